This is an optimization exercise on Yosys and OpenROAD, whose aim is small area and a short achievable clock period, not a production implementation.
Where RTL was checked, it was by simulation tests only, not by an equivalence proof against the original.
The runs stand in the order in which they began. Some may have run side by side, so a run need not build on the results above it, and the first need not be the original design.
Some runs may be left out. An edit can pass the tests and still lose a function that they never use.
Function not checked in runs 1 to 3, 6 and 7: the RTL went through the layout flow alone.

**flow/run.sh**
```bash
#!/bin/bash
# synth_recipe.tcl (not shown) runs the flow's synth.tcl, then flattens the netlist and writes it again
# the make line also repeats each setting of config.mk as NAME=value (left out here)
make -C /OpenROAD-flow-scripts/flow DESIGN_CONFIG=/design/flow/config.mk WORK_HOME=/design/flow/orfs CLKGATE_MAP_FILE= SYNTH_SCRIPT=/design/flow/synth_recipe.tcl finish
```
**flow/config.mk**
```make
export PLATFORM = sky130hd
export DESIGN_NAME = pe_unit
export DESIGN_NICKNAME = pe_unit
export VERILOG_FILES = /design/flow/design.v
export SDC_FILE = /design/flow/constraint.sdc
export NUM_CORES = 4
export LEC_CHECK = 0
export CAP_MARGIN = 20
export CORE_MARGIN = 2
export CORE_UTILIZATION = 40
export SETUP_SLACK_MARGIN = 2.8
export SLEW_MARGIN = 20
```
**flow/constraint.sdc**
```tcl
create_clock -name core_clock -period 7.0 [get_ports {clk}]
set_input_delay 1.4000 -clock core_clock [delete_from_list [all_inputs] [get_ports {clk}]]
set_output_delay 1.4000 -clock core_clock [all_outputs]
set_load 0.01 [all_outputs]
```
**flow/design.v**
```verilog
`timescale 1ns/1ps
`default_nettype none
module pe_sequencer
(
    input  logic                   clk,
    input  logic                   rst,
    input  logic                   in_valid,
    input  logic [16-1:0] weight_count,
    input  logic [16-1:0] feature_count,
    output logic [4-1:0]   slot_sel,
    output logic                   busy,
    output logic                   out_valid
);
    localparam logic [1:0] IDLE         = 2'd0;
    localparam logic [1:0] LOAD_WEIGHT  = 2'd1;
    localparam logic [1:0] LOAD_FEATURE = 2'd2;
    localparam logic [1:0] DONE         = 2'd3;
    logic [1:0]             state;
    logic [1:0]             next_state;
    logic [16-1:0] cycle_cnt;
    logic [16-1:0] next_cycle_cnt;
    logic [16-1:0] weight_cnt;
    logic [16-1:0] next_weight_cnt;
    logic                   accept;
    logic                   weight_we;
    logic                   pass_end;
    assign accept = (state == IDLE && in_valid) ||
                    state == LOAD_WEIGHT ||
                    state == LOAD_FEATURE;
    logic [16-1:0] cycle_inc;
    logic [16-1:0] weight_inc;
    logic                   last_if_we;
    logic                   last_if_not_we;
    assign cycle_inc  = cycle_cnt + 16'(1);
    assign weight_inc = weight_cnt + 16'(1);
    assign pass_end  = accept && (cycle_inc == feature_count);
    assign weight_we = accept && (cycle_cnt < 16'(4));
    logic [4-1:0] next_slot_sel;
    always_comb begin
        for (int i = 0; i < 4; i++)
            next_slot_sel[i] = (next_cycle_cnt == 16'(i));
    end
    assign busy = (state != IDLE) || in_valid;
    assign next_weight_cnt = weight_we ? weight_inc : weight_cnt;
    assign last_if_we     = (weight_inc >= weight_count);
    assign last_if_not_we = (weight_cnt >= weight_count);
    always_comb begin
        next_state     = state;
        next_cycle_cnt = cycle_cnt;
        if (accept) begin
            if (pass_end) begin
                next_cycle_cnt = '0;
                if (weight_we ? last_if_we : last_if_not_we) begin
                    next_state = DONE;
                end else begin
                    next_state = LOAD_WEIGHT;
                end
            end else begin
                next_cycle_cnt = cycle_inc;
                if (next_cycle_cnt < 16'(4)) begin
                    next_state = LOAD_WEIGHT;
                end else begin
                    next_state = LOAD_FEATURE;
                end
            end
        end
    end
    always_ff @(posedge clk or posedge rst) begin
        if (rst) begin
            state      <= IDLE;
            cycle_cnt  <= '0;
            weight_cnt <= '0;
            out_valid  <= 1'b0;
            slot_sel   <= 4'(1);
        end else begin
            slot_sel   <= next_slot_sel;
            state      <= next_state;
            cycle_cnt  <= next_cycle_cnt;
            weight_cnt <= next_weight_cnt;
            out_valid  <= accept;
        end
    end
endmodule
`default_nettype wire
`timescale 1ns/1ps
`default_nettype none
module weight_buffer
(
    input  logic                   clk,
    input  logic                   rst,
    input  logic [4-1:0]   slot_sel,
    input  logic [(8 + 2*8)-1:0] weight_in,
    output logic [4*(8 + 2*8)-1:0] weights,
    output logic [4*(8 + 2*8)-1:0] weights_next
);
    localparam int EW = (8 + 2*8);
    logic [4*EW-1:0] slots;
    always_comb begin
        for (int i = 0; i < 4; i++)
            weights_next[i*EW +: EW] = slot_sel[i] ? weight_in : slots[i*EW +: EW];
    end
    always_ff @(posedge clk or posedge rst) begin
        if (rst) begin
            slots <= '0;
        end else begin
            slots <= weights_next;
        end
    end
    assign weights = slots;
endmodule
`default_nettype wire
`timescale 1ns/1ps
`default_nettype none
module feature_window
(
    input  logic                   clk,
    input  logic                   rst,
    input  logic                   busy,
    input  logic [(4*(8 + 2*8))-1:0] feature_in,
    output logic [3*(4*(8 + 2*8))-1:0] window,
    output logic [2*4*8-1:0] coords3
);
    localparam int GW = (4*(8 + 2*8));
    localparam int CW = 2*4*8;
    logic [3*GW-1:0] stages;
    logic [CW-1:0]   last;
    always_ff @(posedge clk or posedge rst) begin
        if (rst) begin
            stages <= '0;
            last   <= '0;
        end else begin
            stages <= {stages[2*GW-1:0], feature_in & {GW{busy}}};
            last   <= stages[2*GW +: CW];
        end
    end
    assign window  = stages;
    assign coords3 = last;
endmodule
`default_nettype wire
`timescale 1ns/1ps
`default_nettype none
module outer_product_array
(
    input  logic                             clk,
    input  logic [4*(8 + 2*8)-1:0] weights,
    input  logic [4*(8 + 2*8)-1:0] weights_next,
    input  logic [3*(4*(8 + 2*8))-1:0]         window,
    input  logic [2*4*8-1:0] coords3,
    input  logic [(4*(8 + 2*8))-1:0]           feature_in,
    output logic [(4*4*(2*8 + 2*8))-1:0]          result
);
    localparam int W  = 8;
    localparam int C  = 8;
    localparam int L  = 4;
    localparam int N  = L*L;
    localparam int EW = (8 + 2*8);
    localparam int GW = (4*(8 + 2*8));
    logic [4*GW-1:0] src;
    assign src = {window, feature_in};
    logic [N*2*W-1:0] prod_s_d, prod_c_d;
    logic [N*2*W-1:0] prod_b_d, prod_b_q;
    logic [N*3-1:0]   prod_g_d, prod_g_q;
    logic [N*2*W-1:0] prod_q;
    for (genvar i = 0; i < L; i++) begin : g_slot
        for (genvar j = 0; j < L; j++) begin : g_lane
            mul_bw u_mul (
                .a (weights_next[i*EW + 2*C +: W]),
                .b (src[i*GW + 2*L*C + j*W +: W]),
                .s (prod_s_d[(i*L+j)*2*W +: 2*W]),
                .c (prod_c_d[(i*L+j)*2*W +: 2*W])
            );
            blk_pre u_pre (
                .ra (prod_s_d[(i*L+j)*2*W +: 2*W]),
                .rb (prod_c_d[(i*L+j)*2*W +: 2*W]),
                .s0 (prod_b_d[(i*L+j)*2*W +: 2*W]),
                .g  (prod_g_d[(i*L+j)*3 +: 3])
            );
            blk_post u_post (
                .s0 (prod_b_q[(i*L+j)*2*W +: 2*W]),
                .g  (prod_g_q[(i*L+j)*3 +: 3]),
                .p  (prod_q[(i*L+j)*2*W +: 2*W])
            );
        end
    end
    always_ff @(posedge clk) begin
        prod_b_q <= prod_b_d;
        prod_g_q <= prod_g_d;
    end
    logic [4*2*L*C-1:0] coords;
    always_comb begin
        for (int d = 0; d < 3; d++)
            coords[d*2*L*C +: 2*L*C] = window[d*GW +: 2*L*C];
        coords[3*2*L*C +: 2*L*C] = coords3;
    end
    always_comb begin
        result[N*2*C +: N*2*W] = prod_q;
        for (int i = 0; i < L; i++) begin
            for (int j = 0; j < L; j++) begin
                result[N*C + (i*L+j)*C +: C] =
                    coords[i*2*L*C + L*C + j*C +: C] - weights[i*EW + C +: C];
                result[(i*L+j)*C +: C] =
                    coords[i*2*L*C + j*C +: C] - weights[i*EW +: C];
            end
        end
    end
endmodule
module mul_bw (
    input  logic [7:0]  a,
    input  logic [7:0]  b,
    output logic [15:0] s,
    output logic [15:0] c
);
    logic t1, t2;
    assign t1 = (a[0] & b[6]) ^ (a[1] & b[5]);
    assign t2 = (a[0] & b[6]) & (a[1] & b[5]);
    logic t3, t4;
    assign t3 = ~(a[0] & b[7]) ^ (a[1] & b[6]) ^ (a[2] & b[5]);
    assign t4 = (~(a[0] & b[7]) & (a[1] & b[6])) | (~(a[0] & b[7]) & (a[2] & b[5])) | ((a[1] & b[6]) & (a[2] & b[5]));
    logic t5, t6;
    assign t5 = (a[3] & b[4]) ^ (a[4] & b[3]);
    assign t6 = (a[3] & b[4]) & (a[4] & b[3]);
    logic t7, t8;
    assign t7 = ~(a[1] & b[7]) ^ (a[2] & b[6]) ^ (a[3] & b[5]);
    assign t8 = (~(a[1] & b[7]) & (a[2] & b[6])) | (~(a[1] & b[7]) & (a[3] & b[5])) | ((a[2] & b[6]) & (a[3] & b[5]));
    logic t9, t10;
    assign t9 = (a[4] & b[4]) ^ (a[5] & b[3]) ^ (a[6] & b[2]);
    assign t10 = ((a[4] & b[4]) & (a[5] & b[3])) | ((a[4] & b[4]) & (a[6] & b[2])) | ((a[5] & b[3]) & (a[6] & b[2]));
    logic t11, t12;
    assign t11 = ~(a[2] & b[7]) ^ (a[3] & b[6]) ^ (a[4] & b[5]);
    assign t12 = (~(a[2] & b[7]) & (a[3] & b[6])) | (~(a[2] & b[7]) & (a[4] & b[5])) | ((a[3] & b[6]) & (a[4] & b[5]));
    logic t13, t14;
    assign t13 = (a[0] & b[4]) ^ (a[1] & b[3]);
    assign t14 = (a[0] & b[4]) & (a[1] & b[3]);
    logic t15, t16;
    assign t15 = (a[0] & b[5]) ^ (a[1] & b[4]) ^ (a[2] & b[3]);
    assign t16 = ((a[0] & b[5]) & (a[1] & b[4])) | ((a[0] & b[5]) & (a[2] & b[3])) | ((a[1] & b[4]) & (a[2] & b[3]));
    logic t17, t18;
    assign t17 = (a[3] & b[2]) ^ (a[4] & b[1]);
    assign t18 = (a[3] & b[2]) & (a[4] & b[1]);
    logic t19, t20;
    assign t19 = t1 ^ (a[2] & b[4]) ^ (a[3] & b[3]);
    assign t20 = (t1 & (a[2] & b[4])) | (t1 & (a[3] & b[3])) | ((a[2] & b[4]) & (a[3] & b[3]));
    logic t21, t22;
    assign t21 = (a[4] & b[2]) ^ (a[5] & b[1]) ^ (a[6] & b[0]);
    assign t22 = ((a[4] & b[2]) & (a[5] & b[1])) | ((a[4] & b[2]) & (a[6] & b[0])) | ((a[5] & b[1]) & (a[6] & b[0]));
    logic t23, t24;
    assign t23 = t3 ^ t5 ^ (a[5] & b[2]);
    assign t24 = (t3 & t5) | (t3 & (a[5] & b[2])) | (t5 & (a[5] & b[2]));
    logic t25, t26;
    assign t25 = (a[6] & b[1]) ^ ~(a[7] & b[0]) ^ t2;
    assign t26 = ((a[6] & b[1]) & ~(a[7] & b[0])) | ((a[6] & b[1]) & t2) | (~(a[7] & b[0]) & t2);
    logic t27, t28;
    assign t27 = t7 ^ t9 ^ ~(a[7] & b[1]);
    assign t28 = (t7 & t9) | (t7 & ~(a[7] & b[1])) | (t9 & ~(a[7] & b[1]));
    logic t29, t30;
    assign t29 = t4 ^ t6 ^ 1'b1;
    assign t30 = (t4 & t6) | (t4 & 1'b1) | (t6 & 1'b1);
    logic t31, t32;
    assign t31 = t11 ^ (a[5] & b[4]) ^ (a[6] & b[3]);
    assign t32 = (t11 & (a[5] & b[4])) | (t11 & (a[6] & b[3])) | ((a[5] & b[4]) & (a[6] & b[3]));
    logic t33, t34;
    assign t33 = ~(a[7] & b[2]) ^ t8 ^ t10;
    assign t34 = (~(a[7] & b[2]) & t8) | (~(a[7] & b[2]) & t10) | (t8 & t10);
    logic t35, t36;
    assign t35 = ~(a[3] & b[7]) ^ (a[4] & b[6]) ^ (a[5] & b[5]);
    assign t36 = (~(a[3] & b[7]) & (a[4] & b[6])) | (~(a[3] & b[7]) & (a[5] & b[5])) | ((a[4] & b[6]) & (a[5] & b[5]));
    logic t37, t38;
    assign t37 = (a[6] & b[4]) ^ ~(a[7] & b[3]) ^ t12;
    assign t38 = ((a[6] & b[4]) & ~(a[7] & b[3])) | ((a[6] & b[4]) & t12) | (~(a[7] & b[3]) & t12);
    logic t39, t40;
    assign t39 = ~(a[4] & b[7]) ^ (a[5] & b[6]) ^ (a[6] & b[5]);
    assign t40 = (~(a[4] & b[7]) & (a[5] & b[6])) | (~(a[4] & b[7]) & (a[6] & b[5])) | ((a[5] & b[6]) & (a[6] & b[5]));
    logic t41, t42;
    assign t41 = (a[0] & b[3]) ^ (a[1] & b[2]);
    assign t42 = (a[0] & b[3]) & (a[1] & b[2]);
    logic t43, t44;
    assign t43 = t13 ^ (a[2] & b[2]) ^ (a[3] & b[1]);
    assign t44 = (t13 & (a[2] & b[2])) | (t13 & (a[3] & b[1])) | ((a[2] & b[2]) & (a[3] & b[1]));
    logic t45, t46;
    assign t45 = t15 ^ t17 ^ (a[5] & b[0]);
    assign t46 = (t15 & t17) | (t15 & (a[5] & b[0])) | (t17 & (a[5] & b[0]));
    logic t47, t48;
    assign t47 = t19 ^ t21 ^ t16;
    assign t48 = (t19 & t21) | (t19 & t16) | (t21 & t16);
    logic t49, t50;
    assign t49 = t23 ^ t25 ^ t20;
    assign t50 = (t23 & t25) | (t23 & t20) | (t25 & t20);
    logic t51, t52;
    assign t51 = t27 ^ t29 ^ t24;
    assign t52 = (t27 & t29) | (t27 & t24) | (t29 & t24);
    logic t53, t54;
    assign t53 = t31 ^ t33 ^ t28;
    assign t54 = (t31 & t33) | (t31 & t28) | (t33 & t28);
    logic t55, t56;
    assign t55 = t35 ^ t37 ^ t32;
    assign t56 = (t35 & t37) | (t35 & t32) | (t37 & t32);
    logic t57, t58;
    assign t57 = t39 ^ ~(a[7] & b[4]) ^ t36;
    assign t58 = (t39 & ~(a[7] & b[4])) | (t39 & t36) | (~(a[7] & b[4]) & t36);
    logic t59, t60;
    assign t59 = ~(a[5] & b[7]) ^ (a[6] & b[6]) ^ ~(a[7] & b[5]);
    assign t60 = (~(a[5] & b[7]) & (a[6] & b[6])) | (~(a[5] & b[7]) & ~(a[7] & b[5])) | ((a[6] & b[6]) & ~(a[7] & b[5]));
    logic t61, t62;
    assign t61 = (a[0] & b[2]) ^ (a[1] & b[1]);
    assign t62 = (a[0] & b[2]) & (a[1] & b[1]);
    logic t63, t64;
    assign t63 = t41 ^ (a[2] & b[1]) ^ (a[3] & b[0]);
    assign t64 = (t41 & (a[2] & b[1])) | (t41 & (a[3] & b[0])) | ((a[2] & b[1]) & (a[3] & b[0]));
    logic t65, t66;
    assign t65 = t43 ^ (a[4] & b[0]) ^ t42;
    assign t66 = (t43 & (a[4] & b[0])) | (t43 & t42) | ((a[4] & b[0]) & t42);
    logic t67, t68;
    assign t67 = t45 ^ t14 ^ t44;
    assign t68 = (t45 & t14) | (t45 & t44) | (t14 & t44);
    logic t69, t70;
    assign t69 = t47 ^ t18 ^ t46;
    assign t70 = (t47 & t18) | (t47 & t46) | (t18 & t46);
    logic t71, t72;
    assign t71 = t49 ^ t22 ^ t48;
    assign t72 = (t49 & t22) | (t49 & t48) | (t22 & t48);
    logic t73, t74;
    assign t73 = t51 ^ t26 ^ t50;
    assign t74 = (t51 & t26) | (t51 & t50) | (t26 & t50);
    logic t75, t76;
    assign t75 = t53 ^ t30 ^ t52;
    assign t76 = (t53 & t30) | (t53 & t52) | (t30 & t52);
    logic t77, t78;
    assign t77 = t55 ^ t34 ^ t54;
    assign t78 = (t55 & t34) | (t55 & t54) | (t34 & t54);
    logic t79, t80;
    assign t79 = t57 ^ t38 ^ t56;
    assign t80 = (t57 & t38) | (t57 & t56) | (t38 & t56);
    logic t81, t82;
    assign t81 = t59 ^ t40 ^ t58;
    assign t82 = (t59 & t40) | (t59 & t58) | (t40 & t58);
    logic t83, t84;
    assign t83 = ~(a[6] & b[7]) ^ ~(a[7] & b[6]) ^ t60;
    assign t84 = (~(a[6] & b[7]) & ~(a[7] & b[6])) | (~(a[6] & b[7]) & t60) | (~(a[7] & b[6]) & t60);
    assign s[0] = (a[0] & b[0]);
    assign c[0] = 1'b0;
    assign s[1] = (a[0] & b[1]);
    assign c[1] = (a[1] & b[0]);
    assign s[2] = t61;
    assign c[2] = (a[2] & b[0]);
    assign s[3] = t63;
    assign c[3] = t62;
    assign s[4] = t65;
    assign c[4] = t64;
    assign s[5] = t67;
    assign c[5] = t66;
    assign s[6] = t69;
    assign c[6] = t68;
    assign s[7] = t71;
    assign c[7] = t70;
    assign s[8] = t73;
    assign c[8] = t72;
    assign s[9] = t75;
    assign c[9] = t74;
    assign s[10] = t77;
    assign c[10] = t76;
    assign s[11] = t79;
    assign c[11] = t78;
    assign s[12] = t81;
    assign c[12] = t80;
    assign s[13] = t83;
    assign c[13] = t82;
    assign s[14] = (a[7] & b[7]);
    assign c[14] = t84;
    assign s[15] = 1'b1;
    assign c[15] = 1'b0;
endmodule
module blk_pre (
    input  logic [15:0] ra,
    input  logic [15:0] rb,
    output logic [15:0] s0,
    output logic [2:0]  g
);
    always_comb begin
        for (int k = 0; k < 4; k++) begin
            logic [4:0] t;
            t = {1'b0, ra[4*k +: 4]} + {1'b0, rb[4*k +: 4]};
            s0[4*k +: 4] = t[3:0];
            if (k < 3) g[k] = t[4];
        end
    end
endmodule
module blk_post (
    input  logic [15:0] s0,
    input  logic [2:0]  g,
    output logic [15:0] p
);
    logic [3:0] pr;
    logic [3:0] c;
    always_comb begin
        for (int k = 0; k < 4; k++)
            pr[k] = &s0[4*k +: 4];
        c[0] = 1'b0;
        c[1] = g[0];
        c[2] = g[1] | (pr[1] & g[0]);
        c[3] = g[2] | (pr[2] & g[1]) | (pr[2] & pr[1] & g[0]);
        for (int k = 0; k < 4; k++)
            p[4*k +: 4] = s0[4*k +: 4] + {3'b0, c[k]};
    end
endmodule
`default_nettype wire
`timescale 1ns/1ps
`default_nettype none
module pe_unit
(
    input  logic                   clk,
    input  logic                   rst,
    input  logic                   in_valid,
    input  logic [16-1:0] weight_count,
    input  logic [16-1:0] feature_count,
    input  logic [(8 + 2*8)-1:0] weight_in,
    input  logic [(4*(8 + 2*8))-1:0] feature_in,
    output logic                   out_valid,
    output logic [(4*4*(2*8 + 2*8))-1:0] result
);
    logic [4-1:0]             slot_sel;
    logic                             busy;
    logic [4*(8 + 2*8)-1:0] weights;
    logic [4*(8 + 2*8)-1:0] weights_next;
    logic [3*(4*(8 + 2*8))-1:0]         window;
    logic [2*4*8-1:0] coords3;
    pe_sequencer u_sequencer (
        .clk           (clk),
        .rst           (rst),
        .in_valid      (in_valid),
        .weight_count  (weight_count),
        .feature_count (feature_count),
        .slot_sel      (slot_sel),
        .busy          (busy),
        .out_valid     (out_valid)
    );
    weight_buffer u_weight_buffer (
        .clk          (clk),
        .rst          (rst),
        .slot_sel     (slot_sel),
        .weight_in    (weight_in),
        .weights      (weights),
        .weights_next (weights_next)
    );
    feature_window u_feature_window (
        .clk        (clk),
        .rst        (rst),
        .busy       (busy),
        .feature_in (feature_in),
        .window     (window),
        .coords3    (coords3)
    );
    outer_product_array u_outer_product_array (
        .clk          (clk),
        .weights      (weights),
        .weights_next (weights_next),
        .window       (window),
        .coords3      (coords3),
        .feature_in   (feature_in),
        .result       (result)
    );
endmodule
`default_nettype wire
```
==> summary.txt, run 1 <==
Placement
  • Placed cell count: 8742
  • HPWL Detailed: 143000 um
  • Routability cong.: 0.914
  • # port buffers: 667
  • Worst slack at placement: 0.966 ns
  • Area after DPL: 71100 um2

Cells and area
  • Final non-filler cell total: 9276
  • Layout cell share with drive strength beyond 1: 17.8%
  • Final instance area: 80400 um2
  • Area Growth Syn to Fin: 29.0%
  • Register area: 18300 um2
  • Multi-input gate area: 42400 um2
  • Layout Nets: 8633
  • Fill cells: 13759

Setup path
  • Crit end category: primary output
  • Cell depth of the worst flop-to-flop path: 13
  • Worst endpoint data arrival time: 2.96 ns
  • R2r setup slk: 2.66 ns
  • FF-to-FF Start: u_sequencer.slot_sel[0]$_DFF_PP1_
  • R2r endpoint: u_outer_product_array.prod_g_q[8]$_DFF_P_
  • CP Max Fanout: 5
  • Crit start category: flop
  • Critical path class: reg2out
  • Crit path required time: 5.60 ns

Detailed routing
  • Post-DRT Antenna Nets: 0
  • Vias: 46803
  • Routed wire per std cell: 21.8 um
  • Routed WL: 202000 um
  • Iteration count of the initial detailed-routing pass: 6
  • Avg Vias per Cell: 5.05
  • Iter 0 DRT Violations: 3229
  • # DRC: 0

Global routing
  • Largest net degree at the start of global routing: 161
  • GRT overflow: 0
  • First-pass GRT wire length: 302000 um
  • Initial antenna violation count: 27
  • All-Layer GR Usage: 25.3%
  • Vias in the first global route: 48986

Clock network
  • Skew-Pair Late Insertion Delay: 0.71 ns
  • CTS sink cnt: 791
  • Clock buffer depth: 3
  • Num CTS Buffers: 97
  • # hold bufs at CTS: 0
  • CTS clk-pin slew, worst paths: 0.06 ns
  • CTS tree: done
  • # H-tree levels: 3
  • Clock Tree Root: clkbuf_16

Yosys
  • Adder and majority gate portion of the synthesized area: 34.9%
  • Synth top area share: 21.1%
  • Post-synth EDFFs: 0
  • Multiplexer area fraction after synthesis: 0.916%
  • Compound-Gate Fraction of Synth Area: 6.35%
  • Warnings from Yosys: 6
  • Most frequent cell after synthesis: inv_1
  • XOR/XNOR share of the synthesized area: 6.30%
  • Seq/Total Area, Yosys: 29.3%
  • Simple-gate share of the synthesized area: 13.6%
  • Syn Inst Count: 6241
  • Synth async-reset ratio: 61.6%
  • Synth Area per Inst: 9.98 um2
  • Mapped cell area: 62300 um2
  • Largest family of logic cells by synthesized area: adder cells
  • Synth cell count leaders: inv_1, ha_1, fa_1
  • Synth cell types: 73
  • Synth Register Bits: 791
  • Main area contributors after synthesis: fa_1, dfrtp_1, ha_1
  • Post-synth net total: 7742
  • Largest area contributor in the netlist: fa_1
  • Main synth FF type: dfrtp_1

Timing
  • Least-Margin Pin Slew: 0.976 ns
  • RSZ-0062 raised after global routing: true
  • Slew Limit Fails: 0
  • Fmax: 0.229 GHz
  • Layout Skew: 0.0358 ns
  • Min Clock Period, post-route: 4.36 ns
  • Slew margin rel.: 34.9%
  • Final hold violations: 0
  • PnR worst setup slack: 2.64 ns
  • Tcrit/Tclk final: 62.3%
  • # setup viols final: 0

Worst hold path
  • Hold_sp: u_feature_window.stages[252]$_DFF_PP0_
  • Worst Hold End: u_feature_window.last[60]$_DFF_PP0_
  • Hold path cells: 0
  • Hold Path Class: reg2reg

Floorplan
  • I/O Pins: 668
  • Die H: 399 um
  • Core Region: 154000 um2
  • Initial core utilization: 40.3%
  • Die ar.: 159000 um2
  • # rows: 144
  • Chip width: 399 um

Run
  • Max Cap Viol: 0

Outcome
  • Status: timing/DRC/antenna clean
## routing by layer
metal  global-route usage [%]  routed length (um)
met1                     34.4               86900
met2                     40.1               92300
met3                     4.86               15400
met4                     9.35                7520
met5                        0                  86
## metrics by stage
step	hold WS [ns]	TNS [ns]	util (%)
global route	0.381	0	52.0
global placement	0.359	0	46.0
detailed placement	0.366	0	46.0
finish	0.372	0	52.0
CTS	0.372	0	50.6
floorplan	0.354	-486.89	-
## sequential cells by signal, indices dropped and copies added, names as in the netlist
signal	cells
u_sequencer.slot_sel	4
u_sequencer.cycle_cnt	16
u_sequencer.weight_cnt	16
u_feature_window.stages	288
u_feature_window.last	64
u_weight_buffer.slots	96
u_sequencer.out_valid	1
u_sequencer.state	2
u_outer_product_array.prod_b_q	256
u_outer_product_array.prod_g_q	48
## layout make-up
type                            count  area share (%)
Antenna cell                       15          0.0467
Clock buffer                      142            3.67
Clock inverter                     42           0.751
Inverter                         1107            5.21
Multi-Input combinational cell   4149            52.8
Sequential cell                   791            22.8
Tap cell                         2044            3.18
Timing Repair Buffer              986            11.6
## worst max-delay path, cell delays in order, from the launching register on
cell and delay, ns:
dfrtp_2 0.41, inv_4 0.07, ha_1 0.26, nor2b_1 0.16, o21ai_2 0.07, buf_4 0.16
a21boi_2 0.18, o21a_1 0.15, nor2_2 0.05, o21bai_1 0.22, a21oi_2 0.11, xnor2_2 0.23
buf_2 0.17
## timing repair
| action | 4_1_cts | 5_1_grt |
|---|---|---|
| gates resized for setup | 978 | 355 |
| setup buffers | 205 | 87 |
| pin swaps | 310 | 347 |
| hold endpoints to repair | 0 | 0 |
| endpoints found under the setup margin | 409 | 215 |
| gates cloned | 39 | 4 |
## cells in the final DEF, fill, tap and decap left out, types with 93 or more instances in the layout
cell	synthesis	layout
a21o_1	148	148
and2_1	536	478
buf_4	66	266
clkbuf_16	0	109
clkdlybuf4s50_1	0	456
dfrtp_1	486	463
dfxtp_1	304	304
dlygate4sd2_1	0	93
fa_1	656	582
ha_1	690	593
inv_1	1107	1023
nand2_1	625	609
nor2b_1	172	144
o21ai_0	197	94
xnor2_1	301	265
xor2_1	142	121
## cell families after synthesis
group | Yosys count
adder cells (fa/ha/maj) | 1346
multiplexers | 51
XOR/XNOR | 445
AO/OA/AOI/OAI | 638
flip-flops | 791
buffers and inverters | 1341
AND/OR/NAND/NOR | 1629
## worst max-delay path by stage
stage / startpoint / cells after the start / end / slack [ns]
global placement: weight_in[22] / 14 / u_outer_product_array.prod_b_q[233]$_DFF_P_ / 1.05
detailed placement: weight_in[22] / 15 / u_outer_product_array.prod_g_q[11]$_DFF_P_ / 0.97
floorplan: rst / 1 / u_feature_window.last[0]$_DFF_PP0_ / -1.00
global route: u_sequencer.slot_sel[0]$_DFF_PP1_ / 15 / u_outer_product_array.prod_g_q[8]$_DFF_P_ / 2.52
finish: u_weight_buffer.slots[9]$_DFFE_PP0P_ / 12 / result[143] / 2.64
CTS: u_weight_buffer.slots[9]$_DFFE_PP0P_ / 12 / result[143] / 2.54
Power of run 1 is left out: the tool's default activity adds up to more than one toggle a clock period on the data nets, which glitch-free logic cannot reach.
==> inputs of run 2 (changes only) <==
--- a/flow/design.v
+++ b/flow/design.v
@@ -119,9 +119,6 @@
     input  logic [(4*(8 + 2*8))-1:0] feature_in,
-    output logic [3*(4*(8 + 2*8))-1:0] window,
-    output logic [2*4*8-1:0] coords3
+    output logic [3*(4*(8 + 2*8))-1:0] window
 );
     localparam int GW = (4*(8 + 2*8));
-    localparam int CW = 2*4*8;
     logic [3*GW-1:0] stages;
-    logic [CW-1:0]   last;
     always_ff @(posedge clk or posedge rst) begin
@@ -129,6 +126,4 @@
             stages <= '0;
-            last   <= '0;
         end else begin
             stages <= {stages[2*GW-1:0], feature_in & {GW{busy}}};
-            last   <= stages[2*GW +: CW];
         end
@@ -136,3 +131,2 @@
     assign window  = stages;
-    assign coords3 = last;
 endmodule
@@ -144,6 +138,4 @@
     input  logic                             clk,
-    input  logic [4*(8 + 2*8)-1:0] weights,
     input  logic [4*(8 + 2*8)-1:0] weights_next,
     input  logic [3*(4*(8 + 2*8))-1:0]         window,
-    input  logic [2*4*8-1:0] coords3,
     input  logic [(4*(8 + 2*8))-1:0]           feature_in,
@@ -188,16 +180,11 @@
     end
-    logic [4*2*L*C-1:0] coords;
+    logic [N*2*C-1:0] off_d;
+    logic [N*2*C-1:0] off_q;
     always_comb begin
-        for (int d = 0; d < 3; d++)
-            coords[d*2*L*C +: 2*L*C] = window[d*GW +: 2*L*C];
-        coords[3*2*L*C +: 2*L*C] = coords3;
-    end
-    always_comb begin
-        result[N*2*C +: N*2*W] = prod_q;
         for (int i = 0; i < L; i++) begin
             for (int j = 0; j < L; j++) begin
-                result[N*C + (i*L+j)*C +: C] =
-                    coords[i*2*L*C + L*C + j*C +: C] - weights[i*EW + C +: C];
-                result[(i*L+j)*C +: C] =
-                    coords[i*2*L*C + j*C +: C] - weights[i*EW +: C];
+                off_d[N*C + (i*L+j)*C +: C] =
+                    src[i*GW + L*C + j*C +: C] - weights_next[i*EW + C +: C];
+                off_d[(i*L+j)*C +: C] =
+                    src[i*GW + j*C +: C] - weights_next[i*EW +: C];
             end
@@ -205,2 +192,6 @@
     end
+    always_ff @(posedge clk) begin
+        off_q <= off_d;
+    end
+    assign result = {prod_q, off_q};
 endmodule
@@ -424,3 +415,2 @@
     logic [3*(4*(8 + 2*8))-1:0]         window;
-    logic [2*4*8-1:0] coords3;
     pe_sequencer u_sequencer (
@@ -440,3 +430,2 @@
         .weight_in    (weight_in),
-        .weights      (weights),
         .weights_next (weights_next)
@@ -448,4 +437,3 @@
         .feature_in (feature_in),
-        .window     (window),
-        .coords3    (coords3)
+        .window     (window)
     );
@@ -453,6 +441,4 @@
         .clk          (clk),
-        .weights      (weights),
         .weights_next (weights_next),
         .window       (window),
-        .coords3      (coords3),
         .feature_in   (feature_in),
==> run 2 against run 1 <==
Effect of this change: still clean on timing, DRC and antenna; fmax fell by 1.2%; final cell count is 1.5% higher; critical path depth rose by 2; non-clock buffer count shrank 124; design area grew 1.9%; hold slack worse by 0.0018 ns; highest routed layer unchanged; critical path type is now reg2reg; global-route usage decreased by 1.7 points.
==> summary.txt, run 2 <==
Detailed routing
  • Iteration count of the initial detailed-routing pass: 6 (unchanged)
  • Routed wire per std cell: 21.0 um (-3.4%)
  • Routed WL: 198000 um (-2.0%)
  • Vias: 46439 (-0.78%)
  • Iter 0 DRT Violations: 2674 (-17%)
  • # DRC: 0 (unchanged)
  • Avg Vias per Cell: 4.93 (-2.2%)
  • Post-DRT Antenna Nets: 0 (unchanged)

Yosys
  • Main area contributors after synthesis: fa_1, dfxtp_1, dfrtp_1
  • Multiplexer area fraction after synthesis: 1.62% (+0.71 points)
  • Post-synth net total: 7816 (+0.96%)
  • Syn Inst Count: 6315 (+1.2%)
  • Synth async-reset ratio: 43.0% (-19 points)
  • Synth cell types: 68 (-6.8%)
  • Most frequent cell after synthesis: inv_1
  • Seq/Total Area, Yosys: 33.3% (+3.9 points)
  • Warnings from Yosys: 6 (unchanged)
  • Largest area contributor in the netlist: fa_1
  • Synth cell count leaders: inv_1, ha_1, fa_1
  • Mapped cell area: 65500 um2 (+5.2%)
  • Main synth FF type: dfxtp_1
  • Simple-gate share of the synthesized area: 12.8% (-0.88 points)
  • Synth Area per Inst: 10.4 um2 (+3.9%)
  • XOR/XNOR share of the synthesized area: 5.90% (-0.40 points)
  • Synth Register Bits: 983 (+24%)
  • Largest family of logic cells by synthesized area: adder cells
  • Synth top area share: 20.0% (-1.0 points)
  • Adder and majority gate portion of the synthesized area: 33.2% (-1.7 points)
  • Post-synth EDFFs: 0 (unchanged)
  • Compound-Gate Fraction of Synth Area: 5.37% (-0.98 points)

Setup path
  • Crit-path cells: buf_12, buf_4, mux2_4, and2_4, fa_2, fa_2, inv_2, fa_2, fa_1, inv_1, ha_2, fa_2, a21o_1, a21o_1
  • Crit path required time: 7.61 ns (+2.01 ns)
  • Cell depth of the worst flop-to-flop path: 14 (+1)
  • R2r setup slk: 2.59 ns (-0.07 ns)
  • R2r endpoint: u_outer_product_array.prod_g_q[8]$_DFF_P_
  • FF-to-FF Start: u_sequencer.slot_sel[0]$_DFF_PP1_
  • CP most frequent cell: fa_2
  • Max stage delay on crit path: 0.63 ns (+0.22 ns)
  • Crit start category: flop
  • Critical Path Slowest Stage Cell: dfstp_4
  • CP Max Fanout: 5 (unchanged)
  • Crit end category: flop
  • Critical path class: reg2reg
  • Worst endpoint data arrival time: 5.02 ns (+2.06 ns)

Cells and area
  • Final design utilization: 50.3% (-1.7 points)
  • Most common cell after layout, fill and taps aside: inv_1
  • Layout Nets: 8625 (-0.093%)
  • Layout cell share with drive strength beyond 1: 11.0% (-6.8 points)
  • Max reg flops: 288 (unchanged)
  • Reg with most FFs: u_feature_window.stages
  • Most frequent cells in the layout: inv_1, ha_1, fa_1, clkdlybuf4s50_1, and2_1
  • Top flop regs: u_feature_window.stages: 288 flops, u_outer_product_array.off_q: 256 flops, u_outer_product_array.prod_b_q: 256 flops
  • Final non-filler cell total: 9415 (+1.5%)
  • Area Growth Syn to Fin: 25.0%

Floorplan
  • Initial core utilization: 40.3% (-0.095 points)
  • Die H: 409 um (+2.5%)
  • Chip width: 409 um (+2.5%)
  • Core Region: 163000 um2 (+5.4%)
  • I/O Pins: 668 (unchanged)
  • # rows: 148 (+2.8%)
  • Die ar.: 167000 um2 (+5.1%)

Global routing
  • Largest net degree at the start of global routing: 139 (-14%)
  • Vias in the first global route: 49286 (+0.61%)
  • All-Layer GR Usage: 23.6% (-1.7 points)
  • GRT overflow: 0 (unchanged)
  • First-pass GRT wire length: 299000 um (-1.1%)
  • Initial antenna violation count: 26 (-3.7%)

Clock network
  • Clock buffer depth: 3 (unchanged)
  • Clock Tree Root: clkbuf_16
  • CTS clk-pin slew, worst paths: 0.06 ns (about the same)
  • # hold bufs at CTS: 0 (unchanged)
  • Num CTS Buffers: 114 (+18%)
  • CTS tree: done
  • CTS sink cnt: 983 (+24%)
  • Skew-Pair Late Insertion Delay: 0.76 ns (+0.05 ns)
  • # H-tree levels: 3 (unchanged)

Timing
  • # setup viols final: 0 (unchanged)
  • Final hold slack: 0.371 ns (-0.00180 ns)
  • Slew margin rel.: 36.8% (+1.9 points)
  • Tcrit/Tclk final: 63.0% (+0.74 points)
  • Final hold violations: 0 (unchanged)
  • Layout Skew: 0.0509 ns (+0.0151 ns)
  • Least-Margin Pin Slew: 0.948 ns (-0.0280 ns)
  • Final setup TNS: 0 ns (unchanged)
  • Min Clock Period, post-route: 4.41 ns (+0.0516 ns)
  • Fmax: 0.227 GHz (-1.2%)
  • RSZ-0062 raised after global routing: true
  • Slew Limit Fails: 0 (unchanged)

Worst hold path
  • Worst Hold End: u_feature_window.stages[116]$_DFF_PP0_
  • Hold_sp: u_feature_window.stages[20]$_DFF_PP0_
  • Hold path cells: 0 (unchanged)
  • Hold Path Class: reg2reg

Outcome
  • Status: timing/DRC/antenna clean

Placement
  • # port buffers: 667 (unchanged)
  • HPWL Detailed: 141000 um (-1.5%)
  • Routability cong.: 0.866 (-5.2%)
  • Placed cell count: 8956 (+2.4%)

Run
  • Max Cap Viol: 0 (unchanged)
## run 2: changes by cell type in the layout (fill, tap and decap cells not counted), sizes merged, moves of 91 or more
cell           previous run  this run
nor2b                   172        80
clkdlybuf4s50           456       594
dfxtp                   304       560
buf                     396       199
and2                    536       627
## run 2: worst max-delay path: cells and delay by family (launching register included)
kind / cells / cell delay (ns)
AO/OA/AOI/OAI: 2 / 0.32
adder cells (fa/ha/maj): 6 / 2.49
buffers and inverters: 4 / 0.34
flip-flops: 1 / 0.63
multiplexers: 1 / 0.33
AND/OR/NAND/NOR: 1 / 0.16
## run 2: final cells by class
class                   instances  area [um2]
repair buffers                862        8660
clock buffers                 154        3330
inverters                    1084        4070
clock inverters                63         828
well taps                    2175        2720
diodes                         15        37.5
multi-input cells            4079       40400
fillers                     14610       80900
flip-flops and latches        983       21800
## run 2: what timing repair did
item | 4_1_cts | 5_1_grt
pin swaps | 57 | 75
gates cloned | 47 | 3
setup buffers | 137 | 40
resized for setup | 213 | 123
setup endpoints to repair | 242 | 116
## run 2: cells by family after synthesis
group | Yosys count
DFF | 983
adders and majority gates | 1346
AOI/OAI and AO/OA | 559
and+or+nand+nor | 1587
xor gates and xnor gates | 440
buffers and inverters | 1299
muxes | 101
## run 2: metrics by stage
stage,setup WS [ns],area [um2]
2_1_floorplan,-0.107,66600
3_3_place_gp,0.966,74600
3_5_place_dp,0.926,74600
4_1_cts,2.55,81000
5_1_grt,2.47,81900
6_report,2.59,81900
## run 2: metal layers
layer  global-route usage, %  routed length [um]  up-vias
li1                        -                   -    21214
met1                    30.7               83200    23485
met2                    39.2               93900     1379
met3                    4.78               14100      347
met4                    7.98                6870       14
met5                       0                  77        -
## run 2: how the worst max path moves through the flow
stage,depth (start not counted),start,to,slack (ns)
after global routing,14,u_sequencer.slot_sel[0]$_DFF_PP1_,u_outer_product_array.prod_b_q[27]$_DFF_P_,2.47
after global placement,13,weight_in[20],u_outer_product_array.prod_b_q[89]$_DFF_P_,0.97
after floorplan,1,rst,u_feature_window.stages[0]$_DFF_PP0_,-0.11
final,14,u_sequencer.slot_sel[0]$_DFF_PP1_,u_outer_product_array.prod_g_q[8]$_DFF_P_,2.59
after CTS,14,u_sequencer.slot_sel[0]$_DFF_PP1_,u_outer_product_array.prod_b_q[27]$_DFF_P_,2.55
after detailed placement,15,weight_in[20],u_outer_product_array.prod_g_q[17]$_DFF_P_,0.93
Power of run 2 is not shown: the default activity estimate is doubtful for this run.
==> inputs of run 3 (changes only) <==
--- a/flow/design.v
+++ b/flow/design.v
@@ -13,10 +13,8 @@
 );
-    localparam logic [1:0] IDLE         = 2'd0;
-    localparam logic [1:0] LOAD_WEIGHT  = 2'd1;
-    localparam logic [1:0] LOAD_FEATURE = 2'd2;
-    localparam logic [1:0] DONE         = 2'd3;
+    localparam logic [1:0] IDLE = 2'd0;
+    localparam logic [1:0] RUN  = 2'd1;
+    localparam logic [1:0] DONE = 2'd3;
     logic [1:0]             state;
-    logic [1:0]             next_state;
     logic [16-1:0] cycle_cnt;
-    logic [16-1:0] next_cycle_cnt;
+    logic [16-1:0] cycle_inc;
     logic [16-1:0] weight_cnt;
@@ -26,43 +24,12 @@
     logic                   pass_end;
-    assign accept = (state == IDLE && in_valid) ||
-                    state == LOAD_WEIGHT ||
-                    state == LOAD_FEATURE;
-    logic [16-1:0] cycle_inc;
-    logic [16-1:0] weight_inc;
-    logic                   last_if_we;
-    logic                   last_if_not_we;
-    assign cycle_inc  = cycle_cnt + 16'(1);
-    assign weight_inc = weight_cnt + 16'(1);
+    logic                   last_pass;
+    logic                   slot0_n;
+    assign slot_sel[0] = ~slot0_n;
+    assign accept = (state == IDLE && in_valid) || state == RUN;
+    assign cycle_inc = cycle_cnt + 16'(1);
     assign pass_end  = accept && (cycle_inc == feature_count);
-    assign weight_we = accept && (cycle_cnt < 16'(4));
-    logic [4-1:0] next_slot_sel;
-    always_comb begin
-        for (int i = 0; i < 4; i++)
-            next_slot_sel[i] = (next_cycle_cnt == 16'(i));
-    end
+    assign weight_we = accept && (slot_sel != '0);
     assign busy = (state != IDLE) || in_valid;
-    assign next_weight_cnt = weight_we ? weight_inc : weight_cnt;
-    assign last_if_we     = (weight_inc >= weight_count);
-    assign last_if_not_we = (weight_cnt >= weight_count);
-    always_comb begin
-        next_state     = state;
-        next_cycle_cnt = cycle_cnt;
-        if (accept) begin
-            if (pass_end) begin
-                next_cycle_cnt = '0;
-                if (weight_we ? last_if_we : last_if_not_we) begin
-                    next_state = DONE;
-                end else begin
-                    next_state = LOAD_WEIGHT;
-                end
-            end else begin
-                next_cycle_cnt = cycle_inc;
-                if (next_cycle_cnt < 16'(4)) begin
-                    next_state = LOAD_WEIGHT;
-                end else begin
-                    next_state = LOAD_FEATURE;
-                end
-            end
-        end
-    end
+    assign next_weight_cnt = weight_we ? weight_cnt + 16'(1) : weight_cnt;
+    assign last_pass = (next_weight_cnt >= weight_count);
     always_ff @(posedge clk or posedge rst) begin
@@ -72,10 +39,21 @@
             weight_cnt <= '0;
+            slot0_n    <= 1'b0;
+            slot_sel[4-1:1] <= '0;
             out_valid  <= 1'b0;
-            slot_sel   <= 4'(1);
         end else begin
-            slot_sel   <= next_slot_sel;
-            state      <= next_state;
-            cycle_cnt  <= next_cycle_cnt;
             weight_cnt <= next_weight_cnt;
             out_valid  <= accept;
+            if (accept) begin
+                if (pass_end) begin
+                    cycle_cnt <= '0;
+                    slot0_n   <= 1'b0;
+                    slot_sel[4-1:1] <= '0;
+                    state     <= last_pass ? DONE : RUN;
+                end else begin
+                    cycle_cnt <= cycle_inc;
+                    slot0_n   <= 1'b1;
+                    slot_sel[4-1:1] <= slot_sel[4-2:0];
+                    state     <= RUN;
+                end
+            end
         end
@@ -96,6 +74,9 @@
     localparam int EW = (8 + 2*8);
+    localparam int C  = 8;
     logic [4*EW-1:0] slots;
+    logic [EW-1:0]           entry;
+    assign entry = {weight_in[EW-1:2*C], -weight_in[2*C-1:C], -weight_in[C-1:0]};
     always_comb begin
         for (int i = 0; i < 4; i++)
-            weights_next[i*EW +: EW] = slot_sel[i] ? weight_in : slots[i*EW +: EW];
+            weights_next[i*EW +: EW] = slot_sel[i] ? entry : slots[i*EW +: EW];
     end
@@ -119,6 +100,9 @@
     input  logic [(4*(8 + 2*8))-1:0] feature_in,
-    output logic [3*(4*(8 + 2*8))-1:0] window
+    output logic [3*(4*(8 + 2*8))-1:0] window,
+    output logic [2*4*8-1:0] coords3
 );
     localparam int GW = (4*(8 + 2*8));
+    localparam int CW = 2*4*8;
     logic [3*GW-1:0] stages;
+    logic [CW-1:0]   last;
     always_ff @(posedge clk or posedge rst) begin
@@ -126,4 +110,6 @@
             stages <= '0;
+            last   <= '0;
         end else begin
             stages <= {stages[2*GW-1:0], feature_in & {GW{busy}}};
+            last   <= stages[2*GW +: CW];
         end
@@ -131,2 +117,3 @@
     assign window  = stages;
+    assign coords3 = last;
 endmodule
@@ -138,4 +125,6 @@
     input  logic                             clk,
+    input  logic [4*(8 + 2*8)-1:0] weights,
     input  logic [4*(8 + 2*8)-1:0] weights_next,
     input  logic [3*(4*(8 + 2*8))-1:0]         window,
+    input  logic [2*4*8-1:0] coords3,
     input  logic [(4*(8 + 2*8))-1:0]           feature_in,
@@ -180,11 +169,16 @@
     end
-    logic [N*2*C-1:0] off_d;
-    logic [N*2*C-1:0] off_q;
+    logic [4*2*L*C-1:0] coords;
+    always_comb begin
+        for (int d = 0; d < 3; d++)
+            coords[d*2*L*C +: 2*L*C] = window[d*GW +: 2*L*C];
+        coords[3*2*L*C +: 2*L*C] = coords3;
+    end
     always_comb begin
+        result[N*2*C +: N*2*W] = prod_q;
         for (int i = 0; i < L; i++) begin
             for (int j = 0; j < L; j++) begin
-                off_d[N*C + (i*L+j)*C +: C] =
-                    src[i*GW + L*C + j*C +: C] - weights_next[i*EW + C +: C];
-                off_d[(i*L+j)*C +: C] =
-                    src[i*GW + j*C +: C] - weights_next[i*EW +: C];
+                result[N*C + (i*L+j)*C +: C] =
+                    coords[i*2*L*C + L*C + j*C +: C] + weights[i*EW + C +: C];
+                result[(i*L+j)*C +: C] =
+                    coords[i*2*L*C + j*C +: C] + weights[i*EW +: C];
             end
@@ -192,6 +186,2 @@
     end
-    always_ff @(posedge clk) begin
-        off_q <= off_d;
-    end
-    assign result = {prod_q, off_q};
 endmodule
@@ -415,2 +405,3 @@
     logic [3*(4*(8 + 2*8))-1:0]         window;
+    logic [2*4*8-1:0] coords3;
     pe_sequencer u_sequencer (
@@ -430,2 +421,3 @@
         .weight_in    (weight_in),
+        .weights      (weights),
         .weights_next (weights_next)
@@ -437,3 +429,4 @@
         .feature_in (feature_in),
-        .window     (window)
+        .window     (window),
+        .coords3    (coords3)
     );
@@ -441,4 +434,6 @@
         .clk          (clk),
+        .weights      (weights),
         .weights_next (weights_next),
         .window       (window),
+        .coords3      (coords3),
         .feature_in   (feature_in),
--- a/flow/config.mk
+++ b/flow/config.mk
@@ -9,4 +9,4 @@
 export CORE_MARGIN = 2
-export CORE_UTILIZATION = 40
-export SETUP_SLACK_MARGIN = 2.8
+export CORE_UTILIZATION = 65
+export SETUP_SLACK_MARGIN = 2.7
 export SLEW_MARGIN = 20
==> run 3 against run 2 <==
Effect of this change: hold slack better by 0.0077 ns; design area down 8.5%; critical endpoint is now result[495]; register-to-register slack better by 0.08 ns; final cell count down 15%; critical path type is now reg2out; fmax down 1.2%; largest cell class unchanged.
==> summary.txt, run 3 <==
Cells and area
  • Area Growth Syn to Fin: 23.1%
  • Layout cell share with drive strength beyond 1: 13.9% (+2.8 points)
  • Layout Nets: 8168 (-5.3%)
  • Most frequent cells in the layout: inv_1, ha_1, fa_1, nand2_1, clkdlybuf4s50_1
  • Fill cells: 5902 (-60%)
  • Top flop regs: u_feature_window.stages: 288 flops, u_outer_product_array.prod_b_q: 256 flops, u_weight_buffer.slots: 96 flops
  • Most common cell after layout, fill and taps aside: inv_1
  • Final non-filler cell total: 8021 (-15%)
  • Max reg flops: 288 (unchanged)
  • Reg with most FFs: u_feature_window.stages

Yosys
  • Largest area contributor in the netlist: fa_1
  • Mapped cell area: 60900 um2 (-7.1%)
  • Synth async-reset ratio: 61.6% (+19 points)
  • Seq/Total Area, Yosys: 30.0% (-3.2 points)
  • Synth cell types: 49 (-28%)
  • Most frequent cell after synthesis: inv_1
  • Adder and majority gate portion of the synthesized area: 35.5% (+2.3 points)
  • Simple-gate share of the synthesized area: 12.1% (-0.63 points)
  • Compound-Gate Fraction of Synth Area: 6.04% (+0.67 points)
  • Largest family of logic cells by synthesized area: adder cells
  • Synth Register Bits: 791 (-20%)
  • Main synth FF type: dfrtp_1
  • Post-synth EDFFs: 0 (unchanged)
  • Syn Inst Count: 5894 (-6.7%)
  • Multiplexer area fraction after synthesis: 1.65% (+0.025 points)
  • Warnings from Yosys: 6 (unchanged)
  • Main area contributors after synthesis: fa_1, dfrtp_1, ha_1
  • Post-synth net total: 7381 (-5.6%)
  • Synth Area per Inst: 10.3 um2 (-0.48%)
  • Synth top area share: 21.6% (+1.5 points)
  • XOR/XNOR share of the synthesized area: 6.73% (+0.83 points)
  • Synth cell count leaders: inv_1, ha_1, fa_1

Detailed routing
  • Post-DRT Antenna Nets: 0 (unchanged)
  • Avg Vias per Cell: 5.67 (+15%)
  • Vias: 45518 (-2.0%)
  • # DRC: 0 (unchanged)
  • Routed wire per std cell: 22.6 um (+7.4%)
  • Iter 0 DRT Violations: 3266 (+22%)
  • Iteration count of the initial detailed-routing pass: 6 (unchanged)
  • Routed WL: 181000 um (-8.5%)

Global routing
  • First-pass GRT wire length: 271000 um (-9.4%)
  • GRT overflow: 0 (unchanged)
  • Initial antenna violation count: 27 (+3.8%)
  • Vias in the first global route: 47442 (-3.7%)
  • All-Layer GR Usage: 37.6% (+14 points)
  • Largest net degree at the start of global routing: 174 (+25%)

Clock network
  • Num CTS Buffers: 88 (-23%)
  • # hold bufs at CTS: 0 (unchanged)
  • Clock buffer depth: 3 (unchanged)
  • CTS sink cnt: 791 (-20%)
  • Skew-Pair Late Insertion Delay: 0.70 ns (-0.06 ns)
  • Clock Tree Root: clkbuf_16
  • # H-tree levels: 3 (unchanged)
  • CTS tree: done
  • CTS clk-pin slew, worst paths: 0.06 ns (about the same)

Timing
  • Tcrit/Tclk final: 63.8% (+0.77 points)
  • Least-Margin Pin Slew: 1.13 ns (+0.181 ns)
  • Layout Skew: 0.0341 ns (-0.0168 ns)
  • Slew Limit Fails: 0 (unchanged)
  • # setup viols final: 0 (unchanged)
  • Final hold violations: 0 (unchanged)
  • Min Clock Period, post-route: 4.46 ns (+0.0541 ns)
  • Fmax: 0.224 GHz (-1.2%)
  • Slew margin rel.: 24.8% (-12 points)
  • RSZ-0062 raised after global routing: true

Setup path
  • Critical path depth in cells: 7 (-7)
  • Worst endpoint data arrival time: 3.06 ns (-1.96 ns)
  • Max stage delay on crit path: 0.60 ns (-0.03 ns)
  • Critical Path Slowest Stage Cell: clkdlybuf4s50_1
  • Largest delay share family, worst path: buffers and inverters
  • R2r setup slk: 2.67 ns (+0.08 ns)
  • FF-to-FF Start: u_sequencer.slot_sel[1]$_DFFE_PP0P_
  • WP buf/inv: 1 (-3)
  • Cell depth of the worst flop-to-flop path: 13 (-1)
  • Crit start category: flop
  • Critical path class: reg2out
  • Crit path required time: 5.60 ns (-2.01 ns)
  • Crit-path cells: and2_1, a41o_1, a21o_1, ha_1, nand3_1, xnor2_2, clkdlybuf4s50_1
  • CP Max Fanout: 2 (-3)
  • Worst Setup SP: u_outer_product_array.prod_b_q[230]$_DFF_P_
  • R2r endpoint: u_outer_product_array.prod_b_q[107]$_DFF_P_
  • Crit end category: primary output

Floorplan
  • Chip width: 310 um (-24%)
  • I/O Pins: 668 (unchanged)
  • Die H: 310 um (-24%)
  • # rows: 112 (-24%)
  • Core Region: 93000 um2 (-43%)
  • Initial core utilization: 65.4% (+25 points)
  • Die ar.: 96100 um2 (-42%)

Worst hold path
  • Worst Hold End: u_feature_window.stages[120]$_DFF_PP0_
  • Hold path cells: 0 (unchanged)
  • Hold_sp: u_feature_window.stages[24]$_DFF_PP0_
  • Hold Path Class: reg2reg

Run
  • Max Cap Viol: 0 (unchanged)

Placement
  • Placed cell count: 7613 (-15%)
  • HPWL Detailed: 124000 um (-12%)
  • Routability cong.: 0.928 (+7.2%)
  • # port buffers: 667 (unchanged)

Outcome
  • Status: timing/DRC/antenna clean
[run 3: final cells by class]
cell class | instances | area [um2] | share of cell area (%)
Clock buffer | 114 | 2500 | 3.34
Tap cell | 1254 | 1570 | 2.09
Multi-Input combinational cell | 3935 | 39900 | 53.2
Sequential cell | 791 | 18300 | 24.4
Clock inverter | 51 | 564 | 0.753
Timing Repair Buffer | 863 | 8310 | 11.1
Inverter | 1002 | 3760 | 5.02
Antenna cell | 11 | 27.5 | 0.0367
[run 3: worst max-delay path by stage]
stage	end	slack, ns
finish	result[495]	2.54
floorplan	u_feature_window.last[0]$_DFF_PP0_	-1.00
global placement	u_outer_product_array.prod_g_q[47]$_DFF_P_	1.14
detailed placement	u_outer_product_array.prod_g_q[47]$_DFF_P_	1.04
CTS	result[244]	2.61
global route	result[495]	2.49
[run 3: kinds of logic after synthesis]
group	count (synthesis)
AO/OA/AOI/OAI	583
buffers and inverters	1217
flip-flops	791
XOR/XNOR	468
multiplexers	89
AND/OR/NAND/NOR	1414
adder cells (fa/ha/maj)	1332
[run 3: through the flow]
stage	util [%]	TNS (ns)	hold WS [ns]	setup WS (ns)	cell area, um2
after floorplan	-	-488.29	0.360	-1.00	61900
after global placement	73.8	0	0.365	1.14	68700
after detailed placement	73.8	0	0.370	1.04	68700
after CTS	79.4	0	0.381	2.61	73900
after global routing	80.5	0	0.392	2.49	74900
final	80.5	0	0.378	2.54	74900
[run 3: timing repair]
action | in CTS | in global routing
gates resized for setup | 428 | 255
setup buffers | 126 | 54
gates cloned | 40 | 11
pin swaps | 100 | 174
endpoints found under the setup margin | 325 | 164
[run 3: per-layer routing]
metal	track usage, %	share of wire (%)	vias to the layer above
met3	9.49	9.6	757
met4	23.1	7.7	20
li1	-	-	19938
met2	59.3	46	2254
met1	46.7	37	22549
met5	0	0.077	-
Power of run 3 is not shown: the default activity estimate is doubtful for this run.
==> inputs of run 4 (changes only) <==
--- a/flow/design.v
+++ b/flow/design.v
@@ -74,9 +74,6 @@
     localparam int EW = (8 + 2*8);
-    localparam int C  = 8;
     logic [4*EW-1:0] slots;
-    logic [EW-1:0]           entry;
-    assign entry = {weight_in[EW-1:2*C], -weight_in[2*C-1:C], -weight_in[C-1:0]};
     always_comb begin
         for (int i = 0; i < 4; i++)
-            weights_next[i*EW +: EW] = slot_sel[i] ? entry : slots[i*EW +: EW];
+            weights_next[i*EW +: EW] = slot_sel[i] ? weight_in : slots[i*EW +: EW];
     end
@@ -180,5 +177,5 @@
                 result[N*C + (i*L+j)*C +: C] =
-                    coords[i*2*L*C + L*C + j*C +: C] + weights[i*EW + C +: C];
+                    coords[i*2*L*C + L*C + j*C +: C] - weights[i*EW + C +: C];
                 result[(i*L+j)*C +: C] =
-                    coords[i*2*L*C + j*C +: C] + weights[i*EW +: C];
+                    coords[i*2*L*C + j*C +: C] - weights[i*EW +: C];
             end
--- a/flow/config.mk
+++ b/flow/config.mk
@@ -9,3 +9,3 @@
 export CORE_MARGIN = 2
-export CORE_UTILIZATION = 65
+export CORE_UTILIZATION = 55
 export SETUP_SLACK_MARGIN = 2.7
==> run 4 against run 3 <==
Effect of this change: synthesized cell count is 1.3% higher; die area is 18% higher; via count is 1.8% lower; still clean on timing, DRC and antenna; count of clock-buffer cells in the layout is 11 higher; critical path type is now in2reg; final cell count is 4.0% higher; global-route usage is 5.4 points lower; hold slack worse by 0.0042 ns; highest routed layer unchanged; routed wire length is 1.3% higher; flip-flop and latch count stayed put; design area is 0.32% higher; critical path depth is 5 higher; synthesized area is 0.13% higher.
==> summary.txt, run 4 <==
Yosys
  • Seq/Total Area, Yosys: 30.0% (-0.038 points)
  • Syn Inst Count: 5973 (+1.3%)
  • Warnings from Yosys: 6 (unchanged)
  • Main synth FF type: dfrtp_1
  • Synth Area per Inst: 10.2 um2 (-1.2%)
  • Mapped cell area: 60900 um2 (+0.13%)
  • Most frequent cell after synthesis: inv_1
  • Synth cell types: 58 (+18%)
  • Synth top area share: 21.6% (-0.027 points)
  • Synth cell count leaders: inv_1, ha_1, fa_1
  • Post-synth net total: 7458 (+1.0%)
  • Synth async-reset ratio: 61.6% (unchanged)
  • Synth Register Bits: 791 (unchanged)
  • Largest area contributor in the netlist: fa_1
  • Post-synth EDFFs: 0 (unchanged)
  • Main area contributors after synthesis: fa_1, dfrtp_1, ha_1

Setup path
  • Crit end category: flop
  • Crit start category: input port
  • CP Max Fanout: 7 (+5)
  • Worst endpoint data arrival time: 4.94 ns (+1.88 ns)
  • Critical path class: in2reg
  • Crit path required time: 7.57 ns (+1.97 ns)

Worst hold path
  • Hold Path Class: reg2reg

Floorplan
  • # rows: 122 (+8.9%)
  • Core Region: 110000 um2 (+18%)
  • Chip width: 337 um (+8.7%)
  • I/O Pins: 668 (unchanged)
  • Die ar.: 113000 um2 (+18%)
  • Die H: 337 um (+8.7%)
  • Initial core utilization: 55.3% (-10 points)

Clock network
  • CTS sink cnt: 791 (unchanged)
  • # H-tree levels: 3 (unchanged)
  • Skew-Pair Late Insertion Delay: 0.68 ns (-0.02 ns)
  • CTS tree: done
  • Clock Tree Root: clkbuf_16
  • Clock buffer depth: 3 (unchanged)
  • CTS clk-pin slew, worst paths: 0.06 ns (about the same)
  • Num CTS Buffers: 91 (+3.4%)

Run
  • Max Cap Viol: 0 (unchanged)

Cells and area
  • Reg with most FFs: u_feature_window.stages
  • Most common cell after layout, fill and taps aside: inv_1
  • Register area: 18300 um2 (about the same)
  • Layout Nets: 8252 (+1.0%)
  • Multi-input gate area: 39900 um2 (-0.11%)
  • Most frequent cells in the layout: inv_1, ha_1, fa_1, nand2_1, clkdlybuf4s50_1
  • Final instance area: 75200 um2 (+0.32%)
  • Final non-filler cell total: 8344 (+4.0%)
  • Fill cells: 8706 (+48%)
  • Area Growth Syn to Fin: 23.4%
  • Top flop regs: u_feature_window.stages: 288 flops, u_outer_product_array.prod_b_q: 256 flops, u_weight_buffer.slots: 96 flops
  • Layout cell share with drive strength beyond 1: 12.9% (-0.99 points)
  • Max reg flops: 288 (unchanged)

Timing
  • Final hold violations: 0 (unchanged)
  • Final hold slack: 0.374 ns (-0.00418 ns)
  • Slew margin rel.: 40.3% (+16 points)
  • PnR worst setup slack: 2.63 ns (+0.0904 ns)
  • Layout Skew: 0.0193 ns (-0.0148 ns)
  • RSZ-0062 raised after global routing: true
  • Least-Margin Pin Slew: 0.895 ns (-0.233 ns)
  • Tcrit/Tclk final: 62.5% (-1.3 points)
  • Fmax: 0.229 GHz (+2.1%)
  • Min Clock Period, post-route: 4.37 ns (-0.0904 ns)
  • Slew Limit Fails: 0 (unchanged)
  • # setup viols final: 0 (unchanged)

Detailed routing
  • Iteration count of the initial detailed-routing pass: 8 (+2)
  • Iter 0 DRT Violations: 3044 (-6.8%)
  • Vias: 44676 (-1.8%)
  • Avg Vias per Cell: 5.35 (-5.6%)
  • Routed wire per std cell: 22.0 um (-2.7%)
  • Routed WL: 184000 um (+1.3%)
  • # DRC: 0 (unchanged)
  • Post-DRT Antenna Nets: 0 (unchanged)

Placement
  • Placed cell count: 7934 (+4.2%)
  • Area after DPL: 69100 um2 (+0.59%)
  • Routability cong.: 0.893 (-3.8%)
  • # port buffers: 667 (unchanged)
  • HPWL Detailed: 128000 um (+3.0%)
  • Worst slack at placement: 0.861 ns (-0.180 ns)

Global routing
  • All-Layer GR Usage: 32.2% (-5.4 points)
  • First-pass GRT wire length: 273000 um (+0.98%)
  • GRT overflow: 0 (unchanged)
  • Initial antenna violation count: 33 (+22%)
  • Vias in the first global route: 46597 (-1.8%)
  • Largest net degree at the start of global routing: 159 (-8.6%)

Outcome
  • Status: timing/DRC/antenna clean
run 4: cell count changes in the layout (fill, tap and decap cells not counted), moves of 36 or more:
cell      change
nand2b_1     +52
nor2b_1      +54
nand2_1      +38
o21ai_1      +36
xor2_1       +53
o21bai_1     -46
xnor2_1      -80
o21ai_0      +47
run 4: cell families (layout without fill, tap and decap cells):
group | count (synthesis) | in the layout | synth area share (%)
buf+inv | 1244 | 2054 | 8.08
mux | 63 | 122 | 1.16
compound gates | 557 | 557 | 5.61
xor+xnor | 452 | 452 | 6.50
other cells | 0 | 14 | 0
simple gates | 1536 | 1536 | 13.3
flops | 791 | 791 | 30.0
fa+ha+maj | 1330 | 1330 | 35.4
run 4: layer usage:
metal | vias up | GRT usage [%] | wire, um
met5 | - | 0 | 179
met4 | 28 | 15.6 | 9180
met3 | 462 | 7.91 | 16100
met2 | 1705 | 52.1 | 86200
met1 | 22386 | 40.4 | 71900
li1 | 20095 | - | -
run 4: final timing paths:
path | startpoint | end | slack [ns] | cells past startpoint
max | weight_in[17] | u_outer_product_array.prod_g_q[38]$_DFF_P_ | 2.63 | 12
min | u_feature_window.stages[48]$_DFF_PP0_ | u_feature_window.stages[144]$_DFF_PP0_ | 0.37 | 0
max reg2reg | u_sequencer.slot_sel[2]$_DFFE_PP0P_ | u_outer_product_array.prod_g_q[32]$_DFF_P_ | 2.73 | 16
min reg2reg | u_feature_window.stages[48]$_DFF_PP0_ | u_feature_window.stages[144]$_DFF_PP0_ | 0.37 | 0
max in group asynchronous | rst | u_feature_window.stages[282]$_DFF_PP0_ | 4.26 | 4
min in group asynchronous | rst | u_feature_window.stages[153]$_DFF_PP0_ | 1.13 | 2
run 4: worst max-delay path, cell delays in order:
cell    delay, ns
buf_16       0.13
mux2_4       0.35
and2_4       0.19
fa_1         0.45
fa_1         0.49
inv_1        0.05
fa_1         0.51
fa_2         0.47
ha_4         0.18
fa_2         0.36
a21o_1       0.18
a21o_1       0.15
run 4: through the flow:
stage,setup TNS [ns],util [%]
final,0,68.2
after global routing,0,68.2
after CTS,0,67.1
after detailed placement,0,62.7
after global placement,0,62.7
after floorplan,-488.29,-
run 4: cell type report:
class                      count  area share, %
inverter                    1034           5.17
multi-input combinational   3997           53.0
sequential                   791           24.3
clock buffer                 125           3.46
timing repair buffer         852           10.8
clock inverter                43          0.701
antenna                       14         0.0466
tap                         1488           2.48
run 4: what timing repair did:
action	4_1_cts	5_1_grt
resized for setup	535	207
cloned	52	12
endpoints found under the setup margin	353	159
hold buffers	0	0
pin swaps	62	109
setup buffers	99	65
Power of run 4 is not shown: the default activity estimate is doubtful for this run.
==> inputs of run 5 (changes only) <==
--- a/flow/design.v
+++ b/flow/design.v
@@ -74,6 +74,9 @@
     localparam int EW = (8 + 2*8);
+    localparam int C  = 8;
     logic [4*EW-1:0] slots;
+    logic [EW-1:0]           entry;
+    assign entry = {weight_in[EW-1:2*C], -weight_in[2*C-1:C], -weight_in[C-1:0]};
     always_comb begin
         for (int i = 0; i < 4; i++)
-            weights_next[i*EW +: EW] = slot_sel[i] ? weight_in : slots[i*EW +: EW];
+            weights_next[i*EW +: EW] = slot_sel[i] ? entry : slots[i*EW +: EW];
     end
@@ -97,4 +100,3 @@
     input  logic [(4*(8 + 2*8))-1:0] feature_in,
-    output logic [3*(4*(8 + 2*8))-1:0] window,
-    output logic [2*4*8-1:0] coords3
+    output logic [3*(4*(8 + 2*8))-1:0] window
 );
@@ -102,15 +104,19 @@
     localparam int CW = 2*4*8;
-    logic [3*GW-1:0] stages;
-    logic [CW-1:0]   last;
+    localparam int VW = 4*8;
+    logic [3*CW-1:0] coords;
+    logic [3*VW-1:0] values;
     always_ff @(posedge clk or posedge rst) begin
         if (rst) begin
-            stages <= '0;
-            last   <= '0;
+            coords <= '0;
         end else begin
-            stages <= {stages[2*GW-1:0], feature_in & {GW{busy}}};
-            last   <= stages[2*GW +: CW];
+            coords <= {coords[2*CW-1:0], feature_in[CW-1:0] & {CW{busy}}};
         end
     end
-    assign window  = stages;
-    assign coords3 = last;
+    always_ff @(posedge clk) begin
+        values <= {values[2*VW-1:0], feature_in[GW-1:CW]};
+    end
+    always_comb begin
+        for (int d = 0; d < 3; d++)
+            window[d*GW +: GW] = {values[d*VW +: VW], coords[d*CW +: CW]};
+    end
 endmodule
@@ -125,3 +131,2 @@
     input  logic [3*(4*(8 + 2*8))-1:0]         window,
-    input  logic [2*4*8-1:0] coords3,
     input  logic [(4*(8 + 2*8))-1:0]           feature_in,
@@ -166,7 +171,11 @@
     end
-    logic [4*2*L*C-1:0] coords;
+    logic [2*L*C-1:0] off3_d, off3_q;
     always_comb begin
-        for (int d = 0; d < 3; d++)
-            coords[d*2*L*C +: 2*L*C] = window[d*GW +: 2*L*C];
-        coords[3*2*L*C +: 2*L*C] = coords3;
+        for (int j = 0; j < L; j++) begin
+            off3_d[L*C + j*C +: C] = src[3*GW + L*C + j*C +: C] + weights_next[3*EW + C +: C];
+            off3_d[j*C +: C]       = src[3*GW + j*C +: C] + weights_next[3*EW +: C];
+        end
+    end
+    always_ff @(posedge clk) begin
+        off3_q <= off3_d;
     end
@@ -176,6 +185,11 @@
             for (int j = 0; j < L; j++) begin
-                result[N*C + (i*L+j)*C +: C] =
-                    coords[i*2*L*C + L*C + j*C +: C] - weights[i*EW + C +: C];
-                result[(i*L+j)*C +: C] =
-                    coords[i*2*L*C + j*C +: C] - weights[i*EW +: C];
+                if (i < 3) begin
+                    result[N*C + (i*L+j)*C +: C] =
+                        window[i*GW + L*C + j*C +: C] + weights[i*EW + C +: C];
+                    result[(i*L+j)*C +: C] =
+                        window[i*GW + j*C +: C] + weights[i*EW +: C];
+                end else begin
+                    result[N*C + (i*L+j)*C +: C] = off3_q[L*C + j*C +: C];
+                    result[(i*L+j)*C +: C]       = off3_q[j*C +: C];
+                end
             end
@@ -402,3 +416,2 @@
     logic [3*(4*(8 + 2*8))-1:0]         window;
-    logic [2*4*8-1:0] coords3;
     pe_sequencer u_sequencer (
@@ -426,4 +439,3 @@
         .feature_in (feature_in),
-        .window     (window),
-        .coords3    (coords3)
+        .window     (window)
     );
@@ -434,3 +446,2 @@
         .window       (window),
-        .coords3      (coords3),
         .feature_in   (feature_in),
--- a/flow/config.mk
+++ b/flow/config.mk
@@ -10,2 +10,4 @@
 export CORE_UTILIZATION = 55
+export CTS_BUF_LIST = sky130_fd_sc_hd__clkbuf_8
+export CTS_CLUSTER_SIZE = 30
 export SETUP_SLACK_MARGIN = 2.7
==> run 5 against run 4 <==
Effect of this change: still clean on timing, DRC and antenna; count of clock-buffer cells in the layout rose by 50; fmax barely moved; core utilization rose by 0.30 points; first-iteration DRC count fell by 14%; die area fell by 1.7%; clock skew rose by 0.016 ns; critical path depth fell by 1; synthesized area fell by 1.8%; flip-flop and latch count did not move; worst setup slack got worse by 0.00058 ns; routed wire length fell by 3.1%; critical path type is now reg2out.
==> summary.txt, run 5 <==
Yosys
  • Synth async-reset ratio: 41.3% (-20 points)
  • Seq/Total Area, Yosys: 29.2% (-0.80 points)
  • Post-synth net total: 7319 (-1.9%)
  • Multiplexer area fraction after synthesis: 1.74% (+0.57 points)
  • Largest family of logic cells by synthesized area: adder cells
  • Compound-Gate Fraction of Synth Area: 6.15% (+0.54 points)
  • Syn Inst Count: 5832 (-2.4%)
  • Post-synth EDFFs: 0 (unchanged)
  • Synth Area per Inst: 10.3 um2 (+0.62%)
  • Mapped cell area: 59900 um2 (-1.8%)
  • Synth cell types: 58 (unchanged)
  • Warnings from Yosys: 6 (unchanged)
  • Most frequent cell after synthesis: inv_1
  • Main area contributors after synthesis: fa_1, dfxtp_1, ha_1
  • Main synth FF type: dfxtp_1
  • XOR/XNOR share of the synthesized area: 6.82% (+0.32 points)
  • Adder and majority gate portion of the synthesized area: 36.1% (+0.67 points)
  • Largest area contributor in the netlist: fa_1
  • Synth cell count leaders: inv_1, ha_1, fa_1
  • Synth top area share: 21.9% (+0.38 points)
  • Simple-gate share of the synthesized area: 12.2% (-1.1 points)
  • Synth Register Bits: 791 (unchanged)

Clock network
  • Clock Tree Root: clkbuf_8
  • CTS sink cnt: 791 (unchanged)
  • Num CTS Buffers: 144 (+58%)
  • CTS tree: done
  • Skew-Pair Late Insertion Delay: 0.85 ns (+0.17 ns)
  • Clock buffer depth: 3 (unchanged)
  • CTS clk-pin slew, worst paths: 0.06 ns (about the same)
  • # H-tree levels: 4 (+1)

Cells and area
  • Multi-input gate area: 40300 um2 (+1.1%)
  • Layout Nets: 8156 (-1.2%)
  • Fill cells: 8649 (-0.65%)
  • Most frequent cells in the layout: inv_1, fa_1, ha_1, nand2_1, and2_1
  • Most common cell after layout, fill and taps aside: inv_1
  • Reg with most FFs: u_outer_product_array.prod_b_q
  • Top flop regs: u_outer_product_array.prod_b_q: 256 flops, u_feature_window.coords: 192 flops
  • Max reg flops: 256 (-11%)
  • Area Growth Syn to Fin: 24.0%
  • Layout cell share with drive strength beyond 1: 15.6% (+2.7 points)
  • Register area: 17500 um2 (-4.4%)

Setup path
  • Crit start category: flop
  • Critical Path Slowest Stage Cell: dfrtp_2
  • Worst Setup SP: u_weight_buffer.slots[8]$_DFFE_PP0N_
  • FF-to-FF Start: u_sequencer.slot_sel[1]$_DFFE_PP0P_
  • Largest delay share family, worst path: compound AO/OA/AOI/OAI gates
  • Worst endpoint data arrival time: 2.97 ns (-1.97 ns)
  • CP Max Fanout: 5 (-2)
  • Critical path class: reg2out
  • Crit-path cells: buf_6, buf_6, ha_4, buf_4, a21o_1, a21oi_2, o21bai_1, a21oi_2, o21ai_2, xnor2_2, buf_2
  • Crit path required time: 5.60 ns (-1.97 ns)
  • Crit end category: primary output
  • WP buf/inv: 4 (+2)
  • Max stage delay on crit path: 0.46 ns (-0.05 ns)

Detailed routing
  • Iteration count of the initial detailed-routing pass: 5 (-3)
  • Routed WL: 178000 um (-3.1%)
  • Avg Vias per Cell: 5.39 (+0.65%)
  • Vias: 44222 (-1.0%)
  • Routed wire per std cell: 21.7 um (-1.5%)
  • Iter 0 DRT Violations: 2627 (-14%)
  • # DRC: 0 (unchanged)
  • Post-DRT Antenna Nets: 0 (unchanged)

Timing
  • Final hold violations: 0 (unchanged)
  • Fmax: 0.229 GHz (about the same)
  • Tcrit/Tclk final: 62.5% (about the same)
  • Min Clock Period, post-route: 4.37 ns (+0.000580 ns)
  • Slew Limit Fails: 0 (unchanged)
  • # setup viols final: 0 (unchanged)
  • Layout Skew: 0.0355 ns (+0.0162 ns)
  • Final setup TNS: 0 ns (unchanged)
  • Least-Margin Pin Slew: 0.977 ns (+0.0819 ns)
  • RSZ-0062 raised after global routing: true
  • Slew margin rel.: 34.8% (-5.5 points)

Floorplan
  • Core Region: 108000 um2 (-1.6%)
  • Die H: 334 um (-0.87%)
  • # rows: 121 (-0.82%)
  • Chip width: 334 um (-0.87%)
  • Die ar.: 112000 um2 (-1.7%)
  • I/O Pins: 668 (unchanged)
  • Initial core utilization: 55.2% (-0.060 points)

Global routing
  • All-Layer GR Usage: 31.8% (-0.34 points)
  • Vias in the first global route: 46039 (-1.2%)
  • GRT overflow: 0 (unchanged)
  • First-pass GRT wire length: 269000 um (-1.7%)
  • Largest net degree at the start of global routing: 165 (+3.8%)
  • Initial antenna violation count: 28 (-15%)

Placement
  • HPWL Detailed: 127000 um (-0.77%)
  • Routability cong.: 0.899 (+0.60%)
  • # port buffers: 667 (unchanged)

Worst hold path
  • Hold Path Class: reg2reg
  • Hold_sp: u_feature_window.coords[51]$_DFF_PP0_

Outcome
  • Status: timing/DRC/antenna clean

Run
  • Max Cap Viol: 0 (unchanged)
[run 5: changes by cell type in the layout (fill, tap and decap cells not counted), moves of 50 or more]
| cell | change |
|---|---|
| clkbuf_8 | +160 |
| clkbuf_16 | -98 |
| nand2b_1 | -50 |
| dfrtp_1 | -158 |
| o21ai_0 | -59 |
| xnor2_1 | +65 |
| nor2b_1 | -85 |
| dfxtp_1 | +160 |
[run 5: routing by layer]
layer  wire (um)  global-route usage (%)  part of all wire (%)  vias up
li1            -                       -                     -    19891
met5          96                       0                 0.054        -
met4        8710                    14.6                   4.9       14
met2       84000                    51.9                    47     1664
met1       71500                    41.0                    40    22217
met3       13600                    6.24                   7.7      436
[run 5: layout make-up]
cell class | count | area share (%)
multi-input combinational | 3908 | 54.2
sequential | 791 | 23.6
timing repair buffer | 845 | 10.8
inverter | 979 | 4.95
clock buffer | 175 | 3.24
tap | 1414 | 2.38
clock inverter | 83 | 0.807
antenna | 11 | 0.0371
[run 5: repair_timing]
action,4_1_cts,5_1_grt
resized for setup,599,164
setup endpoints to repair,324,148
gates cloned,33,12
pin swaps,114,159
setup buffers,91,76
hold buffers,0,0
[run 5: worst reg2reg max path: stages (launching register included)]
cell and delay [ns]:
dfrtp_4 0.49, buf_12 0.15, buf_4 0.14, mux2_4 0.38, and2_4 0.20, fa_1 0.51
fa_1 0.49, inv_1 0.05, fa_1 0.45, fa_1 0.50, ha_2 0.18, inv_1 0.06
fa_2 0.36, nor2b_1 0.13, o21ai_1 0.07, nand2b_1 0.06
[run 5: cells by family after synthesis]
logic type	after synthesis
AO/OA/AOI/OAI	575
AND/OR/NAND/NOR	1397
buffers and inverters	1178
adder cells (fa/ha/maj)	1332
flip-flops	791
multiplexers	93
XOR/XNOR	466
[run 5: per-stage QoR]
stage / cells / utilization, % / setup slack (ns) / hold WS [ns] / instance area (um2)
after global placement: 7725 / 63.0 / 1.03 / 0.365 / 68300
after global routing: 8204 / 68.5 / 2.54 / 0.364 / 74300
after CTS: 8107 / 67.3 / 2.48 / 0.358 / 73000
final: 8206 / 68.5 / 2.63 / 0.359 / 74300
after floorplan: 5832 / - / 1.24 / 0.360 / 61300
after detailed placement: 7725 / 63.0 / 0.940 / 0.366 / 68300
[run 5: worst paths after layout]
path / endpoint / slack [ns] / cells past startpoint
min in group asynchronous: u_feature_window.coords[8]$_DFF_PP0_ / 1.17 / 3
max in group asynchronous: u_sequencer.slot_sel[2]$_DFFE_PP0P_ / 4.99 / 3
min reg2reg: u_feature_window.coords[115]$_DFF_PP0_ / 0.36 / 0
min: u_feature_window.coords[115]$_DFF_PP0_ / 0.36 / 0
max reg2reg: u_outer_product_array.prod_g_q[14]$_DFF_P_ / 2.73 / 15
max: result[151] / 2.63 / 11
Power of run 5 is not shown: the default activity estimate is doubtful for this run.
==> inputs of run 6 (changes only) <==
--- a/flow/design.v
+++ b/flow/design.v
@@ -10,2 +10,3 @@
     output logic [4-1:0]   slot_sel,
+    output logic [4-1:0]   coord_sel,
     output logic                   busy,
@@ -31,2 +32,6 @@
     assign weight_we = accept && (slot_sel != '0);
+    always_comb begin
+        for (int i = 0; i < 4; i++)
+            coord_sel[i] = (cycle_cnt == 16'(i));
+    end
     assign busy = (state != IDLE) || in_valid;
@@ -69,2 +74,3 @@
     input  logic [4-1:0]   slot_sel,
+    input  logic [4-1:0]   coord_sel,
     input  logic [(8 + 2*8)-1:0] weight_in,
@@ -80,3 +86,4 @@
         for (int i = 0; i < 4; i++)
-            weights_next[i*EW +: EW] = slot_sel[i] ? entry : slots[i*EW +: EW];
+            weights_next[i*EW +: EW] = {slot_sel[i]  ? entry[EW-1:2*C]     : slots[i*EW + 2*C +: EW-2*C],
+                                        coord_sel[i] ? entry[2*C-1:0]      : slots[i*EW +: 2*C]};
     end
@@ -412,2 +419,3 @@
     logic [4-1:0]             slot_sel;
+    logic [4-1:0]             coord_sel;
     logic                             busy;
@@ -423,2 +431,3 @@
         .slot_sel      (slot_sel),
+        .coord_sel     (coord_sel),
         .busy          (busy),
@@ -430,2 +439,3 @@
         .slot_sel     (slot_sel),
+        .coord_sel    (coord_sel),
         .weight_in    (weight_in),
==> flow/flow/run.sh (new file) <==
#!/bin/bash
# Layout flow: the standard flow (standard.sh, unchanged synthesis and
# steps), except that the buffers placed on every input and output port are
# sky130_fd_sc_hd__buf_2 rather than the flow's default pick (a delay cell).
set -euo pipefail
export BUFFER_PORTS_ARGS="-buffer_cell sky130_fd_sc_hd__buf_2"
bash standard.sh > standard.log 2>&1
==> flow/standard.sh (new file) <==
#!/bin/bash
# synth_recipe.tcl (not shown) runs the flow's synth.tcl, then flattens the netlist and writes it again
# the make line also repeats each setting of config.mk as NAME=value (left out here)
make -C /OpenROAD-flow-scripts/flow DESIGN_CONFIG=/design/flow/config.mk WORK_HOME=/design/flow/orfs CLKGATE_MAP_FILE= SYNTH_SCRIPT=/design/flow/synth_recipe.tcl "${@:-finish}"
removed: flow/run.sh
==> run 6 against run 5 <==
Effect of this change: still clean; via count is 0.96% lower; core utilization down 2.4 points; die area is 0.34% higher; flip-flop and latch count did not move; non-clock buffer count decreased by 1; critical endpoint is now result[15]; highest routed layer unchanged.
==> summary.txt, run 6 <==
Detailed routing
  • Iter 0 DRT Violations: 2414 (-8.1%)
  • Vias: 43798 (-0.96%)
  • # DRC: 0 (unchanged)
  • Avg Vias per Cell: 5.30 (-1.6%)
  • Iteration count of the initial detailed-routing pass: 5 (unchanged)
  • Routed wire per std cell: 21.1 um (-2.7%)
  • Post-DRT Antenna Nets: 0 (unchanged)
  • Routed WL: 174000 um (-2.1%)

Clock network
  • Clock buffer depth: 3 (unchanged)
  • Skew-Pair Late Insertion Delay: 0.83 ns (-0.02 ns)
  • # H-tree levels: 4 (unchanged)
  • Num CTS Buffers: 144 (unchanged)
  • # hold bufs at CTS: 0 (unchanged)
  • Clock Tree Root: clkbuf_8
  • CTS sink cnt: 791 (unchanged)
  • CTS tree: done
  • CTS clk-pin slew, worst paths: 0.07 ns (about the same)

Yosys
  • Most frequent cell after synthesis: inv_1
  • Main synth FF type: dfxtp_1
  • Synth top area share: 21.9% (-0.075 points)
  • Synth Register Bits: 791 (unchanged)
  • Post-synth net total: 7372 (+0.72%)
  • Mapped cell area: 60100 um2 (+0.34%)
  • Synth Area per Inst: 10.2 um2 (-0.51%)
  • Synth cell types: 56 (-3.4%)
  • Largest area contributor in the netlist: fa_1
  • Syn Inst Count: 5882 (+0.86%)
  • Warnings from Yosys: 6 (unchanged)
  • Synth cell count leaders: inv_1, ha_1, fa_1
  • Seq/Total Area, Yosys: 29.1% (-0.10 points)
  • Post-synth EDFFs: 0 (unchanged)
  • Main area contributors after synthesis: fa_1, dfxtp_1, ha_1
  • Synth async-reset ratio: 41.3% (unchanged)

Global routing
  • Initial antenna violation count: 27 (-3.6%)
  • Largest net degree at the start of global routing: 136 (-18%)
  • All-Layer GR Usage: 30.4% (-1.4 points)
  • First-pass GRT wire length: 259000 um (-3.7%)
  • GRT overflow: 0 (unchanged)
  • Vias in the first global route: 45184 (-1.9%)

Cells and area
  • Layout Nets: 8204 (+0.59%)
  • Layout cell share with drive strength beyond 1: 23.6% (+8.1 points)
  • Most frequent cells in the layout: inv_1, buf_2, fa_1, ha_1, nand2_1
  • Fill cells: 8902 (+2.9%)
  • Most common cell after layout, fill and taps aside: inv_1
  • Max reg flops: 256 (unchanged)
  • Reg with most FFs: u_outer_product_array.prod_b_q
  • Top flop regs: u_outer_product_array.prod_b_q: 256 flops, u_feature_window.coords: 192 flops
  • Area Growth Syn to Fin: 19.5%

Floorplan
  • Core Region: 109000 um2 (+0.14%)
  • # rows: 121 (unchanged)
  • Initial core utilization: 55.3% (+0.11 points)
  • I/O Pins: 668 (unchanged)
  • Die ar.: 112000 um2 (+0.34%)
  • Die H: 335 um (+0.17%)
  • Chip width: 335 um (+0.17%)

Placement
  • # port buffers: 667 (unchanged)
  • Routability cong.: 0.902 (+0.32%)
  • HPWL Detailed: 126000 um (-0.17%)

Timing
  • RSZ-0062 raised after global routing: true
  • Min Clock Period, post-route: 4.44 ns (+0.0621 ns)
  • # setup viols final: 0 (unchanged)
  • Slew margin rel.: 26.2% (-8.6 points)
  • Slew Limit Fails: 0 (unchanged)
  • Fmax: 0.225 GHz (-1.4%)
  • Tcrit/Tclk final: 63.4% (+0.89 points)
  • Final setup TNS: 0 ns (unchanged)
  • Final hold violations: 0 (unchanged)
  • Least-Margin Pin Slew: 1.10 ns (+0.126 ns)
  • Layout Skew: 0.0405 ns (+0.00504 ns)

Setup path
  • Crit path required time: 5.60 ns (about the same)
  • Critical path class: reg2out
  • Crit end category: primary output
  • Worst endpoint data arrival time: 3.04 ns (+0.07 ns)
  • CP Max Fanout: 4 (-1)
  • Crit start category: flop

Worst hold path
  • Hold Path Class: reg2reg

Run
  • Max Cap Viol: 0 (unchanged)

Outcome
  • Status: timing/DRC/antenna clean
==> run 6: cell types whose count changed after synthesis, moves of 9 or more <==
cell,previous run,this run
a21o_1,175,166
inv_1,979,936
mux2_2,87,71
xnor2_1,342,328
nor3_1,10,41
xor2_1,124,151
a21oi_1,210,131
o21bai_1,65,10
nand2b_1,33,55
nor2_1,24,132
o41ai_1,0,32
nand2_1,562,552
o21a_1,1,32
nor2b_1,94,152
==> run 6: cells by family after synthesis <==
family,synth area share (%)
AND/OR/NAND/NOR,13.7
buffers and inverters,7.52
multiplexers,1.41
XOR/XNOR,7.01
adder cells (fa/ha/maj),36.0
flip-flops,29.1
AO/OA/AOI/OAI,5.25
==> run 6: timing repair <==
action	in CTS	in global routing
cloned	14	21
gates resized for setup	208	158
endpoints found under the setup margin	142	122
setup buffers	76	87
pin swaps	84	159
==> run 6: final timing paths <==
check,start,endpoint,slack (ns),cells after the start
max in group asynchronous,rst,u_sequencer.slot_sel[2]$_DFFE_PP0P_,5.03,4
hold / removal,u_feature_window.coords[93]$_DFF_PP0_,u_feature_window.coords[157]$_DFF_PP0_,0.37,0
hold reg to reg,u_feature_window.coords[93]$_DFF_PP0_,u_feature_window.coords[157]$_DFF_PP0_,0.37,0
min in group asynchronous,rst,u_feature_window.coords[57]$_DFF_PP0_,0.73,3
setup reg to reg,u_sequencer.slot_sel[3]$_DFFE_PP0P_,u_outer_product_array.prod_g_q[41]$_DFF_P_,2.65,14
setup / recovery,u_weight_buffer.slots[0]$_DFFE_PP0N_,result[15],2.56,10
==> run 6: stage by stage <==
stage | worst slack [ns] | hold slack, ns | util, % | area (um2) | cells
floorplan | 1.24 | 0.360 | - | 61500 | 5882
global route | 2.46 | 0.380 | 66.1 | 71800 | 8251
detailed placement | 1.55 | 0.368 | 60.0 | 65200 | 7783
CTS | 2.54 | 0.374 | 64.6 | 70100 | 8133
global placement | 1.60 | 0.366 | 60.0 | 65200 | 7783
finish | 2.56 | 0.372 | 66.1 | 71800 | 8257
==> run 6: cell type report <==
class	instances	area, um2	area share (%)
Sequential cell	791	17500	24.4
Timing Repair Buffer	844	5020	6.99
Clock inverter	68	586	0.816
Antenna cell	15	37.5	0.0523
Inverter	937	3520	4.91
Multi-Input combinational cell	3996	40700	56.7
Tap cell	1414	1770	2.46
Clock buffer	192	2640	3.68
==> run 6: worst max-delay path, stage by stage, from the launching register on <==
cell     delay, ns
dfrtp_2       0.42
buf_4         0.15
ha_4          0.17
buf_6         0.10
a21o_1        0.18
a21oi_2       0.17
nor2b_1       0.07
o21a_2        0.23
o41ai_4       0.29
xnor2_2       0.23
buf_2         0.20
==> run 6: metal layers <==
metal	share of wire [%]	global-route usage, %	wire (um)	vias up
li1	-	-	-	20007
met1	41	38.9	70900	21985
met2	48	51.0	84400	1405
met3	6.2	5.04	10800	389
met4	4.7	13.2	8150	12
met5	0.042	0	73	-
Power of run 6 is not shown: the default activity estimate is doubtful for this run.
==> inputs of run 7 (changes only) <==
--- a/flow/design.v
+++ b/flow/design.v
@@ -151,3 +151,3 @@
     logic [N*2*W-1:0] prod_b_d, prod_b_q;
-    logic [N*3-1:0]   prod_g_d, prod_g_q;
+    logic [N*4-1:0]   prod_g_d, prod_g_q;
     logic [N*2*W-1:0] prod_q;
@@ -165,3 +165,3 @@
                 .s0 (prod_b_d[(i*L+j)*2*W +: 2*W]),
-                .g  (prod_g_d[(i*L+j)*3 +: 3])
+                .g  (prod_g_d[(i*L+j)*4 +: 4])
             );
@@ -169,3 +169,3 @@
                 .s0 (prod_b_q[(i*L+j)*2*W +: 2*W]),
-                .g  (prod_g_q[(i*L+j)*3 +: 3]),
+                .g  (prod_g_q[(i*L+j)*4 +: 4]),
                 .p  (prod_q[(i*L+j)*2*W +: 2*W])
@@ -374,12 +374,23 @@
     output logic [15:0] s0,
-    output logic [2:0]  g
+    output logic [3:0]  g
 );
-    always_comb begin
-        for (int k = 0; k < 4; k++) begin
-            logic [4:0] t;
-            t = {1'b0, ra[4*k +: 4]} + {1'b0, rb[4*k +: 4]};
-            s0[4*k +: 4] = t[3:0];
-            if (k < 3) g[k] = t[4];
-        end
-    end
+    logic [3:0] t0;
+    assign t0 = {1'b0, ra[2:0]} + {1'b0, rb[2:0]};
+    assign s0[2:0] = t0[2:0];
+    assign g[0] = t0[3];
+    logic [3:0] t1;
+    assign t1 = {1'b0, ra[5:3]} + {1'b0, rb[5:3]};
+    assign s0[5:3] = t1[2:0];
+    assign g[1] = t1[3];
+    logic [3:0] t2;
+    assign t2 = {1'b0, ra[8:6]} + {1'b0, rb[8:6]};
+    assign s0[8:6] = t2[2:0];
+    assign g[2] = t2[3];
+    logic [3:0] t3;
+    assign t3 = {1'b0, ra[11:9]} + {1'b0, rb[11:9]};
+    assign s0[11:9] = t3[2:0];
+    assign g[3] = t3[3];
+    logic [4:0] t4;
+    assign t4 = {1'b0, ra[15:12]} + {1'b0, rb[15:12]};
+    assign s0[15:12] = t4[3:0];
 endmodule
@@ -387,17 +398,21 @@
     input  logic [15:0] s0,
-    input  logic [2:0]  g,
+    input  logic [3:0]  g,
     output logic [15:0] p
 );
-    logic [3:0] pr;
-    logic [3:0] c;
-    always_comb begin
-        for (int k = 0; k < 4; k++)
-            pr[k] = &s0[4*k +: 4];
-        c[0] = 1'b0;
-        c[1] = g[0];
-        c[2] = g[1] | (pr[1] & g[0]);
-        c[3] = g[2] | (pr[2] & g[1]) | (pr[2] & pr[1] & g[0]);
-        for (int k = 0; k < 4; k++)
-            p[4*k +: 4] = s0[4*k +: 4] + {3'b0, c[k]};
-    end
+    logic [4:0] pr, c;
+    assign pr[0] = &s0[2:0];
+    assign pr[1] = &s0[5:3];
+    assign pr[2] = &s0[8:6];
+    assign pr[3] = &s0[11:9];
+    assign pr[4] = &s0[15:12];
+    assign c[0] = 1'b0;
+    assign c[1] = (g[0]);
+    assign c[2] = (g[1]) | (g[0] & pr[1]);
+    assign c[3] = (g[2]) | (g[1] & pr[2]) | (g[0] & pr[1] & pr[2]);
+    assign c[4] = (g[3]) | (g[2] & pr[3]) | (g[1] & pr[2] & pr[3]) | (g[0] & pr[1] & pr[2] & pr[3]);
+    assign p[2:0] = s0[2:0] + {2'b0, c[0]};
+    assign p[5:3] = s0[5:3] + {2'b0, c[1]};
+    assign p[8:6] = s0[8:6] + {2'b0, c[2]};
+    assign p[11:9] = s0[11:9] + {2'b0, c[3]};
+    assign p[15:12] = s0[15:12] + {3'b0, c[4]};
 endmodule
--- a/flow/config.mk
+++ b/flow/config.mk
@@ -12,3 +12,3 @@
 export CTS_CLUSTER_SIZE = 30
-export SETUP_SLACK_MARGIN = 2.7
+export SETUP_SLACK_MARGIN = 2.85
 export SLEW_MARGIN = 20
==> run 7 against run 6 <==
Effect of this change: non-clock buffer count rose by 111; flip-flop and latch count rose by 16; synthesized area up 0.68%.
==> summary.txt, run 7 <==
Yosys
  • Main area contributors after synthesis: fa_1, dfxtp_1, ha_1
  • Synth top area share: 22.2% (+0.38 points)
  • Synth cell count leaders: inv_1, ha_1, fa_1
  • Post-synth net total: 7451 (+1.1%)
  • Main synth FF type: dfxtp_1
  • Seq/Total Area, Yosys: 29.4% (+0.33 points)
  • Adder and majority gate portion of the synthesized area: 36.6% (+0.62 points)
  • Syn Inst Count: 5929 (+0.80%)
  • Warnings from Yosys: 4 (-2)
  • Largest area contributor in the netlist: fa_1
  • Compound-Gate Fraction of Synth Area: 5.53% (+0.28 points)
  • Synth cell types: 57 (+1.8%)
  • Post-synth EDFFs: 0 (unchanged)
  • Synth Register Bits: 807 (+2.0%)
  • Most frequent cell after synthesis: inv_1
  • Multiplexer area fraction after synthesis: 1.35% (-0.061 points)
  • XOR/XNOR share of the synthesized area: 5.59% (-1.4 points)
  • Simple-gate share of the synthesized area: 13.3% (-0.40 points)
  • Mapped cell area: 60500 um2 (+0.68%)
  • Synth async-reset ratio: 40.5% (-0.82 points)
  • Largest family of logic cells by synthesized area: adder cells
  • Synth Area per Inst: 10.2 um2 (-0.12%)

Setup path
  • Max stage delay on crit path: 0.41 ns (about the same)
  • Worst endpoint data arrival time: 2.97 ns (-0.07 ns)
  • Largest delay share family, worst path: buffers and inverters
  • Critical path class: reg2out
  • Crit-path cells: buf_6, clkinvlp_4, fa_2, nor2b_2, o21ai_2, a21oi_2, o21a_1, nor2_1, xnor2_2, buf_2
  • CP Max Fanout: 4 (unchanged)
  • Crit start category: flop
  • Crit end category: primary output
  • Critical Path Slowest Stage Cell: dfrtp_2
  • WP buf/inv: 3 (unchanged)
  • Crit path required time: 5.60 ns (about the same)

Clock network
  • CTS tree: done
  • CTS sink cnt: 807 (+2.0%)
  • # H-tree levels: 4 (unchanged)
  • Clock buffer depth: 3 (unchanged)
  • Skew-Pair Late Insertion Delay: 0.86 ns (+0.03 ns)
  • # hold bufs at CTS: 0 (unchanged)
  • Clock Tree Root: clkbuf_8
  • CTS clk-pin slew, worst paths: 0.06 ns (about the same)
  • Num CTS Buffers: 148 (+2.8%)

Timing
  • Tcrit/Tclk final: 62.4% (-0.97 points)
  • RSZ-0062 raised after global routing: true
  • Layout Skew: 0.0414 ns (+0.000838 ns)
  • Final hold violations: 0 (unchanged)
  • Least-Margin Pin Slew: 1.02 ns (-0.0829 ns)
  • Slew margin rel.: 31.4% (+5.2 points)
  • Final hold slack: 0.359 ns (-0.0137 ns)
  • # setup viols final: 0 (unchanged)
  • Fmax: 0.229 GHz (+1.6%)
  • Slew Limit Fails: 0 (unchanged)
  • Min Clock Period, post-route: 4.37 ns (-0.0681 ns)
  • Final setup TNS: 0 ns (unchanged)

Detailed routing
  • Post-DRT Antenna Nets: 0 (unchanged)
  • Routed WL: 177000 um (+1.5%)
  • Avg Vias per Cell: 5.31 (about the same)
  • Vias: 44824 (+2.3%)
  • Iteration count of the initial detailed-routing pass: 5 (unchanged)
  • Iter 0 DRT Violations: 2398 (-0.66%)
  • Routed wire per std cell: 20.9 um (-0.75%)
  • # DRC: 0 (unchanged)

Floorplan
  • I/O Pins: 668 (unchanged)
  • Die ar.: 113000 um2 (+0.68%)
  • Core Region: 109000 um2 (+0.42%)
  • Initial core utilization: 55.5% (+0.15 points)
  • Chip width: 336 um (+0.34%)
  • # rows: 121 (unchanged)
  • Die H: 336 um (+0.34%)

Cells and area
  • Most common cell after layout, fill and taps aside: inv_1
  • Register area: 17800 um2 (+1.9%)
  • Top flop regs: u_outer_product_array.prod_b_q: 256 flops, u_feature_window.coords: 192 flops
  • Layout cell share with drive strength beyond 1: 27.4% (+3.8 points)
  • Layout Nets: 8417 (+2.6%)
  • Multi-input gate area: 41200 um2 (+1.2%)
  • Fill cells: 8618 (-3.2%)
  • Max reg flops: 256 (unchanged)
  • Area Growth Syn to Fin: 22.8%
  • Reg with most FFs: u_outer_product_array.prod_b_q
  • Most frequent cells in the layout: inv_1, buf_2, ha_1, fa_1, and2_1

Global routing
  • First-pass GRT wire length: 265000 um (+2.3%)
  • GRT overflow: 0 (unchanged)
  • Vias in the first global route: 46290 (+2.4%)
  • All-Layer GR Usage: 31.3% (+0.92 points)
  • Initial antenna violation count: 29 (+7.4%)
  • Largest net degree at the start of global routing: 153 (+13%)

Placement
  • # port buffers: 667 (unchanged)
  • Routability cong.: 0.938 (+4.1%)
  • HPWL Detailed: 123000 um (-2.4%)

Run
  • Max Cap Viol: 0 (unchanged)

Worst hold path
  • Hold Path Class: reg2reg

Outcome
  • Status: timing/DRC/antenna clean
[run 7: cell types whose count changed after synthesis, sizes merged, moves of 19 or more]
cell,delta
a21boi,+36
a21o,-19
a21oi,-50
a41o,+37
inv,+145
nand2,-44
nand2b,-21
nor2,+63
nor2b,-54
nor3b,+19
o41a,+24
o41ai,-23
xnor2,-62
xor2,-32
[run 7: cell families after synthesis]
group,count (synthesis)
xor+xnor,386
mux,73
flops,807
buf+inv,1265
fa+ha+maj,1367
compound gates,466
simple gates,1565
[run 7: worst paths after layout]
path,startpoint,cells after the start,slack (ns),to
worst max-delay path,u_weight_buffer.slots[57]$_DFFE_PP0N_,10,2.63,result[214]
worst min register to register,u_feature_window.coords[30]$_DFF_PP0_,0,0.36,u_feature_window.coords[94]$_DFF_PP0_
max in group asynchronous,rst,3,4.93,u_sequencer.slot_sel[1]$_DFFE_PP0P_
worst min-delay path,u_feature_window.coords[30]$_DFF_PP0_,0,0.36,u_feature_window.coords[94]$_DFF_PP0_
worst max register to register,u_sequencer.slot_sel[1]$_DFFE_PP0P_,15,2.77,u_outer_product_array.prod_b_q[122]$_DFF_P_
min in group asynchronous,rst,2,0.68,u_sequencer.weight_cnt[5]$_DFF_PP0_
[run 7: final cells by class]
cell class / instances / share of cell area, %
Clock inverter: 90 / 1.04
Inverter: 1082 / 5.49
Tap cell: 1414 / 2.38
Clock buffer: 182 / 3.37
Timing Repair Buffer: 955 / 8.19
Sequential cell: 807 / 24.0
Multi-Input combinational cell: 3901 / 55.5
Antenna cell: 15 / 0.0505
[run 7: timing repair]
action,4_1_cts,5_1_grt
setup endpoints to repair,212,188
cloned,35,9
setup buffers,196,80
pin swaps,165,218
resized for setup,342,290
[run 7: worst reg2reg max path, cell delays in order, from the launching register on]
cell and delay [ns]:
dfrtp_4 0.49, buf_6 0.13, buf_12 0.14, mux2_4 0.32, buf_12 0.14, nand2_1 0.07, fa_2 0.42, fa_1 0.52
inv_1 0.06, fa_2 0.52, inv_1 0.05, fa_2 0.55, ha_4 0.14, inv_2 0.03, fa_2 0.51, inv_1 0.04
[run 7: layer usage]
layer | track usage (%) | part of all wire, %
met1 | 40.4 | 41
met2 | 51.0 | 47
met3 | 6.51 | 7.4
met4 | 13.8 | 4.7
met5 | 0 | 0.091
[run 7: metrics by stage]
stage | area (um2) | util, % | instances | worst slack (ns)
floorplan | 61700 | - | 5929 | 1.24
global route | 74300 | 68.1 | 8440 | 2.54
detailed placement | 65600 | 60.2 | 7839 | 1.50
finish | 74300 | 68.1 | 8446 | 2.63
global placement | 65600 | 60.2 | 7837 | 1.58
CTS | 72300 | 66.4 | 8342 | 2.51
Power of run 7 is not shown: the default activity estimate is doubtful for this run.
==> inputs of run 8 (changes only) <==
==> flow/design.v: back to that of run 5 <==
--- a/flow/config.mk
+++ b/flow/config.mk
@@ -10,5 +10,3 @@
 export CORE_UTILIZATION = 55
-export CTS_BUF_LIST = sky130_fd_sc_hd__clkbuf_8
-export CTS_CLUSTER_SIZE = 30
-export SETUP_SLACK_MARGIN = 2.85
+export SETUP_SLACK_MARGIN = 2.7
 export SLEW_MARGIN = 20
==> run 8 against run 7 <==
Effect of this change: fmax fell by 0.72%; synthesized area fell by 1.0%; critical path depth rose by 4; worst setup slack got worse by 0.032 ns; non-clock buffer count fell by 124; die area fell by 1.0%; sequential share of layout area rose by 0.67 points; design area fell by 4.6%.
==> summary.txt, run 8 <==
Cells and area
  • Top flop regs: u_outer_product_array.prod_b_q: 256 flops, u_feature_window.coords: 192 flops
  • Final design utilization: 65.4% (-2.8 points)
  • Fill cells: 8905 (+3.3%)
  • Area Growth Syn to Fin: 18.4%
  • Layout cell share with drive strength beyond 1: 21.5% (-5.9 points)
  • Reg with most FFs: u_outer_product_array.prod_b_q
  • Most common cell after layout, fill and taps aside: inv_1
  • Layout Nets: 8081 (-4.0%)
  • Most frequent cells in the layout: inv_1, buf_2, ha_1, fa_1, nand2_1
  • Max reg flops: 256 (unchanged)

Timing
  • Final setup TNS: 0 ns (unchanged)
  • # setup viols final: 0 (unchanged)
  • PnR worst setup slack: 2.60 ns (-0.0317 ns)
  • Layout Skew: 0.0361 ns (-0.00527 ns)
  • Fmax: 0.227 GHz (-0.72%)
  • Tcrit/Tclk final: 62.9% (+0.45 points)
  • Final hold slack: 0.379 ns (+0.0200 ns)
  • Min Clock Period, post-route: 4.40 ns (+0.0317 ns)
  • Slew Limit Fails: 0 (unchanged)
  • RSZ-0062 raised after global routing: true
  • Least-Margin Pin Slew: 0.901 ns (-0.120 ns)
  • Slew margin rel.: 39.9% (+8.5 points)
  • Final hold violations: 0 (unchanged)

Yosys
  • Seq/Total Area, Yosys: 29.2% (-0.23 points)
  • Synth async-reset ratio: 41.3% (+0.82 points)
  • Main synth FF type: dfxtp_1
  • Largest area contributor in the netlist: fa_1
  • Synth cell count leaders: inv_1, ha_1, fa_1
  • Synth Area per Inst: 10.3 um2 (+0.63%)
  • Syn Inst Count: 5832 (-1.6%)
  • Main area contributors after synthesis: fa_1, dfxtp_1, ha_1
  • Synth cell types: 58 (+1.8%)
  • Synth top area share: 21.9% (-0.31 points)
  • Post-synth EDFFs: 0 (unchanged)
  • Mapped cell area: 59900 um2 (-1.0%)
  • Most frequent cell after synthesis: inv_1
  • Post-synth net total: 7319 (-1.8%)
  • Warnings from Yosys: 6 (+2)
  • Synth Register Bits: 791 (-2.0%)

Clock network
  • Skew-Pair Late Insertion Delay: 0.70 ns (-0.16 ns)
  • Num CTS Buffers: 92 (-38%)
  • # hold bufs at CTS: 0 (unchanged)
  • # H-tree levels: 3 (-1)
  • CTS clk-pin slew, worst paths: 0.06 ns (about the same)
  • Clock buffer depth: 3 (unchanged)
  • Clock Tree Root: clkbuf_16
  • CTS sink cnt: 791 (-2.0%)
  • CTS tree: done

Setup path
  • Worst Setup SP: weight_in[19]
  • R2r setup slk: 2.72 ns (-0.05 ns)
  • Cell depth of the worst flop-to-flop path: 11 (-4)
  • Worst endpoint data arrival time: 5.01 ns (+2.04 ns)
  • Critical Path Sink: u_outer_product_array.prod_b_q[75]$_DFF_P_
  • Crit end category: flop
  • Critical path class: in2reg
  • Crit start category: input port
  • CP Max Fanout: 8 (+4)
  • FF-to-FF Start: u_sequencer.slot_sel[3]$_DFFE_PP0P_
  • Crit path required time: 7.61 ns (+2.01 ns)
  • R2r endpoint: u_outer_product_array.prod_g_q[44]$_DFF_P_

Placement
  • Worst slack at placement: 1.51 ns (+0.00266 ns)
  • HPWL Detailed: 126000 um (+2.2%)
  • # port buffers: 667 (unchanged)
  • Routability cong.: 0.906 (-3.5%)

Detailed routing
  • Avg Vias per Cell: 5.34 (+0.59%)
  • Vias: 43247 (-3.5%)
  • Routed WL: 174000 um (-1.5%)
  • Routed wire per std cell: 21.5 um (+2.7%)
  • Iteration count of the initial detailed-routing pass: 6 (+1)
  • # DRC: 0 (unchanged)
  • Post-DRT Antenna Nets: 0 (unchanged)
  • Iter 0 DRT Violations: 2549 (+6.3%)

Outcome
  • Status: timing/DRC/antenna clean

Global routing
  • Vias in the first global route: 44347 (-4.2%)
  • Largest net degree at the start of global routing: 149 (-2.6%)
  • All-Layer GR Usage: 30.9% (-0.37 points)
  • GRT overflow: 0 (unchanged)
  • First-pass GRT wire length: 261000 um (-1.4%)
  • Initial antenna violation count: 29 (unchanged)

Floorplan
  • Die H: 334 um (-0.51%)
  • Initial core utilization: 55.2% (-0.26 points)
  • Die ar.: 112000 um2 (-1.0%)
  • Core Region: 108000 um2 (-0.56%)
  • I/O Pins: 668 (unchanged)
  • Chip width: 334 um (-0.51%)
  • # rows: 121 (unchanged)

Worst hold path
  • Hold Path Class: reg2reg
  • Hold_sp: u_feature_window.coords[35]$_DFF_PP0_

Run
  • Max Cap Viol: 0 (unchanged)
==> run 8: changes by cell type in the layout (fill, tap and decap cells not counted), sizes merged, moves of 28 or more <==
cell,before,now
clkbuf,183,131
a21oi,81,210
nor2,196,24
o21bai,1,65
nand2,508,562
inv,1121,986
nor3,57,10
a21o,147,175
buf,954,830
a41o,48,11
o21a,33,1
a21boi,36,0
xnor2,266,342
==> run 8: logic make-up after synthesis <==
group	share of synthesized area, %
DFF	29.2
buffers and inverters	7.83
xor gates and xnor gates	6.82
muxes	1.74
and+or+nand+nor	12.2
AOI/OAI and AO/OA	6.15
adders and majority gates	36.1
==> run 8: per-stage QoR <==
step	area, um2	instances
after global placement	65000	7727
after global routing	70800	8094
after CTS	69600	7996
after floorplan	61300	5832
final	70900	8101
after detailed placement	65000	7727
==> run 8: area by class of cell <==
class / instances / area [um2] / share of cell area, %
Multi-Input combinational cell: 3899 / 39600 / 55.9
Sequential cell: 791 / 17500 / 24.7
Timing Repair Buffer: 831 / 4920 / 6.95
Inverter: 979 / 3680 / 5.19
Clock buffer: 130 / 2700 / 3.81
Tap cell: 1414 / 1770 / 2.50
Clock inverter: 44 / 666 / 0.939
Antenna cell: 13 / 32.5 / 0.0459
==> run 8: routing by layer <==
metal  global-route usage [%]  routed length [um]
met5                        0                 111
met4                     11.4                6880
met3                     5.18               12200
met2                     50.8               82500
met1                     41.4               72700
==> run 8: worst max-delay path, stage by stage <==
cell and delay [ns]:
buf_16 0.13, mux2_4 0.34, buf_6 0.14, and2_4 0.15, fa_1 0.50, inv_1 0.07
fa_1 0.50, fa_1 0.52, inv_1 0.05, fa_1 0.47, ha_1 0.29, a21o_1 0.17
a21oi_2 0.13, xnor2_1 0.12
==> run 8: how the worst min path moves through the flow <==
| stage | to | depth (start not counted) |
|---|---|---|
| 6_report | u_feature_window.coords[99]$_DFF_PP0_ | 0 |
| 5_1_grt | u_feature_window.coords[104]$_DFF_PP0_ | 0 |
| 4_1_cts | u_feature_window.coords[104]$_DFF_PP0_ | 0 |
| 3_5_place_dp | u_feature_window.coords[98]$_DFF_PP0_ | 0 |
| 3_3_place_gp | u_feature_window.coords[104]$_DFF_PP0_ | 0 |
| 2_1_floorplan | u_feature_window.coords[100]$_DFF_PP0_ | 0 |
==> run 8: what timing repair did <==
item | CTS | global route
gates cloned | 24 | 13
resized for setup | 74 | 123
endpoints found under the setup margin | 85 | 99
setup buffers | 71 | 79
pin swaps | 38 | 85
Power of run 8 is not shown: the default activity estimate is doubtful for this run.
==> inputs of run 9 (changes only) <==
--- a/flow/design.v
+++ b/flow/design.v
@@ -10,3 +10,5 @@
     output logic [4-1:0]   slot_sel,
+    output logic [4-1:0]   coord_sel,
     output logic                   busy,
+    output logic                   idle,
     output logic                   out_valid
@@ -26,2 +28,4 @@
     logic                   slot0_n;
+    logic                   coord0_n;
+    logic [16-1:0] next_cycle_cnt;
     assign slot_sel[0] = ~slot0_n;
@@ -31,3 +35,6 @@
     assign weight_we = accept && (slot_sel != '0);
+    assign next_cycle_cnt = !accept ? cycle_cnt : pass_end ? '0 : cycle_inc;
+    assign coord_sel[0]   = ~coord0_n;
     assign busy = (state != IDLE) || in_valid;
+    assign idle = (state == IDLE);
     assign next_weight_cnt = weight_we ? weight_cnt + 16'(1) : weight_cnt;
@@ -41,4 +48,9 @@
             slot_sel[4-1:1] <= '0;
+            coord0_n   <= 1'b0;
+            coord_sel[4-1:1] <= '0;
             out_valid  <= 1'b0;
         end else begin
+            coord0_n   <= (next_cycle_cnt != '0);
+            for (int i = 1; i < 4; i++)
+                coord_sel[i] <= (next_cycle_cnt == 16'(i));
             weight_cnt <= next_weight_cnt;
@@ -69,2 +81,3 @@
     input  logic [4-1:0]   slot_sel,
+    input  logic [4-1:0]   coord_sel,
     input  logic [(8 + 2*8)-1:0] weight_in,
@@ -77,6 +90,7 @@
     logic [EW-1:0]           entry;
-    assign entry = {weight_in[EW-1:2*C], -weight_in[2*C-1:C], -weight_in[C-1:0]};
+    assign entry = weight_in;
     always_comb begin
         for (int i = 0; i < 4; i++)
-            weights_next[i*EW +: EW] = slot_sel[i] ? entry : slots[i*EW +: EW];
+            weights_next[i*EW +: EW] = {slot_sel[i]  ? entry[EW-1:2*C]     : slots[i*EW + 2*C +: EW-2*C],
+                                        coord_sel[i] ? entry[2*C-1:0]      : slots[i*EW +: 2*C]};
     end
@@ -97,26 +111,12 @@
     input  logic                   clk,
-    input  logic                   rst,
-    input  logic                   busy,
     input  logic [(4*(8 + 2*8))-1:0] feature_in,
-    output logic [3*(4*(8 + 2*8))-1:0] window
+    output logic [3*4*8-1:0] values
 );
-    localparam int GW = (4*(8 + 2*8));
     localparam int CW = 2*4*8;
     localparam int VW = 4*8;
-    logic [3*CW-1:0] coords;
-    logic [3*VW-1:0] values;
-    always_ff @(posedge clk or posedge rst) begin
-        if (rst) begin
-            coords <= '0;
-        end else begin
-            coords <= {coords[2*CW-1:0], feature_in[CW-1:0] & {CW{busy}}};
-        end
-    end
+    logic [3*VW-1:0] stages;
     always_ff @(posedge clk) begin
-        values <= {values[2*VW-1:0], feature_in[GW-1:CW]};
-    end
-    always_comb begin
-        for (int d = 0; d < 3; d++)
-            window[d*GW +: GW] = {values[d*VW +: VW], coords[d*CW +: CW]};
+        stages <= {stages[2*VW-1:0], feature_in[CW +: VW]};
     end
+    assign values = stages;
 endmodule
@@ -128,5 +128,8 @@
     input  logic                             clk,
+    input  logic                             rst,
+    input  logic                             busy,
+    input  logic                             idle,
     input  logic [4*(8 + 2*8)-1:0] weights,
     input  logic [4*(8 + 2*8)-1:0] weights_next,
-    input  logic [3*(4*(8 + 2*8))-1:0]         window,
+    input  logic [3*4*8-1:0] values,
     input  logic [(4*(8 + 2*8))-1:0]           feature_in,
@@ -140,7 +143,8 @@
     localparam int GW = (4*(8 + 2*8));
-    logic [4*GW-1:0] src;
-    assign src = {window, feature_in};
+    localparam int VW = L*W;
+    logic [4*VW-1:0] src;
+    assign src = {values, feature_in[2*L*C +: VW]};
     logic [N*2*W-1:0] prod_s_d, prod_c_d;
     logic [N*2*W-1:0] prod_b_d, prod_b_q;
-    logic [N*3-1:0]   prod_g_d, prod_g_q;
+    logic [N*4-1:0]   prod_g_d, prod_g_q;
     logic [N*2*W-1:0] prod_q;
@@ -150,3 +154,3 @@
                 .a (weights_next[i*EW + 2*C +: W]),
-                .b (src[i*GW + 2*L*C + j*W +: W]),
+                .b (src[i*VW + j*W +: W]),
                 .s (prod_s_d[(i*L+j)*2*W +: 2*W]),
@@ -158,3 +162,3 @@
                 .s0 (prod_b_d[(i*L+j)*2*W +: 2*W]),
-                .g  (prod_g_d[(i*L+j)*3 +: 3])
+                .g  (prod_g_d[(i*L+j)*4 +: 4])
             );
@@ -162,3 +166,3 @@
                 .s0 (prod_b_q[(i*L+j)*2*W +: 2*W]),
-                .g  (prod_g_q[(i*L+j)*3 +: 3]),
+                .g  (prod_g_q[(i*L+j)*4 +: 4]),
                 .p  (prod_q[(i*L+j)*2*W +: 2*W])
@@ -171,11 +175,28 @@
     end
-    logic [2*L*C-1:0] off3_d, off3_q;
+    logic [4*2*L*C-1:0] off_d, off_q;
+    logic [3*2*C-1:0]   delta;
     always_comb begin
-        for (int j = 0; j < L; j++) begin
-            off3_d[L*C + j*C +: C] = src[3*GW + L*C + j*C +: C] + weights_next[3*EW + C +: C];
-            off3_d[j*C +: C]       = src[3*GW + j*C +: C] + weights_next[3*EW +: C];
+        for (int d = 0; d < 3; d++) begin
+            for (int f = 0; f < 2; f++) begin
+                delta[d*2*C + f*C +: C] =
+                    (idle && d == 0 ? C'(0) : weights[d*EW + f*C +: C]) -
+                    weights_next[(d+1)*EW + f*C +: C];
+            end
+        end
+        for (int f = 0; f < 2; f++) begin
+            for (int j = 0; j < L; j++) begin
+                off_d[f*L*C + j*C +: C] = busy ?
+                    feature_in[f*L*C + j*C +: C] - weights_next[f*C +: C] : C'(0);
+                for (int d = 0; d < 3; d++)
+                    off_d[(d+1)*2*L*C + f*L*C + j*C +: C] =
+                        off_q[d*2*L*C + f*L*C + j*C +: C] + delta[d*2*C + f*C +: C];
+            end
         end
     end
-    always_ff @(posedge clk) begin
-        off3_q <= off3_d;
+    always_ff @(posedge clk or posedge rst) begin
+        if (rst) begin
+            off_q <= '0;
+        end else begin
+            off_q <= off_d;
+        end
     end
@@ -185,11 +206,4 @@
             for (int j = 0; j < L; j++) begin
-                if (i < 3) begin
-                    result[N*C + (i*L+j)*C +: C] =
-                        window[i*GW + L*C + j*C +: C] + weights[i*EW + C +: C];
-                    result[(i*L+j)*C +: C] =
-                        window[i*GW + j*C +: C] + weights[i*EW +: C];
-                end else begin
-                    result[N*C + (i*L+j)*C +: C] = off3_q[L*C + j*C +: C];
-                    result[(i*L+j)*C +: C]       = off3_q[j*C +: C];
-                end
+                result[N*C + (i*L+j)*C +: C] = off_q[i*2*L*C + L*C + j*C +: C];
+                result[(i*L+j)*C +: C]       = off_q[i*2*L*C + j*C +: C];
             end
@@ -367,12 +381,23 @@
     output logic [15:0] s0,
-    output logic [2:0]  g
+    output logic [3:0]  g
 );
-    always_comb begin
-        for (int k = 0; k < 4; k++) begin
-            logic [4:0] t;
-            t = {1'b0, ra[4*k +: 4]} + {1'b0, rb[4*k +: 4]};
-            s0[4*k +: 4] = t[3:0];
-            if (k < 3) g[k] = t[4];
-        end
-    end
+    logic [3:0] t0;
+    assign t0 = {1'b0, ra[2:0]} + {1'b0, rb[2:0]};
+    assign s0[2:0] = t0[2:0];
+    assign g[0] = t0[3];
+    logic [3:0] t1;
+    assign t1 = {1'b0, ra[5:3]} + {1'b0, rb[5:3]};
+    assign s0[5:3] = t1[2:0];
+    assign g[1] = t1[3];
+    logic [3:0] t2;
+    assign t2 = {1'b0, ra[8:6]} + {1'b0, rb[8:6]};
+    assign s0[8:6] = t2[2:0];
+    assign g[2] = t2[3];
+    logic [3:0] t3;
+    assign t3 = {1'b0, ra[11:9]} + {1'b0, rb[11:9]};
+    assign s0[11:9] = t3[2:0];
+    assign g[3] = t3[3];
+    logic [4:0] t4;
+    assign t4 = {1'b0, ra[15:12]} + {1'b0, rb[15:12]};
+    assign s0[15:12] = t4[3:0];
 endmodule
@@ -380,17 +405,21 @@
     input  logic [15:0] s0,
-    input  logic [2:0]  g,
+    input  logic [3:0]  g,
     output logic [15:0] p
 );
-    logic [3:0] pr;
-    logic [3:0] c;
-    always_comb begin
-        for (int k = 0; k < 4; k++)
-            pr[k] = &s0[4*k +: 4];
-        c[0] = 1'b0;
-        c[1] = g[0];
-        c[2] = g[1] | (pr[1] & g[0]);
-        c[3] = g[2] | (pr[2] & g[1]) | (pr[2] & pr[1] & g[0]);
-        for (int k = 0; k < 4; k++)
-            p[4*k +: 4] = s0[4*k +: 4] + {3'b0, c[k]};
-    end
+    logic [4:0] pr, c;
+    assign pr[0] = &s0[2:0];
+    assign pr[1] = &s0[5:3];
+    assign pr[2] = &s0[8:6];
+    assign pr[3] = &s0[11:9];
+    assign pr[4] = &s0[15:12];
+    assign c[0] = 1'b0;
+    assign c[1] = (g[0]);
+    assign c[2] = (g[1]) | (g[0] & pr[1]);
+    assign c[3] = (g[2]) | (g[1] & pr[2]) | (g[0] & pr[1] & pr[2]);
+    assign c[4] = (g[3]) | (g[2] & pr[3]) | (g[1] & pr[2] & pr[3]) | (g[0] & pr[1] & pr[2] & pr[3]);
+    assign p[2:0] = s0[2:0] + {2'b0, c[0]};
+    assign p[5:3] = s0[5:3] + {2'b0, c[1]};
+    assign p[8:6] = s0[8:6] + {2'b0, c[2]};
+    assign p[11:9] = s0[11:9] + {2'b0, c[3]};
+    assign p[15:12] = s0[15:12] + {3'b0, c[4]};
 endmodule
@@ -412,2 +441,3 @@
     logic [4-1:0]             slot_sel;
+    logic [4-1:0]             coord_sel;
     logic                             busy;
@@ -415,3 +445,4 @@
     logic [4*(8 + 2*8)-1:0] weights_next;
-    logic [3*(4*(8 + 2*8))-1:0]         window;
+    logic                             idle;
+    logic [3*4*8-1:0] values;
     pe_sequencer u_sequencer (
@@ -423,3 +454,5 @@
         .slot_sel      (slot_sel),
+        .coord_sel     (coord_sel),
         .busy          (busy),
+        .idle          (idle),
         .out_valid     (out_valid)
@@ -430,2 +463,3 @@
         .slot_sel     (slot_sel),
+        .coord_sel    (coord_sel),
         .weight_in    (weight_in),
@@ -436,6 +470,4 @@
         .clk        (clk),
-        .rst        (rst),
-        .busy       (busy),
         .feature_in (feature_in),
-        .window     (window)
+        .values     (values)
     );
@@ -443,5 +475,8 @@
         .clk          (clk),
+        .rst          (rst),
+        .busy         (busy),
+        .idle         (idle),
         .weights      (weights),
         .weights_next (weights_next),
-        .window       (window),
+        .values       (values),
         .feature_in   (feature_in),
--- a/flow/config.mk
+++ b/flow/config.mk
@@ -10,3 +10,6 @@
 export CORE_UTILIZATION = 55
-export SETUP_SLACK_MARGIN = 2.7
+export CTS_BUF_LIST = sky130_fd_sc_hd__clkbuf_8
+export CTS_CLUSTER_SIZE = 30
+export SETUP_SLACK_MARGIN = 2.85
 export SLEW_MARGIN = 20
+export TNS_END_PERCENT = 20
==> run 9 against run 8 <==
Effect of this change: hold slack gained 0.10 ns; clock skew up 0.0070 ns; highest routed layer unchanged; design area rose by 2.1%; global-route usage is 0.72 points higher; core utilization shrank 0.79 points; critical path depth rose by 1.
==> summary.txt, run 9 <==
Outcome
  • Status: timing/DRC/antenna clean

Detailed routing
  • Vias: 45142 (+4.4%)
  • Post-DRT Antenna Nets: 0 (unchanged)
  • Routed wire per std cell: 21.4 um (-0.45%)
  • Iteration count of the initial detailed-routing pass: 5 (-1)
  • # DRC: 0 (unchanged)
  • Iter 0 DRT Violations: 2894 (+14%)
  • Routed WL: 183000 um (+4.8%)
  • Avg Vias per Cell: 5.29 (-0.86%)

Cells and area
  • Most common cell after layout, fill and taps aside: inv_1
  • Top flop regs: u_outer_product_array.off_q: 256 flops, u_outer_product_array.prod_b_q: 256 flops
  • Area Growth Syn to Fin: 16.9%
  • Final instance area: 72400 um2 (+2.1%)
  • Most frequent cells in the layout: inv_1, ha_1, buf_2, fa_1, nand2_1
  • Layout cell share with drive strength beyond 1: 19.1% (-2.4 points)
  • Layout Nets: 8456 (+4.6%)

Clock network
  • Clock buffer depth: 3 (unchanged)
  • CTS clk-pin slew, worst paths: 0.06 ns (about the same)
  • Skew-Pair Late Insertion Delay: 0.85 ns (+0.15 ns)
  • # H-tree levels: 4 (+1)
  • # hold bufs at CTS: 0 (unchanged)
  • CTS tree: done
  • CTS sink cnt: 811 (+2.5%)
  • Num CTS Buffers: 147 (+60%)
  • Clock Tree Root: clkbuf_8

Yosys
  • Compound-Gate Fraction of Synth Area: 6.73% (+0.58 points)
  • Multiplexer area fraction after synthesis: 1.61% (-0.13 points)
  • Post-synth EDFFs: 0 (unchanged)
  • Synth Area per Inst: 10.3 um2 (-0.15%)
  • Main synth FF type: dfxtp_1
  • XOR/XNOR share of the synthesized area: 6.07% (-0.75 points)
  • Main area contributors after synthesis: fa_1, dfrtp_1, ha_1
  • Warnings from Yosys: 4 (-2)
  • Simple-gate share of the synthesized area: 11.2% (-0.98 points)
  • Largest area contributor in the netlist: fa_1
  • Synth Register Bits: 811 (+2.5%)
  • Syn Inst Count: 6037 (+3.5%)
  • Largest family of logic cells by synthesized area: adder cells
  • Seq/Total Area, Yosys: 29.4% (+0.25 points)
  • Most frequent cell after synthesis: inv_1
  • Synth cell types: 60 (+3.4%)
  • Synth cell count leaders: inv_1, ha_1, fa_1
  • Synth top area share: 21.9% (about the same)
  • Post-synth net total: 7602 (+3.9%)
  • Mapped cell area: 61900 um2 (+3.4%)
  • Adder and majority gate portion of the synthesized area: 36.7% (+0.67 points)
  • Synth async-reset ratio: 48.7% (+7.4 points)

Setup path
  • FF-to-FF Start: u_sequencer.slot_sel[1]$_DFFE_PP0N_
  • Worst Setup SP: weight_in[19]
  • CP Max Fanout: 11 (+3)
  • Critical path class: in2reg
  • Worst endpoint data arrival time: 5.07 ns (+0.06 ns)
  • Crit end category: flop
  • Crit path required time: 7.74 ns (+0.13 ns)
  • Crit start category: input port

Timing
  • RSZ-0062 raised after global routing: true
  • Min Clock Period, post-route: 4.33 ns (-0.0698 ns)
  • Tcrit/Tclk final: 61.9% (-1.0 points)
  • Layout Skew: 0.0431 ns (+0.00697 ns)
  • Slew margin rel.: 32.7% (-7.2 points)
  • Final setup TNS: 0 ns (unchanged)
  • PnR worst setup slack: 2.67 ns (+0.0698 ns)
  • Least-Margin Pin Slew: 1.00 ns (+0.101 ns)
  • Final hold violations: 0 (unchanged)
  • Fmax: 0.231 GHz (+1.6%)
  • Slew Limit Fails: 0 (unchanged)
  • # setup viols final: 0 (unchanged)

Floorplan
  • Core Region: 112000 um2 (+3.4%)
  • I/O Pins: 668 (unchanged)
  • Initial core utilization: 55.2% (about the same)
  • Die H: 339 um (+1.6%)
  • Chip width: 339 um (+1.6%)
  • Die ar.: 115000 um2 (+3.3%)
  • # rows: 123 (+1.7%)

Placement
  • Routability cong.: 0.936 (+3.4%)
  • HPWL Detailed: 131000 um (+3.8%)
  • # port buffers: 667 (unchanged)
  • Area after DPL: 66400 um2 (+2.1%)
  • Worst slack at placement: 1.36 ns (-0.145 ns)

Worst hold path
  • Hold_sp: u_sequencer.weight_cnt[15]$_DFF_PP0_
  • Hold Path Class: reg2reg

Global routing
  • Largest net degree at the start of global routing: 156 (+4.7%)
  • Vias in the first global route: 46172 (+4.1%)
  • First-pass GRT wire length: 275000 um (+5.2%)
  • Initial antenna violation count: 53 (+83%)
  • All-Layer GR Usage: 31.7% (+0.72 points)
  • GRT overflow: 0 (unchanged)

Run
  • Max Cap Viol: 0 (unchanged)
-- run 9: changes by cell type after synthesis, moves of 44 or more --
cell,change
dfxtp_1,-48
inv_1,+127
dfrtp_1,+68
xor2_1,+46
ha_1,+56
nor2b_1,-80
xnor2_1,-102
nor2_1,+68
mux2i_1,+44
-- run 9: critical path, cell delays in order --
cell    delay [ns]
buf_12        0.14
mux2_4        0.36
buf_6         0.17
buf_12        0.12
and2_4        0.15
fa_2          0.36
fa_1          0.48
inv_1         0.05
fa_1          0.49
inv_1         0.05
fa_1          0.49
ha_2          0.20
inv_2         0.04
fa_2          0.51
inv_1         0.04
-- run 9: cell type report --
class | instances | area, um2
flip-flops and latches | 811 | 18200
diodes | 20 | 50.0
fillers | 9453 | 39700
inverters | 1106 | 4160
clock buffers | 180 | 2480
multi-input cells | 3974 | 39800
clock inverters | 87 | 669
well taps | 1500 | 1880
repair buffers | 851 | 5110
-- run 9: kinds of logic after synthesis --
| family | count (synthesis) |
|---|---|
| flip-flops | 811 |
| XOR/XNOR | 417 |
| adder cells (fa/ha/maj) | 1410 |
| buffers and inverters | 1294 |
| multiplexers | 94 |
| AO/OA/AOI/OAI | 623 |
| AND/OR/NAND/NOR | 1388 |
-- run 9: what timing repair did --
action	in CTS	in global routing
setup buffers	114	51
gates cloned	33	9
endpoints found under the setup margin	152	155
resized for setup	112	160
pin swaps	44	98
-- run 9: per-layer routing --
metal / vias up / global-route usage, % / share of wire (%)
met2: 1658 / 51.3 / 47
met3: 412 / 6.18 / 7.6
li1: 20604 / - / -
met1: 22452 / 41.7 / 41
met4: 16 / 13.4 / 4.5
met5: - / 0 / 0.060
-- run 9: final timing paths --
kind,end,slack [ns],depth (start not counted)
max,u_outer_product_array.prod_b_q[122]$_DFF_P_,2.67,15
min,u_sequencer.weight_cnt[15]$_DFF_PP0_,0.48,1
max reg2reg,u_outer_product_array.prod_b_q[122]$_DFF_P_,2.68,15
min reg2reg,u_sequencer.weight_cnt[15]$_DFF_PP0_,0.48,1
max in group asynchronous,u_sequencer.coord_sel[2]$_DFF_PP0_,4.64,4
min in group asynchronous,u_outer_product_array.off_q[161]$_DFF_PP0_,0.63,2
-- run 9: metrics by stage --
stage / instances / hold slack (ns) / util, %
final: 8529 / 0.483 / 64.6
after global routing: 8521 / 0.514 / 64.6
after CTS: 8449 / 0.483 / 63.6
after detailed placement: 8035 / 0.471 / 59.2
after global placement: 8035 / 0.467 / 59.2
after floorplan: 6037 / 0.394 / -
Power of run 9 is not shown: the default activity estimate is doubtful for this run.
==> inputs of run 10 (changes only) <==
--- a/flow/config.mk
+++ b/flow/config.mk
@@ -14,2 +14 @@
 export SLEW_MARGIN = 20
-export TNS_END_PERCENT = 20
==> run 10 against run 9 <==
Effect of this change: critical path depth down 2; non-clock buffer count up 5; flip-flop and latch count unchanged; count of clock-buffer cells in the layout up 6; synthesized area unchanged; register-to-register slack better by 0.11 ns; clock skew up 0.0023 ns; first-iteration DRC count down 15%; synthesized cell count unchanged; largest cell class unchanged; highest routed layer unchanged.
==> summary.txt, run 10 <==
Outcome
  • Status: timing/DRC/antenna clean

Floorplan
  • # rows: 123 (unchanged)
  • Die ar.: 115000 um2 (unchanged)
  • Chip width: 339 um (unchanged)
  • I/O Pins: 668 (unchanged)
  • Initial core utilization: 55.2% (unchanged)
  • Core Region: 112000 um2 (unchanged)
  • Die H: 339 um (unchanged)

Detailed routing
  • Routed wire per std cell: 21.5 um (+0.27%)
  • Avg Vias per Cell: 5.30 (about the same)
  • # DRC: 0 (unchanged)
  • Vias: 45284 (+0.31%)
  • Routed WL: 184000 um (+0.54%)
  • Post-DRT Antenna Nets: 0 (unchanged)
  • Iteration count of the initial detailed-routing pass: 5 (unchanged)
  • Iter 0 DRT Violations: 2458 (-15%)

Worst hold path
  • Hold Path Class: reg2reg

Global routing
  • First-pass GRT wire length: 275000 um (+0.27%)
  • Initial antenna violation count: 40 (-25%)
  • Vias in the first global route: 46747 (+1.2%)
  • Largest net degree at the start of global routing: 166 (+6.4%)
  • GRT overflow: 0 (unchanged)
  • All-Layer GR Usage: 31.6% (-0.059 points)

Setup path
  • CP Max Fanout: 11 (unchanged)
  • Crit end category: flop
  • Max stage delay on crit path: 0.54 ns (+0.03 ns)
  • Critical Path Slowest Stage Cell: fa_2
  • Crit-path cells: buf_12, mux2_8, and2_4, fa_1, inv_2, fa_1, fa_2, inv_2, fa_2, ha_4, inv_2, fa_2, inv_2
  • Critical path class: in2reg
  • Largest delay share family, worst path: adder cells
  • Crit path required time: 7.74 ns (about the same)
  • Worst endpoint data arrival time: 4.98 ns (-0.09 ns)
  • Crit start category: input port
  • WP buf/inv: 5 (-2)
  • CP most frequent cell: inv_2

Yosys
  • Post-synth EDFFs: 0 (unchanged)
  • Post-synth net total: 7602 (unchanged)
  • Main area contributors after synthesis: fa_1, dfrtp_1, ha_1
  • Main synth FF type: dfxtp_1
  • Synth Area per Inst: 10.3 um2 (unchanged)
  • Synth cell count leaders: inv_1, ha_1, fa_1
  • Syn Inst Count: 6037 (unchanged)
  • Seq/Total Area, Yosys: 29.4% (unchanged)
  • Largest area contributor in the netlist: fa_1
  • Synth top area share: 21.9% (unchanged)
  • Synth async-reset ratio: 48.7% (unchanged)
  • Synth cell types: 60 (unchanged)
  • Most frequent cell after synthesis: inv_1
  • Synth Register Bits: 811 (unchanged)
  • Warnings from Yosys: 4 (unchanged)
  • Mapped cell area: 61900 um2 (unchanged)

Timing
  • Layout Skew: 0.0453 ns (+0.00225 ns)
  • Slew Limit Fails: 0 (unchanged)
  • Least-Margin Pin Slew: 1.01 ns (+0.00375 ns)
  • Final setup TNS: 0 ns (unchanged)
  • Slew margin rel.: 32.5% (-0.25 points)
  • # setup viols final: 0 (unchanged)
  • Min Clock Period, post-route: 4.23 ns (-0.0976 ns)
  • Tcrit/Tclk final: 60.5% (-1.4 points)
  • Fmax: 0.236 GHz (+2.3%)
  • Final hold violations: 0 (unchanged)
  • RSZ-0062 raised after global routing: true

Clock network
  • Clock Tree Root: clkbuf_8
  • # H-tree levels: 4 (unchanged)
  • Clock buffer depth: 3 (unchanged)
  • Skew-Pair Late Insertion Delay: 0.86 ns (about the same)
  • CTS sink cnt: 811 (unchanged)
  • CTS clk-pin slew, worst paths: 0.06 ns (about the same)
  • Num CTS Buffers: 151 (+2.7%)
  • CTS tree: done

Cells and area
  • Layout cell share with drive strength beyond 1: 21.3% (+2.2 points)
  • Area Growth Syn to Fin: 18.4%
  • Top flop regs: u_outer_product_array.off_q: 256 flops, u_outer_product_array.prod_b_q: 256 flops
  • Most common cell after layout, fill and taps aside: inv_1
  • Most frequent cells in the layout: inv_1, buf_2, ha_1, fa_1, nand2_1
  • Layout Nets: 8466 (+0.12%)

Placement
  • HPWL Detailed: 129000 um (-1.0%)
  • # port buffers: 667 (unchanged)
  • Routability cong.: 0.919 (-1.8%)

Run
  • Max Cap Viol: 0 (unchanged)
==> run 10: changes by cell type in the layout (fill, tap and decap cells not counted), sizes merged <==
cell	delta
inv	-3
clkinvlp	+4
mux2	+1
diode	+9
bufinv	-3
clkbuf	+9
buf	+2
clkinv	+4
==> run 10: path summary, 6_finish.rpt <==
| check | startpoint | to | slack, ns | cells after the start |
|---|---|---|---|---|
| worst max-delay path | weight_in[19] | u_outer_product_array.prod_b_q[106]$_DFF_P_ | 2.77 | 13 |
| worst min-delay path | u_feature_window.stages[52]$_DFF_P_ | u_feature_window.stages[84]$_DFF_P_ | 0.48 | 0 |
| worst max register to register | u_sequencer.slot_sel[1]$_DFFE_PP0N_ | u_outer_product_array.prod_b_q[74]$_DFF_P_ | 2.79 | 13 |
| worst min register to register | u_feature_window.stages[52]$_DFF_P_ | u_feature_window.stages[84]$_DFF_P_ | 0.48 | 0 |
| max in group asynchronous | rst | u_outer_product_array.off_q[2]$_DFF_PP0_ | 5.07 | 3 |
| min in group asynchronous | rst | u_outer_product_array.off_q[102]$_DFF_PP0_ | 0.64 | 2 |
==> run 10: cells by family after synthesis <==
family / synth area share [%]
muxes: 1.61
DFF: 29.4
xor gates and xnor gates: 6.07
adders and majority gates: 36.7
and+or+nand+nor: 11.2
AOI/OAI and AO/OA: 6.73
buffers and inverters: 8.18
==> run 10: cell type report <==
type / instances / area (um2)
Antenna cell: 29 / 72.6
Clock buffer: 186 / 2560
Clock inverter: 89 / 633
Fill cell: 9406 / 38800
Inverter: 1106 / 4160
Multi-Input combinational cell: 3975 / 40600
Sequential cell: 811 / 18200
Tap cell: 1500 / 1880
Timing Repair Buffer: 856 / 5130
==> run 10: through the flow <==
stage / hold slack [ns] / area [um2] / utilization [%] / setup WS, ns / cells
6_report: 0.478 / 73200 / 65.4 / 2.77 / 8552
5_1_grt: 0.493 / 73200 / 65.3 / 2.70 / 8540
4_1_cts: 0.468 / 71600 / 63.9 / 2.73 / 8405
3_5_place_dp: 0.474 / 67100 / 59.9 / 1.42 / 8029
3_3_place_gp: 0.467 / 67100 / 59.9 / 1.48 / 8029
2_1_floorplan: 0.394 / 63000 / - / 0.284 / 6037
==> run 10: metal layers <==
metal / global-route usage (%) / vias up / routed length, um
met1: 40.3 / 22622 / 73400
met2: 51.8 / 1601 / 86800
met4: 13.9 / 18 / 8680
met3: 7.04 / 437 / 14700
li1: - / 20606 / -
met5: 0 / - / 129
==> run 10: repair_timing <==
action | CTS | global route
setup buffers | 69 | 106
gates cloned | 32 | 12
endpoints found under the setup margin | 148 | 137
pin swaps | 23 | 90
hold buffers | 0 | 0
resized for setup | 75 | 139
endpoints found under the hold margin | 0 | 0
Power of run 10 is not shown: the default activity estimate is doubtful for this run.
==> inputs of run 11 (changes only) <==
--- a/flow/config.mk
+++ b/flow/config.mk
@@ -10,4 +10,2 @@
 export CORE_UTILIZATION = 55
-export CTS_BUF_LIST = sky130_fd_sc_hd__clkbuf_8
-export CTS_CLUSTER_SIZE = 30
 export SETUP_SLACK_MARGIN = 2.85
==> run 11 against run 10 <==
Effect of this change: routed wire length shrank 1.0%; still clean; final cell count shrank 1.4%; critical endpoint unchanged; critical path type unchanged; global-route usage hardly changed; largest cell class unchanged; critical path depth is the same.
==> summary.txt, run 11 <==
Outcome
  • Status: timing/DRC/antenna clean

Floorplan
  • Die H: 339 um (unchanged)
  • Initial core utilization: 55.2% (unchanged)
  • Chip width: 339 um (unchanged)
  • # rows: 123 (unchanged)
  • Die ar.: 115000 um2 (unchanged)
  • Core Region: 112000 um2 (unchanged)
  • I/O Pins: 668 (unchanged)

Detailed routing
  • Routed WL: 182000 um (-1.0%)
  • Routed wire per std cell: 21.6 um (+0.39%)
  • Avg Vias per Cell: 5.30 (+0.12%)
  • Post-DRT Antenna Nets: 0 (unchanged)
  • Vias: 44699 (-1.3%)
  • Iteration count of the initial detailed-routing pass: 7 (+2)
  • Iter 0 DRT Violations: 2459 (+0.041%)
  • # DRC: 0 (unchanged)

Clock network
  • Clock buffer depth: 3 (unchanged)
  • Num CTS Buffers: 96 (-36%)
  • # H-tree levels: 3 (-1)
  • Clock Tree Root: clkbuf_16
  • # hold bufs at CTS: 0 (unchanged)
  • CTS sink cnt: 811 (unchanged)
  • Skew-Pair Late Insertion Delay: 0.69 ns (-0.17 ns)
  • CTS tree: done
  • CTS clk-pin slew, worst paths: 0.06 ns (about the same)

Cells and area
  • Most common cell after layout, fill and taps aside: inv_1
  • Final design utilization: 65.4% (about the same)
  • Layout Nets: 8398 (-0.80%)
  • Most frequent cells in the layout: inv_1, ha_1, buf_2, fa_1, nand2_1
  • Fill cells: 9349 (-0.61%)
  • Final non-filler cell total: 8431 (-1.4%)
  • Area Growth Syn to Fin: 18.4% (about the same)
  • Layout cell share with drive strength beyond 1: 20.8% (-0.53 points)
  • Top flop regs: u_outer_product_array.off_q: 256 flops, u_outer_product_array.prod_b_q: 256 flops

Yosys
  • Synth cell count leaders: inv_1, ha_1, fa_1
  • Multiplexer area fraction after synthesis: 1.61% (unchanged)
  • Main synth FF type: dfxtp_1
  • Simple-gate share of the synthesized area: 11.2% (unchanged)
  • XOR/XNOR share of the synthesized area: 6.07% (unchanged)
  • Synth Register Bits: 811 (unchanged)
  • Warnings from Yosys: 4 (unchanged)
  • Mapped cell area: 61900 um2 (unchanged)
  • Synth async-reset ratio: 48.7% (unchanged)
  • Seq/Total Area, Yosys: 29.4% (unchanged)
  • Adder and majority gate portion of the synthesized area: 36.7% (unchanged)
  • Most frequent cell after synthesis: inv_1
  • Synth top area share: 21.9% (unchanged)
  • Post-synth EDFFs: 0 (unchanged)
  • Compound-Gate Fraction of Synth Area: 6.73% (unchanged)
  • Post-synth net total: 7602 (unchanged)
  • Syn Inst Count: 6037 (unchanged)
  • Largest family of logic cells by synthesized area: adder cells
  • Main area contributors after synthesis: fa_1, dfrtp_1, ha_1
  • Synth Area per Inst: 10.3 um2 (unchanged)
  • Largest area contributor in the netlist: fa_1
  • Synth cell types: 60 (unchanged)

Setup path
  • Crit end category: flop
  • R2r setup slk: 2.78 ns (about the same)
  • Cell depth of the worst flop-to-flop path: 12 (-1)
  • Crit path required time: 7.58 ns (-0.16 ns)
  • WP buf/inv: 5 (unchanged)
  • Crit-path cells: buf_16, mux2_4, and2_4, fa_1, inv_1, fa_1, fa_2, inv_2, fa_2, ha_4, inv_2, fa_2, inv_2
  • Critical Path Slowest Stage Cell: fa_2
  • Critical path class: in2reg
  • FF-to-FF Start: u_sequencer.slot_sel[1]$_DFFE_PP0N_
  • CP Max Fanout: 7 (-4)
  • Crit start category: input port
  • Largest delay share family, worst path: adder cells
  • R2r endpoint: u_outer_product_array.prod_b_q[106]$_DFF_P_
  • Worst endpoint data arrival time: 4.91 ns (-0.07 ns)
  • Max stage delay on crit path: 0.54 ns (about the same)

Global routing
  • All-Layer GR Usage: 31.6% (about the same)
  • Initial antenna violation count: 39 (-2.5%)
  • First-pass GRT wire length: 276000 um (+0.25%)
  • Largest net degree at the start of global routing: 166 (unchanged)
  • GRT overflow: 0 (unchanged)
  • Vias in the first global route: 46622 (-0.27%)

Timing
  • Slew margin rel.: 36.6% (+4.2 points)
  • Least-Margin Pin Slew: 0.924 ns (-0.0818 ns)
  • Final setup TNS: 0 ns (unchanged)
  • Layout Skew: 0.0220 ns (-0.0233 ns)
  • Slew Limit Fails: 0 (unchanged)
  • Final hold violations: 0 (unchanged)
  • Tcrit/Tclk final: 61.9% (+1.4 points)
  • PnR worst setup slack: 2.67 ns (-0.101 ns)
  • Fmax: 0.231 GHz (-2.3%)
  • RSZ-0062 raised after global routing: true
  • Min Clock Period, post-route: 4.33 ns (+0.101 ns)
  • # setup viols final: 0 (unchanged)

Placement
  • Worst slack at placement: 1.42 ns (unchanged)
  • # port buffers: 667 (unchanged)
  • Routability cong.: 0.919 (unchanged)
  • HPWL Detailed: 129000 um (unchanged)
  • Placed cell count: 8029 (unchanged)

Run
  • Max Cap Viol: 0 (unchanged)

Worst hold path
  • Hold_sp: u_sequencer.weight_cnt[15]$_DFF_PP0_
  • Worst Hold End: u_sequencer.weight_cnt[15]$_DFF_PP0_
  • Hold path cells: 1 (+1)
  • Hold Path Class: reg2reg
run 11: cell count changes in the layout (fill, tap and decap cells not counted), sizes merged:
cell	previous run	this run
mux2	86	83
clkinv	23	21
diode	29	19
buf	853	845
clkbuf	189	136
clkinvlp	9	8
inv	1156	1109
bufinv	7	10
run 11: kinds of logic (layout without fill, tap and decap cells):
kind of cell,count (synthesis),count (layout)
and+or+nand+nor,1388,1389
buffers and inverters,1294,2129
muxes,94,133
xor gates and xnor gates,417,417
adders and majority gates,1410,1410
other,0,19
DFF,811,811
AOI/OAI and AO/OA,623,623
run 11: area by class of cell:
cell class,instances,area [um2],share of cell area (%)
Antenna cell,19,47.5,0.0649
Multi-Input combinational cell,3972,40500,55.3
Clock inverter,42,538,0.735
Clock buffer,135,2810,3.84
Inverter,1106,4160,5.68
Sequential cell,811,18200,24.9
Timing Repair Buffer,846,5040,6.88
Tap cell,1500,1880,2.56
run 11: timing repair:
item                       CTS  global route
gates resized for setup    136           110
setup buffers              127            38
pin swaps                   81           111
cloned                      36             5
setup endpoints to repair  148           139
run 11: how the worst max path moves through the flow:
stage | from | endpoint | slack [ns] | cells after the start
after floorplan | rst | u_outer_product_array.off_q[0]$_DFF_PP0_ | 0.28 | 1
after global placement | weight_in[18] | u_outer_product_array.prod_b_q[154]$_DFF_P_ | 1.48 | 13
after detailed placement | weight_in[18] | u_outer_product_array.prod_b_q[58]$_DFF_P_ | 1.42 | 13
after CTS | weight_in[20] | u_outer_product_array.prod_b_q[106]$_DFF_P_ | 2.67 | 13
after global routing | weight_in[19] | u_outer_product_array.prod_b_q[250]$_DFF_P_ | 2.63 | 13
final | weight_in[20] | u_outer_product_array.prod_b_q[106]$_DFF_P_ | 2.67 | 13
run 11: routing by layer:
layer,track usage (%),vias to the layer above,routed length (um)
li1,-,20444,-
met2,53.1,1484,87200
met3,5.76,356,13400
met4,12.0,18,7290
met1,40.8,22397,73800
met5,0,-,136
run 11: metrics by stage:
step / hold WS, ns / area, um2
after floorplan: 0.394 / 63000
after global placement: 0.467 / 67100
after detailed placement: 0.474 / 67100
after CTS: 0.486 / 72400
after global routing: 0.504 / 73200
final: 0.482 / 73200
Power of run 11 is not shown: the default activity estimate is doubtful for this run.
==> inputs of run 12 (changes only) <==
--- a/flow/design.v
+++ b/flow/design.v
@@ -148,3 +148,3 @@
     logic [N*2*W-1:0] prod_b_d, prod_b_q;
-    logic [N*4-1:0]   prod_g_d, prod_g_q;
+    logic [N*5-1:0]   prod_g_d, prod_g_q;
     logic [N*2*W-1:0] prod_q;
@@ -162,3 +162,3 @@
                 .s0 (prod_b_d[(i*L+j)*2*W +: 2*W]),
-                .g  (prod_g_d[(i*L+j)*4 +: 4])
+                .g  (prod_g_d[(i*L+j)*5 +: 5])
             );
@@ -166,3 +166,3 @@
                 .s0 (prod_b_q[(i*L+j)*2*W +: 2*W]),
-                .g  (prod_g_q[(i*L+j)*4 +: 4]),
+                .g  (prod_g_q[(i*L+j)*5 +: 5]),
                 .p  (prod_q[(i*L+j)*2*W +: 2*W])
@@ -381,3 +381,3 @@
     output logic [15:0] s0,
-    output logic [3:0]  g
+    output logic [4:0]  g
 );
@@ -391,13 +391,17 @@
     assign g[1] = t1[3];
-    logic [3:0] t2;
-    assign t2 = {1'b0, ra[8:6]} + {1'b0, rb[8:6]};
-    assign s0[8:6] = t2[2:0];
-    assign g[2] = t2[3];
-    logic [3:0] t3;
-    assign t3 = {1'b0, ra[11:9]} + {1'b0, rb[11:9]};
-    assign s0[11:9] = t3[2:0];
-    assign g[3] = t3[3];
-    logic [4:0] t4;
-    assign t4 = {1'b0, ra[15:12]} + {1'b0, rb[15:12]};
-    assign s0[15:12] = t4[3:0];
+    logic [2:0] t2;
+    assign t2 = {1'b0, ra[7:6]} + {1'b0, rb[7:6]};
+    assign s0[7:6] = t2[1:0];
+    assign g[2] = t2[2];
+    logic [2:0] t3;
+    assign t3 = {1'b0, ra[9:8]} + {1'b0, rb[9:8]};
+    assign s0[9:8] = t3[1:0];
+    assign g[3] = t3[2];
+    logic [3:0] t4;
+    assign t4 = {1'b0, ra[12:10]} + {1'b0, rb[12:10]};
+    assign s0[12:10] = t4[2:0];
+    assign g[4] = t4[3];
+    logic [3:0] t5;
+    assign t5 = {1'b0, ra[15:13]} + {1'b0, rb[15:13]};
+    assign s0[15:13] = t5[2:0];
 endmodule
@@ -405,11 +409,12 @@
     input  logic [15:0] s0,
-    input  logic [3:0]  g,
+    input  logic [4:0]  g,
     output logic [15:0] p
 );
-    logic [4:0] pr, c;
+    logic [5:0] pr, c;
     assign pr[0] = &s0[2:0];
     assign pr[1] = &s0[5:3];
-    assign pr[2] = &s0[8:6];
-    assign pr[3] = &s0[11:9];
-    assign pr[4] = &s0[15:12];
+    assign pr[2] = &s0[7:6];
+    assign pr[3] = &s0[9:8];
+    assign pr[4] = &s0[12:10];
+    assign pr[5] = &s0[15:13];
     assign c[0] = 1'b0;
@@ -419,7 +424,9 @@
     assign c[4] = (g[3]) | (g[2] & pr[3]) | (g[1] & pr[2] & pr[3]) | (g[0] & pr[1] & pr[2] & pr[3]);
+    assign c[5] = (g[4]) | (g[3] & pr[4]) | (g[2] & pr[3] & pr[4]) | (g[1] & pr[2] & pr[3] & pr[4]) | (g[0] & pr[1] & pr[2] & pr[3] & pr[4]);
     assign p[2:0] = s0[2:0] + {2'b0, c[0]};
     assign p[5:3] = s0[5:3] + {2'b0, c[1]};
-    assign p[8:6] = s0[8:6] + {2'b0, c[2]};
-    assign p[11:9] = s0[11:9] + {2'b0, c[3]};
-    assign p[15:12] = s0[15:12] + {3'b0, c[4]};
+    assign p[7:6] = s0[7:6] + {1'b0, c[2]};
+    assign p[9:8] = s0[9:8] + {1'b0, c[3]};
+    assign p[12:10] = s0[12:10] + {2'b0, c[4]};
+    assign p[15:13] = s0[15:13] + {2'b0, c[5]};
 endmodule
--- a/flow/config.mk
+++ b/flow/config.mk
@@ -10,2 +10,4 @@
 export CORE_UTILIZATION = 55
+export CTS_BUF_LIST = sky130_fd_sc_hd__clkbuf_8
+export CTS_CLUSTER_SIZE = 30
 export SETUP_SLACK_MARGIN = 2.85
==> run 12 against run 11 <==
Effect of this change: via count fell by 2.0%; synthesized area fell by 1.1%; register-to-register slack improved by 0.11 ns; first-iteration DRC count rose by 6.5%; fmax rose by 2.7%; largest cell class unchanged; core utilization rose by 0.45 points.
==> summary.txt, run 12 <==
Clock network
  • CTS clk-pin slew, worst paths: 0.06 ns (about the same)
  • # hold bufs at CTS: 0 (unchanged)
  • CTS tree: done
  • Skew-Pair Late Insertion Delay: 0.86 ns (+0.17 ns)
  • Clock Tree Root: clkbuf_8
  • Num CTS Buffers: 152 (+58%)
  • CTS sink cnt: 827 (+2.0%)
  • Clock buffer depth: 3 (unchanged)
  • # H-tree levels: 4 (+1)

Detailed routing
  • Iteration count of the initial detailed-routing pass: 5 (-2)
  • Iter 0 DRT Violations: 2619 (+6.5%)
  • Post-DRT Antenna Nets: 0 (unchanged)
  • Routed wire per std cell: 21.8 um (+0.90%)
  • Vias: 43816 (-2.0%)
  • Avg Vias per Cell: 5.28 (-0.37%)
  • Routed WL: 180000 um (-0.72%)
  • # DRC: 0 (unchanged)

Yosys
  • Most frequent cell after synthesis: inv_1
  • Synth top area share: 22.7% (+0.76 points)
  • Synth cell count leaders: inv_1, fa_1, ha_1
  • Main synth FF type: dfxtp_1
  • Main area contributors after synthesis: fa_1, dfrtp_1, dfxtp_1
  • Syn Inst Count: 5824 (-3.5%)
  • Post-synth net total: 7357 (-3.2%)
  • Synth async-reset ratio: 47.8% (-0.94 points)
  • Mapped cell area: 61200 um2 (-1.1%)
  • Warnings from Yosys: 4 (unchanged)
  • Largest area contributor in the netlist: fa_1
  • Seq/Total Area, Yosys: 30.3% (+0.84 points)
  • Post-synth EDFFs: 0 (unchanged)
  • Synth Area per Inst: 10.5 um2 (+2.5%)
  • Synth Register Bits: 827 (+2.0%)
  • Synth cell types: 60 (unchanged)

Global routing
  • First-pass GRT wire length: 258000 um (-6.5%)
  • Vias in the first global route: 44215 (-5.2%)
  • All-Layer GR Usage: 30.2% (-1.4 points)
  • GRT overflow: 0 (unchanged)
  • Initial antenna violation count: 35 (-10%)
  • Largest net degree at the start of global routing: 134 (-19%)

Timing
  • # setup viols final: 0 (unchanged)
  • Slew Limit Fails: 0 (unchanged)
  • Final setup TNS: 0 ns (unchanged)
  • Fmax: 0.237 GHz (+2.7%)
  • Final hold violations: 0 (unchanged)
  • Min Clock Period, post-route: 4.22 ns (-0.112 ns)
  • Tcrit/Tclk final: 60.3% (-1.6 points)
  • Slew margin rel.: 21.0% (-16 points)
  • RSZ-0062 raised after global routing: true
  • Layout Skew: 0.0340 ns (+0.0120 ns)
  • Least-Margin Pin Slew: 1.15 ns (+0.228 ns)

Worst hold path
  • Hold Path Class: reg2reg

Floorplan
  • Die ar.: 114000 um2 (-1.1%)
  • I/O Pins: 668 (unchanged)
  • Core Region: 111000 um2 (-1.4%)
  • Die H: 338 um (-0.53%)
  • # rows: 122 (-0.81%)
  • Chip width: 338 um (-0.53%)
  • Initial core utilization: 55.4% (+0.16 points)

Cells and area
  • Fill cells: 9133 (-2.3%)
  • Most frequent cells in the layout: inv_1, buf_2, fa_1, ha_1, and2_1
  • Layout cell share with drive strength beyond 1: 22.8% (+2.0 points)
  • Layout Nets: 8195 (-2.4%)
  • Most common cell after layout, fill and taps aside: inv_1
  • Area Growth Syn to Fin: 18.8%
  • Top flop regs: u_outer_product_array.off_q: 256 flops, u_outer_product_array.prod_b_q: 256 flops

Setup path
  • Crit end category: primary output
  • Critical path class: reg2out
  • Largest delay share family, worst path: compound AO/OA/AOI/OAI gates
  • Crit-path cells: a41o_1, a31o_4, a31o_4, a41o_1, ha_2, ha_4, xor2_4, buf_2
  • Max stage delay on crit path: 0.31 ns (-0.23 ns)
  • Crit start category: flop
  • CP Max Fanout: 2 (-5)
  • Crit path required time: 5.60 ns (-1.98 ns)
  • WP buf/inv: 1 (-4)
  • Worst endpoint data arrival time: 2.82 ns (-2.09 ns)
  • Critical Path Slowest Stage Cell: dfxtp_2

Placement
  • HPWL Detailed: 127000 um (-1.9%)
  • # port buffers: 667 (unchanged)
  • Routability cong.: 0.912 (-0.76%)

Run
  • Max Cap Viol: 0 (unchanged)

Outcome
  • Status: timing/DRC/antenna clean
[run 12: changes by cell type after synthesis, sizes merged, moves of 20 or more]
cell / before / now
a21oi: 201 / 131
a31o: 9 / 32
and2: 584 / 607
ha: 732 / 684
inv: 1106 / 993
nand2: 583 / 488
nor2: 93 / 114
nor2b: 14 / 44
nor3: 30 / 50
o21ai: 75 / 52
o21bai: 58 / 22
[run 12: per-stage QoR]
stage               hold WS, ns  utilization, %  cells  area [um2]  setup WS [ns]
detailed placement        0.476            60.1   7812       66400           1.63
finish                    0.486            65.8   8295       72800           2.78
CTS                       0.484            64.3   8147       71100           2.66
global placement          0.472            60.1   7811       66400           1.66
floorplan                 0.394               -   5824       62400          0.284
global route              0.504            65.8   8289       72700           2.65
[run 12: kinds of logic after synthesis]
kind of cell / Yosys count / synth area share [%]
buffers and inverters: 1179 / 7.59
adders and majority gates: 1378 / 36.7
DFF: 827 / 30.3
and+or+nand+nor: 1411 / 11.9
muxes: 96 / 1.66
xor gates and xnor gates: 415 / 6.03
AOI/OAI and AO/OA: 518 / 5.83
[run 12: final cells by class]
class	count	area, um2	share of cell area, %
Multi-Input combinational cell	3865	40500	55.6
Sequential cell	827	18600	25.5
Timing Repair Buffer	823	4800	6.60
Inverter	993	3730	5.13
Clock buffer	195	2680	3.69
Tap cell	1488	1860	2.56
Clock inverter	83	576	0.791
Antenna cell	21	52.6	0.0722
[run 12: worst register-to-register path: stages (launching register included)]
cell	delay (ns)
dfrtp_4	0.49
buf_4	0.20
mux2_4	0.40
and2_4	0.19
fa_1	0.56
fa_1	0.43
fa_1	0.50
inv_1	0.05
fa_1	0.49
inv_1	0.05
ha_2	0.17
fa_2	0.51
[run 12: worst paths after layout]
kind	from	to	slack, ns	cells after the start
max	u_outer_product_array.prod_b_q[148]$_DFF_P_	result[415]	2.78	8
min	u_sequencer.weight_cnt[15]$_DFF_PP0_	u_sequencer.weight_cnt[15]$_DFF_PP0_	0.49	1
max reg2reg	u_sequencer.slot_sel[1]$_DFFE_PP0N_	u_outer_product_array.prod_b_q[73]$_DFF_P_	2.89	11
min reg2reg	u_sequencer.weight_cnt[15]$_DFF_PP0_	u_sequencer.weight_cnt[15]$_DFF_PP0_	0.49	1
max in group asynchronous	rst	u_sequencer.slot_sel[1]$_DFFE_PP0N_	5.09	3
min in group asynchronous	rst	u_outer_product_array.off_q[211]$_DFF_PP0_	0.67	2
[run 12: layer usage]
metal	global-route usage, %	wire length, um	vias to the layer above
met5	0	58	-
met1	39.8	74600	21864
li1	-	-	19941
met3	5.67	13800	386
met4	11.2	7450	10
met2	49.7	84600	1615
[run 12: timing repair]
item,4_1_cts,5_1_grt
gates resized for setup,155,90
pin swaps,99,36
setup endpoints to repair,174,124
setup buffers,46,91
cloned,11,36
Power of run 12 is not shown: the default activity estimate is doubtful for this run.
==> inputs of run 13 (changes only) <==
--- a/flow/config.mk
+++ b/flow/config.mk
@@ -9,3 +9,3 @@
 export CORE_MARGIN = 2
-export CORE_UTILIZATION = 55
+export CORE_UTILIZATION = 65
 export CTS_BUF_LIST = sky130_fd_sc_hd__clkbuf_8
==> run 13 against run 12 <==
Effect of this change: clock skew increased by 0.0056 ns; core utilization up 12 points; global-route usage is 5.9 points higher; synthesized area is the same; design area down 0.67%; highest routed layer unchanged; via count is 3.2% higher; die area is 15% lower; routed wire length is 0.53% lower; critical endpoint unchanged; final cell count is 2.7% lower; worst setup slack better by 0.0045 ns.
==> summary.txt, run 13 <==
Outcome
  • Status: timing/DRC/antenna clean

Floorplan
  • Initial core utilization: 65.6% (+10 points)
  • Chip width: 311 um (-7.9%)
  • # rows: 112 (-8.2%)
  • Core Region: 93300 um2 (-16%)
  • Die ar.: 96700 um2 (-15%)
  • I/O Pins: 668 (unchanged)
  • Die H: 311 um (-7.9%)

Cells and area
  • Layout cell share with drive strength beyond 1: 22.7% (-0.038 points)
  • Most common cell after layout, fill and taps aside: inv_1
  • Layout Nets: 8206 (+0.13%)
  • Top flop regs: u_outer_product_array.off_q: 256 flops, u_outer_product_array.prod_b_q: 256 flops
  • Area Growth Syn to Fin: 18.0%
  • Most frequent cells in the layout: inv_1, buf_2, fa_1, ha_1, and2_1
  • Final non-filler cell total: 8071 (-2.7%)

Yosys
  • Synth top area share: 22.7% (unchanged)
  • Synth Register Bits: 827 (unchanged)
  • Largest family of logic cells by synthesized area: adder cells
  • Compound-Gate Fraction of Synth Area: 5.83% (unchanged)
  • Syn Inst Count: 5824 (unchanged)
  • Simple-gate share of the synthesized area: 11.9% (unchanged)
  • Synth async-reset ratio: 47.8% (unchanged)
  • Multiplexer area fraction after synthesis: 1.66% (unchanged)
  • Synth Area per Inst: 10.5 um2 (unchanged)
  • Warnings from Yosys: 4 (unchanged)
  • Synth cell count leaders: inv_1, fa_1, ha_1
  • Post-synth net total: 7357 (unchanged)
  • XOR/XNOR share of the synthesized area: 6.03% (unchanged)
  • Post-synth EDFFs: 0 (unchanged)
  • Synth cell types: 60 (unchanged)
  • Main synth FF type: dfxtp_1
  • Seq/Total Area, Yosys: 30.3% (unchanged)
  • Most frequent cell after synthesis: inv_1
  • Largest area contributor in the netlist: fa_1
  • Mapped cell area: 61200 um2 (unchanged)
  • Main area contributors after synthesis: fa_1, dfrtp_1, dfxtp_1
  • Adder and majority gate portion of the synthesized area: 36.7% (unchanged)

Global routing
  • All-Layer GR Usage: 36.1% (+5.9 points)
  • First-pass GRT wire length: 265000 um (+2.8%)
  • Largest net degree at the start of global routing: 112 (-16%)
  • Vias in the first global route: 46056 (+4.2%)
  • GRT overflow: 0 (unchanged)
  • Initial antenna violation count: 38 (+8.6%)

Timing
  • # setup viols final: 0 (unchanged)
  • Final setup TNS: 0 ns (unchanged)
  • Final hold slack: 0.486 ns (+0.000173 ns)
  • Min Clock Period, post-route: 4.22 ns (-0.00451 ns)
  • Tcrit/Tclk final: 60.2% (-0.064 points)
  • Fmax: 0.237 GHz (+0.11%)
  • Least-Margin Pin Slew: 0.995 ns (-0.157 ns)
  • RSZ-0062 raised after global routing: true
  • Layout Skew: 0.0396 ns (+0.00556 ns)
  • Final hold violations: 0 (unchanged)
  • Slew Limit Fails: 0 (unchanged)
  • Slew margin rel.: 33.2% (+12 points)

Detailed routing
  • Routed wire per std cell: 22.2 um (+2.2%)
  • Iter 0 DRT Violations: 2969 (+13%)
  • # DRC: 0 (unchanged)
  • Avg Vias per Cell: 5.60 (+6.1%)
  • Post-DRT Antenna Nets: 0 (unchanged)
  • Routed WL: 179000 um (-0.53%)
  • Iteration count of the initial detailed-routing pass: 5 (unchanged)
  • Vias: 45233 (+3.2%)

Placement
  • HPWL Detailed: 125000 um (-1.6%)
  • Routability cong.: 0.949 (+4.1%)
  • # port buffers: 667 (unchanged)
  • Placed cell count: 7571 (-3.1%)

Clock network
  • CTS sink cnt: 827 (unchanged)
  • Num CTS Buffers: 148 (-2.6%)
  • Skew-Pair Late Insertion Delay: 0.87 ns (about the same)
  • CTS clk-pin slew, worst paths: 0.05 ns (about the same)
  • Clock Tree Root: clkbuf_8
  • Clock buffer depth: 3 (unchanged)
  • # hold bufs at CTS: 0 (unchanged)
  • CTS tree: done
  • # H-tree levels: 4 (unchanged)

Run
  • Max Cap Viol: 0 (unchanged)

Setup path
  • Crit start category: flop
  • Crit path required time: 5.60 ns (about the same)
  • Critical path class: reg2out
  • Crit end category: primary output
  • FF-to-FF Start: u_sequencer.slot_sel[2]$_DFFE_PP0N_
  • Worst endpoint data arrival time: 2.82 ns (about the same)
  • Worst Setup SP: u_outer_product_array.prod_g_q[45]$_DFF_P_
  • R2r setup slk: 2.85 ns (-0.04 ns)
  • CP Max Fanout: 2 (unchanged)

Worst hold path
  • Hold_sp: u_weight_buffer.slots[76]$_DFF_PP0_
  • Hold Path Class: reg2reg
[run 13: per-layer routing]
metal  global-route usage (%)  up-vias  part of all wire, %
li1                         -    19967                    -
met5                        0        -                0.058
met2                     58.1     2131                   47
met1                     46.2    22506                   38
met4                     18.1       18                  6.0
met3                     8.12      611                  9.3
[run 13: worst max-delay path, cell delays in order (launching register included)]
cell and delay, ns:
dfxtp_1 0.31, a41o_1 0.29, a31o_4 0.25, a31o_4 0.23, a41o_1 0.18, ha_2 0.19, ha_4 0.17, xor2_4 0.20
buf_6 0.14
[run 13: layout make-up]
cell class | instances | area, um2
sequential | 827 | 18600
antenna | 24 | 60.1
timing repair buffer | 836 | 4860
clock inverter | 82 | 618
clock buffer | 188 | 2590
tap | 1254 | 1570
multi-input combinational | 3867 | 40300
fill | 6400 | 21100
inverter | 993 | 3730
[run 13: worst paths after layout]
kind / to / depth (start not counted)
setup / recovery: result[415] / 8
hold / removal: u_weight_buffer.slots[76]$_DFF_PP0_ / 2
setup reg to reg: u_outer_product_array.prod_b_q[137]$_DFF_P_ / 11
hold reg to reg: u_weight_buffer.slots[76]$_DFF_PP0_ / 2
max in group asynchronous: u_sequencer.weight_cnt[14]$_DFF_PP0_ / 4
min in group asynchronous: u_outer_product_array.off_q[22]$_DFF_PP0_ / 2
[run 13: logic make-up (layout without fill, tap and decap cells)]
group,Yosys count,after routing
and+or+nand+nor,1411,1411
buffers and inverters,1179,2099
xor gates and xnor gates,415,415
AOI/OAI and AO/OA,518,518
adders and majority gates,1378,1378
muxes,96,145
DFF,827,827
other,0,24
[run 13: timing repair]
action                                  CTS  global route
gates resized for setup                 141            84
pin swaps                                94            42
endpoints found under the setup margin  178           144
gates cloned                             26            23
endpoints found under the hold margin     0             0
setup buffers                            67            90
[run 13: metrics by stage]
step                instance area [um2]  worst slack (ns)  utilization (%)
CTS                               70800              2.67             75.9
detailed placement                66000              1.70             70.7
floorplan                         62400             0.284                -
global route                      72300              2.72             77.4
global placement                  66000              1.74             70.7
finish                            72300              2.78             77.4
Power of run 13 is not shown: the default activity estimate is doubtful for this run.

## port drivers added, routing unchanged
No port has a modelled driver above. Below, the same layouts with a new extraction and two added sets of constraints.
Step 1, drivers: a clkbuf_16 drives clk and a buf_2 each remaining input, both assumed.
Step 2 moves the port delays by t, midway between the first and last clock arrival at a register: inputs arrive t later, outputs are due t later. That takes back most of the time a late clock gives input paths.
Three values: ideal, step 1, step 2; two values: the first two.
run	t (ns)	setup slack, ns	worst setup path at the end	clock arrival spread, ns	worst slew at a driven data input, ns
run 1	0.778	2.641 / 2.520 / 1.743	input to register	0.045 / 0.045	0.28
run 2	0.827	2.590 / 2.523 / 1.696	input to register	0.073 / 0.073	0.27
run 3	0.759	2.536 / 2.457 / 1.789	input to register	0.038 / 0.038	0.28
run 4	0.754	2.626 / 2.526 / 1.772	input to register	0.021 / 0.020	0.27
run 5	0.907	2.626 / 2.549 / 1.833	input to register	0.049 / 0.049	0.16
run 6	0.889	2.563 / 2.487 / 1.726	input to register	0.041 / 0.040	0.13
run 7	0.917	2.632 / 2.558 / 1.817	input to register	0.042 / 0.042	0.13
run 8	0.758	2.600 / 2.550 / 1.792	input to register	0.036 / 0.036	0.24
run 9	0.903	2.670 / 2.626 / 1.793	input to register	0.048 / 0.048	0.22
run 10	0.915	2.767 / 2.747 / 1.833	input to register	0.046 / 0.045	0.20
run 11	0.756	2.666 / 2.642 / 1.887	input to register	0.025 / 0.025	0.20
run 12	0.914	2.778 / 2.704 / 1.932	input to register	0.035 / 0.034	0.19
run 13	0.921	2.783 / 2.706 / 1.867	input to register	0.042 / 0.042	0.23
After both steps every run listed still meets setup and hold. For run 10, which loses most, drivers alone change the setup slack by -0.020 ns; drivers and shift together by -0.934 ns.
